Source: an optimization exercise on an open RTL-to-GDS flow (aim: small area, a short achievable clock period and few clock cycles). Production flows keep margins and buffers that such runs may drop.
Where RTL was checked, it was by simulation tests only, not by an equivalence proof against the original.
Order is by start time. A run may have started before the one above it ended, and the first run may already hold edits.
Some runs may be left out. An edit can pass the tests and still lose a function that they never use.
Only the layout flow was run in runs 3, 4, 7 to 12, 16 and 17; the RTL was not checked for function there.
Power and IR drop assume default switching activity.

$ cat design.v
package ppts_pkg;
  localparam int unsigned NEED_W     = 7;
  localparam int unsigned DUR_W      = 5;
  localparam int unsigned PRIO_W     = 2;
  localparam int unsigned CNT_W      = 32;
  localparam logic [DUR_W-1:0]  MaxDuration = 5'd20;
  localparam logic [PRIO_W-1:0] PrioBlock   = 2'd3;
  typedef enum logic [1:0] {
    STATUS_QUEUED  = 2'd0,
    STATUS_REFUSED = 2'd1,
    STATUS_INVALID = 2'd2,
    STATUS_TICK    = 2'd3
  } status_e;
  typedef enum logic {
    OP_TICK   = 1'b0,
    OP_SUBMIT = 1'b1
  } op_e;
  typedef struct packed {
    logic              operation;
    logic [NEED_W-1:0] task_processors;
    logic [DUR_W-1:0]  task_duration;
  } req_t;
  typedef struct packed {
    logic [1:0]        status;
    logic [6:0]        free_processors;
    logic [4:0]        queue_length;
    logic [6:0]        running_count;
    logic [4:0]        started_now;
    logic [6:0]        finished_now;
    logic [CNT_W-1:0]  tick_total;
    logic [CNT_W-1:0]  idle_total;
    logic [CNT_W-1:0]  completed_total;
    logic [CNT_W-1:0]  refusal_total;
  } res_t;
  typedef struct packed {
    logic [NEED_W-1:0] need;
    logic [DUR_W-1:0]  dur;
    logic [PRIO_W-1:0] prio;
  } wait_t;
  typedef struct packed {
    logic [NEED_W-1:0] need;
    logic [CNT_W-1:0]  due;
  } run_t;
endpackage
import ppts_pkg::*;
module processor_pool_task_scheduler #(
  parameter int unsigned QUEUE_DEPTH    = 16,
  parameter int unsigned RUN_SLOTS      = 64,
  parameter int unsigned MAX_PROCESSORS = 64
) (
  input  logic              clk_i,
  input  logic              rst_ni,
  input  logic              start,
  output logic              busy,
  input  logic [12:0]       req_i,
  output logic              result_valid_o,
  output logic [160:0]      result_o,
  input  logic              cfg_valid_i,
  output logic              cfg_ready_o,
  input  logic [6:0]        cfg_data_i
);
  localparam int unsigned QW   = $clog2(QUEUE_DEPTH);
  localparam int unsigned QCW  = $clog2(QUEUE_DEPTH + 1);
  localparam int unsigned SW   = $clog2(RUN_SLOTS);
  localparam int unsigned RCW  = $clog2(RUN_SLOTS + 1);
  localparam int unsigned BW0  = $clog2(RUN_SLOTS * MAX_PROCESSORS + 1);
  localparam int unsigned BW   = (BW0 > NEED_W) ? BW0 : NEED_W;
  typedef enum logic [5:0] {
    ST_IDLE = 6'b000001,
    ST_REL  = 6'b000010,
    ST_QRD  = 6'b000100,
    ST_QEV  = 6'b001000,
    ST_SEEK = 6'b010000,
    ST_FIN  = 6'b100000
  } state_e;
  state_e state_q;
  logic [NEED_W-1:0]    total_q, free_q;
  logic [QCW-1:0]       count_q;
  logic [RUN_SLOTS-1:0] valid_q;
  logic [RCW-1:0]       running_q;
  logic [BW-1:0]        busy_sum_q;
  logic [CNT_W-1:0]     tick_q, idle_q, done_q, refused_q;
  logic [RCW-1:0]       rel_cnt_q;
  logic [QCW-1:0]       rd_idx_q, wr_idx_q;
  logic [SW-1:0]        ptr_q;
  logic                 blocked_q;
  ppts_pkg::wait_t                ent_q;
  logic [4:0]           started_q;
  logic [6:0]           finished_q;
  ppts_pkg::res_t                 res_q;
  logic                 res_vld_q;
  logic [NEED_W+DUR_W+PRIO_W-1:0] q_mem [0:QUEUE_DEPTH-1];
  logic [NEED_W+CNT_W-1:0]        r_mem [0:RUN_SLOTS-1];
  ppts_pkg::wait_t                q_rdata, q_wdata;
  ppts_pkg::run_t                 r_rdata, r_wdata;
  logic                 q_we, r_we;
  logic [QW-1:0]        q_waddr, q_raddr;
  logic [SW-1:0]        r_waddr, r_raddr;
  always_ff @(posedge clk_i) begin
    if (q_we) begin
      q_mem[q_waddr] <= q_wdata;
    end
    q_rdata <= q_mem[q_raddr];
  end
  always_ff @(posedge clk_i) begin
    if (r_we) begin
      r_mem[r_waddr] <= r_wdata;
    end
    r_rdata <= r_mem[r_raddr];
  end
  ppts_pkg::req_t req;
  assign req = ppts_pkg::req_t'(req_i);
  logic accept, sub_bad, sub_full, sub_ok;
  assign busy        = (state_q != ST_IDLE);
  assign cfg_ready_o = (state_q == ST_IDLE);
  assign accept      = start && !busy;
  assign sub_bad  = (req.task_processors > total_q) || (req.task_duration > MaxDuration);
  assign sub_full = (count_q == QCW'(QUEUE_DEPTH));
  assign sub_ok   = accept && (req.operation == OP_SUBMIT) && !sub_bad && !sub_full;
  logic [SW-1:0]   chk_idx;
  logic            rel_hit, rel_end;
  logic [NEED_W:0] rel_sum;
  logic [NEED_W-1:0] rel_free;
  assign chk_idx  = SW'(rel_cnt_q - RCW'(1));
  assign rel_hit  = (rel_cnt_q != '0) && valid_q[chk_idx] && (r_rdata.due == tick_q);
  assign rel_end  = (rel_cnt_q == RCW'(RUN_SLOTS));
  assign rel_sum  = {1'b0, free_q} + {1'b0, r_rdata.need};
  assign rel_free = (rel_sum > {1'b0, total_q}) ? total_q : rel_sum[NEED_W-1:0];
  logic fits, last_ent;
  ppts_pkg::wait_t keep_ent;
  assign fits     = (q_rdata.need <= free_q) && (running_q != RCW'(RUN_SLOTS));
  assign last_ent = ((rd_idx_q + QCW'(1)) == count_q);
  always_comb begin
    keep_ent = q_rdata;
    if (!blocked_q && (q_rdata.prio < PrioBlock)) begin
      keep_ent.prio = q_rdata.prio + PRIO_W'(1);
    end
  end
  logic [DUR_W-1:0] run_dur;
  assign run_dur = (ent_q.dur == '0) ? DUR_W'(1) : ent_q.dur;
  logic [NEED_W-1:0] cfg_tot, cfg_free;
  always_comb begin
    cfg_tot = cfg_data_i;
    if (cfg_data_i == '0) begin
      cfg_tot = NEED_W'(1);
    end else if (32'(cfg_data_i) > MAX_PROCESSORS) begin
      cfg_tot = NEED_W'(MAX_PROCESSORS);
    end
    cfg_free = (BW'(cfg_tot) > busy_sum_q) ? NEED_W'(BW'(cfg_tot) - busy_sum_q) : '0;
  end
  always_comb begin
    q_we    = 1'b0;
    q_waddr = QW'(count_q);
    q_wdata.need = req.task_processors;
    q_wdata.dur  = req.task_duration;
    q_wdata.prio = '0;
    q_raddr = QW'(rd_idx_q);
    r_we    = 1'b0;
    r_waddr = ptr_q;
    r_wdata.need = ent_q.need;
    r_wdata.due  = tick_q + CNT_W'(run_dur);
    r_raddr = (rel_cnt_q < RCW'(RUN_SLOTS)) ? SW'(rel_cnt_q) : '0;
    case (state_q)
      ST_IDLE: begin
        q_we = sub_ok;
      end
      ST_QEV: begin
        if (blocked_q || !fits) begin
          q_we    = 1'b1;
          q_waddr = QW'(wr_idx_q);
          q_wdata = keep_ent;
        end
      end
      ST_SEEK: begin
        r_we = !valid_q[ptr_q];
      end
      default: ;
    endcase
  end
  always_ff @(posedge clk_i or negedge rst_ni) begin
    if (!rst_ni) begin
      state_q    <= ST_IDLE;
      total_q    <= NEED_W'(16);
      free_q     <= NEED_W'(16);
      count_q    <= '0;
      valid_q    <= '0;
      running_q  <= '0;
      busy_sum_q <= '0;
      tick_q     <= '0;
      idle_q     <= '0;
      done_q     <= '0;
      refused_q  <= '0;
      rel_cnt_q  <= '0;
      rd_idx_q   <= '0;
      wr_idx_q   <= '0;
      ptr_q      <= '0;
      blocked_q  <= 1'b0;
      ent_q      <= '0;
      started_q  <= '0;
      finished_q <= '0;
      res_q      <= '0;
      res_vld_q  <= 1'b0;
    end else begin
      res_vld_q <= 1'b0;
      case (state_q)
        ST_IDLE: begin
          if (cfg_valid_i) begin
            total_q <= cfg_tot;
            free_q  <= cfg_free;
          end
          if (accept) begin
            if (req.operation == OP_SUBMIT) begin
              res_vld_q             <= 1'b1;
              res_q.free_processors <= free_q;
              res_q.running_count   <= 7'(running_q);
              res_q.started_now     <= '0;
              res_q.finished_now    <= '0;
              res_q.tick_total      <= tick_q;
              res_q.idle_total      <= idle_q;
              res_q.completed_total <= done_q;
              if (sub_bad) begin
                res_q.status        <= STATUS_INVALID;
                res_q.queue_length  <= 5'(count_q);
                res_q.refusal_total <= refused_q;
              end else if (sub_full) begin
                res_q.status        <= STATUS_REFUSED;
                res_q.queue_length  <= 5'(count_q);
                refused_q           <= refused_q + CNT_W'(1);
                res_q.refusal_total <= refused_q + CNT_W'(1);
              end else begin
                res_q.status        <= STATUS_QUEUED;
                count_q             <= count_q + QCW'(1);
                res_q.queue_length  <= 5'(count_q + QCW'(1));
                res_q.refusal_total <= refused_q;
              end
            end else begin
              state_q    <= ST_REL;
              rel_cnt_q  <= '0;
              started_q  <= '0;
              finished_q <= '0;
            end
          end
        end
        ST_REL: begin
          if (rel_hit) begin
            valid_q[chk_idx] <= 1'b0;
            free_q           <= rel_free;
            busy_sum_q       <= busy_sum_q - BW'(r_rdata.need);
            running_q        <= running_q - RCW'(1);
            done_q           <= done_q + CNT_W'(1);
            finished_q       <= finished_q + 7'd1;
          end
          rel_cnt_q <= rel_cnt_q + RCW'(1);
          if (rel_end) begin
            rd_idx_q  <= '0;
            wr_idx_q  <= '0;
            ptr_q     <= '0;
            blocked_q <= 1'b0;
            state_q   <= (count_q == '0) ? ST_FIN : ST_QRD;
          end
        end
        ST_QRD: begin
          state_q <= ST_QEV;
        end
        ST_QEV: begin
          ent_q <= q_rdata;
          if (!blocked_q && fits) begin
            state_q <= ST_SEEK;
          end else begin
            if (!blocked_q && (q_rdata.prio >= PrioBlock)) begin
              blocked_q <= 1'b1;
            end
            wr_idx_q <= wr_idx_q + QCW'(1);
            rd_idx_q <= rd_idx_q + QCW'(1);
            if (last_ent) begin
              count_q <= wr_idx_q + QCW'(1);
              state_q <= ST_FIN;
            end else begin
              state_q <= ST_QRD;
            end
          end
        end
        ST_SEEK: begin
          if (!valid_q[ptr_q]) begin
            valid_q[ptr_q] <= 1'b1;
            free_q         <= free_q - ent_q.need;
            busy_sum_q     <= busy_sum_q + BW'(ent_q.need);
            running_q      <= running_q + RCW'(1);
            started_q      <= started_q + 5'd1;
            rd_idx_q       <= rd_idx_q + QCW'(1);
            if (last_ent) begin
              count_q <= wr_idx_q;
              state_q <= ST_FIN;
            end else begin
              state_q <= ST_QRD;
            end
          end else begin
            ptr_q <= ptr_q + SW'(1);
          end
        end
        ST_FIN: begin
          res_vld_q             <= 1'b1;
          res_q.status          <= STATUS_TICK;
          res_q.free_processors <= free_q;
          res_q.queue_length    <= 5'(count_q);
          res_q.running_count   <= 7'(running_q);
          res_q.started_now     <= started_q;
          res_q.finished_now    <= finished_q;
          res_q.tick_total      <= tick_q + CNT_W'(1);
          res_q.idle_total      <= (running_q == '0) ? idle_q + CNT_W'(1) : idle_q;
          res_q.completed_total <= done_q;
          res_q.refusal_total   <= refused_q;
          tick_q                <= tick_q + CNT_W'(1);
          if (running_q == '0) begin
            idle_q <= idle_q + CNT_W'(1);
          end
          state_q <= ST_IDLE;
        end
        default: state_q <= ST_IDLE;
      endcase
    end
  end
  assign result_valid_o = res_vld_q;
  assign result_o       = res_q;
endmodule
$ cat run.sh
#!/bin/bash
# synth_recipe.tcl (not shown) runs the flow's synth.tcl, then flattens the netlist and writes it again
# the make line also repeats each setting of config.mk as NAME=value (left out here)
make -C /OpenROAD-flow-scripts/flow DESIGN_CONFIG=/design/flow/config.mk WORK_HOME=/design/flow/orfs CLKGATE_MAP_FILE= SYNTH_SCRIPT=/design/flow/synth_recipe.tcl finish
$ cat config.mk
export PLATFORM = sky130hd
export DESIGN_NAME = processor_pool_task_scheduler
export DESIGN_NICKNAME = processor_pool_task_scheduler
export VERILOG_FILES = /design/flow/design.v
export SDC_FILE = /design/flow/constraint.sdc
export NUM_CORES = 4
export LEC_CHECK = 0
export CAP_MARGIN = 20
export CORE_MARGIN = 2
export CORE_UTILIZATION = 40
export SLEW_MARGIN = 20
$ cat constraint.sdc
create_clock -name core_clock -period 8.0 [get_ports {clk_i}]
set_input_delay 1.6000 -clock core_clock [delete_from_list [all_inputs] [get_ports {clk_i}]]
set_output_delay 1.6000 -clock core_clock [all_outputs]
set_load 0.01 [all_outputs]
==> impl_results.md, run 1 <==
- Placement Rows: 208
- Worst-case reg-to-reg path depth: 8
- Worst hold path type: flip-flop to flip-flop
- RSZ-0062 raised after global routing: false
- RePlAce Congestion: 0.8966
- Syn Area/Cell: 16.38 um2
- Yosys reg bits: 3,220
- Tmin final: 6.300 ns
- Comb pwr share: 0.152
- Setup crit start kind: flip-flop
- Hold Buf Count CTS: 0
- Clock sink count: 3,220
- Nets@finish: 8,259
- Clock slew at reported path FFs: 0.06 ns
- Via count: 74,630
- Vias in the first global route: 73,860
- Post-CTS Setup Bufs: 0
- Filler cells: 27,370
- Die Span Y: 572.7 um
- Fmax: 158.7 MHz
- Post-Synthesis Cells: 7,900
- Worst Skew: 0.08491 ns
- DP Wirelength: 223.3 mm
- FFs w/ async S/R, synth: 0.1388
- Post-route ant nets: 0
- Slew headroom: 0.2073
- Power Density: 277.7 mW/mm2
- P_int: 0.03013 W
- Final hold violations: 0
- DR WL/cell: 28.60 um
- Setup ws final: 1.700 ns
- Worst path slowest cell: or4_1
- Switching share of total power: 0.2686
- Synth top area share: 0.6314
- Synth area leaders: edfxtp_1 (63%), dfrtp_1 (8.6%), mux4_2 (7.1%), mux2i_1 (2.6%), a211oi_1 (2.0%)
- Routed Wire Length: 363.7 mm
- Die area: 0.3280 mm2
- Leak: 46.98 nW
- CTS HTree Levels: 5
- Max Cap Viol: 0
- Clk Latency, worst-skew pair: 0.94 ns
- Reg2reg setup slack: 1.70 ns
- Hold depth: 2
- Worst r2r dst: r_mem[59][18]$_DFFE_PP_
- Residual DRC: 0
- Total Neg Setup Slack: 0 ns
- Post-Syn Nets: 8,016
- Most common cell after layout, fill and taps aside: edfxtp_1
- Clock network power share: 0.378
- Crit path max fanout: 26
- CTS Buf Count: 331
- CTS Buffer Depth: 4
- PostCTS Resize Cnt: 0
- Root Buffer: clkbuf_16
- Sequential area share after synthesis: 0.7261
- CP Capture Type: flip-flop
- Largest net degree at the start of global routing: 171
- Final core occ: 0.4616
- Final setup fails: 0
- Maximum VDD drop: 206.4 uV
- Post-synth EDFFs: 2,720
- Slowest cell delay on critical path: 1.29 ns
- WHS Endpoint: res_q[38]$_DFFE_PN0P_
- Crit-path cells: clkinv_1 -> mux4_2 -> a21oi_1 -> a211oi_1 -> nand4_1 -> or4_1 -> nor2_4 -> buf_4
- IO Count: 188
- Netlist cell types: 88
- DRT Pass-1 Iters: 6
- Area Overhead vs Synth: 14.67%
- Post-synth top area cell: edfxtp_1
- Synth warn: 1
- GRT Total Usage: 0.2160
- Hold path start: res_q[38]$_DFFE_PN0P_
- Initial antenna violation count: 18
- Slew @ Worst Pin: 1.179 ns
- DIE WIDTH: 572.7 um
- DP Worst Slack: 1.854 ns
- Final Max Slew Viols: 0
- Period utilisation layout: 0.7876
- Net Sw Power: 0.01106 W
- Crit path kind: flip-flop to flip-flop
- Core area: 0.3214 mm2
- DR iter-0 viols: 8,567
- Status: finished clean
- Layout cell share with drive strength beyond 1: 0.1603
- Seq pwr share: 0.470
- Grt ovf: 0
- Worst EP arrival: 6.88 ns
- Synth Flop Type: edfxtp_1
- WP data required: 8.58 ns
- First-pass GRT wire length: 524.5 mm
- CTS tree: done
- Initial Util: 0.4025
- RR Startpoint: ptr_q[1]$_DFFE_PN0P_
- Commonest non-fill, non-tap cells in the layout: edfxtp_1 (2,720), nand2_1 (638), dfrtp_1 (433)
- Port bufs: 187
- Mapped cell area: 0.1294 mm2
- Drt via density: 5.868
through the flow:
stage / power (W) / cell area, um2 / cells / hold WS (ns)
detailed placement: 0.02599 / 137500 / 12110 / 0.4576
global route: 0.04252 / 148300 / 12720 / 0.4945
floorplan: 0.02347 / 129400 / 7900 / 0.4101
finish: 0.04119 / 148400 / 12720 / 0.4696
CTS: 0.04145 / 148300 / 12710 / 0.4706
global placement: 0.02589 / 137400 / 12110 / 0.4526
critical path: cells and delay by family, from the launching register on:
family                 cells  cell delay [ns]
AO/OA/AOI/OAI              2             0.44
buffers and inverters      2             0.99
flip-flops                 1             0.94
multiplexers               1             0.48
AND/OR/NAND/NOR            3             3.08
worst max path at each step:
stage,start,to,slack (ns),cells after the start
after global placement,ptr_q[1]$_DFFE_PN0P_,r_mem[11][9]$_DFFE_PP_,1.95,8
after global routing,ptr_q[1]$_DFFE_PN0P_,r_mem[59][18]$_DFFE_PP_,1.49,8
after detailed placement,ptr_q[1]$_DFFE_PN0P_,r_mem[11][11]$_DFFE_PP_,1.85,8
final,ptr_q[1]$_DFFE_PN0P_,r_mem[59][18]$_DFFE_PP_,1.70,8
after floorplan,ptr_q[0]$_DFFE_PN0P_,r_mem[9][0]$_DFFE_PP_,2.50,11
after CTS,ptr_q[1]$_DFFE_PN0P_,r_mem[11][18]$_DFFE_PP_,1.85,8
cell families after synthesis:
family,Yosys count,share of synthesized area
buffers and inverters,588,0.01790
xor gates and xnor gates,252,0.01712
muxes,832,0.1047
and+or+nand+nor,1523,0.05400
DFF,3220,0.7261
adders and majority gates,92,0.009246
AOI/OAI and AO/OA,1393,0.07095
state kept, by name, indices dropped and copies added, names as in the netlist, 13 cells and up:
name,flops
done_q,32
q_rdata,14
tick_q,32
q_mem,224
res_q,161
idle_q,32
r_mem,2496
r_rdata,39
valid_q,64
refused_q,32
busy_sum_q,13
Yosys cell counts (61+ instances only):
master	number
edfxtp_1	2720
nand2_1	638
dfrtp_1	444
mux4_2	409
clkbuf_1	388
a211oi_1	353
mux2i_1	340
o22ai_1	320
nor2_1	275
a21oi_1	252
nor3_1	218
o21ai_0	132
xor2_1	128
xnor2_1	123
a31oi_1	110
nand3_1	97
ha_1	86
inv_1	83
mux2_2	79
a311oi_1	78
buf_2	61
area by class of cell:
| cell class | instances | area (um2) | area share |
|---|---|---|---|
| Antenna cell | 4 | 10.01 | 0.00006747 |
| Clock inverter | 171 | 1852 | 0.01248 |
| Timing Repair Buffer | 413 | 3759 | 0.02534 |
| Inverter | 85 | 322.8 | 0.002176 |
| Tap cell | 4305 | 5386 | 0.03631 |
| Sequential cell | 3220 | 93970 | 0.6334 |
| Multi-Input combinational cell | 4092 | 34080 | 0.2297 |
| Clock buffer | 428 | 8980 | 0.06053 |
layer usage:
| layer | global-route usage | part of all wire | up-vias |
|---|---|---|---|
| met5 | 0 | 0.000036 | - |
| met4 | 0.07359 | 0.036 | 2 |
| met3 | 0.03392 | 0.079 | 594 |
| met2 | 0.3458 | 0.47 | 3394 |
| met1 | 0.3010 | 0.41 | 38790 |
| li1 | - | - | 31850 |
power by group through the flow:
stage	registers, W	clock network (W)	logic [W]
6_report	0.0194	0.0156	0.00627
5_1_grt	0.0194	0.0164	0.00670
4_1_cts	0.0194	0.0158	0.00630
3_5_place_dp	0.0197	0	0.00627
3_3_place_gp	0.0197	0	0.00618
2_1_floorplan	0.0195	0	0.00397
Testbench counts, summed over its fixed seeds: cycles 169,777.
==> run 2, diff against run 1 <==
==> design.v (replaced) <==
package ppts_pkg;
  localparam int unsigned NEED_W     = 7;
  localparam int unsigned DUR_W      = 5;
  localparam int unsigned PRIO_W     = 2;
  localparam int unsigned CNT_W      = 32;
  localparam logic [DUR_W-1:0]  MaxDuration = 5'd20;
  localparam logic [PRIO_W-1:0] PrioBlock   = 2'd3;
  typedef enum logic [1:0] {
    STATUS_QUEUED  = 2'd0,
    STATUS_REFUSED = 2'd1,
    STATUS_INVALID = 2'd2,
    STATUS_TICK    = 2'd3
  } status_e;
  typedef enum logic {
    OP_TICK   = 1'b0,
    OP_SUBMIT = 1'b1
  } op_e;
  typedef struct packed {
    logic              operation;
    logic [NEED_W-1:0] task_processors;
    logic [DUR_W-1:0]  task_duration;
  } req_t;
  typedef struct packed {
    logic [1:0]        status;
    logic [6:0]        free_processors;
    logic [4:0]        queue_length;
    logic [6:0]        running_count;
    logic [4:0]        started_now;
    logic [6:0]        finished_now;
    logic [CNT_W-1:0]  tick_total;
    logic [CNT_W-1:0]  idle_total;
    logic [CNT_W-1:0]  completed_total;
    logic [CNT_W-1:0]  refusal_total;
  } res_t;
  typedef struct packed {
    logic [NEED_W-1:0] need;
    logic [DUR_W-1:0]  dur;
    logic [PRIO_W-1:0] prio;
  } wait_t;
  typedef struct packed {
    logic [NEED_W-1:0] need;
    logic [CNT_W-1:0]  due;
  } run_t;
endpackage
import ppts_pkg::*;
module processor_pool_task_scheduler #(
  parameter int unsigned QUEUE_DEPTH    = 16,
  parameter int unsigned RUN_SLOTS      = 64,
  parameter int unsigned MAX_PROCESSORS = 64
) (
  input  logic              clk_i,
  input  logic              rst_ni,
  input  logic              start,
  output logic              busy,
  input  logic [12:0]       req_i,
  output logic              result_valid_o,
  output logic [160:0]      result_o,
  input  logic              cfg_valid_i,
  output logic              cfg_ready_o,
  input  logic [6:0]        cfg_data_i
);
  localparam int unsigned QD = 16;
  localparam int unsigned NB = 20;
  logic [6:0]  pool_q, free_q, held_q, run_q;
  logic [4:0]  cnt_q;
  logic [31:0] tick_q, idle_q, done_q, ref_q;
  logic [1:0]  status_q;
  logic [4:0]  started_q;
  logic [6:0]  fin_q;
  logic        vld_q;
  logic        scan_q;
  logic [3:0]  ptr_q;
  logic [6:0]  qn_q [QD];
  logic [4:0]  qd_q [QD];
  logic [1:0]  qp_q [QD];
  logic [6:0]  bs_q [NB];
  logic [6:0]  bc_q [NB];
  logic       is_sub, sub_bad, sub_full, sub_ok, sub_ref, tick_go;
  logic [6:0] r_need;
  logic [4:0] r_dur, r_dm1;
  assign r_need   = req_i[11:5];
  assign r_dur    = req_i[4:0];
  assign r_dm1    = (r_dur == 5'd0) ? 5'd0 : r_dur - 5'd1;
  assign is_sub   = start && !scan_q && req_i[12];
  assign sub_bad  = (r_need > pool_q) || (r_dur > 5'd20);
  assign sub_full = cnt_q[4];
  assign sub_ok   = is_sub && !sub_bad && !sub_full;
  assign sub_ref  = is_sub && !sub_bad && sub_full;
  assign tick_go  = scan_q || (start && !req_i[12]);
  logic       rel;
  logic [6:0] rs, rc;
  logic [7:0] free_a;
  logic [6:0] free_rel, run_eff;
  logic       full;
  logic [3:0] ptr;
  assign rel      = !scan_q;
  assign rs       = rel ? bs_q[0] : 7'd0;
  assign rc       = rel ? bc_q[0] : 7'd0;
  assign free_a   = {1'b0, free_q} + {1'b0, rs};
  assign free_rel = (free_a > {1'b0, pool_q}) ? pool_q : free_a[6:0];
  assign run_eff  = run_q - rc;
  assign full     = run_eff[6];
  assign ptr      = scan_q ? ptr_q : 4'd0;
  logic [QD-1:0] cand, fit, hit, seen, fh;
  always_comb begin
    for (int i = 0; i < QD; i++) begin
      cand[i] = (4'(i) >= ptr) && (5'(i) < cnt_q);
      fit[i]  = ({1'b0, qn_q[i]} <= free_a) && (qn_q[i] <= pool_q) && !full;
      hit[i]  = cand[i] && (fit[i] || (qp_q[i] == 2'd3));
    end
    seen[0] = hit[0];
    for (int i = 1; i < QD; i++) seen[i] = seen[i-1] | hit[i];
    fh[0] = hit[0];
    for (int i = 1; i < QD; i++) fh[i] = hit[i] && !seen[i-1];
  end
  logic       st_now, last;
  logic [6:0] s_need;
  logic [4:0] s_dm1;
  logic [3:0] h_idx;
  always_comb begin
    st_now = 1'b0;
    s_need = '0;
    s_dm1  = '0;
    h_idx  = '0;
    for (int i = 0; i < QD; i++) begin
      st_now = st_now | (fh[i] & fit[i]);
      s_need = s_need | ({7{fh[i]}} & qn_q[i]);
      s_dm1  = s_dm1  | ({5{fh[i]}} & qd_q[i]);
      h_idx  = h_idx  | ({4{fh[i]}} & 4'(i));
    end
    last = ({1'b0, h_idx} + 5'd1 == cnt_q);
  end
  logic t_end;
  assign t_end = !st_now || last;
  logic       cfg_go;
  logic [6:0] cfg_tot, cfg_free;
  assign cfg_go = cfg_valid_i && !scan_q;
  always_comb begin
    cfg_tot = cfg_data_i;
    if (cfg_data_i == 7'd0) cfg_tot = 7'd1;
    else if (cfg_data_i > 7'd64) cfg_tot = 7'd64;
    cfg_free = (cfg_tot > held_q) ? cfg_tot - held_q : 7'd0;
  end
  assign busy           = scan_q;
  assign cfg_ready_o    = !scan_q;
  assign result_valid_o = vld_q;
  assign result_o = {status_q, free_q, cnt_q, run_q, started_q, fin_q,
                     tick_q, idle_q, done_q, ref_q};
  always_ff @(posedge clk_i or negedge rst_ni) begin
    if (!rst_ni) begin
      pool_q    <= 7'd16;
      free_q    <= 7'd16;
      held_q    <= '0;
      run_q     <= '0;
      cnt_q     <= '0;
      tick_q    <= '0;
      idle_q    <= '0;
      done_q    <= '0;
      ref_q     <= '0;
      status_q  <= '0;
      started_q <= '0;
      fin_q     <= '0;
      vld_q     <= 1'b0;
      scan_q    <= 1'b0;
      ptr_q     <= '0;
    end else begin
      vld_q <= 1'b0;
      if (cfg_go) begin
        pool_q <= cfg_tot;
        free_q <= cfg_free;
      end
      if (is_sub) begin
        vld_q     <= 1'b1;
        started_q <= '0;
        fin_q     <= '0;
        if (sub_bad) begin
          status_q <= 2'd2;
        end else if (sub_full) begin
          status_q <= 2'd1;
          ref_q    <= ref_q + 32'd1;
        end else begin
          status_q <= 2'd0;
          cnt_q    <= cnt_q + 5'd1;
        end
      end
      if (tick_go) begin
        free_q <= free_rel - (st_now ? s_need : 7'd0);
        held_q <= held_q - rs + (st_now ? s_need : 7'd0);
        run_q  <= run_eff + (st_now ? 7'd1 : 7'd0);
        cnt_q  <= cnt_q - (st_now ? 5'd1 : 5'd0);
        ptr_q  <= h_idx;
        scan_q <= !t_end;
        vld_q  <= t_end;
        if (!scan_q) begin
          status_q  <= 2'd3;
          fin_q     <= rc;
          started_q <= st_now ? 5'd1 : 5'd0;
          tick_q    <= tick_q + 32'd1;
          done_q    <= done_q + 32'(rc);
        end else begin
          started_q <= started_q + (st_now ? 5'd1 : 5'd0);
        end
        if (!st_now && (run_eff == 7'd0)) begin
          idle_q <= idle_q + 32'd1;
        end
      end
    end
  end
  always_ff @(posedge clk_i or negedge rst_ni) begin
    if (!rst_ni) begin
      for (int k = 0; k < NB; k++) begin
        bs_q[k] <= '0;
        bc_q[k] <= '0;
      end
    end else if (tick_go) begin
      for (int k = 0; k < NB; k++) begin
        logic [6:0] ns, nc;
        if (rel) begin
          ns = (k == NB - 1) ? 7'd0 : bs_q[(k == NB - 1) ? k : k + 1];
          nc = (k == NB - 1) ? 7'd0 : bc_q[(k == NB - 1) ? k : k + 1];
        end else begin
          ns = bs_q[k];
          nc = bc_q[k];
        end
        if (st_now && (s_dm1 == 5'(k))) begin
          ns = ns + s_need;
          nc = nc + 7'd1;
        end
        bs_q[k] <= ns;
        bc_q[k] <= nc;
      end
    end
  end
  always_ff @(posedge clk_i) begin
    for (int i = 0; i < QD; i++) begin
      if (tick_go) begin
        if (st_now && seen[i]) begin
          if (i < QD - 1) begin
            qn_q[i] <= qn_q[(i < QD - 1) ? i + 1 : i];
            qd_q[i] <= qd_q[(i < QD - 1) ? i + 1 : i];
            qp_q[i] <= qp_q[(i < QD - 1) ? i + 1 : i];
          end
        end else if (cand[i] && !seen[i]) begin
          qp_q[i] <= qp_q[i] + 2'd1;
        end
      end else if (sub_ok && (cnt_q[3:0] == 4'(i))) begin
        qn_q[i] <= r_need;
        qd_q[i] <= r_dm1;
        qp_q[i] <= 2'd0;
      end
    end
  end
endmodule
==> impl_results.md, run 2 <==
- Crit path max fanout: 12 (-54%)
- Drt via density: 5.885 (+0.30%)
- Mapped cell area: 0.05193 mm2 (-60%)
- Largest family of logic cells by synthesized area: compound AO/OA/AOI/OAI gates
- Layout cell share with drive strength beyond 1: 0.1160 (-0.04431)
- DR WL/cell: 23.09 um (-19%)
- Mux cell area share after synthesis: 0.07124 (-0.03349)
- DP Wirelength: 126.8 mm (-43%)
- Worst hold path type: flip-flop to flip-flop
- Post-synth EDFFs: 224 (-92%)
- Residual DRC: 0 (unchanged)
- Vias in the first global route: 43,530 (-41%)
- Initial Util: 0.4021 (about the same)
- CTS Buf Count: 85 (-74%)
- DR iter-0 viols: 3,669 (-57%)
- Worst Skew: 0.05456 ns (-0.03034 ns)
- CP Capture Type: flip-flop
- Tmin final: 7.581 ns (+1.280 ns)
- Die area: 0.1327 mm2 (-60%)
- RePlAce Congestion: 0.9661 (+7.8%)
- First-pass GRT wire length: 266.0 mm (-49%)
- Die Span Y: 364.3 um (-36%)
- Synth top area share: 0.2212 (-0.4102)
- Slew headroom: 0.2223 (+0.01497)
- Fmax: 131.9 MHz (-17%)
- RR Startpoint: scan_q$_DFFE_PN0N_
- Post-route ant nets: 0 (unchanged)
- Xor and xnor area share after synthesis: 0.06478 (+0.04766)
- Area share of fa/ha/maj cells after synthesis: 0.1189 (+0.1096)
- Final hold violations: 0 (unchanged)
- Wire length on met2: 82.99 mm (-52%)
- Slowest cell delay on critical path: 0.56 ns (-0.73 ns)
- Commonest non-fill, non-tap cells in the layout: dfrtp_1 (458), nand2_1 (455), ha_1 (440)
- WL met1: 73.47 mm (-51%)
- Post-Syn Nets: 6,067 (-24%)
- Setup ws final: 0.4192 ns (-1.280 ns)
- CTS HTree Levels: 3 (-2)
- Ant diodes: 0 (-4)
- Total Neg Setup Slack: 0 ns (unchanged)
- Grt ovf: 0 (unchanged)
- CTS tree: done
- Clock slew at reported path FFs: 0.06 ns (about the same)
- Root Buffer: clkbuf_16
- WP data required: 8.58 ns (about the same)
- DIE WIDTH: 364.3 um (-36%)
- Top-count cell post-synth: dfrtp_1
- Synth area leaders: dfrtp_1 (22%), edfxtp_1 (13%), ha_1 (11%), xnor2_1 (4.3%), mux2_2 (3.8%)
- Initial antenna violation count: 1 (-17)
- DP Worst Slack: 0.009460 ns (-1.845 ns)
- GRT Total Usage: 0.2590 (+0.04301)
- CTS Buffer Depth: 3 (-1)
- Core area: 0.1292 mm2 (-60%)
- Slew @ Worst Pin: 1.154 ns (-0.02484 ns)
- Nets@finish: 6,237 (-24%)
- Final Max Slew Viols: 0 (unchanged)
- Status: finished clean
- Yosys reg bits: 685 (-79%)
- Setup crit start kind: flip-flop
- Worst EP arrival: 8.16 ns (+1.28 ns)
- Post-Synthesis Cells: 5,569 (-30%)
- Largest net degree at the start of global routing: 168 (-1.8%)
- Synth Flop Type: dfrtp_1
- Met3 wire length: 8.771 mm (-70%)
- Filler cells: 12,370 (-55%)
- RSZ-0062 raised after global routing: true
- Synth warn: 6 (+5)
- Worst Hold Slack: 0.4730 ns (+0.003364 ns)
- Post-synth top area cell: dfrtp_1
- Sequential area share after synthesis: 0.3517 (-0.3744)
- Hold path start: idle_q[31]$_DFFE_PN0P_
- CP startpoint: scan_q$_DFFE_PN0N_
- Port bufs: 187 (unchanged)
- Post-synthesis compound-gate area fraction: 0.1855 (+0.1145)
- Hold Buf Count CTS: 0 (unchanged)
- IO Count: 188 (unchanged)
- Clock sink count: 685 (-79%)
- Period utilisation layout: 0.9476 (+0.1600)
- Area Overhead vs Synth: 14.86%
- Clk Latency, worst-skew pair: 0.73 ns (-0.21 ns)
- Most common cell after layout, fill and taps aside: dfrtp_1
- Max Cap Viol: 0 (unchanged)
- Netlist cell types: 105 (+19%)
- Syn Area/Cell: 9.326 um2 (-43%)
- Routed Wire Length: 174.2 mm (-52%)
- Placement Rows: 132 (-37%)
- Crit path kind: flip-flop to flip-flop
- Worst path slowest cell: dfrtp_4
- Final setup fails: 0 (unchanged)
- DRT Pass-1 Iters: 8 (+2)
- FFs w/ async S/R, synth: 0.6730 (+0.5342)
- Most frequent cells after synthesis: dfrtp_1 (459), nand2_1 (457), ha_1 (443)
- Via count: 44,400 (-41%)
- Final core occ: 0.4619 (about the same)
- Simple-Gate Fraction of Synth Area: 0.1662 (+0.1122)
- Highest Signal Layer: met5
- Regs by FF count: bc_q: 140 flops, bs_q: 140 flops, qn_q: 112 flops
-- run 2: cell count changes after synthesis, moves of 181 or more --
| cell | before | now |
|---|---|---|
| edfxtp_1 | 2720 | 224 |
| mux4_2 | 409 | 0 |
| ha_1 | 86 | 443 |
| a211oi_1 | 353 | 36 |
| o22ai_1 | 320 | 34 |
| a21o_1 | 21 | 259 |
| nand2_1 | 638 | 457 |
-- run 2: area by class of cell --
class / instances / area, um2 / share of cell area
timing repair buffer: 389 / 3572 / 0.05988
inverter: 231 / 893.4 / 0.01498
clock inverter: 32 / 493.0 / 0.008264
clock buffer: 118 / 2352 / 0.03943
sequential: 685 / 18270 / 0.3063
tap: 1742 / 2180 / 0.03654
multi-input combinational: 4347 / 31890 / 0.5346
-- run 2: critical path: cells and delay by family, from the launching register on --
| family | cells | cell delay, ns |
|---|---|---|
| and+or+nand+nor | 13 | 2.04 |
| adders and majority gates | 5 | 1.52 |
| AOI/OAI and AO/OA | 11 | 1.78 |
| DFF | 1 | 0.56 |
| xor gates and xnor gates | 4 | 0.67 |
| buffers and inverters | 6 | 0.89 |
-- run 2: path summary, 6_finish.rpt --
kind	cells after the start	slack [ns]	to
max	39	0.42	held_q[6]$_DFFE_PN0N_
min	1	0.47	idle_q[31]$_DFFE_PN0P_
max reg2reg	39	0.42	held_q[6]$_DFFE_PN0N_
min reg2reg	1	0.47	idle_q[31]$_DFFE_PN0P_
max in group asynchronous	2	5.68	idle_q[21]$_DFFE_PN0P_
min in group asynchronous	1	0.94	bc_q[2][4]$_DFFE_PN0N_
-- run 2: what timing repair did --
item	4_1_cts	5_1_grt
endpoints found under the setup margin	1	78
setup buffers	0	3
gates resized for setup	1	27
pin swaps	0	6
-- run 2: kinds of logic after synthesis --
kind of cell               count (synthesis)
and+or+nand+nor                         1719
AOI/OAI and AO/OA                       1424
DFF                                      685
muxes                                    347
xor gates and xnor gates                 382
adders and majority gates                475
buffers and inverters                    537
-- run 2: through the flow --
stage | instances | area, um2
after floorplan | 5569 | 52220
after global routing | 7544 | 59650
after global placement | 7391 | 56620
after detailed placement | 7391 | 56630
after CTS | 7541 | 59480
final | 7544 | 59650
-- run 2: layer usage --
metal  vias up  global-route usage
met5         -                   0
met4         2              0.1202
met3       427             0.03345
met2      1332              0.4346
met1     21820              0.3313
li1      20820                   -
Testbench counts for the RTL of run 2, summed over its fixed seeds: cycles 6,322.
Power of run 2 is left out: the tool's default activity adds up to more than one toggle a clock period on the data nets, which glitch-free logic cannot reach.
==> run 3, diff against run 2 <==
--- a/design.v
+++ b/design.v
@@ -72,2 +72,7 @@
   logic [3:0]  ptr_q;
+  logic [6:0]  thr_q;
+  logic        thr_ok_q;
+  logic        pv_q;
+  logic [4:0]  pi_q;
+  logic [6:0]  pn_q;
   logic [6:0]  qn_q [QD];
@@ -77,3 +82,3 @@
   logic [6:0]  bc_q [NB];
-  logic       is_sub, sub_bad, sub_full, sub_ok, sub_ref, tick_go;
+  logic       is_sub, sub_bad, sub_full, sub_ok, tick_go, first, cfg_go;
   logic [6:0] r_need;
@@ -87,23 +92,31 @@
   assign sub_ok   = is_sub && !sub_bad && !sub_full;
-  assign sub_ref  = is_sub && !sub_bad && sub_full;
+  assign first    = !scan_q;
   assign tick_go  = scan_q || (start && !req_i[12]);
-  logic       rel;
+  assign cfg_go   = cfg_valid_i && !scan_q && !pv_q;
+  logic       p0, p1;
   logic [6:0] rs, rc;
-  logic [7:0] free_a;
-  logic [6:0] free_rel, run_eff;
-  logic       full;
+  logic [7:0] thr_sum, idl_sum;
+  assign p0   = pv_q && (pi_q == 5'd0);
+  assign p1   = pv_q && (pi_q == 5'd1);
+  assign rs   = bs_q[0] + (p0 ? pn_q : 7'd0);
+  assign rc   = bc_q[0] + (p0 ? 7'd1 : 7'd0);
+  logic [6:0] run_b, rel_free;
+  logic [7:0] rel_sum;
+  logic       full, fallback;
+  assign run_b    = first ? run_q - rc : run_q;
+  assign full     = first ? (run_q[6] && (rc == 7'd0)) : run_q[6];
+  assign rel_sum  = idl_sum;
+  assign rel_free = (rel_sum > {1'b0, pool_q}) ? pool_q : rel_sum[6:0];
+  assign fallback = first && !thr_ok_q;
+  logic [6:0] thr;
   logic [3:0] ptr;
-  assign rel      = !scan_q;
-  assign rs       = rel ? bs_q[0] : 7'd0;
-  assign rc       = rel ? bc_q[0] : 7'd0;
-  assign free_a   = {1'b0, free_q} + {1'b0, rs};
-  assign free_rel = (free_a > {1'b0, pool_q}) ? pool_q : free_a[6:0];
-  assign run_eff  = run_q - rc;
-  assign full     = run_eff[6];
-  assign ptr      = scan_q ? ptr_q : 4'd0;
+  assign thr = first ? thr_q : free_q;
+  assign ptr = first ? 4'd0 : ptr_q;
   logic [QD-1:0] cand, fit, hit, seen, fh;
+  logic [7:0]    diff [QD];
   always_comb begin
     for (int i = 0; i < QD; i++) begin
+      diff[i] = {1'b0, thr} - {1'b0, qn_q[i]};
       cand[i] = (4'(i) >= ptr) && (5'(i) < cnt_q);
-      fit[i]  = ({1'b0, qn_q[i]} <= free_a) && (qn_q[i] <= pool_q) && !full;
+      fit[i]  = !diff[i][7] && !full;
       hit[i]  = cand[i] && (fit[i] || (qp_q[i] == 2'd3));
@@ -115,4 +128,4 @@
   end
-  logic       st_now, last;
-  logic [6:0] s_need;
+  logic       st_now, last, go, start_go;
+  logic [6:0] s_need, s_free;
   logic [4:0] s_dm1;
@@ -121,3 +134,5 @@
     st_now = 1'b0;
+    last   = 1'b0;
     s_need = '0;
+    s_free = '0;
     s_dm1  = '0;
@@ -126,3 +141,5 @@
       st_now = st_now | (fh[i] & fit[i]);
+      last   = last | (fh[i] & (5'(i) + 5'd1 == cnt_q));
       s_need = s_need | ({7{fh[i]}} & qn_q[i]);
+      s_free = s_free | ({7{fh[i]}} & diff[i][6:0]);
       s_dm1  = s_dm1  | ({5{fh[i]}} & qd_q[i]);
@@ -130,9 +147,6 @@
     end
-    last = ({1'b0, h_idx} + 5'd1 == cnt_q);
-  end
-  logic t_end;
-  assign t_end = !st_now || last;
-  logic       cfg_go;
+  end
+  assign go       = tick_go && !fallback;
+  assign start_go = go && st_now;
   logic [6:0] cfg_tot, cfg_free;
-  assign cfg_go = cfg_valid_i && !scan_q;
   always_comb begin
@@ -143,4 +157,7 @@
   end
+  assign thr_sum = first ? {1'b0, thr} + {1'b0, bs_q[1]} + (p1 ? {1'b0, pn_q} : 8'd0)
+                         : {1'b0, thr} + {1'b0, bs_q[0]} + (p0 ? {1'b0, pn_q} : 8'd0);
+  assign idl_sum = {1'b0, free_q} + {1'b0, bs_q[0]} + (p0 ? {1'b0, pn_q} : 8'd0);
   assign busy           = scan_q;
-  assign cfg_ready_o    = !scan_q;
+  assign cfg_ready_o    = !scan_q && !pv_q;
   assign result_valid_o = vld_q;
@@ -165,4 +182,17 @@
       ptr_q     <= '0;
+      thr_q     <= 7'd16;
+      thr_ok_q  <= 1'b1;
+      pv_q      <= 1'b0;
+      pi_q      <= '0;
+      pn_q      <= '0;
     end else begin
       vld_q <= 1'b0;
+      pv_q   <= start_go;
+      pi_q   <= s_dm1;
+      pn_q   <= s_need;
+      held_q <= held_q - ((tick_go && first) ? rs : 7'd0) + (pv_q ? pn_q : 7'd0);
+      if (!tick_go) begin
+        thr_q    <= (idl_sum > {1'b0, pool_q}) ? pool_q : idl_sum[6:0];
+        thr_ok_q <= !cfg_go;
+      end
       if (cfg_go) begin
@@ -186,23 +216,49 @@
       if (tick_go) begin
-        free_q <= free_rel - (st_now ? s_need : 7'd0);
-        held_q <= held_q - rs + (st_now ? s_need : 7'd0);
-        run_q  <= run_eff + (st_now ? 7'd1 : 7'd0);
-        cnt_q  <= cnt_q - (st_now ? 5'd1 : 5'd0);
-        ptr_q  <= h_idx;
-        scan_q <= !t_end;
-        vld_q  <= t_end;
-        if (!scan_q) begin
-          status_q  <= 2'd3;
-          fin_q     <= rc;
-          started_q <= st_now ? 5'd1 : 5'd0;
-          tick_q    <= tick_q + 32'd1;
-          done_q    <= done_q + 32'(rc);
+        run_q <= run_b + (start_go ? 7'd1 : 7'd0);
+        if (first) begin
+          status_q <= 2'd3;
+          fin_q    <= rc;
+          tick_q   <= tick_q + 32'd1;
+          done_q   <= done_q + 32'(rc);
+        end
+        if (fallback) begin
+          free_q    <= rel_free;
+          ptr_q     <= '0;
+          scan_q    <= 1'b1;
+          thr_ok_q  <= 1'b0;
+          started_q <= '0;
         end else begin
-          started_q <= started_q + (st_now ? 5'd1 : 5'd0);
-        end
-        if (!st_now && (run_eff == 7'd0)) begin
-          idle_q <= idle_q + 32'd1;
-        end
-      end
-    end
+          free_q    <= st_now ? s_free : thr;
+          cnt_q     <= cnt_q - (st_now ? 5'd1 : 5'd0);
+          ptr_q     <= h_idx;
+          scan_q    <= st_now && !last;
+          vld_q     <= !st_now || last;
+          thr_q     <= (thr_sum > {1'b0, pool_q}) ? pool_q : thr_sum[6:0];
+          thr_ok_q  <= !st_now;
+          started_q <= (first ? 5'd0 : started_q) + (st_now ? 5'd1 : 5'd0);
+          if (!st_now && (run_b == 7'd0)) begin
+            idle_q <= idle_q + 32'd1;
+          end
+        end
+      end
+    end
+  end
+  logic       shift;
+  logic [4:0] wi;
+  logic       wv;
+  logic [6:0] w_s, w_c;
+  assign shift = tick_go && first;
+  assign wi    = shift ? pi_q - 5'd1 : pi_q;
+  assign wv    = pv_q && !(shift && (pi_q == 5'd0));
+  always_comb begin
+    w_s = '0;
+    w_c = '0;
+    for (int k = 0; k < NB; k++) begin
+      if (pi_q == 5'(k)) begin
+        w_s = bs_q[k];
+        w_c = bc_q[k];
+      end
+    end
+    w_s = w_s + pn_q;
+    w_c = w_c + 7'd1;
   end
@@ -214,18 +270,11 @@
       end
-    end else if (tick_go) begin
+    end else begin
       for (int k = 0; k < NB; k++) begin
-        logic [6:0] ns, nc;
-        if (rel) begin
-          ns = (k == NB - 1) ? 7'd0 : bs_q[(k == NB - 1) ? k : k + 1];
-          nc = (k == NB - 1) ? 7'd0 : bc_q[(k == NB - 1) ? k : k + 1];
-        end else begin
-          ns = bs_q[k];
-          nc = bc_q[k];
-        end
-        if (st_now && (s_dm1 == 5'(k))) begin
-          ns = ns + s_need;
-          nc = nc + 7'd1;
-        end
-        bs_q[k] <= ns;
-        bc_q[k] <= nc;
+        if (wv && (wi == 5'(k))) begin
+          bs_q[k] <= w_s;
+          bc_q[k] <= w_c;
+        end else if (shift) begin
+          bs_q[k] <= (k == NB - 1) ? 7'd0 : bs_q[(k == NB - 1) ? k : k + 1];
+          bc_q[k] <= (k == NB - 1) ? 7'd0 : bc_q[(k == NB - 1) ? k : k + 1];
+        end
       end
@@ -235,3 +284,3 @@
     for (int i = 0; i < QD; i++) begin
-      if (tick_go) begin
+      if (go) begin
         if (st_now && seen[i]) begin
--- a/config.mk
+++ b/config.mk
@@ -10,2 +10,3 @@
 export CORE_UTILIZATION = 40
+export SETUP_SLACK_MARGIN = 3.5
 export SLEW_MARGIN = 20
==> impl_results.md, run 3 <==
- Vias in the first global route: 38,920 (-11%)
- Clock slew at reported path FFs: 0.06 ns (about the same)
- CTS Buf Count: 85 (unchanged)
- CTS HTree Levels: 3 (unchanged)
- Crit path kind: flip-flop to flip-flop
- Period utilisation layout: 0.6604 (-0.2872)
- Final setup fails: 0 (unchanged)
- Drt via density: 5.980 (+1.6%)
- CP Capture Type: flip-flop
- Final Max Slew Viols: 0 (unchanged)
- Fmax: 189.3 MHz (+43%)
- Root Buffer: clkbuf_16
- Yosys reg bits: 706 (+3.1%)
- Setup crit start kind: flip-flop
- CTS tree: done
- Area Overhead vs Synth: 27.80%
- Post-Syn Nets: 5,123 (-16%)
- Initial Util: 0.4033 (+0.001207)
- Simple-Gate Fraction of Synth Area: 0.1477 (-0.01848)
- Most frequent cells after synthesis: nand2_1 (583), dfrtp_1 (478), o21ai_0 (350)
- Register area: 0.01880 mm2 (+2.9%)
- Crit path max fanout: 6 (-6)
- Synth warn: 7 (+1)
- Final hold violations: 0 (unchanged)
- Commonest non-fill, non-tap cells in the layout: nand2_1 (515), dfrtp_1 (474), o21ai_0 (256)
- Die area: 0.1161 mm2 (-12%)
- Total Neg Setup Slack: 0 ns (unchanged)
- WP data required: 8.54 ns (-0.04 ns)
- Via count: 40,510 (-8.8%)
- First-pass GRT wire length: 244.6 mm (-8.0%)
- Max Cap Viol: 0 (unchanged)
- Grt ovf: 0 (unchanged)
- Post-Synthesis Cells: 4,818 (-13%)
- Post-synthesis compound-gate area fraction: 0.2026 (+0.01714)
- Met3 wire length: 12.37 mm (+41%)
- Mapped cell area: 0.04537 mm2 (-13%)
- DR iter-0 viols: 4,014 (+9.4%)
- Worst Skew: 0.03785 ns (-0.01671 ns)
- RSZ-0062 raised after global routing: true
- Highest Signal Layer: met5
- Syn Area/Cell: 9.418 um2 (+0.98%)
- Xor and xnor area share after synthesis: 0.05016 (-0.01462)
- GRT Total Usage: 0.2720 (+0.01298)
- Nets@finish: 5,512 (-12%)
- Wire length on met2: 76.61 mm (-7.7%)
- Synth top area share: 0.2636 (+0.04246)
- Post-synth top area cell: dfrtp_1
- Port bufs: 187 (unchanged)
- WL met1: 69.47 mm (-5.4%)
- CTS Buffer Depth: 3 (unchanged)
- Post-route ant nets: 0 (unchanged)
- Ant diodes: 0 (unchanged)
- Largest family of logic cells by synthesized area: compound AO/OA/AOI/OAI gates
- Clk Latency, worst-skew pair: 0.69 ns (-0.04 ns)
- IO Count: 188 (unchanged)
- Post-synth EDFFs: 224 (unchanged)
- Largest net degree at the start of global routing: 131 (-22%)
- RePlAce Congestion: 0.9215 (-4.6%)
- Tmin final: 5.283 ns (-2.298 ns)
- Synth Flop Type: dfrtp_1
- DR WL/cell: 24.48 um (+6.0%)
- Worst EP arrival: 5.82 ns (-2.34 ns)
- Worst hold path type: flip-flop to flip-flop
- Slew headroom: 0.2498 (+0.02749)
- DP Wirelength: 110.6 mm (-13%)
- Regs by FF count: bc_q: 140 flops, bs_q: 140 flops, qn_q: 112 flops
- Die Span Y: 340.8 um (-6.5%)
- Area share of fa/ha/maj cells after synthesis: 0.08593 (-0.03297)
- Multi-input gate area: 0.02754 mm2 (-14%)
- Status: finished clean
- Mux cell area share after synthesis: 0.05474 (-0.01650)
- Netlist cell types: 100 (-4.8%)
- Filler cells: 10,060 (-19%)
- Residual DRC: 0 (unchanged)
- DRT Pass-1 Iters: 6 (-2)
- Layout cell share with drive strength beyond 1: 0.1902 (+0.07418)
- Placement Rows: 123 (-6.8%)
- Routed Wire Length: 165.8 mm (-4.8%)
- Top-count cell post-synth: nand2_1
- Synth area leaders: dfrtp_1 (26%), edfxtp_1 (15%), ha_1 (6.3%), mux2i_1 (4.9%), nand2_1 (4.8%)
- Most common cell after layout, fill and taps aside: nand2_1
- DIE WIDTH: 340.8 um (-6.5%)
- FFs w/ async S/R, synth: 0.6827 (+0.009727)
- Sequential area share after synthesis: 0.4142 (+0.06249)
- Initial antenna violation count: 2 (+1)
- Hold Buf Count CTS: 0 (unchanged)
- Clock sink count: 706 (+3.1%)
- Slew @ Worst Pin: 1.122 ns (-0.03218 ns)
- Core area: 0.1125 mm2 (-13%)
-- run 3: metal layers --
layer / track usage / vias up
li1: - / 18240
met1: 0.3712 / 20060
met2: 0.4300 / 1810
met3: 0.04596 / 394
met4: 0.1085 / 6
met5: 0 / -
-- run 3: worst paths after layout --
check                                  startpoint                       to  slack (ns)  cells after the start
setup / recovery                pi_q[0]$_DFF_PN0_    free_q[5]$_DFFE_PN0P_        2.72                     24
min in group asynchronous                  rst_ni   done_q[30]$_DFFE_PN0P_        0.87                      1
setup reg to reg                pi_q[0]$_DFF_PN0_    free_q[5]$_DFFE_PN0P_        2.72                     24
max in group asynchronous                  rst_ni  bs_q[13][1]$_DFFE_PN0P_        5.47                      3
hold / removal             idle_q[31]$_DFFE_PN0P_   idle_q[31]$_DFFE_PN0P_        0.46                      1
hold reg to reg            idle_q[31]$_DFFE_PN0P_   idle_q[31]$_DFFE_PN0P_        0.46                      1
-- run 3: repair_timing --
item / in CTS / in global routing
endpoints found under the setup margin: 709 / 564
gates resized for setup: 335 / 345
pin swaps: 125 / 120
endpoints found under the hold margin: 0 / 0
setup buffers: 196 / 83
gates cloned: 11 / 7
-- run 3: metrics by stage --
stage                 util  cell area, um2  instances  hold WS (ns)  setup slack, ns
detailed placement  0.4395           49450       6323        0.4590            1.309
floorplan                -           46000       4818        0.4516            2.600
global placement    0.4393           49420       6323        0.4572            1.444
CTS                 0.4961           55810       6684        0.4712            2.804
global route        0.5154           57990       6774        0.4919            2.536
finish              0.5154           57990       6774        0.4620            2.717
-- run 3: cells by family after synthesis --
logic type / Yosys count
buffers and inverters: 525
AOI/OAI and AO/OA: 1380
muxes: 245
adders and majority gates: 281
and+or+nand+nor: 1422
DFF: 706
xor gates and xnor gates: 259
-- run 3: critical path, stage by stage, from the launching register on --
cell and delay [ns]:
dfrtp_2 0.43, inv_4 0.08, ha_4 0.14, buf_6 0.10, nor2b_4 0.16, nand2_4 0.13
nor2_4 0.18, fa_1 0.45, ha_1 0.37, nor2b_4 0.16, o31a_1 0.30, a21oi_2 0.22
ha_4 0.25, o211ai_1 0.09, nand2_1 0.10, o21ai_2 0.07, o32ai_2 0.11, a311oi_4 0.27
buf_6 0.17, mux2_4 0.32, a32oi_4 0.19, a21oi_2 0.13, nand4b_1 0.24, nor4_1 0.34
a2bb2oi_1 0.12
-- run 3: area by class of cell --
type | count | area share
well taps | 1500 | 0.03237
multi-input cells | 3593 | 0.4749
clock buffers | 118 | 0.04221
inverters | 248 | 0.01638
clock inverters | 36 | 0.007531
repair buffers | 573 | 0.1024
flip-flops and latches | 706 | 0.3242
Power of run 3 is not shown: the default activity estimate is doubtful for this run.
==> run 4, diff against run 3 <==
--- a/config.mk
+++ b/config.mk
@@ -10,3 +10,2 @@
 export CORE_UTILIZATION = 40
-export SETUP_SLACK_MARGIN = 3.5
 export SLEW_MARGIN = 20
==> impl_results.md, run 4 <==
- CTS Buffer Depth: 3 (unchanged)
- Commonest non-fill, non-tap cells in the layout: nand2_1 (581), dfrtp_1 (477), o21ai_0 (343)
- Register area: 0.01879 mm2 (about the same)
- Worst r2r dst: run_q[6]$_DFFE_PN0N_
- Port bufs: 187 (unchanged)
- Synth top area share: 0.2636 (unchanged)
- Post-Syn Nets: 5,123 (unchanged)
- WP data required: 8.52 ns (-0.02 ns)
- Sequential area share after synthesis: 0.4142 (unchanged)
- Clk Latency, worst-skew pair: 0.68 ns (about the same)
- Die area: 0.1161 mm2 (unchanged)
- Final setup fails: 0 (unchanged)
- Worst hold path type: flip-flop to flip-flop
- Syn Area/Cell: 9.418 um2 (unchanged)
- Clock sink count: 706 (unchanged)
- Grt ovf: 0 (unchanged)
- DIE WIDTH: 340.8 um (unchanged)
- Setup ws final: 0.7547 ns (-1.962 ns)
- Simple-Gate Fraction of Synth Area: 0.1477 (unchanged)
- CTS Buf Count: 86 (+1.2%)
- Die Span Y: 340.8 um (unchanged)
- Hold depth: 1 (unchanged)
- Hold path start: idle_q[31]$_DFFE_PN0P_
- Most common cell after layout, fill and taps aside: nand2_1
- CTS tree: done
- Core area: 0.1125 mm2 (unchanged)
- Post-Synthesis Cells: 4,818 (unchanged)
- Crit path max fanout: 24 (+18)
- Most frequent CP cell: ha_1
- Xor and xnor area share after synthesis: 0.05016 (unchanged)
- DR WL/cell: 23.06 um (-5.8%)
- WHS Endpoint: idle_q[31]$_DFFE_PN0P_
- Synth warn: 7 (unchanged)
- Setup crit start kind: flip-flop
- WL met1: 66.53 mm (-4.2%)
- Largest family of logic cells by synthesized area: compound AO/OA/AOI/OAI gates
- Initial antenna violation count: 2 (unchanged)
- DRT Pass-1 Iters: 6 (unchanged)
- Worst Skew: 0.02989 ns (-0.007962 ns)
- Vias in the first global route: 36,470 (-6.3%)
- IO Count: 188 (unchanged)
- Wire length on met2: 68.67 mm (-10%)
- Top-count cell post-synth: nand2_1
- Worst path slowest cell: nand2_1
- Reg2reg setup slack: 0.75 ns (-1.96 ns)
- Layout cell share with drive strength beyond 1: 0.07159 (-0.1186)
- Crit path kind: flip-flop to flip-flop
- Mux cell area share after synthesis: 0.05474 (unchanged)
- Worst-case reg-to-reg path depth: 29 (+21%)
- Tmin final: 7.245 ns (+1.962 ns)
- Routed Wire Length: 150.0 mm (-9.6%)
- PostCTS Resize Cnt: 0 (-100%)
- Total Neg Setup Slack: 0 ns (unchanged)
- Synth Flop Type: dfrtp_1
- First-pass GRT wire length: 229.2 mm (-6.3%)
- Mapped cell area: 0.04537 mm2 (unchanged)
- RSZ-0062 raised after global routing: false
- Status: finished clean
- Met3 wire length: 9.710 mm (-21%)
- Root Buffer: clkbuf_16
- Slew headroom: 0.2366 (-0.01316)
- FFs w/ async S/R, synth: 0.6827 (unchanged)
- Final Max Slew Viols: 0 (unchanged)
- Period utilisation layout: 0.9057 (+0.2453)
- Regs by FF count: bc_q: 140 flops, bs_q: 140 flops, qn_q: 112 flops
- Area share of fa/ha/maj cells after synthesis: 0.08593 (unchanged)
- Placement Rows: 123 (unchanged)
- Post-route ant nets: 0 (unchanged)
- CTS HTree Levels: 3 (unchanged)
- DP Wirelength: 108.7 mm (-1.7%)
- Max Cap Viol: 0 (unchanged)
- Via count: 38,140 (-5.8%)
- GRT Total Usage: 0.2530 (-0.01895)
- Largest net degree at the start of global routing: 141 (+7.6%)
- Residual DRC: 0 (unchanged)
- Clock slew at reported path FFs: 0.06 ns (about the same)
- Initial Util: 0.4033 (unchanged)
- Yosys reg bits: 706 (unchanged)
- Area Overhead vs Synth: 14.65%
- Worst Hold Slack: 0.4730 ns (+0.01096 ns)
- RR Startpoint: pi_q[0]$_DFF_PN0_
- Synth area leaders: dfrtp_1 (26%), edfxtp_1 (15%), ha_1 (6.3%), mux2i_1 (4.9%), nand2_1 (4.8%)
- Final hold violations: 0 (unchanged)
- DR iter-0 viols: 3,749 (-6.6%)
- Highest Signal Layer: met5
- CP Capture Type: flip-flop
- Slew @ Worst Pin: 1.145 ns (+0.02289 ns)
- Slowest cell delay on critical path: 0.57 ns (+0.12 ns)
- Multi-input gate area: 0.02479 mm2 (-10%)
- Filler cells: 10,700 (+6.4%)
- Most frequent cells after synthesis: nand2_1 (583), dfrtp_1 (478), o21ai_0 (350)
- Nets@finish: 5,234 (-5.0%)
- Post-synth top area cell: dfrtp_1
- Post-CTS Setup Bufs: 0 (-100%)
- Netlist cell types: 100 (unchanged)
- DP Worst Slack: 0.8089 ns (-0.5000 ns)
- RePlAce Congestion: 0.9249 (+0.37%)
- Post-synthesis compound-gate area fraction: 0.2026 (unchanged)
- Post-synth EDFFs: 224 (unchanged)
- Fmax: 138.0 MHz (-27%)
- Drt via density: 5.866 (-1.9%)
- Worst EP arrival: 7.77 ns (+1.95 ns)
- Hold Buf Count CTS: 0 (unchanged)
==> run 4: area by class of cell <==
| cell class | instances | area share |
|---|---|---|
| Multi-Input combinational cell | 3587 | 0.4765 |
| Sequential cell | 706 | 0.3613 |
| Timing Repair Buffer | 300 | 0.05311 |
| Clock buffer | 130 | 0.04904 |
| Tap cell | 1500 | 0.03608 |
| Inverter | 248 | 0.01799 |
| Clock inverter | 30 | 0.005989 |
| Antenna cell | 1 | 0.00004810 |
==> run 4: stage by stage <==
stage	instances	util	cell area [um2]
after CTS	6499	0.4621	51990
after floorplan	4818	-	45370
after global placement	6339	0.4367	49120
final	6502	0.4624	52020
after global routing	6501	0.4624	52020
after detailed placement	6339	0.4367	49120
==> run 4: how the worst max path moves through the flow <==
stage                            endpoint  slack [ns]                from  cells past startpoint
finish               run_q[6]$_DFFE_PN0N_        0.75   pi_q[0]$_DFF_PN0_                     29
global route         run_q[6]$_DFFE_PN0N_        0.19   pi_q[0]$_DFF_PN0_                     28
CTS                  run_q[6]$_DFFE_PN0N_        0.81   pi_q[0]$_DFF_PN0_                     29
detailed placement   run_q[6]$_DFFE_PN0N_        0.81   pi_q[0]$_DFF_PN0_                     29
global placement     run_q[6]$_DFFE_PN0N_        0.93   pi_q[0]$_DFF_PN0_                     29
floorplan           qd_q[10][0]$_DFFE_PP_        1.20  scan_q$_DFFE_PN0N_                     19
==> run 4: cells by family after synthesis <==
family,Yosys count
compound gates,1380
buf+inv,525
xor+xnor,259
flops,706
fa+ha+maj,281
mux,245
simple gates,1422
==> run 4: routing by layer <==
layer	global-route usage	up-vias
li1	-	17640
met1	0.3580	18830
met2	0.3977	1428
met3	0.03576	247
met4	0.08453	2
met5	0	-
==> run 4: critical path, delay by kind of cell, from the launching register on <==
kind / cells / cell delay [ns]
buffers and inverters: 8 / 1.50
adders and majority gates: 5 / 1.03
xor gates and xnor gates: 2 / 0.35
and+or+nand+nor: 10 / 2.77
DFF: 1 / 0.47
AOI/OAI and AO/OA: 4 / 0.94
Power of run 4 is not shown: the default activity estimate is doubtful for this run.
==> run 5, diff against run 4 <==
--- a/design.v
+++ b/design.v
@@ -74,3 +74,3 @@
   logic        thr_ok_q;
-  logic        pv_q;
+  logic        pv_q, p0_q, p1_q;
   logic [4:0]  pi_q;
@@ -98,4 +98,4 @@
   logic [7:0] thr_sum, idl_sum;
-  assign p0   = pv_q && (pi_q == 5'd0);
-  assign p1   = pv_q && (pi_q == 5'd1);
+  assign p0   = p0_q;
+  assign p1   = p1_q;
   assign rs   = bs_q[0] + (p0 ? pn_q : 7'd0);
@@ -106,3 +106,3 @@
   assign run_b    = first ? run_q - rc : run_q;
-  assign full     = first ? (run_q[6] && (rc == 7'd0)) : run_q[6];
+  assign full     = run_q[6] && (scan_q || ((bc_q[0] == 7'd0) && !p0_q));
   assign rel_sum  = idl_sum;
@@ -110,5 +110,11 @@
   assign fallback = first && !thr_ok_q;
+  logic [6:0] run_b1;
+  logic [4:0] cnt_m1, st_b, st_b1;
+  assign run_b1 = run_b + 7'd1;
+  assign cnt_m1 = cnt_q - 5'd1;
+  assign st_b   = first ? 5'd0 : started_q;
+  assign st_b1  = st_b + 5'd1;
   logic [6:0] thr;
   logic [3:0] ptr;
-  assign thr = first ? thr_q : free_q;
+  assign thr = thr_q;
   assign ptr = first ? 4'd0 : ptr_q;
@@ -130,2 +136,3 @@
   logic [6:0] s_need, s_free;
+  logic       s_d0, s_d1;
   logic [4:0] s_dm1;
@@ -138,2 +145,4 @@
     s_dm1  = '0;
+    s_d0   = 1'b0;
+    s_d1   = 1'b0;
     h_idx  = '0;
@@ -145,2 +154,4 @@
       s_dm1  = s_dm1  | ({5{fh[i]}} & qd_q[i]);
+      s_d0   = s_d0 | (fh[i] & (qd_q[i] == 5'd0));
+      s_d1   = s_d1 | (fh[i] & (qd_q[i] == 5'd1));
       h_idx  = h_idx  | ({4{fh[i]}} & 4'(i));
@@ -185,2 +196,4 @@
       pv_q      <= 1'b0;
+      p0_q      <= 1'b0;
+      p1_q      <= 1'b0;
       pi_q      <= '0;
@@ -190,2 +203,4 @@
       pv_q   <= start_go;
+      p0_q   <= start_go && s_d0;
+      p1_q   <= start_go && s_d1;
       pi_q   <= s_dm1;
@@ -216,3 +231,3 @@
       if (tick_go) begin
-        run_q <= run_b + (start_go ? 7'd1 : 7'd0);
+        run_q <= start_go ? run_b1 : run_b;
         if (first) begin
@@ -225,2 +240,3 @@
           free_q    <= rel_free;
+          thr_q     <= rel_free;
           ptr_q     <= '0;
@@ -231,3 +247,3 @@
           free_q    <= st_now ? s_free : thr;
-          cnt_q     <= cnt_q - (st_now ? 5'd1 : 5'd0);
+          cnt_q     <= st_now ? cnt_m1 : cnt_q;
           ptr_q     <= h_idx;
@@ -235,5 +251,5 @@
           vld_q     <= !st_now || last;
-          thr_q     <= (thr_sum > {1'b0, pool_q}) ? pool_q : thr_sum[6:0];
+          thr_q     <= st_now ? s_free : ((thr_sum > {1'b0, pool_q}) ? pool_q : thr_sum[6:0]);
           thr_ok_q  <= !st_now;
-          started_q <= (first ? 5'd0 : started_q) + (st_now ? 5'd1 : 5'd0);
+          started_q <= st_now ? st_b1 : st_b;
           if (!st_now && (run_b == 7'd0)) begin
--- a/config.mk
+++ b/config.mk
@@ -10,2 +10,3 @@
 export CORE_UTILIZATION = 40
+export SETUP_SLACK_MARGIN = 5.0
 export SLEW_MARGIN = 20
==> impl_results.md, run 5 <==
- Status: finished clean
- Placement Rows: 124 (+0.81%)
- Slew @ Worst Pin: 1.011 ns (-0.1345 ns)
- Routed Wire Length: 194.9 mm (+30%)
- FFs w/ async S/R, synth: 0.6836 (+0.0008963)
- IO Count: 188 (unchanged)
- Final setup fails: 0 (unchanged)
- Area Overhead vs Synth: 43.56%
- Final core occ: 0.5809 (+0.1184)
- Die Span Y: 344.6 um (+1.1%)
- Nets@finish: 6,252 (+19%)
- Post-Synthesis Cells: 5,165 (+7.2%)
- DRT Pass-1 Iters: 6 (unchanged)
- Slew headroom: 0.3192 (+0.08253)
- RSZ-0062 raised after global routing: true
- Clock slew at reported path FFs: 0.06 ns (about the same)
- Worst hold path type: flip-flop to flip-flop
- Via count: 46,620 (+22%)
- Largest net degree at the start of global routing: 154 (+9.2%)
- Initial antenna violation count: 11 (+9)
- Filler cells: 9,356 (-13%)
- Port bufs: 187 (unchanged)
- Syn Area/Cell: 8.982 um2 (-4.6%)
- Initial Util: 0.4046 (+0.001299)
- Synth warn: 7 (unchanged)
- Post-Syn Nets: 5,469 (+6.8%)
- CTS Buffer Depth: 3 (unchanged)
- Period utilisation layout: 0.5778 (-0.3279)
- Slowest cell delay on critical path: 0.54 ns (-0.03 ns)
- Vias in the first global route: 43,750 (+20%)
- Drt via density: 6.191 (+5.5%)
- First-pass GRT wire length: 281.8 mm (+23%)
- Crit path max fanout: 9 (-63%)
- Yosys reg bits: 708 (+0.28%)
- Register area: 0.01893 mm2 (+0.71%)
- Core area: 0.1147 mm2 (+1.9%)
- CP Capture Type: flip-flop
- Worst path slowest cell: or4_4
- CTS tree: done
- Root Buffer: clkbuf_16
- DR iter-0 viols: 5,714 (+52%)
- Cell family with most CP delay: compound AO/OA/AOI/OAI gates
- DIE WIDTH: 344.6 um (+1.1%)
- Grt ovf: 0 (unchanged)
- Regs by FF count: bc_q: 140 flops, bs_q: 140 flops, qn_q: 112 flops
- Multi-input gate area: 0.03092 mm2 (+25%)
- Most common cell after layout, fill and taps aside: nand2_1
- Clk Latency, worst-skew pair: 0.71 ns (+0.03 ns)
- Crit path kind: flip-flop to flip-flop
- Fmax: 216.3 MHz (+57%)
- CTS Buf Count: 84 (-2.3%)
- Crit path buf inv count: 5 (-3)
- Post-synth top area cell: dfrtp_1
- GRT Total Usage: 0.3117 (+0.05870)
- Commonest non-fill, non-tap cells in the layout: nand2_1 (771), buf_4 (445), dfrtp_1 (425)
- Tmin final: 4.622 ns (-2.623 ns)
- Final Max Slew Viols: 0 (unchanged)
- Die area: 0.1187 mm2 (+2.2%)
- Setup ws final: 3.378 ns (+2.623 ns)
- Sequential area share after synthesis: 0.4062 (-0.008014)
- Layout cell share with drive strength beyond 1: 0.3116 (+0.2400)
- DR WL/cell: 25.88 um (+12%)
- Post-route ant nets: 0 (unchanged)
- Final hold violations: 0 (unchanged)
- Crit-path cells: buf_12 -> or4_4 -> o21ai_2 -> a211oi_2 -> o311ai_1 -> o21ai_1 -> a31oi_2 -> o221ai_2 -> a21oi_1 -> o22a_1 -> ha_4 -> inv_2 -> fa_2 -> inv_2 -> a21oi_2 -> o21bai_2 -> a21o_1 -> a21oi_2 -> xnor2_2 -> buf_4 -> xnor2_4 -> buf_12 -> o21ai_0
- DP Wirelength: 113.7 mm (+4.6%)
- Post-synth EDFFs: 224 (unchanged)
- RePlAce Congestion: 0.9581 (+3.6%)
- Max Cap Viol: 0 (unchanged)
- Worst EP arrival: 5.20 ns (-2.57 ns)
- WP data required: 8.58 ns (+0.06 ns)
- Mapped cell area: 0.04639 mm2 (+2.2%)
- Most frequent cells after synthesis: nand2_1 (857), dfrtp_1 (480), nor2_1 (320)
- Top-count cell post-synth: nand2_1
- Setup crit start kind: flip-flop
- Synth top area share: 0.2589 (-0.004709)
- Clock sink count: 708 (+0.28%)
- Residual DRC: 0 (unchanged)
- Synth area leaders: dfrtp_1 (26%), edfxtp_1 (14%), nand2_1 (6.9%), ha_1 (6.2%), a21o_1 (3.4%)
- Worst Hold Slack: 0.4692 ns (-0.003777 ns)
- DP Worst Slack: 2.275 ns (+1.466 ns)
- CTS HTree Levels: 3 (unchanged)
- Synth Flop Type: dfrtp_1
- Worst Skew: 0.06021 ns (+0.03032 ns)
- Total Neg Setup Slack: 0 ns (unchanged)
- Netlist cell types: 111 (+11%)
-- run 5: routing by layer --
metal	GRT usage	wire, um
met5	0	58
met4	0.1401	11250
met3	0.06101	20710
met2	0.4773	85580
met1	0.4265	77290
-- run 5: kinds of logic (layout without fill, tap and decap cells) --
family | after synthesis | after routing | share of synthesized area
and+or+nand+nor | 1858 | 1881 | 0.1887
AOI/OAI and AO/OA | 1389 | 1391 | 0.2028
DFF | 708 | 708 | 0.4062
buffers and inverters | 578 | 1401 | 0.04900
adders and majority gates | 280 | 280 | 0.08377
xor gates and xnor gates | 251 | 256 | 0.04739
muxes | 101 | 101 | 0.02217
other | 0 | 1 | 0
-- run 5: per-stage QoR --
step | area [um2] | instances
CTS | 63760 | 7373
finish | 66600 | 7531
floorplan | 48920 | 5165
global placement | 51170 | 6614
detailed placement | 51180 | 6614
global route | 66600 | 7531
-- run 5: final timing paths --
kind                       slack [ns]                 endpoint  depth (start not counted)              startpoint
hold reg to reg                  0.47   tick_q[31]$_DFFE_PN0P_                          1  tick_q[31]$_DFFE_PN0P_
min in group asynchronous        0.90   tick_q[30]$_DFFE_PN0P_                          1                  rst_ni
max in group asynchronous        5.38    idle_q[8]$_DFFE_PN0P_                          3                  rst_ni
setup / recovery                 3.38  bs_q[15][6]$_DFFE_PN0P_                         23       pi_q[4]$_DFF_PN0_
setup reg to reg                 3.38  bs_q[15][6]$_DFFE_PN0P_                         23       pi_q[4]$_DFF_PN0_
hold / removal                   0.47   tick_q[31]$_DFFE_PN0P_                          1  tick_q[31]$_DFFE_PN0P_
-- run 5: cell type report --
cell class              count  area share
clock inverters            36    0.008755
inverters                 246     0.01417
well taps                1512     0.02841
diodes                      1  0.00003757
multi-input cells        3909      0.4642
clock buffers             120     0.03556
repair buffers            999      0.1646
flip-flops and latches    708      0.2842
-- run 5: worst reg2reg max path, cell delays in order, from the launching register on --
cell and delay (ns):
dfrtp_4 0.50, buf_12 0.15, or4_4 0.54, o21ai_2 0.18
a211oi_2 0.09, o311ai_1 0.24, o21ai_1 0.16, a31oi_2 0.25
o221ai_2 0.14, a21oi_1 0.17, o22a_1 0.26, ha_4 0.18
inv_2 0.04, fa_2 0.35, inv_2 0.07, a21oi_2 0.05
o21bai_2 0.14, a21o_1 0.15, a21oi_2 0.07, xnor2_2 0.18
buf_4 0.18, xnor2_4 0.19, buf_12 0.15, o21ai_0 0.07
-- run 5: timing repair --
action	4_1_cts	5_1_grt
hold buffers	0	0
setup endpoints to repair	1073	856
setup buffers	532	147
pin swaps	260	236
resized for setup	1233	341
gates cloned	71	10
Testbench counts for the RTL of run 5, summed over its fixed seeds: cycles 6,434.
Power of run 5 is not shown: the default activity estimate is doubtful for this run.
==> run 6, diff against run 5 <==
--- a/config.mk
+++ b/config.mk
@@ -10,3 +10,3 @@
 export CORE_UTILIZATION = 40
-export SETUP_SLACK_MARGIN = 5.0
+export SETUP_SLACK_MARGIN = 4.0
 export SLEW_MARGIN = 20
==> impl_results.md, run 6 <==
- Initial Util: 0.4046 (unchanged)
- Final Max Slew Viols: 0 (unchanged)
- Filler cells: 10,320 (+10%)
- Period utilisation layout: 0.5653 (-0.01254)
- Post-Synthesis Cells: 5,165 (unchanged)
- IO Count: 188 (unchanged)
- FFs w/ async S/R, synth: 0.6836 (unchanged)
- Placement Rows: 124 (unchanged)
- RR Startpoint: p0_q$_DFF_PN0_
- CP Capture Type: flip-flop
- Setup crit start kind: flip-flop
- Layout cell share with drive strength beyond 1: 0.1742 (-0.1374)
- Worst EP arrival: 5.08 ns (-0.12 ns)
- Post-route cell area: 0.05827 mm2 (-13%)
- CTS tree: done
- Worst Skew: 0.04151 ns (-0.01870 ns)
- Worst r2r dst: free_q[5]$_DFFE_PN0P_
- DRT Pass-1 Iters: 6 (unchanged)
- Largest net degree at the start of global routing: 173 (+12%)
- Most frequent cells after synthesis: nand2_1 (857), dfrtp_1 (480), nor2_1 (320)
- Synth area leaders: dfrtp_1 (26%), edfxtp_1 (14%), nand2_1 (6.9%), ha_1 (6.2%), a21o_1 (3.4%)
- Slew @ Worst Pin: 1.048 ns (+0.03720 ns)
- CTS HTree Levels: 3 (unchanged)
- Commonest non-fill, non-tap cells in the layout: nand2_1 (822), dfrtp_1 (462), nor2_1 (289)
- CTS Buffer Depth: 3 (unchanged)
- GRT Total Usage: 0.2739 (-0.03781)
- Max Cap Viol: 0 (unchanged)
- Post-synth top area cell: dfrtp_1
- Routed Wire Length: 170.5 mm (-13%)
- Yosys reg bits: 708 (unchanged)
- Multi-input gate area: 0.02816 mm2 (-8.9%)
- Core area: 0.1147 mm2 (unchanged)
- Final core occ: 0.5082 (-0.07267)
- DR WL/cell: 24.11 um (-6.8%)
- Total Neg Setup Slack: 0 ns (unchanged)
- Clk Latency, worst-skew pair: 0.70 ns (about the same)
- Clock sink count: 708 (unchanged)
- Via count: 42,970 (-7.8%)
- Vias in the first global route: 40,030 (-8.5%)
- Most common cell after layout, fill and taps aside: nand2_1
- Synth Flop Type: dfrtp_1
- Worst hold path type: flip-flop to flip-flop
- Hold path start: done_q[31]$_DFFE_PN0P_
- Residual DRC: 0 (unchanged)
- Sequential area share after synthesis: 0.4062 (unchanged)
- Die Span Y: 344.6 um (unchanged)
- Post-Syn Nets: 5,469 (unchanged)
- Fmax: 221.1 MHz (+2.2%)
- RSZ-0062 raised after global routing: true
- Reg2reg setup slack: 3.48 ns (+0.10 ns)
- DP Wirelength: 110.7 mm (-2.7%)
- Regs by FF count: bc_q: 140 flops, bs_q: 140 flops, qn_q: 112 flops
- WP data required: 8.56 ns (-0.02 ns)
- Die area: 0.1187 mm2 (unchanged)
- RePlAce Congestion: 0.9522 (-0.62%)
- Post-route ant nets: 0 (unchanged)
- Hold depth: 1 (unchanged)
- Crit path kind: flip-flop to flip-flop
- Syn Area/Cell: 8.982 um2 (unchanged)
- Post-DP Area: 0.04993 mm2 (-2.4%)
- Clock slew at reported path FFs: 0.07 ns (about the same)
- Status: finished clean
- Area Overhead vs Synth: 25.60%
- DR iter-0 viols: 5,158 (-9.7%)
- Port bufs: 187 (unchanged)
- Register area: 0.01889 mm2 (-0.22%)
- Final hold violations: 0 (unchanged)
- Root Buffer: clkbuf_16
- Initial antenna violation count: 7 (-4)
- Nets@finish: 5,790 (-7.4%)
- Post-synth EDFFs: 224 (unchanged)
- First-pass GRT wire length: 251.4 mm (-11%)
- WHS Endpoint: done_q[31]$_DFFE_PN0P_
- Tmin final: 4.522 ns (-0.1003 ns)
- CTS Buf Count: 85 (+1.2%)
- DIE WIDTH: 344.6 um (unchanged)
- Crit path max fanout: 3 (-6)
- Slew headroom: 0.2926 (-0.02655)
- Netlist cell types: 111 (unchanged)
- Grt ovf: 0 (unchanged)
- Top-count cell post-synth: nand2_1
- Synth top area share: 0.2589 (unchanged)
- Drt via density: 6.076 (-1.9%)
- Worst-case reg-to-reg path depth: 25 (+8.7%)
- Mapped cell area: 0.04639 mm2 (unchanged)
- Hold Buf Count CTS: 0 (unchanged)
- Final setup fails: 0 (unchanged)
- Synth warn: 7 (unchanged)
run 6: cell counts after synthesis:
No cell type changed its count.
run 6: layer usage:
metal  part of all wire  track usage  up-vias
li1                   -            -    19270
met1               0.44       0.4069    21080
met2               0.42       0.3946     2261
met3               0.11      0.06090      354
met4              0.031      0.08261        4
met5            0.00016            0        -
run 6: cell type report:
| class | instances | area share |
|---|---|---|
| multi-input cells | 3899 | 0.4833 |
| flip-flops and latches | 708 | 0.3241 |
| repair buffers | 546 | 0.09485 |
| clock buffers | 124 | 0.04254 |
| well taps | 1512 | 0.03247 |
| inverters | 246 | 0.01606 |
| clock inverters | 34 | 0.006506 |
| diodes | 3 | 0.0001288 |
run 6: through the flow:
stage               cells  worst slack, ns  hold slack (ns)
global placement     6609            2.166           0.4601
global route         7070            3.315           0.4837
CTS                  6961            3.481           0.4743
detailed placement   6609            2.073           0.4666
floorplan            5165            3.694           0.4836
finish               7072            3.478           0.4676
run 6: timing repair:
item	in CTS	in global routing
gates cloned	21	11
setup endpoints to repair	813	600
pin swaps	112	128
resized for setup	366	276
setup buffers	173	95
run 6: logic make-up (layout without fill, tap and decap cells):
group,after synthesis,count (layout),share of synthesized area
AND/OR/NAND/NOR,1858,1870,0.1887
AO/OA/AOI/OAI,1389,1392,0.2028
flip-flops,708,708,0.4062
buffers and inverters,578,950,0.04900
adder cells (fa/ha/maj),280,280,0.08377
XOR/XNOR,251,256,0.04739
multiplexers,101,101,0.02217
other,0,3,0
run 6: worst max-delay path by stage:
stage / startpoint / end / slack [ns] / cells past startpoint
3_3_place_gp: thr_q[1]$_DFF_PN0_ / started_q[1]$_DFFE_PN0P_ / 2.17 / 11
3_5_place_dp: pi_q[0]$_DFF_PN0_ / bs_q[4][6]$_DFFE_PN0P_ / 2.07 / 21
4_1_cts: pi_q[0]$_DFF_PN0_ / bs_q[7][2]$_DFFE_PN0P_ / 3.48 / 17
6_report: p0_q$_DFF_PN0_ / free_q[5]$_DFFE_PN0P_ / 3.48 / 25
5_1_grt: pi_q[1]$_DFF_PN0_ / bs_q[16][6]$_DFFE_PN0P_ / 3.32 / 27
2_1_floorplan: thr_q[1]$_DFF_PN0_ / thr_q[6]$_DFF_PN0_ / 3.69 / 19
run 6: critical path, stage by stage (launching register included):
cell and delay, ns:
dfrtp_4 0.52, and2_4 0.17, buf_6 0.12, fa_1 0.50
ha_2 0.20, inv_2 0.04, fa_2 0.35, nor2b_2 0.15
o21ai_2 0.10, a21boi_2 0.20, nor2_2 0.09, buf_4 0.14
buf_4 0.12, buf_4 0.13, buf_4 0.12, buf_4 0.12
buf_4 0.12, buf_4 0.12, buf_4 0.13, buf_4 0.14
buf_4 0.13, buf_4 0.12, buf_4 0.13, mux2i_4 0.20
o21a_1 0.18, o21ai_1 0.07
Power of run 6 is not shown: the default activity estimate is doubtful for this run.
==> run 7, diff against run 6 <==
--- a/design.v
+++ b/design.v
@@ -82,2 +82,28 @@
   logic [6:0]  bc_q [NB];
+  logic [NB-1:0] bv_q;      
+  logic [4:0]  hd_q;        
+  logic [NB-1:0] hdo_q;     
+  logic [4:0]  hd1, wi;
+  logic [6:0]  h_s, h_c, h1_s, h1_c, w_rs, w_rc;
+  logic [6:0]  hs_q, hc_q;    
+  assign hd1  = (hd_q == 5'(NB - 1)) ? 5'd0 : hd_q + 5'd1;
+  assign wi   = pi_q;
+  assign h_s = hs_q;
+  assign h_c = hc_q;
+  always_comb begin
+    h1_s = '0;
+    h1_c = '0;
+    w_rs = '0;
+    w_rc = '0;
+    for (int k = 0; k < NB; k++) begin
+      if (bv_q[k] && hdo_q[(k + NB - 1) % NB]) begin
+        h1_s = bs_q[k];
+        h1_c = bc_q[k];
+      end
+      if (bv_q[k] && (wi == 5'(k))) begin
+        w_rs = bs_q[k];
+        w_rc = bc_q[k];
+      end
+    end
+  end
   logic       is_sub, sub_bad, sub_full, sub_ok, tick_go, first, cfg_go;
@@ -100,4 +126,4 @@
   assign p1   = p1_q;
-  assign rs   = bs_q[0] + (p0 ? pn_q : 7'd0);
-  assign rc   = bc_q[0] + (p0 ? 7'd1 : 7'd0);
+  assign rs   = h_s + (p0 ? pn_q : 7'd0);
+  assign rc   = h_c + (p0 ? 7'd1 : 7'd0);
   logic [6:0] run_b, rel_free;
@@ -106,3 +132,3 @@
   assign run_b    = first ? run_q - rc : run_q;
-  assign full     = run_q[6] && (scan_q || ((bc_q[0] == 7'd0) && !p0_q));
+  assign full     = run_q[6] && (scan_q || ((h_c == 7'd0) && !p0_q));
   assign rel_sum  = idl_sum;
@@ -121,8 +147,6 @@
   logic [QD-1:0] cand, fit, hit, seen, fh;
-  logic [7:0]    diff [QD];
   always_comb begin
     for (int i = 0; i < QD; i++) begin
-      diff[i] = {1'b0, thr} - {1'b0, qn_q[i]};
       cand[i] = (4'(i) >= ptr) && (5'(i) < cnt_q);
-      fit[i]  = !diff[i][7] && !full;
+      fit[i]  = (qn_q[i] <= thr) && !full;
       hit[i]  = cand[i] && (fit[i] || (qp_q[i] == 2'd3));
@@ -152,3 +176,2 @@
       s_need = s_need | ({7{fh[i]}} & qn_q[i]);
-      s_free = s_free | ({7{fh[i]}} & diff[i][6:0]);
       s_dm1  = s_dm1  | ({5{fh[i]}} & qd_q[i]);
@@ -160,2 +183,7 @@
   assign go       = tick_go && !fallback;
+  logic [4:0] pa;
+  logic [5:0] pa_s;
+  assign pa_s = {1'b0, first ? hd1 : hd_q} + {1'b0, s_dm1};
+  assign pa   = (pa_s >= 6'(NB)) ? 5'(pa_s - 6'(NB)) : pa_s[4:0];
+  assign s_free = thr - s_need;
   assign start_go = go && st_now;
@@ -168,5 +196,8 @@
   end
-  assign thr_sum = first ? {1'b0, thr} + {1'b0, bs_q[1]} + (p1 ? {1'b0, pn_q} : 8'd0)
-                         : {1'b0, thr} + {1'b0, bs_q[0]} + (p0 ? {1'b0, pn_q} : 8'd0);
-  assign idl_sum = {1'b0, free_q} + {1'b0, bs_q[0]} + (p0 ? {1'b0, pn_q} : 8'd0);
+  logic [6:0] tb_s;
+  logic       tb_p;
+  assign tb_s    = first ? h1_s : h_s;
+  assign tb_p    = first ? p1 : p0;
+  assign thr_sum = {1'b0, thr} + {1'b0, tb_s} + (tb_p ? {1'b0, pn_q} : 8'd0);
+  assign idl_sum = {1'b0, free_q} + {1'b0, h_s} + (p0 ? {1'b0, pn_q} : 8'd0);
   assign busy           = scan_q;
@@ -205,3 +236,3 @@
       p1_q   <= start_go && s_d1;
-      pi_q   <= s_dm1;
+      pi_q   <= pa;
       pn_q   <= s_need;
@@ -209,3 +240,3 @@
       if (!tick_go) begin
-        thr_q    <= (idl_sum > {1'b0, pool_q}) ? pool_q : idl_sum[6:0];
+        thr_q    <= rel_free;
         thr_ok_q <= !cfg_go;
@@ -261,37 +292,39 @@
   end
-  logic       shift;
-  logic [4:0] wi;
-  logic       wv;
-  logic [6:0] w_s, w_c;
-  assign shift = tick_go && first;
-  assign wi    = shift ? pi_q - 5'd1 : pi_q;
-  assign wv    = pv_q && !(shift && (pi_q == 5'd0));
-  always_comb begin
-    w_s = '0;
-    w_c = '0;
-    for (int k = 0; k < NB; k++) begin
-      if (pi_q == 5'(k)) begin
-        w_s = bs_q[k];
-        w_c = bc_q[k];
-      end
-    end
-    w_s = w_s + pn_q;
-    w_c = w_c + 7'd1;
-  end
+  logic rel, wv;
+  assign rel = tick_go && first;
+  assign wv  = pv_q && !(rel && p0_q);
   always_ff @(posedge clk_i or negedge rst_ni) begin
     if (!rst_ni) begin
-      for (int k = 0; k < NB; k++) begin
-        bs_q[k] <= '0;
-        bc_q[k] <= '0;
-      end
+      bv_q <= '0;
+      hd_q <= '0;
+      hdo_q <= NB'(1);
+      hs_q <= '0;
+      hc_q <= '0;
     end else begin
+      if (rel) begin
+        hs_q <= p1_q ? w_rs + pn_q : h1_s;
+        hc_q <= p1_q ? w_rc + 7'd1 : h1_c;
+      end else if (p0_q) begin
+        hs_q <= w_rs + pn_q;
+        hc_q <= w_rc + 7'd1;
+      end
       for (int k = 0; k < NB; k++) begin
         if (wv && (wi == 5'(k))) begin
-          bs_q[k] <= w_s;
-          bc_q[k] <= w_c;
-        end else if (shift) begin
-          bs_q[k] <= (k == NB - 1) ? 7'd0 : bs_q[(k == NB - 1) ? k : k + 1];
-          bc_q[k] <= (k == NB - 1) ? 7'd0 : bc_q[(k == NB - 1) ? k : k + 1];
+          bv_q[k] <= 1'b1;
+        end else if (rel && hdo_q[k]) begin
+          bv_q[k] <= 1'b0;
         end
       end
+      if (rel) begin
+        hd_q  <= hd1;
+        hdo_q <= {hdo_q[NB-2:0], hdo_q[NB-1]};
+      end
+    end
+  end
+  always_ff @(posedge clk_i) begin
+    for (int k = 0; k < NB; k++) begin
+      if (wv && (wi == 5'(k))) begin
+        bs_q[k] <= w_rs + pn_q;
+        bc_q[k] <= w_rc + 7'd1;
+      end
     end
==> impl_results.md, run 7 <==
- Status: finished clean
- CTS tree: done
- Nets@finish: 4,653 (-20%)
- Post-synthesis compound-gate area fraction: 0.1954 (-0.007399)
- Synth Flop Type: edfxtp_1
- CTS Buf Count: 88 (+3.5%)
- Synth area leaders: edfxtp_1 (35%), dfrtp_1 (15%), ha_1 (6.5%), a21o_1 (3.7%), nand2_1 (3.1%)
- Filler cells: 9,482 (-8.1%)
- Worst Hold Slack: 0.4630 ns (-0.004643 ns)
- CP startpoint: run_q[6]$_DFFE_PN0N_
- Setup crit start kind: flip-flop
- Post-synth top area cell: edfxtp_1
- DR iter-0 viols: 4,391 (-15%)
- Worst path slowest cell: dfrtp_1
- Syn Area/Cell: 10.90 um2 (+21%)
- DR WL/cell: 26.90 um (+12%)
- Routed Wire Length: 157.5 mm (-7.6%)
- Post-DP Area: 0.04721 mm2 (-5.5%)
- Crit-path cells: inv_1 -> o31a_2 -> nand2_1 -> nor2_2 -> a22o_1 -> mux2i_1 -> nand3_1 -> a221oi_2 -> nand3_2 -> ha_4 -> a21oi_2 -> xnor2_2 -> ha_2 -> nand2_2 -> nand2_2 -> a221oi_4 -> buf_4 -> xnor2_2
- Post-Syn Nets: 4,247 (-22%)
- GRT Total Usage: 0.2722 (-0.001712)
- Worst Skew: 0.04736 ns (+0.005851 ns)
- Netlist cell types: 117 (+5.4%)
- Synth warn: 7 (unchanged)
- Crit path max fanout: 11 (+8)
- Most common cell after layout, fill and taps aside: edfxtp_1
- Post-Synthesis Cells: 3,970 (-23%)
- Final hold violations: 0 (unchanged)
- Cell family with most CP delay: compound AO/OA/AOI/OAI gates
- Period utilisation layout: 0.6488 (+0.08355)
- Top-count cell post-synth: edfxtp_1
- Clk Latency, worst-skew pair: 0.70 ns (about the same)
- Commonest non-fill, non-tap cells in the layout: edfxtp_1 (504), nand2_1 (339), buf_4 (250)
- CP Capture Type: flip-flop
- RR Startpoint: run_q[6]$_DFFE_PN0N_
- Via count: 36,710 (-15%)
- Layout cell share with drive strength beyond 1: 0.2088 (+0.03457)
- Port bufs: 187 (unchanged)
- Vias in the first global route: 35,230 (-12%)
- DP Wirelength: 110.5 mm (-0.12%)
- Largest net degree at the start of global routing: 152 (-12%)
- Drt via density: 6.271 (+3.2%)
- Simple-Gate Fraction of Synth Area: 0.1452 (-0.04356)
- Crit path buf inv count: 2 (-12)
- Clock slew at reported path FFs: 0.06 ns (about the same)
- Post-route cell area: 0.05475 mm2 (-6.0%)
- Mux cell area share after synthesis: 0.01163 (-0.01054)
- FFs w/ async S/R, synth: 0.3429 (-0.3407)
- IO Count: 188 (unchanged)
- DRT Pass-1 Iters: 7 (+1)
- Crit path kind: flip-flop to flip-flop
- Initial antenna violation count: 5 (-2)
- Total Neg Setup Slack: 0 ns (unchanged)
- Mapped cell area: 0.04326 mm2 (-6.7%)
- Worst EP arrival: 5.81 ns (+0.73 ns)
- Post-synth EDFFs: 504 (+130%)
- Fmax: 192.7 MHz (-13%)
- RePlAce Congestion: 0.9527 (about the same)
- Slew headroom: 0.2800 (-0.01258)
- Area Overhead vs Synth: 26.56%
- Hold Buf Count CTS: 0 (unchanged)
- Sequential area share after synthesis: 0.5021 (+0.09593)
- Placement Rows: 120 (-3.2%)
- CTS Buffer Depth: 3 (unchanged)
- Worst hold path type: flip-flop to flip-flop
- CTS HTree Levels: 3 (unchanged)
- Residual DRC: 0 (unchanged)
- Post-route ant nets: 0 (unchanged)
- Regs by FF count: bc_q: 140 flops, bs_q: 140 flops, qn_q: 112 flops
- Synth top area share: 0.3498 (+0.09091)
- Root Buffer: clkbuf_16
- RSZ-0062 raised after global routing: true
- Clock sink count: 767 (+8.3%)
- Initial Util: 0.4036 (-0.001063)
- Max Cap Viol: 0 (unchanged)
- Tmin final: 5.190 ns (+0.6684 ns)
- Die Span Y: 332.9 um (-3.4%)
- Hold path start: tick_q[31]$_DFFE_PN0P_
- Final Max Slew Viols: 0 (unchanged)
- Final setup fails: 0 (unchanged)
- Core area: 0.1072 mm2 (-6.5%)
- Most frequent cells after synthesis: edfxtp_1 (504), nand2_1 (362), dfrtp_1 (258)
- Largest family of logic cells by synthesized area: compound AO/OA/AOI/OAI gates
- Slowest cell delay on critical path: 0.78 ns (+0.26 ns)
- Grt ovf: 0 (unchanged)
- Xor and xnor area share after synthesis: 0.03563 (-0.01176)
- First-pass GRT wire length: 230.6 mm (-8.3%)
- Slew @ Worst Pin: 1.074 ns (+0.02632 ns)
- Yosys reg bits: 767 (+8.3%)
- DIE WIDTH: 332.9 um (-3.4%)
- Area share of fa/ha/maj cells after synthesis: 0.07803 (-0.005741)
- WP data required: 8.62 ns (+0.06 ns)
- Die area: 0.1108 mm2 (-6.7%)
==> run 7: cell count changes after synthesis, moves of 39 or more <==
cell / previous run / this run
xnor2_1: 178 / 139
mux2i_1: 87 / 39
clkbuf_1: 253 / 168
dfrtp_1: 480 / 258
o21ai_0: 280 / 148
nor2_1: 320 / 216
inv_1: 245 / 132
nand2_1: 857 / 362
a31oi_1: 128 / 27
edfxtp_1: 224 / 504
a21oi_1: 229 / 152
==> run 7: what timing repair did <==
item	CTS	global route
gates resized for setup	278	266
cloned	6	5
setup endpoints to repair	734	364
setup buffers	153	78
pin swaps	100	109
==> run 7: routing by layer <==
metal	track usage	up-vias	routed length [um]
li1	-	16090	-
met1	0.3479	18250	61960
met2	0.4556	1892	74870
met3	0.04833	478	12560
met4	0.1119	6	8083
met5	0	-	37
==> run 7: cells by family (layout without fill, tap and decap cells) <==
| logic type | count (synthesis) | in the layout |
|---|---|---|
| XOR/XNOR | 176 | 178 |
| buffers and inverters | 343 | 816 |
| other | 0 | 1 |
| flip-flops | 767 | 767 |
| AND/OR/NAND/NOR | 1225 | 1228 |
| multiplexers | 49 | 49 |
| AO/OA/AOI/OAI | 1157 | 1159 |
| adder cells (fa/ha/maj) | 253 | 253 |
==> run 7: final cells by class <==
cell class                 count  area [um2]  area share
antenna                        1       2.502  0.00004570
tap                         1403        1755     0.03206
inverter                     133       529.3    0.009666
clock inverter                54       601.8     0.01099
clock buffer                 110        2346     0.04285
timing repair buffer         519        5019     0.09166
multi-input combinational   2867       22750      0.4154
sequential                   767       21750      0.3973
==> run 7: per-stage QoR <==
step                      utilization  instances  setup slack, ns
after floorplan                     -       3970            3.010
after global placement         0.4402       5446            1.647
after detailed placement       0.4403       5446            1.577
after CTS                      0.4924       5769            2.887
after global routing           0.5107       5853            2.697
final                          0.5107       5854            2.810
==> run 7: worst paths after layout <==
check | endpoint | cells past startpoint | slack, ns
worst max-delay path | pi_q[2]$_DFF_PN0_ | 18 | 2.81
worst min-delay path | tick_q[31]$_DFFE_PN0P_ | 1 | 0.46
worst max register to register | pi_q[2]$_DFF_PN0_ | 18 | 2.81
worst min register to register | tick_q[31]$_DFFE_PN0P_ | 1 | 0.46
max in group asynchronous | pool_q[1]$_DFFE_PN0P_ | 3 | 5.38
min in group asynchronous | bv_q[1]$_DFFE_PN0P_ | 1 | 0.89
Power of run 7 is not shown: the default activity estimate is doubtful for this run.
==> run 8, diff against run 7 <==
--- a/design.v
+++ b/design.v
@@ -82,28 +82,2 @@
   logic [6:0]  bc_q [NB];
-  logic [NB-1:0] bv_q;      
-  logic [4:0]  hd_q;        
-  logic [NB-1:0] hdo_q;     
-  logic [4:0]  hd1, wi;
-  logic [6:0]  h_s, h_c, h1_s, h1_c, w_rs, w_rc;
-  logic [6:0]  hs_q, hc_q;    
-  assign hd1  = (hd_q == 5'(NB - 1)) ? 5'd0 : hd_q + 5'd1;
-  assign wi   = pi_q;
-  assign h_s = hs_q;
-  assign h_c = hc_q;
-  always_comb begin
-    h1_s = '0;
-    h1_c = '0;
-    w_rs = '0;
-    w_rc = '0;
-    for (int k = 0; k < NB; k++) begin
-      if (bv_q[k] && hdo_q[(k + NB - 1) % NB]) begin
-        h1_s = bs_q[k];
-        h1_c = bc_q[k];
-      end
-      if (bv_q[k] && (wi == 5'(k))) begin
-        w_rs = bs_q[k];
-        w_rc = bc_q[k];
-      end
-    end
-  end
   logic       is_sub, sub_bad, sub_full, sub_ok, tick_go, first, cfg_go;
@@ -126,4 +100,4 @@
   assign p1   = p1_q;
-  assign rs   = h_s + (p0 ? pn_q : 7'd0);
-  assign rc   = h_c + (p0 ? 7'd1 : 7'd0);
+  assign rs   = bs_q[0] + (p0 ? pn_q : 7'd0);
+  assign rc   = bc_q[0] + (p0 ? 7'd1 : 7'd0);
   logic [6:0] run_b, rel_free;
@@ -132,3 +106,3 @@
   assign run_b    = first ? run_q - rc : run_q;
-  assign full     = run_q[6] && (scan_q || ((h_c == 7'd0) && !p0_q));
+  assign full     = run_q[6] && (scan_q || ((bc_q[0] == 7'd0) && !p0_q));
   assign rel_sum  = idl_sum;
@@ -183,6 +157,2 @@
   assign go       = tick_go && !fallback;
-  logic [4:0] pa;
-  logic [5:0] pa_s;
-  assign pa_s = {1'b0, first ? hd1 : hd_q} + {1'b0, s_dm1};
-  assign pa   = (pa_s >= 6'(NB)) ? 5'(pa_s - 6'(NB)) : pa_s[4:0];
   assign s_free = thr - s_need;
@@ -196,8 +166,5 @@
   end
-  logic [6:0] tb_s;
-  logic       tb_p;
-  assign tb_s    = first ? h1_s : h_s;
-  assign tb_p    = first ? p1 : p0;
-  assign thr_sum = {1'b0, thr} + {1'b0, tb_s} + (tb_p ? {1'b0, pn_q} : 8'd0);
-  assign idl_sum = {1'b0, free_q} + {1'b0, h_s} + (p0 ? {1'b0, pn_q} : 8'd0);
+  assign thr_sum = first ? {1'b0, thr} + {1'b0, bs_q[1]} + (p1 ? {1'b0, pn_q} : 8'd0)
+                         : {1'b0, thr} + {1'b0, bs_q[0]} + (p0 ? {1'b0, pn_q} : 8'd0);
+  assign idl_sum = {1'b0, free_q} + {1'b0, bs_q[0]} + (p0 ? {1'b0, pn_q} : 8'd0);
   assign busy           = scan_q;
@@ -236,3 +203,3 @@
       p1_q   <= start_go && s_d1;
-      pi_q   <= pa;
+      pi_q   <= s_dm1;
       pn_q   <= s_need;
@@ -240,3 +207,3 @@
       if (!tick_go) begin
-        thr_q    <= rel_free;
+        thr_q    <= (idl_sum > {1'b0, pool_q}) ? pool_q : idl_sum[6:0];
         thr_ok_q <= !cfg_go;
@@ -292,39 +259,37 @@
   end
-  logic rel, wv;
-  assign rel = tick_go && first;
-  assign wv  = pv_q && !(rel && p0_q);
+  logic       shift;
+  logic [4:0] wi;
+  logic       wv;
+  logic [6:0] w_s, w_c;
+  assign shift = tick_go && first;
+  assign wi    = shift ? pi_q - 5'd1 : pi_q;
+  assign wv    = pv_q && !(shift && (pi_q == 5'd0));
+  always_comb begin
+    w_s = '0;
+    w_c = '0;
+    for (int k = 0; k < NB; k++) begin
+      if (pi_q == 5'(k)) begin
+        w_s = bs_q[k];
+        w_c = bc_q[k];
+      end
+    end
+    w_s = w_s + pn_q;
+    w_c = w_c + 7'd1;
+  end
   always_ff @(posedge clk_i or negedge rst_ni) begin
     if (!rst_ni) begin
-      bv_q <= '0;
-      hd_q <= '0;
-      hdo_q <= NB'(1);
-      hs_q <= '0;
-      hc_q <= '0;
-    end else begin
-      if (rel) begin
-        hs_q <= p1_q ? w_rs + pn_q : h1_s;
-        hc_q <= p1_q ? w_rc + 7'd1 : h1_c;
-      end else if (p0_q) begin
-        hs_q <= w_rs + pn_q;
-        hc_q <= w_rc + 7'd1;
+      for (int k = 0; k < NB; k++) begin
+        bs_q[k] <= '0;
+        bc_q[k] <= '0;
       end
+    end else begin
       for (int k = 0; k < NB; k++) begin
         if (wv && (wi == 5'(k))) begin
-          bv_q[k] <= 1'b1;
-        end else if (rel && hdo_q[k]) begin
-          bv_q[k] <= 1'b0;
+          bs_q[k] <= w_s;
+          bc_q[k] <= w_c;
+        end else if (shift) begin
+          bs_q[k] <= (k == NB - 1) ? 7'd0 : bs_q[(k == NB - 1) ? k : k + 1];
+          bc_q[k] <= (k == NB - 1) ? 7'd0 : bc_q[(k == NB - 1) ? k : k + 1];
         end
       end
-      if (rel) begin
-        hd_q  <= hd1;
-        hdo_q <= {hdo_q[NB-2:0], hdo_q[NB-1]};
-      end
-    end
-  end
-  always_ff @(posedge clk_i) begin
-    for (int k = 0; k < NB; k++) begin
-      if (wv && (wi == 5'(k))) begin
-        bs_q[k] <= w_rs + pn_q;
-        bc_q[k] <= w_rc + 7'd1;
-      end
     end
==> impl_results.md, run 8 <==
- WL met1: 68.58 mm (+11%)
- Met3 wire length: 15.91 mm (+27%)
- Commonest non-fill, non-tap cells in the layout: nand2_1 (469), dfrtp_1 (458), buf_4 (257)
- Drt via density: 6.153 (-1.9%)
- Area Overhead vs Synth: 27.39%
- Total Neg Setup Slack: 0 ns (unchanged)
- Status: finished clean
- Slew headroom: 0.2472 (-0.03283)
- GRT Total Usage: 0.2727 (+0.0004881)
- RR Startpoint: pi_q[0]$_DFF_PN0_
- Grt ovf: 0 (unchanged)
- Synth top area share: 0.2748 (-0.07507)
- Worst hold path type: flip-flop to flip-flop
- Post-route ant nets: 0 (unchanged)
- Slew @ Worst Pin: 1.121 ns (+0.04648 ns)
- RSZ-0062 raised after global routing: true
- Clock slew at reported path FFs: 0.06 ns (about the same)
- DRT Pass-1 Iters: 7 (unchanged)
- CP startpoint: pi_q[0]$_DFF_PN0_
- Max Cap Viol: 0 (unchanged)
- IO Count: 188 (unchanged)
- Area share of fa/ha/maj cells after synthesis: 0.08157 (+0.003540)
- Die Span Y: 334.6 um (+0.52%)
- Synth area leaders: dfrtp_1 (27%), edfxtp_1 (15%), ha_1 (6.6%), mux2i_1 (4.6%), nand2_1 (4.5%)
- Filler cells: 9,646 (+1.7%)
- Most common cell after layout, fill and taps aside: nand2_1
- Top-count cell post-synth: nand2_1
- Tmin final: 4.658 ns (-0.5325 ns)
- Layout cell share with drive strength beyond 1: 0.2040 (-0.004765)
- WP data required: 8.58 ns (-0.04 ns)
- Crit path max fanout: 18 (+7)
- Highest Signal Layer: met4
- Final Max Slew Viols: 0 (unchanged)
- CP Capture Type: flip-flop
- Synth warn: 7 (unchanged)
- Post-Synthesis Cells: 4,511 (+14%)
- Period utilisation layout: 0.5822 (-0.06656)
- CTS Buffer Depth: 3 (unchanged)
- Final hold violations: 0 (unchanged)
- Fmax: 214.7 MHz (+11%)
- CTS tree: done
- Crit path kind: flip-flop to flip-flop
- Xor and xnor area share after synthesis: 0.03486 (-0.0007709)
- Largest family of logic cells by synthesized area: compound AO/OA/AOI/OAI gates
- Initial antenna violation count: 2 (-3)
- Residual DRC: 0 (unchanged)
- Mux cell area share after synthesis: 0.05000 (+0.03837)
- Initial Util: 0.4022 (-0.001387)
- CTS Buf Count: 85 (-3.4%)
- Vias in the first global route: 36,910 (+4.8%)
- Hold Buf Count CTS: 0 (unchanged)
- CTS HTree Levels: 3 (unchanged)
- Final setup fails: 0 (unchanged)
- Netlist cell types: 120 (+2.6%)
- Worst EP arrival: 5.24 ns (-0.57 ns)
- Most frequent cells after synthesis: nand2_1 (529), dfrtp_1 (480), o21ai_0 (288)
- Sequential area share after synthesis: 0.4310 (-0.07107)
- Syn Area/Cell: 9.691 um2 (-11%)
- Simple-Gate Fraction of Synth Area: 0.1649 (+0.01979)
- First-pass GRT wire length: 235.3 mm (+2.0%)
- Nets@finish: 5,171 (+11%)
- Via count: 39,170 (+6.7%)
- Largest net degree at the start of global routing: 159 (+4.6%)
- Post-synth top area cell: dfrtp_1
- Setup crit start kind: flip-flop
- DP Wirelength: 106.3 mm (-3.8%)
- Mapped cell area: 0.04372 mm2 (+1.0%)
- Clock sink count: 708 (-7.7%)
- Placement Rows: 121 (+0.83%)
- RePlAce Congestion: 0.9408 (-1.2%)
- Synth Flop Type: dfrtp_1
- DIE WIDTH: 334.6 um (+0.52%)
- Post-synthesis compound-gate area fraction: 0.1969 (+0.001548)
- Die area: 0.1120 mm2 (+1.0%)
- Core area: 0.1087 mm2 (+1.4%)
- Port bufs: 187 (unchanged)
- Wire length on met2: 69.82 mm (-6.7%)
- Hold path start: tick_q[31]$_DFFE_PN0P_
- Post-Syn Nets: 4,799 (+13%)
- Root Buffer: clkbuf_16
- Post-synth EDFFs: 224 (-56%)
- DR iter-0 viols: 4,487 (+2.2%)
- Worst Skew: 0.03234 ns (-0.01503 ns)
- FFs w/ async S/R, synth: 0.6836 (+0.3407)
- DR WL/cell: 25.25 um (-6.1%)
- Clk Latency, worst-skew pair: 0.69 ns (about the same)
- Routed Wire Length: 160.8 mm (+2.1%)
- Regs by FF count: bc_q: 140 flops, bs_q: 140 flops, qn_q: 112 flops
- Yosys reg bits: 708 (-7.7%)
-- run 8: changes by cell type in the layout (fill, tap and decap cells not counted), sizes merged, moves of 29 or more --
| cell | delta |
|---|---|
| a211oi | +65 |
| a21oi | +58 |
| a222oi | -29 |
| a22oi | -33 |
| a31oi | +33 |
| and3 | -31 |
| buf | +36 |
| dfrtp | +222 |
| edfxtp | -280 |
| mux2i | +161 |
| nand2 | +170 |
| nor2 | +39 |
| nor2b | +62 |
| o21ai | +152 |
-- run 8: worst paths after layout --
path,to,slack [ns],cells past startpoint
hold / removal,tick_q[31]$_DFFE_PN0P_,0.47,1
setup / recovery,bs_q[17][6]$_DFFE_PN0P_,3.34,20
setup reg to reg,bs_q[17][6]$_DFFE_PN0P_,3.34,20
hold reg to reg,tick_q[31]$_DFFE_PN0P_,0.47,1
max in group asynchronous,cnt_q[1]$_DFFE_PN0P_,5.40,2
min in group asynchronous,bc_q[2][0]$_DFFE_PN0P_,1.04,1
-- run 8: critical path, stage by stage (launching register included) --
cell	delay, ns
dfrtp_2	0.44
buf_4	0.16
ha_4	0.27
nor2_1	0.11
nor3_1	0.90
nor2_1	0.22
o221ai_1	0.25
o221ai_2	0.15
ha_2	0.22
inv_1	0.08
fa_2	0.22
inv_2	0.05
a21oi_4	0.17
o21bai_4	0.10
a21o_1	0.20
a21oi_4	0.19
xor2_4	0.31
xnor2_4	0.19
buf_12	0.15
nor2_4	0.03
a31oi_1	0.16
-- run 8: repair_timing --
action / 4_1_cts / 5_1_grt
cloned: 13 / 10
endpoints found under the setup margin: 705 / 622
pin swaps: 76 / 109
resized for setup: 271 / 369
setup buffers: 153 / 117
-- run 8: logic make-up (layout without fill, tap and decap cells) --
group,count (synthesis),in the layout
AO/OA/AOI/OAI,1268,1272
flip-flops,708,708
adder cells (fa/ha/maj),264,264
AND/OR/NAND/NOR,1437,1443
multiplexers,216,216
XOR/XNOR,174,178
other,0,1
buffers and inverters,444,870
-- run 8: area by class of cell --
type / instances / area, um2 / share of cell area
repair buffers: 560 / 5598 / 0.1005
flip-flops and latches: 708 / 18880 / 0.3390
diodes: 1 / 2.502 / 0.00004493
inverters: 154 / 598.1 / 0.01074
multi-input cells: 3373 / 25980 / 0.4665
repair inverters: 1 / 6.256 / 0.0001123
clock buffers: 122 / 2499 / 0.04487
well taps: 1414 / 1769 / 0.03177
clock inverters: 33 / 359.1 / 0.006448
-- run 8: per-stage QoR --
step	area [um2]	setup slack, ns	utilization	hold WS [ns]	std cells
2_1_floorplan	44060	3.719	-	0.4846	4511
3_3_place_gp	47360	2.043	0.4357	0.4578	5917
3_5_place_dp	47370	1.985	0.4358	0.4610	5917
4_1_cts	53000	3.372	0.4876	0.4749	6238
5_1_grt	55690	3.265	0.5123	0.4811	6365
6_report	55690	3.342	0.5123	0.4702	6366
-- run 8: layer usage --
| metal | GRT usage | up-vias |
|---|---|---|
| met5 | 0 | - |
| met4 | 0.1056 | 0 |
| met3 | 0.06477 | 372 |
| met2 | 0.4058 | 1895 |
| met1 | 0.3830 | 19480 |
| li1 | - | 17430 |
Power of run 8 is not shown: the default activity estimate is doubtful for this run.
==> run 9, diff against run 8 <==
--- a/design.v
+++ b/design.v
@@ -82,2 +82,7 @@
   logic [6:0]  bc_q [NB];
+  logic [NB-1:0] bv_q;      
+  logic [6:0]  b0_s, b0_c, b1_s;
+  assign b0_s = bv_q[0] ? bs_q[0] : 7'd0;
+  assign b0_c = bv_q[0] ? bc_q[0] : 7'd0;
+  assign b1_s = bv_q[1] ? bs_q[1] : 7'd0;
   logic       is_sub, sub_bad, sub_full, sub_ok, tick_go, first, cfg_go;
@@ -100,4 +105,4 @@
   assign p1   = p1_q;
-  assign rs   = bs_q[0] + (p0 ? pn_q : 7'd0);
-  assign rc   = bc_q[0] + (p0 ? 7'd1 : 7'd0);
+  assign rs   = b0_s + (p0 ? pn_q : 7'd0);
+  assign rc   = b0_c + (p0 ? 7'd1 : 7'd0);
   logic [6:0] run_b, rel_free;
@@ -106,3 +111,3 @@
   assign run_b    = first ? run_q - rc : run_q;
-  assign full     = run_q[6] && (scan_q || ((bc_q[0] == 7'd0) && !p0_q));
+  assign full     = run_q[6] && (scan_q || ((b0_c == 7'd0) && !p0_q));
   assign rel_sum  = idl_sum;
@@ -121,6 +126,8 @@
   logic [QD-1:0] cand, fit, hit, seen, fh;
+  logic [7:0]    diff [QD];
   always_comb begin
     for (int i = 0; i < QD; i++) begin
+      diff[i] = {1'b0, thr} - {1'b0, qn_q[i]};
       cand[i] = (4'(i) >= ptr) && (5'(i) < cnt_q);
-      fit[i]  = (qn_q[i] <= thr) && !full;
+      fit[i]  = !diff[i][7] && !full;
       hit[i]  = cand[i] && (fit[i] || (qp_q[i] == 2'd3));
@@ -150,2 +157,3 @@
       s_need = s_need | ({7{fh[i]}} & qn_q[i]);
+      s_free = s_free | ({7{fh[i]}} & diff[i][6:0]);
       s_dm1  = s_dm1  | ({5{fh[i]}} & qd_q[i]);
@@ -157,3 +165,2 @@
   assign go       = tick_go && !fallback;
-  assign s_free = thr - s_need;
   assign start_go = go && st_now;
@@ -166,5 +173,8 @@
   end
-  assign thr_sum = first ? {1'b0, thr} + {1'b0, bs_q[1]} + (p1 ? {1'b0, pn_q} : 8'd0)
-                         : {1'b0, thr} + {1'b0, bs_q[0]} + (p0 ? {1'b0, pn_q} : 8'd0);
-  assign idl_sum = {1'b0, free_q} + {1'b0, bs_q[0]} + (p0 ? {1'b0, pn_q} : 8'd0);
+  logic [6:0] tb_s;
+  logic       tb_p;
+  assign tb_s    = first ? b1_s : b0_s;
+  assign tb_p    = first ? p1 : p0;
+  assign thr_sum = {1'b0, thr} + {1'b0, tb_s} + (tb_p ? {1'b0, pn_q} : 8'd0);
+  assign idl_sum = {1'b0, free_q} + {1'b0, b0_s} + (p0 ? {1'b0, pn_q} : 8'd0);
   assign busy           = scan_q;
@@ -207,3 +217,3 @@
       if (!tick_go) begin
-        thr_q    <= (idl_sum > {1'b0, pool_q}) ? pool_q : idl_sum[6:0];
+        thr_q    <= rel_free;
         thr_ok_q <= !cfg_go;
@@ -270,3 +280,3 @@
     for (int k = 0; k < NB; k++) begin
-      if (pi_q == 5'(k)) begin
+      if (bv_q[k] && (pi_q == 5'(k))) begin
         w_s = bs_q[k];
@@ -280,6 +290,3 @@
     if (!rst_ni) begin
-      for (int k = 0; k < NB; k++) begin
-        bs_q[k] <= '0;
-        bc_q[k] <= '0;
-      end
+      bv_q <= '0;
     end else begin
@@ -287,9 +294,18 @@
         if (wv && (wi == 5'(k))) begin
-          bs_q[k] <= w_s;
-          bc_q[k] <= w_c;
+          bv_q[k] <= 1'b1;
         end else if (shift) begin
-          bs_q[k] <= (k == NB - 1) ? 7'd0 : bs_q[(k == NB - 1) ? k : k + 1];
-          bc_q[k] <= (k == NB - 1) ? 7'd0 : bc_q[(k == NB - 1) ? k : k + 1];
+          bv_q[k] <= (k == NB - 1) ? 1'b0 : bv_q[(k == NB - 1) ? k : k + 1];
         end
       end
+    end
+  end
+  always_ff @(posedge clk_i) begin
+    for (int k = 0; k < NB; k++) begin
+      if (wv && (wi == 5'(k))) begin
+        bs_q[k] <= w_s;
+        bc_q[k] <= w_c;
+      end else if (shift && (k < NB - 1)) begin
+        bs_q[k] <= bs_q[(k == NB - 1) ? k : k + 1];
+        bc_q[k] <= bc_q[(k == NB - 1) ? k : k + 1];
+      end
     end
--- a/config.mk
+++ b/config.mk
@@ -10,2 +10,3 @@
 export CORE_UTILIZATION = 40
+export CTS_BUF_LIST = sky130_fd_sc_hd__clkbuf_8
 export SETUP_SLACK_MARGIN = 4.0
==> impl_results.md, run 9 <==
- Status: finished clean
- Post-route ant nets: 0 (unchanged)
- Slew @ Worst Pin: 1.418 ns (+0.2977 ns)
- Setup crit start kind: flip-flop
- Final setup fails: 0 (unchanged)
- Netlist cell types: 99 (-18%)
- Clock sink count: 728 (+2.8%)
- Vias in the first global route: 36,870 (-0.089%)
- Post-Syn Nets: 4,815 (+0.33%)
- Post-synth EDFFs: 504 (+130%)
- Final hold violations: 0 (unchanged)
- Regs by FF count: bc_q: 140 flops, bs_q: 140 flops, qn_q: 112 flops
- DIE WIDTH: 339.0 um (+1.3%)
- Worst-case reg-to-reg path depth: 22 (+10%)
- Synth area leaders: edfxtp_1 (34%), dfrtp_1 (12%), ha_1 (6.2%), nand2_1 (4.8%), o21ai_0 (4.0%)
- FFs w/ async S/R, synth: 0.3077 (-0.3759)
- Final Max Slew Viols: 0 (unchanged)
- Post-synth top area cell: edfxtp_1
- Commonest non-fill, non-tap cells in the layout: nand2_1 (518), edfxtp_1 (504), inv_1 (299)
- Slowest cell delay on critical path: 0.44 ns (-0.46 ns)
- Nets@finish: 5,283 (+2.2%)
- DR WL/cell: 24.46 um (-3.1%)
- Placement Rows: 122 (+0.83%)
- Initial Util: 0.4045 (+0.002330)
- Synth top area share: 0.3372 (+0.06240)
- Crit path kind: flip-flop to flip-flop
- Max Cap Viol: 0 (unchanged)
- CTS Buf Count: 132 (+55%)
- Grt ovf: 0 (unchanged)
- Crit path max fanout: 7 (-11)
- WP data required: 8.59 ns (about the same)
- Clk Latency, worst-skew pair: 0.86 ns (+0.17 ns)
- Routed Wire Length: 161.1 mm (+0.22%)
- Synth Flop Type: edfxtp_1
- IO Count: 188 (unchanged)
- Root Buffer: clkbuf_8
- RSZ-0062 raised after global routing: true
- GRT Total Usage: 0.2613 (-0.01138)
- Hold Buf Count CTS: 0 (unchanged)
- DR iter-0 viols: 4,068 (-9.3%)
- Worst hold path type: flip-flop to flip-flop
- RePlAce Congestion: 0.9669 (+2.8%)
- Core area: 0.1110 mm2 (+2.1%)
- Most frequent cells after synthesis: nand2_1 (577), edfxtp_1 (504), o21ai_0 (357)
- CTS HTree Levels: 4 (+1)
- Die area: 0.1149 mm2 (+2.6%)
- Die Span Y: 339.0 um (+1.3%)
- Synth warn: 7 (unchanged)
- Fmax: 184.2 MHz (-14%)
- Most common cell after layout, fill and taps aside: nand2_1
- Via count: 39,290 (+0.31%)
- Sequential area share after synthesis: 0.4621 (+0.03111)
- Yosys reg bits: 728 (+2.8%)
- Syn Area/Cell: 9.920 um2 (+2.4%)
- Top-count cell post-synth: nand2_1
- Clock slew at reported path FFs: 0.06 ns (about the same)
- CTS Buffer Depth: 3 (unchanged)
- Area Overhead vs Synth: 29.79%
- Worst Skew: 0.03921 ns (+0.006870 ns)
- DP Wirelength: 108.3 mm (+1.9%)
- Worst EP arrival: 6.02 ns (+0.78 ns)
- Residual DRC: 0 (unchanged)
- Total Neg Setup Slack: 0 ns (unchanged)
- Hold depth: 1 (unchanged)
- Tmin final: 5.428 ns (+0.7698 ns)
- Layout cell share with drive strength beyond 1: 0.2375 (+0.03354)
- Period utilisation layout: 0.6785 (+0.09623)
- CTS tree: done
- Post-Synthesis Cells: 4,525 (+0.31%)
- CP Capture Type: flip-flop
- Initial antenna violation count: 13 (+11)
- Largest net degree at the start of global routing: 102 (-36%)
- DRT Pass-1 Iters: 8 (+1)
- Drt via density: 5.965 (-3.1%)
- Port bufs: 187 (unchanged)
- Worst path slowest cell: dfrtp_2
- Crit-path cells: inv_4 -> ha_4 -> nor4b_4 -> and2_4 -> buf_4 -> a22oi_1 -> a211oi_1 -> a221oi_2 -> o21ai_0 -> mux2_2 -> a221oi_1 -> o31a_1 -> a21oi_1 -> a221o_1 -> ha_1 -> a21o_1 -> a21oi_2 -> xnor2_2 -> and2_4 -> a221oi_2 -> nand2_2 -> mux2_2
- Slew headroom: 0.05186 (-0.1953)
- Mapped cell area: 0.04489 mm2 (+2.7%)
- First-pass GRT wire length: 231.6 mm (-1.6%)
## run 9: changes by cell type in the layout (fill, tap and decap cells not counted), moves of 49 or more
cell | before | now
nor2b_1 | 90 | 38
edfxtp_1 | 224 | 504
nand2_1 | 469 | 518
inv_1 | 140 | 299
a211oi_1 | 79 | 17
clkbuf_16 | 93 | 12
mux2i_1 | 192 | 24
clkbuf_8 | 20 | 142
dfrtp_1 | 458 | 204
## run 9: logic make-up (layout without fill, tap and decap cells)
group	count (synthesis)	after routing	synth area share
AND/OR/NAND/NOR	1392	1399	0.1480
AO/OA/AOI/OAI	1273	1275	0.1912
flip-flops	728	728	0.4621
buffers and inverters	511	1075	0.04379
adder cells (fa/ha/maj)	266	266	0.08133
XOR/XNOR	262	262	0.05112
multiplexers	93	93	0.02241
other	0	1	0
## run 9: timing repair
item,in CTS,in global routing
gates resized for setup,469,411
setup endpoints to repair,955,835
pin swaps,138,176
gates cloned,14,16
setup buffers,203,99
## run 9: worst paths after layout
check	slack (ns)	from	endpoint
max	2.57	pi_q[0]$_DFF_PN0_	bs_q[4][6]$_DFFE_PP_
max reg2reg	2.57	pi_q[0]$_DFF_PN0_	bs_q[4][6]$_DFFE_PP_
min	0.47	idle_q[31]$_DFFE_PN0P_	idle_q[31]$_DFFE_PN0P_
max in group asynchronous	5.74	rst_ni	cnt_q[2]$_DFFE_PN0P_
min reg2reg	0.47	idle_q[31]$_DFFE_PN0P_	idle_q[31]$_DFFE_PN0P_
min in group asynchronous	0.80	rst_ni	tick_q[18]$_DFFE_PN0P_
## run 9: final cells by class
| type | instances | area [um2] |
|---|---|---|
| Inverter | 269 | 1033 |
| Clock buffer | 142 | 1954 |
| Antenna cell | 1 | 2.502 |
| Clock inverter | 97 | 508.0 |
| Tap cell | 1488 | 1862 |
| Fill cell | 9840 | 52710 |
| Timing Repair Buffer | 566 | 5934 |
| Sequential cell | 728 | 20790 |
| Timing Repair inverter | 1 | 7.507 |
| Multi-Input combinational cell | 3295 | 26170 |
## run 9: metal layers
metal | up-vias | part of all wire | GRT usage
li1 | 17620 | - | -
met2 | 1898 | 0.44 | 0.4030
met5 | - | 0.00043 | 0
met3 | 398 | 0.091 | 0.05120
met4 | 10 | 0.037 | 0.08731
met1 | 19360 | 0.43 | 0.3672
## run 9: metrics by stage
| stage | setup WS, ns | instance area [um2] | cells | util | hold WS [ns] |
|---|---|---|---|---|---|
| 6_report | 2.572 | 58260 | 6587 | 0.5250 | 0.4665 |
| 5_1_grt | 2.419 | 58260 | 6587 | 0.5250 | 0.4865 |
| 4_1_cts | 2.733 | 55240 | 6470 | 0.4977 | 0.4675 |
| 3_5_place_dp | 1.317 | 48820 | 6014 | 0.4399 | 0.4631 |
| 3_3_place_gp | 1.396 | 48800 | 6013 | 0.4397 | 0.4569 |
| 2_1_floorplan | 3.317 | 45640 | 4525 | - | 0.4777 |
## run 9: critical path: cells and delay by family, from the launching register on
family | cells | cell delay (ns)
AOI/OAI and AO/OA | 11 | 2.42
muxes | 2 | 0.65
buffers and inverters | 2 | 0.21
xor gates and xnor gates | 1 | 0.14
DFF | 1 | 0.44
and+or+nand+nor | 4 | 0.74
adders and majority gates | 2 | 0.54
Power of run 9 is not shown: the default activity estimate is doubtful for this run.
==> run 10, diff against run 9 <==
--- a/config.mk
+++ b/config.mk
@@ -10,3 +10,2 @@
 export CORE_UTILIZATION = 40
-export CTS_BUF_LIST = sky130_fd_sc_hd__clkbuf_8
 export SETUP_SLACK_MARGIN = 4.0
==> impl_results.md, run 10 <==
- Post-Syn Nets: 4,815 (unchanged)
- Yosys reg bits: 728 (unchanged)
- Post-synth EDFFs: 504 (unchanged)
- Initial Util: 0.4045 (unchanged)
- Clock slew at reported path FFs: 0.06 ns (about the same)
- Drt via density: 6.024 (+0.98%)
- Post-synth top area cell: edfxtp_1
- Worst Skew: 0.03794 ns (-0.001263 ns)
- Largest net degree at the start of global routing: 102 (unchanged)
- DR iter-0 viols: 4,414 (+8.5%)
- Mapped cell area: 0.04489 mm2 (unchanged)
- Period utilisation layout: 0.6853 (+0.006808)
- Residual DRC: 0 (unchanged)
- DIE WIDTH: 339.0 um (unchanged)
- CTS Buffer Depth: 3 (unchanged)
- Synth area leaders: edfxtp_1 (34%), dfrtp_1 (12%), ha_1 (6.2%), nand2_1 (4.8%), o21ai_0 (4.0%)
- Netlist cell types: 99 (unchanged)
- Synth top area share: 0.3372 (unchanged)
- Synth warn: 7 (unchanged)
- WP data required: 8.42 ns (-0.17 ns)
- Total Neg Setup Slack: 0 ns (unchanged)
- Slew @ Worst Pin: 1.429 ns (+0.01054 ns)
- Final hold violations: 0 (unchanged)
- Met3 wire length: 14.56 mm (-0.25%)
- Clk Latency, worst-skew pair: 0.69 ns (-0.17 ns)
- Port bufs: 187 (unchanged)
- Hold depth: 1 (unchanged)
- First-pass GRT wire length: 233.4 mm (+0.78%)
- Nets@finish: 5,246 (-0.70%)
- RR Startpoint: pi_q[0]$_DFF_PN0_
- Vias in the first global route: 36,670 (-0.57%)
- Top-count cell post-synth: nand2_1
- Core area: 0.1110 mm2 (unchanged)
- Setup crit start kind: flip-flop
- GRT Total Usage: 0.2629 (+0.001532)
- Tmin final: 5.482 ns (+0.05446 ns)
- FFs w/ async S/R, synth: 0.3077 (unchanged)
- Area Overhead vs Synth: 30.37%
- Worst hold path type: flip-flop to flip-flop
- CTS Buf Count: 82 (-38%)
- Commonest non-fill, non-tap cells in the layout: nand2_1 (523), edfxtp_1 (504), inv_1 (248)
- CP Capture Type: flip-flop
- Slew headroom: 0.04482 (-0.007045)
- CTS tree: done
- Hold Buf Count CTS: 0 (unchanged)
- Most frequent CP cell: a221oi_2
- Die Span Y: 339.0 um (unchanged)
- Synth Flop Type: edfxtp_1
- Clock sink count: 728 (unchanged)
- Wire length on met2: 71.62 mm (about the same)
- Reg2reg setup slack: 2.52 ns (-0.05 ns)
- Initial antenna violation count: 11 (-2)
- DP Wirelength: 108.3 mm (unchanged)
- Slowest cell delay on critical path: 0.44 ns (about the same)
- Fmax: 182.4 MHz (-0.99%)
- Max Cap Viol: 0 (unchanged)
- Post-Synthesis Cells: 4,525 (unchanged)
- DR WL/cell: 24.68 um (+0.89%)
- Placement Rows: 122 (unchanged)
- RSZ-0062 raised after global routing: true
- Register area: 0.02079 mm2 (unchanged)
- Status: finished clean
- WL met1: 69.05 mm (+0.36%)
- Die area: 0.1149 mm2 (unchanged)
- Crit path kind: flip-flop to flip-flop
- Final setup fails: 0 (unchanged)
- Root Buffer: clkbuf_16
- Final Max Slew Viols: 0 (unchanged)
- Sequential area share after synthesis: 0.4621 (unchanged)
- Crit-path cells: buf_6 -> ha_4 -> nor2b_4 -> and3_4 -> buf_4 -> a22oi_2 -> a211oi_1 -> a221oi_2 -> o21ai_1 -> mux2_2 -> a221oi_2 -> o31a_1 -> a21oi_1 -> a221o_1 -> ha_4 -> o21ai_1 -> nand2b_1 -> a21o_1 -> a21oi_2 -> xnor2_2 -> and2_4 -> a221oi_2 -> nand2_2 -> mux2_4
- Worst-case reg-to-reg path depth: 24 (+9.1%)
- Crit path max fanout: 7 (unchanged)
- Filler cells: 9,734 (-1.1%)
- CTS HTree Levels: 3 (-1)
- Highest Signal Layer: met5
- Worst path slowest cell: dfrtp_2
- Worst r2r dst: bs_q[7][6]$_DFFE_PP_
- DRT Pass-1 Iters: 6 (-2)
- Via count: 39,260 (-0.094%)
- Multi-input gate area: 0.02610 mm2 (-0.29%)
- Layout cell share with drive strength beyond 1: 0.2309 (-0.006652)
- Grt ovf: 0 (unchanged)
- Worst EP arrival: 5.90 ns (-0.12 ns)
- WHS Endpoint: idle_q[31]$_DFFE_PN0P_
- RePlAce Congestion: 0.9669 (unchanged)
- Post-route ant nets: 0 (unchanged)
- IO Count: 188 (unchanged)
- Most frequent cells after synthesis: nand2_1 (577), edfxtp_1 (504), o21ai_0 (357)
- Syn Area/Cell: 9.920 um2 (unchanged)
- Regs by FF count: bc_q: 140 flops, bs_q: 140 flops, qn_q: 112 flops
- Routed Wire Length: 160.8 mm (-0.18%)
- Hold path start: idle_q[31]$_DFFE_PN0P_
- Most common cell after layout, fill and taps aside: nand2_1
==> run 10: cell counts after synthesis <==
No cell type changed its count.
==> run 10: metrics by stage <==
step / cell area [um2] / setup WS, ns / hold slack, ns / utilization / instances
after floorplan: 45640 / 3.317 / 0.4777 / - / 4525
after CTS: 56000 / 2.734 / 0.4707 / 0.5046 / 6406
final: 58520 / 2.518 / 0.4604 / 0.5274 / 6517
after global placement: 48800 / 1.396 / 0.4569 / 0.4397 / 6013
after detailed placement: 48820 / 1.317 / 0.4631 / 0.4399 / 6014
after global routing: 58510 / 2.421 / 0.4851 / 0.5273 / 6513
==> run 10: area by class of cell <==
cell class | instances | share of cell area
Timing Repair inverter | 1 | 0.0001283
Sequential cell | 728 | 0.3552
Antenna cell | 5 | 0.0002138
Clock inverter | 29 | 0.005409
Clock buffer | 123 | 0.03977
Timing Repair Buffer | 578 | 0.1038
Tap cell | 1488 | 0.03181
Inverter | 269 | 0.01775
Multi-Input combinational cell | 3296 | 0.4460
==> run 10: routing by layer <==
layer  track usage  vias to the layer above
li1              -                    17560
met3       0.04329                      326
met4       0.08537                       12
met2        0.4072                     1849
met5             0                        -
met1        0.3741                    19510
==> run 10: repair_timing <==
item	4_1_cts	5_1_grt
resized for setup	563	337
endpoints found under the hold margin	0	0
setup buffers	216	97
pin swaps	165	173
endpoints found under the setup margin	1068	812
gates cloned	24	8
==> run 10: how the worst max path moves through the flow <==
stage / startpoint / end / cells past startpoint
floorplan: pi_q[0]$_DFF_PN0_ / bs_q[13][6]$_DFFE_PP_ / 27
global placement: pi_q[2]$_DFF_PN0_ / bs_q[5][6]$_DFFE_PP_ / 23
detailed placement: pi_q[2]$_DFF_PN0_ / bs_q[4][6]$_DFFE_PP_ / 23
CTS: pi_q[0]$_DFF_PN0_ / bs_q[4][6]$_DFFE_PP_ / 22
global route: pi_q[1]$_DFF_PN0_ / bs_q[7][6]$_DFFE_PP_ / 26
finish: pi_q[0]$_DFF_PN0_ / bs_q[7][6]$_DFFE_PP_ / 24
==> run 10: worst max-delay path, delay by kind of cell (launching register included) <==
| family | cells | cell delay, ns |
|---|---|---|
| adder cells (fa/ha/maj) | 2 | 0.43 |
| XOR/XNOR | 1 | 0.14 |
| flip-flops | 1 | 0.44 |
| multiplexers | 2 | 0.62 |
| buffers and inverters | 2 | 0.27 |
| AND/OR/NAND/NOR | 5 | 0.90 |
| AO/OA/AOI/OAI | 12 | 2.37 |
==> run 10: logic make-up (layout without fill, tap and decap cells) <==
| family | count (synthesis) | after routing | synth area share |
|---|---|---|---|
| other | 0 | 5 | 0 |
| DFF | 728 | 728 | 0.4621 |
| buffers and inverters | 511 | 1000 | 0.04379 |
| and+or+nand+nor | 1392 | 1398 | 0.1480 |
| AOI/OAI and AO/OA | 1273 | 1276 | 0.1912 |
| adders and majority gates | 266 | 266 | 0.08133 |
| muxes | 93 | 93 | 0.02241 |
| xor gates and xnor gates | 262 | 263 | 0.05112 |
Power of run 10 is not shown: the default activity estimate is doubtful for this run.
==> run 11, diff against run 10 <==
--- a/design.v
+++ b/design.v
@@ -75,3 +75,3 @@
   logic        pv_q, p0_q, p1_q;
-  logic [4:0]  pi_q;
+  logic [NB-1:0] po_q;      
   logic [6:0]  pn_q;
@@ -206,3 +206,3 @@
       p1_q      <= 1'b0;
-      pi_q      <= '0;
+      po_q      <= '0;
       pn_q      <= '0;
@@ -213,3 +213,3 @@
       p1_q   <= start_go && s_d1;
-      pi_q   <= s_dm1;
+      for (int k = 0; k < NB; k++) po_q[k] <= start_go && (s_dm1 == 5'(k));
       pn_q   <= s_need;
@@ -270,8 +270,10 @@
   logic       shift;
-  logic [4:0] wi;
-  logic       wv;
   logic [6:0] w_s, w_c;
   assign shift = tick_go && first;
-  assign wi    = shift ? pi_q - 5'd1 : pi_q;
-  assign wv    = pv_q && !(shift && (pi_q == 5'd0));
+  logic [NB-1:0] we;
+  always_comb begin
+    for (int k = 0; k < NB; k++) begin
+      we[k] = shift ? ((k < NB - 1) ? po_q[(k < NB - 1) ? k + 1 : k] : 1'b0) : po_q[k];
+    end
+  end
   always_comb begin
@@ -280,6 +282,4 @@
     for (int k = 0; k < NB; k++) begin
-      if (bv_q[k] && (pi_q == 5'(k))) begin
-        w_s = bs_q[k];
-        w_c = bc_q[k];
-      end
+      w_s = w_s | ({7{po_q[k] & bv_q[k]}} & bs_q[k]);
+      w_c = w_c | ({7{po_q[k] & bv_q[k]}} & bc_q[k]);
     end
@@ -293,3 +293,3 @@
       for (int k = 0; k < NB; k++) begin
-        if (wv && (wi == 5'(k))) begin
+        if (we[k]) begin
           bv_q[k] <= 1'b1;
@@ -303,3 +303,3 @@
     for (int k = 0; k < NB; k++) begin
-      if (wv && (wi == 5'(k))) begin
+      if (we[k]) begin
         bs_q[k] <= w_s;
--- a/config.mk
+++ b/config.mk
@@ -10,3 +10,4 @@
 export CORE_UTILIZATION = 40
-export SETUP_SLACK_MARGIN = 4.0
+export CTS_BUF_LIST = sky130_fd_sc_hd__clkbuf_8
+export SETUP_SLACK_MARGIN = 4.5
 export SLEW_MARGIN = 20
==> impl_results.md, run 11 <==
- Root Buffer: clkbuf_8
- Grt ovf: 0 (unchanged)
- Core area: 0.1123 mm2 (+1.2%)
- Final setup fails: 0 (unchanged)
- RR Startpoint: p0_q$_DFF_PN0_
- Synth area leaders: edfxtp_1 (33%), dfrtp_1 (13%), ha_1 (6.0%), mux2_2 (3.7%), a21o_1 (3.4%)
- GRT Total Usage: 0.3072 (+0.04438)
- Non-Filler Instances: 6,457 (-0.92%)
- Most frequent cells after synthesis: edfxtp_1 (504), nand2_1 (401), o21ai_0 (258)
- Clock sink count: 743 (+2.1%)
- Routed Wire Length: 182.9 mm (+14%)
- Vias in the first global route: 38,230 (+4.3%)
- Top-count cell post-synth: edfxtp_1
- Die Span Y: 340.2 um (+0.34%)
- Worst hold path type: flip-flop to flip-flop
- Post-synth EDFFs: 504 (unchanged)
- Filler cells: 9,910 (+1.8%)
- Via count: 39,510 (+0.63%)
- Clock slew at reported path FFs: 0.07 ns (about the same)
- Post-Synthesis Cells: 4,336 (-4.2%)
- Crit path kind: flip-flop to flip-flop
- Sequential area share after synthesis: 0.4673 (+0.005145)
- RePlAce Congestion: 0.9643 (-0.27%)
- Period utilisation layout: 0.5833 (-0.1020)
- FFs w/ async S/R, synth: 0.3217 (+0.01398)
- DP Wirelength: 121.5 mm (+12%)
- CP startpoint: p0_q$_DFF_PN0_
- Hold Buf Count CTS: 0 (unchanged)
- Regs by FF count: bc_q: 140 flops, bs_q: 140 flops, qn_q: 112 flops
- Mapped cell area: 0.04520 mm2 (+0.69%)
- Total Neg Setup Slack: 0 ns (unchanged)
- CP Capture Type: flip-flop
- Residual DRC: 0 (unchanged)
- Final hold violations: 0 (unchanged)
- WP data required: 8.72 ns (+0.30 ns)
- Synth Flop Type: edfxtp_1
- Tmin final: 4.666 ns (-0.8160 ns)
- Post-synth top area cell: edfxtp_1
- Status: finished clean
- Slew @ Worst Pin: 1.433 ns (+0.004051 ns)
- Fmax: 214.3 MHz (+17%)
- Worst Skew: 0.05465 ns (+0.01671 ns)
- Synth warn: 7 (unchanged)
- CTS HTree Levels: 4 (+1)
- Post-Syn Nets: 4,620 (-4.0%)
- DRT Pass-1 Iters: 6 (unchanged)
- CTS tree: done
- Worst-case reg-to-reg path depth: 19 (-21%)
- Initial Util: 0.4023 (-0.002187)
- Worst r2r dst: free_q[5]$_DFFE_PN0P_
- Syn Area/Cell: 10.42 um2 (+5.1%)
- Setup crit start kind: flip-flop
- Register area: 0.02122 mm2 (+2.1%)
- DR WL/cell: 28.33 um (+15%)
- Reg2reg setup slack: 3.33 ns (+0.82 ns)
- Slew headroom: 0.03792 (-0.006896)
- DIE WIDTH: 340.2 um (+0.34%)
- Placement Rows: 123 (+0.82%)
- Area Overhead vs Synth: 30.72%
- Multi-input gate area: 0.02601 mm2 (-0.34%)
- Layout cell share with drive strength beyond 1: 0.2803 (+0.04946)
- Drt via density: 6.118 (+1.6%)
- Nets@finish: 5,128 (-2.2%)
- Clk Latency, worst-skew pair: 0.85 ns (+0.16 ns)
- CTS Buf Count: 137 (+67%)
- Crit path capture: free_q[5]$_DFFE_PN0P_
- Port bufs: 187 (unchanged)
- IO Count: 188 (unchanged)
- Commonest non-fill, non-tap cells in the layout: edfxtp_1 (504), nand2_1 (372), inv_1 (288)
- RSZ-0062 raised after global routing: true
- Synth top area share: 0.3348 (-0.002305)
- Die area: 0.1157 mm2 (+0.68%)
- Final Max Slew Viols: 0 (unchanged)
- Most common cell after layout, fill and taps aside: edfxtp_1
- CTS Buffer Depth: 3 (unchanged)
- Initial antenna violation count: 10 (-1)
- Largest net degree at the start of global routing: 126 (+24%)
- Max Cap Viol: 0 (unchanged)
- First-pass GRT wire length: 261.8 mm (+12%)
- Post-route ant nets: 0 (unchanged)
- Netlist cell types: 95 (-4.0%)
- DR iter-0 viols: 4,686 (+6.2%)
- Placed cells: 5,861 (-2.5%)
- Yosys reg bits: 743 (+2.1%)
- Crit path max fanout: 6 (-1)
- Worst EP arrival: 5.39 ns (-0.51 ns)
[run 11: cell types whose count changed in the layout (fill, tap and decap cells not counted), sizes merged, moves of 31 or more]
| cell | change |
|---|---|
| nand2 | -173 |
| o21ai | -100 |
| mux2 | +89 |
| a22o | +58 |
| clkdlybuf4s50 | -42 |
| inv | +41 |
| buf | +37 |
| nand3 | -37 |
| and2 | +35 |
| clkbuf | +31 |
| dlygate4sd2 | +31 |
[run 11: layer usage]
metal  track usage  routed length [um]  vias to the layer above
li1              -                   -                    17090
met1        0.4044               72440                    19520
met2        0.4649               79820                     2302
met3       0.06876               18270                      598
met4        0.1803               12420                        0
met5             0                   0                        -
[run 11: cell type report]
cell class,count,area share
Multi-Input combinational cell,3103,0.4403
Sequential cell,743,0.3592
Timing Repair Buffer,608,0.1070
Clock buffer,158,0.03681
Tap cell,1500,0.03177
Inverter,248,0.01639
Clock inverter,88,0.007687
Timing Repair inverter,3,0.0006353
Antenna cell,6,0.0002541
[run 11: stage by stage]
step | worst slack, ns | hold slack [ns] | util | area [um2]
floorplan | 3.503 | 0.4686 | - | 46930
global placement | 2.360 | 0.4583 | 0.4478 | 50310
detailed placement | 2.263 | 0.4681 | 0.4479 | 50320
CTS | 3.440 | 0.4755 | 0.5127 | 57600
global route | 3.173 | 0.4930 | 0.5258 | 59080
finish | 3.334 | 0.4699 | 0.5259 | 59080
[run 11: logic make-up after synthesis]
kind of cell             count (synthesis)  share of synthesized area
AND/OR/NAND/NOR                       1245                     0.1399
AO/OA/AOI/OAI                         1140                     0.1742
flip-flops                             743                     0.4673
buffers and inverters                  500                    0.04307
adder cells (fa/ha/maj)                260                    0.07912
XOR/XNOR                               250                    0.04844
multiplexers                           198                    0.04797
[run 11: worst max-delay path: stages, from the launching register on]
cell and delay (ns):
dfrtp_4 0.55, and2_4 0.19, fa_1 0.50, ha_2 0.19
inv_2 0.04, fa_2 0.33, nor2b_1 0.13, o21ai_1 0.11
a21boi_2 0.17, nor2_2 0.07, ha_1 0.29, nand2_1 0.07
or3_4 0.37, a32o_2 0.24, a311oi_4 0.35, buf_4 0.19
mux2_4 0.30, a22o_1 0.22, a21oi_2 0.12, o221ai_1 0.13
[run 11: what timing repair did]
| action | in CTS | in global routing |
|---|---|---|
| pin swaps | 129 | 112 |
| setup buffers | 270 | 53 |
| cloned | 17 | 4 |
| resized for setup | 504 | 231 |
| setup endpoints to repair | 1177 | 529 |
| endpoints found under the hold margin | 0 | 0 |
[run 11: worst min-delay path by stage]
| stage | start | end | slack, ns | cells after the start |
|---|---|---|---|---|
| floorplan | bv_q[19]$_DFFE_PN0P_ | bv_q[19]$_DFFE_PN0P_ | 0.47 | 2 |
| global placement | done_q[31]$_DFFE_PN0P_ | done_q[31]$_DFFE_PN0P_ | 0.46 | 1 |
| detailed placement | started_q[4]$_DFFE_PN0P_ | started_q[4]$_DFFE_PN0P_ | 0.47 | 1 |
| CTS | started_q[4]$_DFFE_PN0P_ | started_q[4]$_DFFE_PN0P_ | 0.48 | 1 |
| global route | done_q[31]$_DFFE_PN0P_ | done_q[31]$_DFFE_PN0P_ | 0.49 | 1 |
| finish | started_q[4]$_DFFE_PN0P_ | started_q[4]$_DFFE_PN0P_ | 0.47 | 1 |
Power of run 11 is left out: the tool's default activity adds up to more than one toggle a clock period on the data nets, which glitch-free logic cannot reach.
==> run 12, diff against run 11 <==
--- a/config.mk
+++ b/config.mk
@@ -11,3 +11,3 @@
 export CTS_BUF_LIST = sky130_fd_sc_hd__clkbuf_8
-export SETUP_SLACK_MARGIN = 4.5
+export SETUP_SLACK_MARGIN = 4.0
 export SLEW_MARGIN = 20
==> impl_results.md, run 12 <==
- Routed Wire Length: 177.6 mm (-2.9%)
- Crit path kind: flip-flop to flip-flop
- GRT Total Usage: 0.2954 (-0.01184)
- RSZ-0062 raised after global routing: true
- Largest net degree at the start of global routing: 142 (+13%)
- Final setup fails: 0 (unchanged)
- Slew @ Worst Pin: 1.297 ns (-0.1357 ns)
- Post-synth top area cell: edfxtp_1
- Commonest non-fill, non-tap cells in the layout: edfxtp_1 (504), nand2_1 (380), inv_1 (289)
- Crit-path cells: and2_4 -> fa_1 -> ha_2 -> inv_2 -> fa_2 -> nor2b_2 -> o21ai_2 -> a21boi_2 -> nor2_2 -> ha_1 -> nand2_1 -> or3_4 -> a32o_2 -> a311oi_4 -> buf_6 -> buf_12 -> mux2_4 -> a22o_4 -> a21oi_4 -> o221ai_2
- Grt ovf: 0 (unchanged)
- Hold Buf Count CTS: 0 (unchanged)
- Crit path buf inv count: 3 (+1)
- Sequential area share after synthesis: 0.4673 (unchanged)
- Placement Rows: 123 (unchanged)
- Layout cell share with drive strength beyond 1: 0.2284 (-0.05195)
- Synth Flop Type: edfxtp_1
- DP Wirelength: 119.7 mm (-1.5%)
- Area Overhead vs Synth: 26.12%
- Worst Skew: 0.07473 ns (+0.02008 ns)
- CTS Buffer Depth: 3 (unchanged)
- Post-route ant nets: 0 (unchanged)
- Status: finished clean
- Clock sink count: 743 (unchanged)
- Post-synth EDFFs: 504 (unchanged)
- WP data required: 8.78 ns (+0.06 ns)
- Nets@finish: 5,031 (-1.9%)
- Fmax: 215.4 MHz (+0.51%)
- Final hold violations: 0 (unchanged)
- Port bufs: 187 (unchanged)
- Clock slew at reported path FFs: 0.06 ns (about the same)
- Netlist cell types: 95 (unchanged)
- Cell family with most CP delay: adder cells
- Most common cell after layout, fill and taps aside: edfxtp_1
- Mapped cell area: 0.04520 mm2 (unchanged)
- Worst path slowest cell: fa_1
- Setup crit start kind: flip-flop
- Total Neg Setup Slack: 0 ns (unchanged)
- Worst EP arrival: 5.42 ns (+0.03 ns)
- Initial antenna violation count: 7 (-3)
- Root Buffer: clkbuf_8
- Clk Latency, worst-skew pair: 0.89 ns (+0.04 ns)
- Syn Area/Cell: 10.42 um2 (unchanged)
- Synth top area share: 0.3348 (unchanged)
- Post-Syn Nets: 4,620 (unchanged)
- CTS Buf Count: 138 (+0.73%)
- Worst hold path type: flip-flop to flip-flop
- Yosys reg bits: 743 (unchanged)
- Max Cap Viol: 0 (unchanged)
- Slew headroom: 0.1332 (+0.09526)
- Post-Synthesis Cells: 4,336 (unchanged)
- DRT Pass-1 Iters: 8 (+2)
- Synth area leaders: edfxtp_1 (33%), dfrtp_1 (13%), ha_1 (6.0%), mux2_2 (3.7%), a21o_1 (3.4%)
- DR iter-0 viols: 5,028 (+7.3%)
- CP Capture Type: flip-flop
- DIE WIDTH: 340.2 um (unchanged)
- Drt via density: 6.143 (+0.41%)
- Top-count cell post-synth: edfxtp_1
- Regs by FF count: bc_q: 140 flops, bs_q: 140 flops, qn_q: 112 flops
- IO Count: 188 (unchanged)
- Crit path max fanout: 6 (unchanged)
- Synth warn: 7 (unchanged)
- DR WL/cell: 27.92 um (-1.5%)
- Vias in the first global route: 37,280 (-2.5%)
- First-pass GRT wire length: 253.3 mm (-3.2%)
- Final Max Slew Viols: 0 (unchanged)
- Residual DRC: 0 (unchanged)
- Period utilisation layout: 0.5803 (-0.002955)
- Die area: 0.1157 mm2 (unchanged)
- Tmin final: 4.643 ns (-0.02364 ns)
- Via count: 39,080 (-1.1%)
- CTS tree: done
- FFs w/ async S/R, synth: 0.3217 (unchanged)
- Die Span Y: 340.2 um (unchanged)
- RePlAce Congestion: 0.9986 (+3.6%)
- Slowest cell delay on critical path: 0.50 ns (-0.05 ns)
- CTS HTree Levels: 4 (unchanged)
- Most frequent cells after synthesis: edfxtp_1 (504), nand2_1 (401), o21ai_0 (258)
- Core area: 0.1123 mm2 (unchanged)
- Initial Util: 0.4023 (unchanged)
==> run 12: cell counts after synthesis <==
No cell type changed its count.
==> run 12: logic make-up after synthesis <==
| family | count (synthesis) | synth area share |
|---|---|---|
| xor gates and xnor gates | 250 | 0.04844 |
| muxes | 198 | 0.04797 |
| DFF | 743 | 0.4673 |
| and+or+nand+nor | 1245 | 0.1399 |
| buffers and inverters | 500 | 0.04307 |
| adders and majority gates | 260 | 0.07912 |
| AOI/OAI and AO/OA | 1140 | 0.1742 |
==> run 12: area by class of cell <==
type	instances	area, um2
Fill cell	10080	55340
Multi-Input combinational cell	3099	24880
Sequential cell	743	21150
Timing Repair Buffer	514	5390
Clock buffer	148	2037
Tap cell	1500	1877
Inverter	248	959.7
Clock inverter	105	660.6
Timing Repair inverter	3	48.80
Antenna cell	2	5.005
==> run 12: path summary, 6_finish.rpt <==
path                                              from                endpoint  slack (ns)  cells after the start
worst max register to register          p0_q$_DFF_PN0_   free_q[4]$_DFFE_PN1P_        3.36                     20
worst min register to register  tick_q[31]$_DFFE_PN0P_  tick_q[31]$_DFFE_PN0P_        0.47                      1
min in group asynchronous                       rst_ni  done_q[14]$_DFFE_PN0P_        0.77                      1
worst min-delay path            tick_q[31]$_DFFE_PN0P_  tick_q[31]$_DFFE_PN0P_        0.47                      1
worst max-delay path                    p0_q$_DFF_PN0_   free_q[4]$_DFFE_PN1P_        3.36                     20
max in group asynchronous                       rst_ni   ref_q[14]$_DFFE_PN0P_        5.83                      2
==> run 12: what timing repair did <==
item	in CTS	in global routing
endpoints found under the hold margin	0	0
pin swaps	86	154
setup buffers	142	80
endpoints found under the setup margin	444	357
cloned	11	11
gates resized for setup	298	244
==> run 12: per-stage QoR <==
| stage | util | worst slack (ns) | cells | hold slack [ns] | cell area, um2 |
|---|---|---|---|---|---|
| 6_report | 0.5074 | 3.357 | 6362 | 0.4682 | 57000 |
| 5_1_grt | 0.5074 | 3.223 | 6361 | 0.4775 | 57000 |
| 4_1_cts | 0.4892 | 3.347 | 6269 | 0.4714 | 54960 |
| 3_5_place_dp | 0.4384 | 2.048 | 5863 | 0.4621 | 49250 |
| 3_3_place_gp | 0.4384 | 2.067 | 5863 | 0.4571 | 49250 |
| 2_1_floorplan | - | 3.503 | 4336 | 0.4686 | 45680 |
==> run 12: per-layer routing <==
| layer | vias to the layer above | part of all wire | GRT usage |
|---|---|---|---|
| met1 | 19420 | 0.41 | 0.4043 |
| li1 | 16910 | - | - |
| met4 | 4 | 0.043 | 0.1188 |
| met2 | 2273 | 0.44 | 0.4449 |
| met5 | - | 0.00016 | 0 |
| met3 | 479 | 0.11 | 0.07836 |
Power of run 12 is left out for the same reason.
==> run 13, diff against run 12 <==
--- a/design.v
+++ b/design.v
@@ -77,2 +77,3 @@
   logic [6:0]  pn_q;
+  logic [6:0]  pn0_q, pn1_q;    
   logic [6:0]  qn_q [QD];
@@ -105,3 +106,3 @@
   assign p1   = p1_q;
-  assign rs   = b0_s + (p0 ? pn_q : 7'd0);
+  assign rs   = b0_s + pn0_q;
   assign rc   = b0_c + (p0 ? 7'd1 : 7'd0);
@@ -109,2 +110,4 @@
   logic [7:0] rel_sum;
+  logic       rel_gt, thr_gt;
+  logic [9:0] rel_cmp, thr_cmp;
   logic       full, fallback;
@@ -113,3 +116,3 @@
   assign rel_sum  = idl_sum;
-  assign rel_free = (rel_sum > {1'b0, pool_q}) ? pool_q : rel_sum[6:0];
+  assign rel_free = rel_gt ? pool_q : rel_sum[6:0];
   assign fallback = first && !thr_ok_q;
@@ -174,7 +177,11 @@
   logic [6:0] tb_s;
-  logic       tb_p;
   assign tb_s    = first ? b1_s : b0_s;
-  assign tb_p    = first ? p1 : p0;
-  assign thr_sum = {1'b0, thr} + {1'b0, tb_s} + (tb_p ? {1'b0, pn_q} : 8'd0);
-  assign idl_sum = {1'b0, free_q} + {1'b0, b0_s} + (p0 ? {1'b0, pn_q} : 8'd0);
+  logic [6:0] tb_n;
+  assign tb_n    = first ? pn1_q : pn0_q;
+  assign thr_sum = {1'b0, thr} + {1'b0, tb_s} + {1'b0, tb_n};
+  assign idl_sum = {1'b0, free_q} + {1'b0, b0_s} + {1'b0, pn0_q};
+  assign thr_cmp = {3'b0, thr} + {3'b0, tb_s} + {3'b0, tb_n} + {3'b0, ~{2'b0, pool_q}};
+  assign rel_cmp = {3'b0, free_q} + {3'b0, b0_s} + {3'b0, pn0_q} + {3'b0, ~{2'b0, pool_q}};
+  assign thr_gt  = thr_cmp[9];
+  assign rel_gt  = rel_cmp[9];
   assign busy           = scan_q;
@@ -208,2 +215,4 @@
       pn_q      <= '0;
+      pn0_q     <= '0;
+      pn1_q     <= '0;
     end else begin
@@ -215,2 +224,4 @@
       pn_q   <= s_need;
+      pn0_q  <= (start_go && s_d0) ? s_need : 7'd0;
+      pn1_q  <= (start_go && s_d1) ? s_need : 7'd0;
       held_q <= held_q - ((tick_go && first) ? rs : 7'd0) + (pv_q ? pn_q : 7'd0);
@@ -259,3 +270,3 @@
           vld_q     <= !st_now || last;
-          thr_q     <= st_now ? s_free : ((thr_sum > {1'b0, pool_q}) ? pool_q : thr_sum[6:0]);
+          thr_q     <= st_now ? s_free : (thr_gt ? pool_q : thr_sum[6:0]);
           thr_ok_q  <= !st_now;
--- a/config.mk
+++ b/config.mk
@@ -9,5 +9,4 @@
 export CORE_MARGIN = 2
-export CORE_UTILIZATION = 40
-export CTS_BUF_LIST = sky130_fd_sc_hd__clkbuf_8
-export SETUP_SLACK_MARGIN = 4.0
+export CORE_UTILIZATION = 50
+export SETUP_SLACK_MARGIN = 4.2
 export SLEW_MARGIN = 20
==> impl_results.md, run 13 <==
- DR WL/cell: 27.78 um (-0.50%)
- DIE WIDTH: 305.7 um (-10%)
- Worst EP arrival: 4.84 ns (-0.58 ns)
- Total Neg Setup Slack: 0 ns (unchanged)
- Initial antenna violation count: 4 (-3)
- CTS Buf Count: 85 (-38%)
- Period utilisation layout: 0.5345 (-0.04579)
- RSZ-0062 raised after global routing: true
- Setup ws final: 3.724 ns (+0.3663 ns)
- Die Span Y: 305.7 um (-10%)
- WP data required: 8.56 ns (-0.22 ns)
- Sequential area share after synthesis: 0.4713 (+0.004027)
- Yosys reg bits: 756 (+1.7%)
- Post-Synthesis Cells: 4,302 (-0.78%)
- WHS Endpoint: done_q[31]$_DFFE_PN0P_
- Layout cell share with drive strength beyond 1: 0.2473 (+0.01890)
- Via count: 38,090 (-2.6%)
- Reg2reg setup slack: 3.72 ns (+0.37 ns)
- Worst hold path type: flip-flop to flip-flop
- Synth warn: 7 (unchanged)
- Filler cells: 7,030 (-30%)
- DP Wirelength: 108.6 mm (-9.3%)
- Largest net degree at the start of global routing: 131 (-7.7%)
- Status: finished clean
- DP Worst Slack: 2.276 ns (+0.2282 ns)
- Die area: 0.09343 mm2 (-19%)
- FFs w/ async S/R, synth: 0.3333 (+0.01166)
- Vias in the first global route: 36,850 (-1.2%)
- Area Overhead vs Synth: 27.81%
- Hold path start: done_q[31]$_DFFE_PN0P_
- Syn Area/Cell: 10.58 um2 (+1.5%)
- Crit path kind: flip-flop to flip-flop
- Cell family with most CP delay: compound AO/OA/AOI/OAI gates
- Slew headroom: 0.2560 (+0.1228)
- Setup crit start kind: flip-flop
- Mapped cell area: 0.04550 mm2 (+0.67%)
- CTS tree: done
- Core area: 0.09015 mm2 (-20%)
- Tmin final: 4.276 ns (-0.3663 ns)
- Crit-path cells: clkinvlp_4 -> buf_12 -> ha_4 -> nor2b_4 -> o211ai_1 -> a21oi_2 -> o21ai_2 -> buf_4 -> o2111ai_4 -> buf_6 -> buf_6 -> buf_8 -> nor3_4 -> buf_6 -> buf_6 -> a222oi_1 -> nand4_1 -> a21oi_2 -> and3_4 -> nor2_4
- Commonest non-fill, non-tap cells in the layout: edfxtp_1 (504), nand2_1 (347), inv_1 (282)
- RePlAce Congestion: 0.9369 (-6.2%)
- Port bufs: 187 (unchanged)
- Final setup fails: 0 (unchanged)
- Register area: 0.02148 mm2 (+1.6%)
- Clock sink count: 756 (+1.7%)
- CTS Buffer Depth: 3 (unchanged)
- CP Capture Type: flip-flop
- Synth Flop Type: edfxtp_1
- Nets@finish: 5,045 (+0.28%)
- Clock slew at reported path FFs: 0.06 ns (about the same)
- Initial Util: 0.5047 (+0.1024)
- DR iter-0 viols: 4,598 (-8.6%)
- Max Cap Viol: 0 (unchanged)
- Final hold violations: 0 (unchanged)
- Placement Rows: 110 (-11%)
- Slowest cell delay on critical path: 0.44 ns (-0.06 ns)
- Worst Skew: 0.03964 ns (-0.03509 ns)
- Fmax: 233.8 MHz (+8.6%)
- Post-synth EDFFs: 504 (unchanged)
- Most frequent CP cell: buf_6
- Post-route ant nets: 0 (unchanged)
- First-pass GRT wire length: 240.1 mm (-5.2%)
- IO Count: 188 (unchanged)
- Crit path buf inv count: 8 (+5)
- Synth top area share: 0.3326 (-0.002237)
- Grt ovf: 0 (unchanged)
- Worst r2r dst: pn1_q[6]$_DFF_PN0_
- Top-count cell post-synth: edfxtp_1
- Hold depth: 1 (unchanged)
- Multi-input gate area: 0.02511 mm2 (+0.95%)
- Final Max Slew Viols: 0 (unchanged)
- Netlist cell types: 105 (+11%)
- Root Buffer: clkbuf_16
- Most common cell after layout, fill and taps aside: edfxtp_1
- Worst path slowest cell: dfrtp_1
- Most frequent cells after synthesis: edfxtp_1 (504), nand2_1 (373), inv_1 (297)
- Post-Syn Nets: 4,604 (-0.35%)
- Post-synth top area cell: edfxtp_1
- RR Startpoint: thr_q[0]$_DFF_PN0_
- Clk Latency, worst-skew pair: 0.68 ns (-0.21 ns)
- Slew @ Worst Pin: 1.116 ns (-0.1810 ns)
- Worst-case reg-to-reg path depth: 20 (unchanged)
- Drt via density: 6.359 (+3.5%)
- Routed Wire Length: 166.4 mm (-6.3%)
- GRT Total Usage: 0.3445 (+0.04909)
- Crit path max fanout: 7 (+1)
- Residual DRC: 0 (unchanged)
- Regs by FF count: bc_q: 140 flops, bs_q: 140 flops, qn_q: 112 flops
- DRT Pass-1 Iters: 7 (-1)
- Synth area leaders: edfxtp_1 (33%), dfrtp_1 (14%), ha_1 (5.8%), xnor2_1 (3.8%), mux2_2 (3.6%)
- CTS HTree Levels: 3 (-1)
-- run 13: changes by cell type in the layout (fill, tap and decap cells not counted), sizes merged, moves of 27 or more --
cell | previous run | this run
clkbuf | 154 | 116
buf | 321 | 390
nand2 | 403 | 376
xnor2 | 157 | 197
xor2 | 93 | 61
nor4 | 62 | 31
-- run 13: layer usage --
metal / vias to the layer above / routed length (um) / GRT usage
li1: 16660 / - / -
met3: 509 / 16340 / 0.06538
met4: 0 / 9614 / 0.1728
met2: 2083 / 75360 / 0.5377
met1: 18830 / 65040 / 0.4603
met5: - / 0 / 0
-- run 13: what timing repair did --
action                     in CTS  in global routing
pin swaps                     179                152
setup buffers                 219                 72
cloned                         19                  5
resized for setup             446                295
hold endpoints to repair        0                  0
setup endpoints to repair     744                406
hold buffers                    0                  0
-- run 13: final cells by class --
| type | count | area share |
|---|---|---|
| antenna | 1 | 0.00004303 |
| sequential | 756 | 0.3694 |
| inverter | 298 | 0.01971 |
| timing repair buffer | 583 | 0.1064 |
| timing repair inverter | 1 | 0.0002797 |
| clock inverter | 45 | 0.007315 |
| clock buffer | 111 | 0.03982 |
| tap | 1176 | 0.02530 |
| multi-input combinational | 3018 | 0.4318 |
-- run 13: how the worst max path moves through the flow --
| stage | slack (ns) | end | startpoint | cells after the start |
|---|---|---|---|---|
| floorplan | 3.94 | thr_q[0]$_DFF_PN0_ | scan_q$_DFFE_PN0N_ | 20 |
| global placement | 2.32 | qd_q[0][0]$_DFFE_PP_ | req_i[6] | 10 |
| detailed placement | 2.28 | qd_q[0][0]$_DFFE_PP_ | req_i[6] | 10 |
| CTS | 3.94 | idle_q[25]$_DFFE_PN0P_ | bv_q[0]$_DFFE_PN0P_ | 20 |
| global route | 3.72 | pn1_q[6]$_DFF_PN0_ | thr_q[0]$_DFF_PN0_ | 20 |
| finish | 3.72 | pn1_q[6]$_DFF_PN0_ | thr_q[0]$_DFF_PN0_ | 20 |
-- run 13: kinds of logic after synthesis --
group           Yosys count  synth area share
fa+ha+maj               278           0.08750
compound gates         1151            0.1766
simple gates           1131            0.1228
mux                     195           0.04694
buf+inv                 534           0.04543
xor+xnor                257           0.04947
flops                   756            0.4713
-- run 13: per-stage QoR --
| step | cells | hold WS, ns | utilization | area, um2 |
|---|---|---|---|---|
| 2_1_floorplan | 4302 | 0.4686 | - | 46010 |
| 3_3_place_gp | 5515 | 0.4528 | 0.5449 | 49130 |
| 3_5_place_dp | 5517 | 0.4620 | 0.5453 | 49160 |
| 4_1_cts | 5911 | 0.4743 | 0.6225 | 56120 |
| 5_1_grt | 5989 | 0.4900 | 0.6451 | 58160 |
| 6_report | 5989 | 0.4710 | 0.6451 | 58160 |
Testbench counts for the RTL of run 13, summed over its fixed seeds: cycles 6,434.
Power of run 13 is not shown: the default activity estimate is doubtful for this run.
==> run 14, diff against run 13 <==
--- a/config.mk
+++ b/config.mk
@@ -9,4 +9,4 @@
 export CORE_MARGIN = 2
-export CORE_UTILIZATION = 50
-export SETUP_SLACK_MARGIN = 4.2
+export CORE_UTILIZATION = 40
+export SETUP_SLACK_MARGIN = 4.0
 export SLEW_MARGIN = 20
==> impl_results.md, run 14 <==
- DIE WIDTH: 341.3 um (+12%)
- Crit path kind: flip-flop to flip-flop
- CP Capture Type: flip-flop
- First-pass GRT wire length: 238.3 mm (-0.76%)
- RePlAce Congestion: 0.9456 (+0.93%)
- Residual DRC: 0 (unchanged)
- Syn Area/Cell: 10.58 um2 (unchanged)
- Regs by FF count: bc_q: 140 flops, bs_q: 140 flops, qn_q: 112 flops
- GRT Total Usage: 0.2737 (-0.07075)
- IO Count: 188 (unchanged)
- Layout cell share with drive strength beyond 1: 0.2172 (-0.03011)
- DR iter-0 viols: 4,312 (-6.2%)
- Via count: 37,800 (-0.76%)
- Slew headroom: 0.2411 (-0.01485)
- Core area: 0.1127 mm2 (+25%)
- Clk Latency, worst-skew pair: 0.71 ns (+0.03 ns)
- Period utilisation layout: 0.5172 (-0.01733)
- Yosys reg bits: 756 (unchanged)
- DP Wirelength: 111.7 mm (+2.9%)
- Top-count cell post-synth: edfxtp_1
- Sequential area share after synthesis: 0.4713 (unchanged)
- Fmax: 241.7 MHz (+3.4%)
- Status: finished clean
- CTS Buf Count: 89 (+4.7%)
- Final Max Slew Viols: 0 (unchanged)
- Routed Wire Length: 166.5 mm (about the same)
- FFs w/ async S/R, synth: 0.3333 (unchanged)
- Port bufs: 187 (unchanged)
- CTS tree: done
- WP data required: 8.60 ns (+0.04 ns)
- Max Cap Viol: 0 (unchanged)
- Total Neg Setup Slack: 0 ns (unchanged)
- Root Buffer: clkbuf_16
- DP Worst Slack: 2.034 ns (-0.2425 ns)
- Filler cells: 10,080 (+43%)
- Post-synth top area cell: edfxtp_1
- Post-route ant nets: 0 (unchanged)
- Die area: 0.1165 mm2 (+25%)
- Synth warn: 7 (unchanged)
- Netlist cell types: 105 (unchanged)
- RSZ-0062 raised after global routing: true
- Area Overhead vs Synth: 25.14%
- Worst EP arrival: 4.73 ns (-0.11 ns)
- Largest net degree at the start of global routing: 149 (+14%)
- Nets@finish: 4,995 (-0.99%)
- CTS Buffer Depth: 3 (unchanged)
- Synth top area share: 0.3326 (unchanged)
- Die Span Y: 341.3 um (+12%)
- Drt via density: 6.027 (-5.2%)
- Hold depth: 1 (unchanged)
- Setup crit start kind: flip-flop
- Post-Syn Nets: 4,604 (unchanged)
- Most frequent cells after synthesis: edfxtp_1 (504), nand2_1 (373), inv_1 (297)
- Post-Synthesis Cells: 4,302 (unchanged)
- Worst hold path type: flip-flop to flip-flop
- Mapped cell area: 0.04550 mm2 (unchanged)
- Clock sink count: 756 (unchanged)
- Synth area leaders: edfxtp_1 (33%), dfrtp_1 (14%), ha_1 (5.8%), xnor2_1 (3.8%), mux2_2 (3.6%)
- Worst-case reg-to-reg path depth: 13 (-35%)
- Clock slew at reported path FFs: 0.06 ns (about the same)
- Worst Skew: 0.05436 ns (+0.01472 ns)
- Synth Flop Type: edfxtp_1
- DR WL/cell: 26.54 um (-4.4%)
- Placement Rows: 123 (+12%)
- Post-synth EDFFs: 504 (unchanged)
- Final setup fails: 0 (unchanged)
- Slew @ Worst Pin: 1.134 ns (+0.01809 ns)
- Initial Util: 0.4039 (-0.1008)
- Initial antenna violation count: 5 (+1)
- Setup ws final: 3.862 ns (+0.1386 ns)
- Tmin final: 4.138 ns (-0.1386 ns)
- Vias in the first global route: 35,880 (-2.6%)
- Final hold violations: 0 (unchanged)
- Crit path max fanout: 10 (+3)
- CTS HTree Levels: 3 (unchanged)
- Grt ovf: 0 (unchanged)
- Commonest non-fill, non-tap cells in the layout: edfxtp_1 (504), nand2_1 (353), inv_1 (291)
- Most common cell after layout, fill and taps aside: edfxtp_1
- DRT Pass-1 Iters: 10 (+3)
run 14: cell counts after synthesis:
Identical to the previous run, type by type.
run 14: final timing paths:
| path | slack, ns | to | from |
|---|---|---|---|
| worst max register to register | 3.86 | po_q[18]$_DFF_PN0_ | thr_q[4]$_DFF_PN1_ |
| worst min-delay path | 0.48 | ref_q[31]$_DFFE_PN0P_ | ref_q[31]$_DFFE_PN0P_ |
| max in group asynchronous | 5.52 | thr_q[5]$_DFF_PN0_ | rst_ni |
| min in group asynchronous | 0.99 | fin_q[2]$_DFF_PN0_ | rst_ni |
| worst max-delay path | 3.86 | po_q[18]$_DFF_PN0_ | thr_q[4]$_DFF_PN1_ |
| worst min register to register | 0.48 | ref_q[31]$_DFFE_PN0P_ | ref_q[31]$_DFFE_PN0P_ |
run 14: what timing repair did:
| action | 4_1_cts | 5_1_grt |
|---|---|---|
| hold buffers | 0 | 0 |
| gates resized for setup | 293 | 215 |
| hold endpoints to repair | 0 | 0 |
| endpoints found under the setup margin | 651 | 420 |
| setup buffers | 131 | 113 |
| gates cloned | 7 | 8 |
| pin swaps | 99 | 161 |
run 14: critical path, stage by stage (launching register included):
cell and delay (ns):
dfstp_2 0.59, buf_12 0.15, buf_4 0.12, buf_4 0.21, ha_1 0.30, o21a_1 0.19
or4_1 0.53, and2_1 0.21, and2_4 0.23, a221o_1 0.30, o211ai_1 0.13, nand4_1 0.39
or4_4 0.59, nor2_1 0.10
run 14: cells by family after synthesis:
kind of cell               Yosys count  synth area share
AOI/OAI and AO/OA                 1151            0.1766
xor gates and xnor gates           257           0.04947
adders and majority gates          278           0.08750
buffers and inverters              534           0.04543
DFF                                756            0.4713
muxes                              195           0.04694
and+or+nand+nor                   1131            0.1228
run 14: metrics by stage:
stage | instance area [um2] | cells | hold slack [ns] | util
final | 56940 | 6271 | 0.4762 | 0.5054
after global routing | 56940 | 6270 | 0.4910 | 0.5054
after detailed placement | 49360 | 5843 | 0.4647 | 0.4381
after floorplan | 45820 | 4302 | 0.4686 | -
after CTS | 55000 | 6149 | 0.4773 | 0.4882
after global placement | 49350 | 5843 | 0.4609 | 0.4381
run 14: layer usage:
layer | track usage | part of all wire | vias to the layer above
met5 | 0 | 0.00025 | -
met2 | 0.4124 | 0.43 | 2090
li1 | - | - | 16570
met3 | 0.05656 | 0.10 | 476
met1 | 0.3802 | 0.41 | 18650
met4 | 0.1217 | 0.052 | 6
run 14: area by class of cell:
cell class | count | area (um2) | share of cell area
clock inverters | 51 | 570.5 | 0.01002
diodes | 1 | 2.502 | 0.00004395
multi-input cells | 3016 | 24240 | 0.4256
flip-flops and latches | 756 | 21470 | 0.3771
clock buffers | 117 | 2446 | 0.04296
well taps | 1500 | 1877 | 0.03296
inverters | 298 | 1134 | 0.01991
repair inverters | 1 | 5.005 | 0.00008790
repair buffers | 531 | 5199 | 0.09130
Power of run 14 is not shown: the default activity estimate is doubtful for this run.
==> run 15, diff against run 14 <==
--- a/config.mk
+++ b/config.mk
@@ -10,3 +10,3 @@
 export CORE_UTILIZATION = 40
-export SETUP_SLACK_MARGIN = 4.0
+export SETUP_SLACK_MARGIN = 3.7
 export SLEW_MARGIN = 20
==> impl_results.md, run 15 <==
- Status: finished clean
- Tmin final: 4.413 ns (+0.2753 ns)
- FFs w/ async S/R, synth: 0.3333 (unchanged)
- Final hold violations: 0 (unchanged)
- Synth top area share: 0.3326 (unchanged)
- Final setup fails: 0 (unchanged)
- Layout cell share with drive strength beyond 1: 0.1727 (-0.04449)
- Post-DP Area: 0.04927 mm2 (-0.17%)
- Clk Latency, worst-skew pair: 0.70 ns (about the same)
- Top-count cell post-synth: edfxtp_1
- RSZ-0062 raised after global routing: true
- DR WL/cell: 27.28 um (+2.8%)
- CTS HTree Levels: 3 (unchanged)
- Fmax: 226.6 MHz (-6.2%)
- Worst-case reg-to-reg path depth: 15 (+2)
- Setup crit start kind: flip-flop
- Period utilisation layout: 0.5516 (+0.03441)
- Most frequent cells after synthesis: edfxtp_1 (504), nand2_1 (373), inv_1 (297)
- CP Capture Type: flip-flop
- RR Startpoint: thr_q[1]$_DFF_PN0_
- Filler cells: 10,270 (+1.9%)
- Post-Synthesis Cells: 4,302 (unchanged)
- Clock sink count: 756 (unchanged)
- WP data required: 8.58 ns (-0.02 ns)
- Crit path kind: flip-flop to flip-flop
- M2 GR Usage: 0.4265 (+0.01416)
- Post-Syn Nets: 4,604 (unchanged)
- Crit path max fanout: 13 (+3)
- M3 GR Usage: 0.06972 (+0.01317)
- Placement Rows: 123 (unchanged)
- DR iter-0 viols: 4,511 (+4.6%)
- Slew headroom: 0.2314 (-0.009692)
- CP startpoint: thr_q[1]$_DFF_PN0_
- Post-route ant nets: 0 (unchanged)
- DIE WIDTH: 341.3 um (unchanged)
- Nets@finish: 4,867 (-2.6%)
- Netlist cell types: 105 (unchanged)
- Most common cell after layout, fill and taps aside: edfxtp_1
- Ant diodes: 0 (-1)
- Hold Buf Count CTS: 0 (unchanged)
- Grt ovf: 0 (unchanged)
- CTS Buffer Depth: 3 (unchanged)
- Reg2reg setup slack: 3.59 ns (-0.28 ns)
- Residual DRC: 0 (unchanged)
- Final Max Slew Viols: 0 (unchanged)
- GRT Total Usage: 0.2789 (+0.005133)
- Sequential area share after synthesis: 0.4713 (unchanged)
- Final core occ: 0.4869 (-0.01859)
- Slew @ Worst Pin: 1.152 ns (+0.01749 ns)
- Routed Wire Length: 167.5 mm (+0.60%)
- Synth area leaders: edfxtp_1 (33%), dfrtp_1 (14%), ha_1 (5.8%), xnor2_1 (3.8%), mux2_2 (3.6%)
- Initial antenna violation count: 1 (-4)
- Port bufs: 187 (unchanged)
- Drt via density: 6.070 (+0.71%)
- Die Span Y: 341.3 um (unchanged)
- Root Buffer: clkbuf_16
- Max Cap Viol: 0 (unchanged)
- Largest net degree at the start of global routing: 151 (+1.3%)
- CTS tree: done
- Initial Util: 0.4039 (unchanged)
- DRT Pass-1 Iters: 8 (-2)
- Crit path capture: pn_q[6]$_DFF_PN0_
- Area Overhead vs Synth: 20.53%
- Met1 Usage GRT: 0.3691 (-0.01113)
- First-pass GRT wire length: 240.9 mm (+1.1%)
- Regs by FF count: bc_q: 140 flops, bs_q: 140 flops, qn_q: 112 flops
- Worst Skew: 0.03668 ns (-0.01768 ns)
- Synth warn: 7 (unchanged)
- Total Neg Setup Slack: 0 ns (unchanged)
- Syn Area/Cell: 10.58 um2 (unchanged)
- Commonest non-fill, non-tap cells in the layout: edfxtp_1 (504), nand2_1 (362), inv_1 (295)
- Synth Flop Type: edfxtp_1
- Via count: 37,260 (-1.4%)
- Core area: 0.1127 mm2 (unchanged)
- Clock slew at reported path FFs: 0.06 ns (about the same)
- DP Wirelength: 114.6 mm (+2.6%)
- Worst EP arrival: 4.99 ns (+0.26 ns)
- Die area: 0.1165 mm2 (unchanged)
- Mapped cell area: 0.04550 mm2 (unchanged)
- CTS Buf Count: 88 (-1.1%)
- Worst r2r dst: pn_q[6]$_DFF_PN0_
- RePlAce Congestion: 1.009 (+6.7%)
- Post-route cell area: 0.05485 mm2 (-3.7%)
- IO Count: 188 (unchanged)
- Worst hold path type: flip-flop to flip-flop
- Post-synth EDFFs: 504 (unchanged)
- Most Crowded Layer GR: met2
- Yosys reg bits: 756 (unchanged)
- Worst Hold Slack: 0.4758 ns (-0.0004080 ns)
- Post-synth top area cell: edfxtp_1
- Vias in the first global route: 35,820 (-0.19%)
[run 15: cell types whose count changed in the layout (fill, tap and decap cells not counted), sizes merged]
| cell | before | now |
|---|---|---|
| bufinv | 8 | 9 |
| diode | 1 | 0 |
| dlymetal6s2s | 7 | 2 |
| clkinv | 36 | 32 |
| o21ai | 266 | 265 |
| inv | 300 | 301 |
| o2111ai | 7 | 8 |
| nand2 | 376 | 375 |
| clkdlybuf4s50 | 178 | 184 |
| clkbuf | 124 | 115 |
| buf | 338 | 217 |
[run 15: per-layer routing]
layer	vias to the layer above	part of all wire
li1	16300	-
met1	18430	0.40
met2	2007	0.44
met3	521	0.10
met4	2	0.058
met5	-	0.000078
[run 15: final cells by class]
cell class / instances / area [um2] / share of cell area
multi-input cells: 3015 / 23430 / 0.4273
flip-flops and latches: 756 / 21470 / 0.3915
inverters: 298 / 1130 / 0.02060
repair buffers: 406 / 3897 / 0.07106
well taps: 1500 / 1877 / 0.03422
clock inverters: 50 / 603.1 / 0.01100
clock buffers: 113 / 2430 / 0.04430
[run 15: repair_timing]
action / CTS / global route
pin swaps: 49 / 58
endpoints found under the setup margin: 513 / 399
cloned: 2 / 4
setup buffers: 53 / 67
gates resized for setup: 140 / 174
[run 15: worst max-delay path, stage by stage, from the launching register on]
cell and delay (ns):
dfrtp_4 0.52, buf_4 0.19, buf_16 0.16, ha_1 0.29, nor2b_1 0.14, o211ai_1 0.26, a21oi_2 0.13, o21ai_4 0.30
o21a_2 0.29, nor2_1 0.10, buf_4 0.22, a222oi_1 0.76, nand4_1 0.32, a21oi_2 0.27, and3_1 0.27, inv_1 0.05
[run 15: through the flow]
| stage | setup slack (ns) | cells |
|---|---|---|
| CTS | 3.604 | 6067 |
| global route | 3.643 | 6138 |
| finish | 3.587 | 6138 |
| detailed placement | 2.161 | 5849 |
| global placement | 2.323 | 5849 |
| floorplan | 3.700 | 4302 |
[run 15: cells by family after synthesis]
logic type,Yosys count,share of synthesized area
xor+xnor,257,0.04947
simple gates,1131,0.1228
flops,756,0.4713
mux,195,0.04694
buf+inv,534,0.04543
compound gates,1151,0.1766
fa+ha+maj,278,0.08750
[run 15: how the worst min path moves through the flow]
stage	start	endpoint	cells past startpoint
after CTS	done_q[31]$_DFFE_PN0P_	done_q[31]$_DFFE_PN0P_	1
after floorplan	bv_q[19]$_DFFE_PN0P_	bv_q[19]$_DFFE_PN0P_	2
after detailed placement	done_q[31]$_DFFE_PN0P_	done_q[31]$_DFFE_PN0P_	1
after global placement	tick_q[31]$_DFFE_PN0P_	tick_q[31]$_DFFE_PN0P_	1
final	tick_q[31]$_DFFE_PN0P_	tick_q[31]$_DFFE_PN0P_	1
after global routing	ref_q[31]$_DFFE_PN0P_	ref_q[31]$_DFFE_PN0P_	1
Power of run 15 is not shown: the default activity estimate is doubtful for this run.
==> run 16, diff against run 15 <==
--- a/design.v
+++ b/design.v
@@ -128,2 +128,16 @@
   assign ptr = first ? 4'd0 : ptr_q;
+  function automatic logic ge7(input logic [6:0] a, input logic [6:0] b);
+    logic [6:0] g, e;
+    logic [3:0] gh, eh;
+    logic       g1, g0, e1;
+    g = a & ~b;
+    e = ~(a ^ b);
+    gh[3] = g[6];                      eh[3] = e[6];
+    gh[2] = g[5] | (e[5] & g[4]);      eh[2] = e[5] & e[4];
+    gh[1] = g[3] | (e[3] & g[2]);      eh[1] = e[3] & e[2];
+    gh[0] = g[1] | (e[1] & g[0]);      eh[0] = e[1] & e[0];
+    g1 = gh[3] | (eh[3] & gh[2]);      e1 = eh[3] & eh[2];
+    g0 = gh[1] | (eh[1] & gh[0]);
+    ge7 = g1 | (e1 & (g0 | (eh[1] & eh[0])));
+  endfunction
   logic [QD-1:0] cand, fit, hit, seen, fh;
@@ -134,3 +148,3 @@
       cand[i] = (4'(i) >= ptr) && (5'(i) < cnt_q);
-      fit[i]  = !diff[i][7] && !full;
+      fit[i]  = ge7(thr, qn_q[i]) && !full;
       hit[i]  = cand[i] && (fit[i] || (qp_q[i] == 2'd3));
--- a/config.mk
+++ b/config.mk
@@ -10,3 +10,3 @@
 export CORE_UTILIZATION = 40
-export SETUP_SLACK_MARGIN = 3.7
+export SETUP_SLACK_MARGIN = 4.0
 export SLEW_MARGIN = 20
==> impl_results.md, run 16 <==
- Status: finished clean
- Commonest non-fill, non-tap cells in the layout: edfxtp_1 (504), nand2_1 (367), inv_1 (294)
- DIE WIDTH: 346.6 um (+1.6%)
- Most common cell after layout, fill and taps aside: edfxtp_1
- Grt ovf: 0 (unchanged)
- Post-route ant nets: 0 (unchanged)
- Clock sink count: 756 (unchanged)
- Slew headroom: 0.1768 (-0.05461)
- CP Capture Type: flip-flop
- Core area: 0.1164 mm2 (+3.3%)
- DRT Pass-1 Iters: 7 (-1)
- Tmin final: 4.102 ns (-0.3111 ns)
- Crit path max fanout: 14 (+1)
- DR WL/cell: 29.89 um (+9.6%)
- Worst Hold Slack: 0.4713 ns (-0.004521 ns)
- DP Wirelength: 135.4 mm (+18%)
- Drt via density: 6.299 (+3.8%)
- Synth warn: 7 (unchanged)
- Wire length on met2: 81.91 mm (+11%)
- Root Buffer: clkbuf_16
- Die Span Y: 346.6 um (+1.6%)
- Final hold violations: 0 (unchanged)
- Worst EP arrival: 4.72 ns (-0.27 ns)
- Largest net degree at the start of global routing: 108 (-28%)
- Reg2reg setup slack: 3.90 ns (+0.31 ns)
- CTS Buffer Depth: 3 (unchanged)
- Synth top area share: 0.3223 (-0.01032)
- Via count: 41,030 (+10%)
- Post-synth EDFFs: 504 (unchanged)
- FFs w/ async S/R, synth: 0.3333 (unchanged)
- RSZ-0062 raised after global routing: true
- Met3 wire length: 22.02 mm (+27%)
- Most frequent cells after synthesis: edfxtp_1 (504), nand2_1 (383), inv_1 (305)
- Period utilisation layout: 0.5127 (-0.03889)
- Hold Buf Count CTS: 0 (unchanged)
- IO Count: 188 (unchanged)
- Netlist cell types: 114 (+8.6%)
- Top-count cell post-synth: edfxtp_1
- DR iter-0 viols: 5,501 (+22%)
- Total Neg Setup Slack: 0 ns (unchanged)
- WP data required: 8.61 ns (+0.03 ns)
- Clock slew at reported path FFs: 0.07 ns (about the same)
- Sequential area share after synthesis: 0.4567 (-0.01462)
- Regs by FF count: bc_q: 140 flops, bs_q: 140 flops, qn_q: 112 flops
- Max Cap Viol: 0 (unchanged)
- Area Overhead vs Synth: 26.67%
- Layout cell share with drive strength beyond 1: 0.2308 (+0.05810)
- Post-Synthesis Cells: 4,501 (+4.6%)
- Filler cells: 10,400 (+1.3%)
- Hold path start: tick_q[31]$_DFFE_PN0P_
- Worst hold path type: flip-flop to flip-flop
- Clk Latency, worst-skew pair: 0.73 ns (+0.03 ns)
- Die area: 0.1202 mm2 (+3.2%)
- Mapped cell area: 0.04696 mm2 (+3.2%)
- Port bufs: 187 (unchanged)
- WL met1: 77.81 mm (+17%)
- Non-Filler Instances: 6,513 (+6.1%)
- Worst r2r dst: pn1_q[3]$_DFF_PN0_
- Routed Wire Length: 194.7 mm (+16%)
- Vias in the first global route: 38,440 (+7.3%)
- First-pass GRT wire length: 272.1 mm (+13%)
- Fmax: 243.8 MHz (+7.6%)
- Syn Area/Cell: 10.43 um2 (-1.4%)
- Highest Signal Layer: met5
- Post-Syn Nets: 4,819 (+4.7%)
- CTS HTree Levels: 3 (unchanged)
- Final Max Slew Viols: 0 (unchanged)
- Worst Skew: 0.06454 ns (+0.02786 ns)
- Initial Util: 0.4036 (about the same)
- Hold depth: 1 (unchanged)
- CTS tree: done
- Setup crit start kind: flip-flop
- RR Startpoint: thr_q[4]$_DFF_PN1_
- Synth area leaders: edfxtp_1 (32%), dfrtp_1 (13%), ha_1 (6.0%), a21o_1 (3.7%), mux2_2 (3.2%)
- Yosys reg bits: 756 (unchanged)
- Final setup fails: 0 (unchanged)
- GRT Total Usage: 0.3091 (+0.03021)
- Placement Rows: 125 (+1.6%)
- Initial antenna violation count: 4 (+3)
- Slew @ Worst Pin: 1.230 ns (+0.07861 ns)
- RePlAce Congestion: 1.101 (+9.1%)
- Final core occ: 0.5112 (+0.02432)
- Placed cells: 6,083 (+4.0%)
- CTS Buf Count: 87 (-1.1%)
- Residual DRC: 0 (unchanged)
- Worst-case reg-to-reg path depth: 14 (-1)
- Post-synth top area cell: edfxtp_1
- Nets@finish: 5,231 (+7.5%)
- Synth Flop Type: edfxtp_1
- Crit path kind: flip-flop to flip-flop
- WHS Endpoint: tick_q[31]$_DFFE_PN0P_
[run 16: metal layers]
metal | vias to the layer above | GRT usage
met1 | 20280 | 0.4225
met5 | - | 0
met2 | 2575 | 0.4517
met4 | 2 | 0.1663
met3 | 672 | 0.07473
li1 | 17500 | -
[run 16: what timing repair did]
item / in CTS / in global routing
setup endpoints to repair: 533 / 418
pin swaps: 51 / 106
resized for setup: 273 / 298
gates cloned: 6 / 16
setup buffers: 128 / 112
endpoints found under the hold margin: 0 / 0
[run 16: worst max-delay path, cell delays in order, from the launching register on]
cell and delay [ns]:
dfstp_4 0.66, buf_12 0.16, ha_4 0.22, and3_4 0.19, a221oi_4 0.26, and3b_2 0.31, buf_4 0.14, buf_4 0.10
nor2_1 0.09, buf_4 0.24, a221oi_1 0.56, o22ai_1 0.14, nor4_1 0.42, o211ai_1 0.24, and3_1 0.24
[run 16: worst max path at each step]
stage,from,to,slack [ns],depth (start not counted)
after floorplan,scan_q$_DFFE_PN0N_,thr_q[1]$_DFF_PN0_,3.83,21
final,thr_q[4]$_DFF_PN1_,pn1_q[3]$_DFF_PN0_,3.90,14
after global routing,thr_q[6]$_DFF_PN0_,cnt_q[4]$_DFFE_PN0P_,3.85,15
after global placement,thr_q[0]$_DFF_PN0_,cnt_q[4]$_DFFE_PN0P_,1.84,14
after CTS,start,bc_q[4][5]$_DFFE_PP_,3.87,9
after detailed placement,thr_q[0]$_DFF_PN0_,po_q[8]$_DFF_PN0_,1.67,14
[run 16: cell families after synthesis]
logic type	Yosys count	share of synthesized area
xor gates and xnor gates	238	0.04439
DFF	756	0.4567
buffers and inverters	551	0.04639
adders and majority gates	294	0.08905
muxes	183	0.04255
and+or+nand+nor	1263	0.1379
AOI/OAI and AO/OA	1216	0.1830
[run 16: area by class of cell]
type | instances | area [um2] | share of cell area
clock buffers | 114 | 2411 | 0.04054
multi-input cells | 3205 | 26470 | 0.4450
inverters | 308 | 1189 | 0.01998
flip-flops and latches | 756 | 21490 | 0.3613
clock inverters | 49 | 570.5 | 0.009592
well taps | 1524 | 1907 | 0.03206
repair buffers | 553 | 5410 | 0.09096
diodes | 2 | 5.005 | 0.00008414
repair inverters | 2 | 32.53 | 0.0005469
[run 16: metrics by stage]
stage | area (um2) | setup slack [ns]
floorplan | 47530 | 3.831
global placement | 51240 | 1.840
detailed placement | 51240 | 1.671
CTS | 56790 | 3.870
global route | 59480 | 3.852
finish | 59480 | 3.898
Power of run 16 is not shown: default switching activity piles up to over one toggle a cycle in this logic, so the estimate is an artifact.
==> run 17, diff against run 16 <==
--- a/config.mk
+++ b/config.mk
@@ -10,3 +10,3 @@
 export CORE_UTILIZATION = 40
-export SETUP_SLACK_MARGIN = 4.0
+export SETUP_SLACK_MARGIN = 4.3
 export SLEW_MARGIN = 20
==> impl_results.md, run 17 <==
- Root Buffer: clkbuf_16
- CP Capture Type: flip-flop
- GRT Total Usage: 0.3231 (+0.01406)
- Post-Synthesis Cells: 4,501 (unchanged)
- Synth Flop Type: edfxtp_1
- Worst hold path type: flip-flop to flip-flop
- Tmin final: 4.114 ns (+0.01207 ns)
- Period utilisation layout: 0.5142 (+0.001509)
- Slew headroom: 0.1205 (-0.05631)
- Status: finished clean
- Worst EP arrival: 4.69 ns (-0.03 ns)
- Die Span Y: 346.6 um (unchanged)
- Slowest cell delay on critical path: 0.42 ns (-0.24 ns)
- DIE WIDTH: 346.6 um (unchanged)
- Final hold violations: 0 (unchanged)
- Sequential area share after synthesis: 0.4567 (unchanged)
- Non-Filler Instances: 6,734 (+3.4%)
- DR WL/cell: 29.82 um (-0.23%)
- Netlist cell types: 114 (unchanged)
- Top-count cell post-synth: edfxtp_1
- DP Wirelength: 132.8 mm (-2.0%)
- WP data required: 8.57 ns (-0.04 ns)
- Total Neg Setup Slack: 0 ns (unchanged)
- Placement Rows: 125 (unchanged)
- Final setup fails: 0 (unchanged)
- Layout cell share with drive strength beyond 1: 0.2991 (+0.06828)
- Register area: 0.02150 mm2 (about the same)
- Multi-input gate area: 0.02843 mm2 (+7.4%)
- Hold Buf Count CTS: 0 (unchanged)
- Grt ovf: 0 (unchanged)
- Final core occ: 0.5499 (+0.03874)
- Fmax: 243.1 MHz (-0.29%)
- Core area: 0.1164 mm2 (unchanged)
- Most frequent cells after synthesis: edfxtp_1 (504), nand2_1 (383), inv_1 (305)
- Syn Area/Cell: 10.43 um2 (unchanged)
- Worst Skew: 0.04654 ns (-0.01801 ns)
- CTS Buf Count: 90 (+3.4%)
- Final Max Slew Viols: 0 (unchanged)
- Worst path slowest cell: dfrtp_2
- Most common cell after layout, fill and taps aside: edfxtp_1
- Die area: 0.1202 mm2 (unchanged)
- Vias in the first global route: 40,200 (+4.6%)
- Max Cap Viol: 0 (unchanged)
- Commonest non-fill, non-tap cells in the layout: edfxtp_1 (504), buf_4 (374), nand2_1 (355)
- Synth top area share: 0.3223 (unchanged)
- First-pass GRT wire length: 285.3 mm (+4.9%)
- Post-synth EDFFs: 504 (unchanged)
- Clk Latency, worst-skew pair: 0.72 ns (about the same)
- Residual DRC: 0 (unchanged)
- Post-Syn Nets: 4,819 (unchanged)
- Placed cells: 6,068 (-0.25%)
- CTS HTree Levels: 3 (unchanged)
- Setup crit start kind: flip-flop
- Slew @ Worst Pin: 1.307 ns (+0.07696 ns)
- Mapped cell area: 0.04696 mm2 (unchanged)
- Post-route ant nets: 0 (unchanged)
- Most frequent CP cell: buf_6
- Drt via density: 6.269 (-0.47%)
- FFs w/ async S/R, synth: 0.3333 (unchanged)
- Initial antenna violation count: 5 (+1)
- Crit-path cells: buf_8 -> ha_1 -> a21o_1 -> a221oi_4 -> and3b_2 -> a2bb2oi_4 -> buf_6 -> nand4_4 -> buf_12 -> buf_12 -> buf_6 -> a211o_4 -> and4_4 -> buf_6 -> nand3_4 -> nand4_1 -> buf_4 -> a22o_1
- Clock sink count: 756 (unchanged)
- Initial Util: 0.4036 (unchanged)
- RePlAce Congestion: 1.003 (-8.9%)
- CTS Buffer Depth: 3 (unchanged)
- DR iter-0 viols: 5,370 (-2.4%)
- Post-synth top area cell: edfxtp_1
- DRT Pass-1 Iters: 7 (unchanged)
- Routed Wire Length: 200.8 mm (+3.2%)
- Synth area leaders: edfxtp_1 (32%), dfrtp_1 (13%), ha_1 (6.0%), a21o_1 (3.7%), mux2_2 (3.2%)
- IO Count: 188 (unchanged)
- Synth warn: 7 (unchanged)
- Clock slew at reported path FFs: 0.06 ns (about the same)
- Regs by FF count: bc_q: 140 flops, bs_q: 140 flops, qn_q: 112 flops
- Via count: 42,220 (+2.9%)
- Largest net degree at the start of global routing: 98 (-9.3%)
- Nets@finish: 5,448 (+4.1%)
- Filler cells: 9,859 (-5.2%)
- RSZ-0062 raised after global routing: true
- CTS tree: done
- Yosys reg bits: 756 (unchanged)
- Crit path kind: flip-flop to flip-flop
- Port bufs: 187 (unchanged)
- Crit path max fanout: 16 (+2)
- Area Overhead vs Synth: 36.27%
run 17: cell counts after synthesis:
Identical to the previous run, type by type.
run 17: logic make-up (layout without fill, tap and decap cells):
group,count (synthesis),in the layout,synth area share
AND/OR/NAND/NOR,1263,1269,0.1379
buffers and inverters,551,1245,0.04639
flip-flops,756,756,0.4567
XOR/XNOR,238,238,0.04439
multiplexers,183,183,0.04255
adder cells (fa/ha/maj),294,294,0.08905
AO/OA/AOI/OAI,1216,1221,0.1830
other,0,4,0
run 17: routing by layer:
| layer | vias up | share of wire | global-route usage |
|---|---|---|---|
| li1 | 17940 | - | - |
| met1 | 20910 | 0.40 | 0.4423 |
| met2 | 2718 | 0.43 | 0.4721 |
| met3 | 642 | 0.12 | 0.08572 |
| met4 | 6 | 0.062 | 0.1605 |
| met5 | - | 0.00064 | 0 |
run 17: layout make-up:
type | instances | area share
diodes | 4 | 0.0001564
clock buffers | 113 | 0.03866
clock inverters | 55 | 0.009327
inverters | 308 | 0.01858
multi-input cells | 3205 | 0.4443
flip-flops and latches | 756 | 0.3360
well taps | 1524 | 0.02980
repair buffers | 765 | 0.1224
repair inverters | 4 | 0.0007626
run 17: critical path, delay by kind of cell (launching register included):
| kind | cells | cell delay [ns] |
|---|---|---|
| simple gates | 5 | 0.92 |
| compound gates | 5 | 1.31 |
| fa+ha+maj | 1 | 0.27 |
| flops | 1 | 0.42 |
| buf+inv | 7 | 1.04 |
run 17: path summary, 6_finish.rpt:
path / from / endpoint / slack, ns / cells after the start
worst max-delay path: thr_q[2]$_DFF_PN0_ / vld_q$_DFF_PN0_ / 3.89 / 18
worst min-delay path: ref_q[31]$_DFFE_PN0P_ / ref_q[31]$_DFFE_PN0P_ / 0.47 / 1
worst max register to register: thr_q[2]$_DFF_PN0_ / vld_q$_DFF_PN0_ / 3.89 / 18
worst min register to register: ref_q[31]$_DFFE_PN0P_ / ref_q[31]$_DFFE_PN0P_ / 0.47 / 1
max in group asynchronous: rst_ni / cnt_q[2]$_DFFE_PN0P_ / 5.52 / 2
min in group asynchronous: rst_ni / idle_q[29]$_DFFE_PN0P_ / 0.96 / 1
run 17: per-stage QoR:
stage | hold slack (ns) | worst slack [ns] | instance area [um2]
2_1_floorplan | 0.4763 | 3.839 | 48600
3_3_place_gp | 0.4577 | 2.293 | 52090
3_5_place_dp | 0.4687 | 2.270 | 52100
4_1_cts | 0.4810 | 4.015 | 61870
5_1_grt | 0.4871 | 3.903 | 63980
6_report | 0.4716 | 3.886 | 63990
run 17: what timing repair did:
action,CTS,global route
setup buffers,377,90
endpoints found under the setup margin,937,461
pin swaps,236,161
cloned,20,7
gates resized for setup,617,265
Power of run 17 is left out for the same reason.
==> run 18, diff against run 17 <==
--- a/design.v
+++ b/design.v
@@ -128,16 +128,2 @@
   assign ptr = first ? 4'd0 : ptr_q;
-  function automatic logic ge7(input logic [6:0] a, input logic [6:0] b);
-    logic [6:0] g, e;
-    logic [3:0] gh, eh;
-    logic       g1, g0, e1;
-    g = a & ~b;
-    e = ~(a ^ b);
-    gh[3] = g[6];                      eh[3] = e[6];
-    gh[2] = g[5] | (e[5] & g[4]);      eh[2] = e[5] & e[4];
-    gh[1] = g[3] | (e[3] & g[2]);      eh[1] = e[3] & e[2];
-    gh[0] = g[1] | (e[1] & g[0]);      eh[0] = e[1] & e[0];
-    g1 = gh[3] | (eh[3] & gh[2]);      e1 = eh[3] & eh[2];
-    g0 = gh[1] | (eh[1] & gh[0]);
-    ge7 = g1 | (e1 & (g0 | (eh[1] & eh[0])));
-  endfunction
   logic [QD-1:0] cand, fit, hit, seen, fh;
@@ -148,3 +134,3 @@
       cand[i] = (4'(i) >= ptr) && (5'(i) < cnt_q);
-      fit[i]  = ge7(thr, qn_q[i]) && !full;
+      fit[i]  = !diff[i][7] && !full;
       hit[i]  = cand[i] && (fit[i] || (qp_q[i] == 2'd3));
--- a/config.mk
+++ b/config.mk
@@ -10,3 +10,4 @@
 export CORE_UTILIZATION = 40
-export SETUP_SLACK_MARGIN = 4.3
+export PLACE_DENSITY = 0.75
+export SETUP_SLACK_MARGIN = 4.0
 export SLEW_MARGIN = 20
==> impl_results.md, run 18 <==
- Port bufs: 187 (unchanged)
- First-pass GRT wire length: 237.1 mm (-17%)
- Synth area leaders: edfxtp_1 (33%), dfrtp_1 (14%), ha_1 (5.8%), xnor2_1 (3.8%), mux2_2 (3.6%)
- Residual DRC: 0 (unchanged)
- Nets@finish: 4,935 (-9.4%)
- CTS HTree Levels: 3 (unchanged)
- Worst-case reg-to-reg path depth: 13 (-5)
- Final setup fails: 0 (unchanged)
- Non-Filler Instances: 6,207 (-7.8%)
- Yosys reg bits: 756 (unchanged)
- Fmax: 235.7 MHz (-3.1%)
- GRT Total Usage: 0.2692 (-0.05393)
- Slew @ Worst Pin: 1.115 ns (-0.1924 ns)
- Crit path max fanout: 6 (-10)
- CTS Buf Count: 85 (-5.6%)
- Period utilisation layout: 0.5304 (+0.01619)
- Clk Latency, worst-skew pair: 0.71 ns (about the same)
- Tmin final: 4.244 ns (+0.1295 ns)
- Max Cap Viol: 0 (unchanged)
- IO Count: 188 (unchanged)
- Register area: 0.02148 mm2 (-0.11%)
- Setup crit start kind: flip-flop
- CTS Buffer Depth: 3 (unchanged)
- CP Capture Type: flip-flop
- WHS Endpoint: done_q[31]$_DFFE_PN0P_
- Regs by FF count: bc_q: 140 flops, bs_q: 140 flops, qn_q: 112 flops
- DRT Pass-1 Iters: 8 (+1)
- DP Wirelength: 109.6 mm (-17%)
- Core area: 0.1127 mm2 (-3.2%)
- Worst EP arrival: 4.87 ns (+0.18 ns)
- Grt ovf: 0 (unchanged)
- Final core occ: 0.5017 (-0.04824)
- Post-Syn Nets: 4,604 (-4.5%)
- WP data required: 8.63 ns (+0.06 ns)
- Layout cell share with drive strength beyond 1: 0.2099 (-0.08913)
- Worst r2r dst: po_q[18]$_DFF_PN0_
- Initial Util: 0.4039 (about the same)
- Most frequent cells after synthesis: edfxtp_1 (504), nand2_1 (373), inv_1 (297)
- Mapped cell area: 0.04550 mm2 (-3.1%)
- Syn Area/Cell: 10.58 um2 (+1.4%)
- Filler cells: 9,712 (-1.5%)
- Vias in the first global route: 37,160 (-7.6%)
- Die area: 0.1165 mm2 (-3.1%)
- Die Span Y: 341.3 um (-1.5%)
- Hold Buf Count CTS: 0 (unchanged)
- Multi-input gate area: 0.02430 mm2 (-15%)
- Slew headroom: 0.2409 (+0.1204)
- Synth Flop Type: edfxtp_1
- DR iter-0 viols: 5,448 (+1.5%)
- RSZ-0062 raised after global routing: true
- Sequential area share after synthesis: 0.4713 (+0.01462)
- Status: finished clean
- Synth top area share: 0.3326 (+0.01032)
- Post-synth top area cell: edfxtp_1
- CP startpoint: thr_q[4]$_DFF_PN1_
- RePlAce Congestion: 0.9964 (-0.61%)
- FFs w/ async S/R, synth: 0.3333 (unchanged)
- Final hold violations: 0 (unchanged)
- Placed cells: 5,839 (-3.8%)
- DR WL/cell: 26.39 um (-12%)
- Hold depth: 1 (unchanged)
- Hold path start: done_q[31]$_DFFE_PN0P_
- Top-count cell post-synth: edfxtp_1
- Routed Wire Length: 163.8 mm (-18%)
- Clock slew at reported path FFs: 0.07 ns (about the same)
- Placement Rows: 123 (-1.6%)
- Netlist cell types: 105 (-7.9%)
- Final Max Slew Viols: 0 (unchanged)
- Clock sink count: 756 (unchanged)
- CTS tree: done
- Worst hold path type: flip-flop to flip-flop
- Post-synth EDFFs: 504 (unchanged)
- Worst Skew: 0.06527 ns (+0.01873 ns)
- Post-route ant nets: 0 (unchanged)
- Largest net degree at the start of global routing: 138 (+41%)
- Reg2reg setup slack: 3.76 ns (-0.13 ns)
- Drt via density: 6.210 (-0.95%)
- Via count: 38,550 (-8.7%)
- Initial antenna violation count: 2 (-3)
- Root Buffer: clkbuf_16
- Post-Synthesis Cells: 4,302 (-4.4%)
- Worst Hold Slack: 0.4717 ns (+0.0001060 ns)
- Total Neg Setup Slack: 0 ns (unchanged)
- Crit path kind: flip-flop to flip-flop
- RR Startpoint: thr_q[4]$_DFF_PN1_
- Area Overhead vs Synth: 24.20%
- Commonest non-fill, non-tap cells in the layout: edfxtp_1 (504), nand2_1 (350), inv_1 (282)
- DIE WIDTH: 341.3 um (-1.5%)
- Synth warn: 7 (unchanged)
- Most common cell after layout, fill and taps aside: edfxtp_1
==> run 18: cell types whose count changed after synthesis, sizes merged, moves of 16 or more <==
cell    before  now
nor3       116   64
xor2        83   60
a221oi      79   58
nor4        59   31
a31oi       29   12
ha         227  211
xnor2      155  197
or2         15   31
a222oi       5   24
a21o       229  209
nand3      137   94
==> run 18: cell families (layout without fill, tap and decap cells) <==
kind of cell / Yosys count / in the layout / share of synthesized area
buffers and inverters: 534 / 935 / 0.04543
and+or+nand+nor: 1131 / 1133 / 0.1228
AOI/OAI and AO/OA: 1151 / 1152 / 0.1766
muxes: 195 / 195 / 0.04694
other: 0 / 1 / 0
xor gates and xnor gates: 257 / 257 / 0.04947
DFF: 756 / 756 / 0.4713
adders and majority gates: 278 / 278 / 0.08750
==> run 18: final cells by class <==
| class | instances | area share |
|---|---|---|
| multi-input cells | 3015 | 0.4300 |
| inverters | 298 | 0.02030 |
| clock buffers | 110 | 0.04056 |
| clock inverters | 50 | 0.01167 |
| flip-flops and latches | 756 | 0.3800 |
| diodes | 1 | 0.00004428 |
| repair buffers | 477 | 0.08422 |
| well taps | 1500 | 0.03321 |
==> run 18: critical path, cell delays in order (launching register included) <==
cell       delay [ns]
dfstp_4          0.75
ha_4             0.24
and2_4           0.14
a221o_1          0.36
o211a_4          0.30
o211ai_4         0.20
o2111ai_4        0.25
buf_6            0.21
or3_4            0.43
nor3_4           0.33
a22o_1           0.25
a211oi_4         0.10
or4_4            0.54
nor2_1           0.11
==> run 18: routing by layer <==
layer | part of all wire | wire [um] | GRT usage
met1 | 0.37 | 59980 | 0.3424
met3 | 0.12 | 20390 | 0.08033
met4 | 0.068 | 11090 | 0.1466
met2 | 0.44 | 72310 | 0.4113
met5 | 0.000055 | 9 | 0
==> run 18: worst max-delay path by stage <==
stage	to	cells after the start
after global placement	thr_q[5]$_DFF_PN0_	13
final	po_q[18]$_DFF_PN0_	13
after detailed placement	thr_q[5]$_DFF_PN0_	13
after CTS	idle_q[21]$_DFFE_PN0P_	19
after floorplan	thr_q[0]$_DFF_PN0_	20
after global routing	idle_q[17]$_DFFE_PN0P_	19
==> run 18: timing repair <==
action                     4_1_cts  5_1_grt
setup buffers                  118       79
cloned                           5        5
resized for setup              254      281
pin swaps                       88      109
setup endpoints to repair      676      387
==> run 18: through the flow <==
step / setup WS, ns / instance area (um2)
floorplan: 3.935 / 45820
global placement: 2.212 / 49360
detailed placement: 2.096 / 49380
CTS: 3.862 / 54610
global route: 3.653 / 56520
finish: 3.757 / 56520
Testbench counts for the RTL of run 18, summed over its fixed seeds: cycles 6,434.
Power of run 18 is not shown: the default activity estimate is doubtful for this run.
==> run 19, diff against run 18 <==
--- a/config.mk
+++ b/config.mk
@@ -7,7 +7,6 @@
 export LEC_CHECK = 0
-export CAP_MARGIN = 20
+export CAP_MARGIN = 5
 export CORE_MARGIN = 2
 export CORE_UTILIZATION = 40
-export PLACE_DENSITY = 0.75
 export SETUP_SLACK_MARGIN = 4.0
-export SLEW_MARGIN = 20
+export SLEW_MARGIN = 5
==> impl_results.md, run 19 <==
- Die Span Y: 341.3 um (unchanged)
- RR Startpoint: thr_q[0]$_DFF_PN0_
- Placement Rows: 123 (unchanged)
- WP data required: 8.57 ns (-0.06 ns)
- Root Buffer: clkbuf_16
- DR WL/cell: 26.53 um (+0.55%)
- Fmax: 235.6 MHz (about the same)
- Regs by FF count: bc_q: 140 flops, bs_q: 140 flops, qn_q: 112 flops
- First-pass GRT wire length: 236.3 mm (-0.34%)
- RePlAce Congestion: 0.9456 (-5.1%)
- IO Count: 188 (unchanged)
- Slowest cell delay on critical path: 0.72 ns (-0.03 ns)
- Max Cap Viol: 0 (unchanged)
- Clock slew at reported path FFs: 0.06 ns (about the same)
- Clk Latency, worst-skew pair: 0.71 ns (about the same)
- Worst path slowest cell: a222oi_1
- Tmin final: 4.244 ns (+0.0003600 ns)
- Drt via density: 6.033 (-2.8%)
- FFs w/ async S/R, synth: 0.3333 (unchanged)
- Post-synthesis compound-gate area fraction: 0.1766 (unchanged)
- Area share of fa/ha/maj cells after synthesis: 0.08750 (unchanged)
- DRT Pass-1 Iters: 8 (unchanged)
- Largest family of logic cells by synthesized area: compound AO/OA/AOI/OAI gates
- GRT Total Usage: 0.2714 (+0.002157)
- Commonest non-fill, non-tap cells in the layout: edfxtp_1 (504), nand2_1 (355), inv_1 (291)
- Hold path start: done_q[31]$_DFFE_PN0P_
- RSZ-0062 raised after global routing: true
- Via count: 37,740 (-2.1%)
- Xor and xnor area share after synthesis: 0.04947 (unchanged)
- Cell family with most CP delay: compound AO/OA/AOI/OAI gates
- Status: finished clean
- Residual DRC: 0 (unchanged)
- Reg2reg setup slack: 3.76 ns (about the same)
- Post-route ant nets: 0 (unchanged)
- Port bufs: 187 (unchanged)
- Final hold violations: 0 (unchanged)
- DIE WIDTH: 341.3 um (unchanged)
- Synth warn: 7 (unchanged)
- Slew headroom: 0.2184 (-0.02250)
- Synth area leaders: edfxtp_1 (33%), dfrtp_1 (14%), ha_1 (5.8%), xnor2_1 (3.8%), mux2_2 (3.6%)
- Hold Buf Count CTS: 0 (unchanged)
- Crit path max fanout: 8 (+2)
- Core area: 0.1127 mm2 (unchanged)
- Final setup fails: 0 (unchanged)
- Crit-path cells: clkinvlp_4 -> buf_12 -> buf_4 -> ha_1 -> nor2b_4 -> o211a_1 -> o211a_1 -> o21ai_1 -> a21oi_1 -> buf_4 -> nor4_4 -> buf_2 -> a222oi_1 -> nand4_1 -> a21oi_2 -> and3_4 -> nor2_1
- Syn Area/Cell: 10.58 um2 (unchanged)
- Die area: 0.1165 mm2 (unchanged)
- Worst-case reg-to-reg path depth: 17 (+4)
- Netlist cell types: 105 (unchanged)
- Nets@finish: 4,983 (+0.97%)
- Top-count cell post-synth: edfxtp_1
- CTS Buf Count: 88 (+3.5%)
- Largest net degree at the start of global routing: 149 (+8.0%)
- Crit path kind: flip-flop to flip-flop
- Grt ovf: 0 (unchanged)
- Post-Synthesis Cells: 4,302 (unchanged)
- Worst r2r dst: pn0_q[5]$_DFF_PN0_
- Worst EP arrival: 4.81 ns (-0.06 ns)
- Filler cells: 10,050 (+3.5%)
- DR iter-0 viols: 4,192 (-23%)
- Slew @ Worst Pin: 1.168 ns (+0.05325 ns)
- Most frequent cells after synthesis: edfxtp_1 (504), nand2_1 (373), inv_1 (297)
- CTS tree: done
- Area Overhead vs Synth: 24.95%
- Initial Util: 0.4039 (unchanged)
- Final Max Slew Viols: 0 (unchanged)
- Worst hold path type: flip-flop to flip-flop
- WHS Endpoint: done_q[31]$_DFFE_PN0P_
- Crit path buf inv count: 5 (+4)
- Worst Skew: 0.06185 ns (-0.003419 ns)
- Post-Syn Nets: 4,604 (unchanged)
- Synth Flop Type: edfxtp_1
- Setup crit start kind: flip-flop
- Synth top area share: 0.3326 (unchanged)
- Period utilisation layout: 0.5305 (about the same)
- CP Capture Type: flip-flop
- Sequential area share after synthesis: 0.4713 (unchanged)
- Layout cell share with drive strength beyond 1: 0.2162 (+0.006249)
- Most common cell after layout, fill and taps aside: edfxtp_1
- CTS Buffer Depth: 3 (unchanged)
- Initial antenna violation count: 2 (unchanged)
- Post-synth top area cell: edfxtp_1
- Routed Wire Length: 166.0 mm (+1.3%)
- Simple-Gate Fraction of Synth Area: 0.1228 (unchanged)
- DP Wirelength: 111.7 mm (+1.9%)
- CTS HTree Levels: 3 (unchanged)
- Total Neg Setup Slack: 0 ns (unchanged)
- Clock sink count: 756 (unchanged)
- Yosys reg bits: 756 (unchanged)
- Post-synth EDFFs: 504 (unchanged)
- Mux cell area share after synthesis: 0.04694 (unchanged)
- Vias in the first global route: 35,520 (-4.4%)
- Mapped cell area: 0.04550 mm2 (unchanged)
- Hold depth: 1 (unchanged)
run 19: cell counts after synthesis:
Identical to the previous run, type by type.
run 19: layer usage:
layer / GRT usage / part of all wire / up-vias
met5: 0 / 0.000078 / -
met4: 0.1122 / 0.045 / 2
met3: 0.05483 / 0.10 / 410
met2: 0.4078 / 0.44 / 2038
met1: 0.3819 / 0.41 / 18760
li1: - / - / 16540
run 19: worst max-delay path by stage:
stage | cells past startpoint | from | endpoint | slack [ns]
final | 17 | thr_q[0]$_DFF_PN0_ | pn0_q[5]$_DFF_PN0_ | 3.76
after global routing | 17 | thr_q[0]$_DFF_PN0_ | pn1_q[5]$_DFF_PN0_ | 3.71
after CTS | 19 | bv_q[0]$_DFFE_PN0P_ | idle_q[25]$_DFFE_PN0P_ | 3.90
after detailed placement | 8 | start | qp_q[15][1]$_SDFFCE_PN0P_ | 2.06
after global placement | 8 | start | qp_q[15][0]$_SDFFCE_PN0P_ | 2.09
after floorplan | 20 | scan_q$_DFFE_PN0N_ | thr_q[0]$_DFF_PN0_ | 3.93
run 19: cell families after synthesis:
logic type / Yosys count
flops: 756
mux: 195
fa+ha+maj: 278
buf+inv: 534
simple gates: 1131
compound gates: 1151
xor+xnor: 257
run 19: worst reg2reg max path, delay by kind of cell (launching register included):
kind,cells,cell delay [ns]
flops,1,0.39
simple gates,5,0.80
fa+ha+maj,1,0.23
buf+inv,5,0.94
compound gates,6,1.76
run 19: layout make-up:
cell class                      count  area, um2  area share
Inverter                          298       1131     0.01989
Multi-Input combinational cell   3014      24220      0.4259
Timing Repair inverter              1      5.005  0.00008802
Sequential cell                   756      21470      0.3776
Clock inverter                     38      501.7    0.008824
Clock buffer                      126       2529     0.04447
Antenna cell                        1      2.502  0.00004401
Timing Repair Buffer              522       5126     0.09016
Tap cell                         1500       1877     0.03301
run 19: metrics by stage:
stage	worst slack, ns	hold slack [ns]	area (um2)	utilization	cells
finish	3.756	0.4740	56860	0.5047	6256
detailed placement	2.064	0.4647	49350	0.4381	5843
floorplan	3.935	0.4686	45820	-	4302
global placement	2.092	0.4609	49350	0.4381	5843
global route	3.706	0.4910	56850	0.5047	6255
CTS	3.897	0.4773	54530	0.4841	6111
run 19: timing repair:
action	CTS	global route
hold endpoints to repair	0	0
endpoints found under the setup margin	651	487
gates cloned	3	10
resized for setup	266	243
setup buffers	101	134
pin swaps	91	157
Power of run 19 is not shown: the default activity estimate is doubtful for this run.

## re-timing with driven ports
No port has a modelled driver above. Below, the same layouts with a new extraction and two added sets of constraints. Step 1 assumes that a clkbuf_16 drives the clock port and a buf_2 every other input. Step 2 adds t to the input delays and takes it off the output delays; t is the mean of the earliest and latest rising clock arrival at the registers after step 1. Input paths then give back, and output paths get back, about the clock's delay inside the block. a / b / c = ideal / step 1 / step 2; a / b = the first two.
run | t (ns) | slack for setup (ns) | worst setup path after step 2 | latest minus earliest clock arrival (ns) | slew at the worst register clock pin (ns)
run 1 | 0.988 | 1.700 / 1.700 / 1.700 | register to register | 0.085 / 0.085 | 0.07 / 0.07
run 2 | 0.783 | 0.419 / 0.419 / 0.419 | register to register | 0.055 / 0.054 | 0.07 / 0.07
run 3 | 0.745 | 2.717 / 2.717 / 2.717 | register to register | 0.038 / 0.038 | 0.07 / 0.07
run 4 | 0.735 | 0.755 / 0.755 / 0.755 | register to register | 0.030 / 0.030 | 0.06 / 0.06
run 5 | 0.760 | 3.378 / 3.378 / 3.228 | input to register | 0.064 / 0.064 | 0.07 / 0.07
run 6 | 0.752 | 3.478 / 3.478 / 3.104 | input to register | 0.043 / 0.044 | 0.07 / 0.07
run 7 | 0.746 | 2.810 / 2.810 / 2.810 | register to register | 0.050 / 0.049 | 0.07 / 0.07
run 8 | 0.753 | 3.342 / 3.342 / 3.059 | input to register | 0.032 / 0.032 | 0.07 / 0.07
run 9 | 0.908 | 2.572 / 2.572 / 2.572 | register to register | 0.045 / 0.046 | 0.07 / 0.07
run 10 | 0.738 | 2.518 / 2.518 / 2.518 | register to register | 0.042 / 0.041 | 0.07 / 0.07
run 11 | 0.898 | 3.334 / 3.334 / 2.790 | input to register | 0.056 / 0.056 | 0.07 / 0.07
run 12 | 0.928 | 3.357 / 3.357 / 2.863 | input to register | 0.075 / 0.075 | 0.07 / 0.07
run 13 | 0.739 | 3.724 / 3.724 / 3.422 | input to register | 0.040 / 0.040 | 0.07 / 0.07
run 14 | 0.766 | 3.862 / 3.862 / 3.425 | input to register | 0.057 / 0.057 | 0.07 / 0.07
run 15 | 0.759 | 3.587 / 3.587 / 3.084 | input to register | 0.038 / 0.038 | 0.07 / 0.07
run 16 | 0.770 | 3.898 / 3.898 / 3.349 | input to register | 0.065 / 0.065 | 0.07 / 0.07
run 17 | 0.770 | 3.886 / 3.886 / 3.415 | input to register | 0.047 / 0.046 | 0.07 / 0.07
run 18 | 0.750 | 3.757 / 3.757 / 3.265 | input to register | 0.065 / 0.065 | 0.07 / 0.07
run 19 | 0.752 | 3.756 / 3.756 / 3.225 | input to register | 0.062 / 0.062 | 0.07 / 0.07
After both steps setup and hold are still met in every run listed. For run 16, which loses most, drivers alone change the setup slack by 0.000 ns; drivers and shift together by -0.549 ns.
